This is an optimization exercise on Yosys and OpenROAD, whose aim is a short achievable clock period and few clock cycles, not a production implementation.
The RTL was checked by simulation tests, not by an equivalence proof against the original design.
Runs are listed by start time; runs that overlapped did not see each other's results, and the first one shown may already differ from the original design.
Not every run is shown, and edits may drop behaviour that the tests do not exercise.
The clock port is modelled as an ideal driver; clocking choices that lean on that would not hold on a real chip.

==> design/flow/design.v <==
module processor (
  input  logic        clk,
  input  logic        reset,
  input  logic [31:0] instruction,
  output logic [31:0] addr,
  output logic [31:0] out,
  output logic        sys_dne,
  output logic        rw
);
  localparam logic [5:0] OP_AND = 6'd6;
  localparam logic [5:0] OP_OR  = 6'd7;
  localparam logic [5:0] OP_XOR = 6'd8;
  localparam logic [5:0] OP_NOT = 6'd9;
  localparam logic [5:0] OP_LI  = 6'd10;
  logic [31:0] pc_q;
  logic [5:0]  f_op;
  logic [4:0]  f_rs, f_rt, f_rd;
  logic        f_and, f_or, f_xor, f_not, f_li, f_wr;
  logic [4:0]  f_dst;
  logic [31:0] f_sel_a, f_sel_b;
  assign f_op  = instruction[31:26];
  assign f_rs  = instruction[25:21];
  assign f_rt  = instruction[20:16];
  assign f_rd  = instruction[15:11];
  assign f_and = (f_op == OP_AND);
  assign f_or  = (f_op == OP_OR);
  assign f_xor = (f_op == OP_XOR);
  assign f_not = (f_op == OP_NOT);
  assign f_li  = (f_op == OP_LI);
  assign f_wr  = f_and | f_or | f_xor | f_not | f_li;
  assign f_dst = f_not ? f_rt : (f_li ? f_rs : f_rd);
  always_comb begin
    for (int j = 0; j < 32; j++) begin
      f_sel_a[j] = (f_rs == 5'(j)) && !f_li;
      f_sel_b[j] = (f_rt == 5'(j)) && (f_and || f_or || f_xor);
    end
  end
  logic        r_v;
  logic [31:0] r_sel_a, r_sel_b;
  logic [4:0]  r_rs, r_rt, r_dst;
  logic        r_wr, r_fa, r_fb;      
  logic [1:0]  r_fn;                  
  logic        r_not, r_li;
  logic [15:0] r_imm;
  logic [31:0] rf [32];
  logic [31:0] rd_a, rd_b;
  always_comb begin
    rd_a = '0;
    rd_b = '0;
    for (int j = 0; j < 32; j++) begin
      rd_a = rd_a | ({32{r_sel_a[j]}} & rf[j]);
      rd_b = rd_b | ({32{r_sel_b[j]}} & rf[j]);
    end
  end
  logic        e_v, e_wr, e_fa, e_fb;
  logic [1:0]  e_fn;
  logic [4:0]  e_dst;
  logic [31:0] e_we;
  logic [31:0] e_a, e_b;
  logic [31:0] res_q;
  logic        dne_q;
  logic [31:0] x_a, x_b, x_r;
  assign x_a = e_fa ? res_q : e_a;
  assign x_b = e_fb ? res_q : e_b;
  always_comb begin
    case (e_fn)
      2'd0:    x_r = x_a & x_b;
      2'd1:    x_r = x_a | x_b;
      default: x_r = x_a ^ x_b;
    endcase
  end
  always_ff @(posedge clk or negedge reset) begin
    if (!reset) begin
      pc_q  <= '0;
      r_v   <= 1'b0;
      r_wr  <= 1'b0;
      e_v   <= 1'b0;
      e_wr  <= 1'b0;
      e_we  <= '0;
      res_q <= '0;
      dne_q <= 1'b0;
    end else begin
      pc_q  <= pc_q + 32'd1;
      r_v   <= 1'b1;
      r_wr  <= f_wr;
      e_v   <= r_v;
      e_wr  <= r_v & r_wr;
      for (int j = 0; j < 32; j++) e_we[j] <= r_v & r_wr & (r_dst == 5'(j));
      if (e_wr) res_q <= x_r;
      dne_q <= e_v;
    end
  end
  always_ff @(posedge clk) begin
    r_sel_a <= f_sel_a;
    r_sel_b <= f_sel_b;
    r_rs    <= f_rs;
    r_rt    <= f_rt;
    r_dst   <= f_dst;
    r_fa    <= !f_li;
    r_fb    <= f_and | f_or | f_xor;
    r_fn    <= f_and ? 2'd0 : ((f_or | f_li) ? 2'd1 : 2'd2);
    r_not   <= f_not;
    r_li    <= f_li;
    r_imm   <= instruction[15:0];
    e_a   <= rd_a;
    e_b   <= rd_b | ({32{r_not}}) | (r_li ? {16'h0000, r_imm} : 32'h0);
    e_fa  <= r_fa & e_wr & (e_dst == r_rs);
    e_fb  <= r_fb & e_wr & (e_dst == r_rt);
    e_fn  <= r_fn;
    e_dst <= r_dst;
    for (int j = 0; j < 32; j++)
      if (e_we[j]) rf[j] <= x_r;
  end
  assign addr    = pc_q;
  assign out     = res_q;
  assign sys_dne = dne_q;
  assign rw      = 1'b0;
endmodule
==> design/flow/run.sh <==
#!/bin/bash
# synth_recipe.tcl (not shown) runs the flow's synth.tcl, then flattens the netlist and writes it again
# the make line also repeats each setting of config.mk as NAME=value (left out here)
make -C /OpenROAD-flow-scripts/flow DESIGN_CONFIG=/design/flow/config.mk WORK_HOME=/design/flow/orfs CLKGATE_MAP_FILE= SYNTH_SCRIPT=/design/flow/synth_recipe.tcl finish
==> design/flow/config.mk <==
export PLATFORM = sky130hd
export DESIGN_NAME = processor
export DESIGN_NICKNAME = processor
export VERILOG_FILES = /design/flow/design.v
export SDC_FILE = /design/flow/constraint.sdc
export NUM_CORES = 4
export LEC_CHECK = 0
export CAP_MARGIN = 20
export CORE_MARGIN = 2
export CORE_UTILIZATION = 40
export SLEW_MARGIN = 20
==> design/flow/constraint.sdc <==
create_clock -name core_clock -period 6.0 [get_ports {clk}]
set_input_delay 1.2000 -clock core_clock [delete_from_list [all_inputs] [get_ports {clk}]]
set_output_delay 1.2000 -clock core_clock [all_outputs]
set_load 0.01 [all_outputs]
==> flow_metrics.env, run 1 <==
export IMPL_rsz0062_at_grt="no"
export IMPL_cts_resized=0
export IMPL_grt_pass1_wl_um=306000
export IMPL_hpwlAfterDp_um=103000
export IMPL_cp_arrival_ns=2.02
export IMPL_cts_tree="done"
export IMPL_critPathTopFamily="flip-flops"
export IMPL_grt_ovfl_total=0
export IMPL_ys_flop_type="edfxtp_1"
export IMPL_holdBufCountCts=0
export IMPL_vias=40600
export IMPL_crit_fanout=4
export IMPL_die_w_um=364
export IMPL_finalCritPeriodShare_pct=53.7
export IMPL_relSlewSlack_pct=15.2
export IMPL_clkLatencyLatePin_ns=0.78
export IMPL_ctsLongestPathBuffers=3
export IMPL_ys_seq_area_share_pct=70.8
export IMPL_ys_types=45
export IMPL_synthesis_instances=3539
export IMPL_antenna_left=0
export IMPL_worst_setup_path_type="flip-flop to output pin"
export IMPL_critPathBufInv=1
export IMPL_startpoint_type="flip-flop"
export IMPL_initial_utilization_pct=40.2
export IMPL_cts_sinks=1299
export IMPL_synth_seq_cells=1299
export IMPL_cts_setup_buffers=0
export IMPL_yosys_area_top_type_share_pct=59.2
export IMPL_hp_class="flip-flop to flip-flop"
export IMPL_cap_viol_max_count=0
export IMPL_synth_area_leaders="edfxtp_1 (59%), a22oi_1 (12%), dfxtp_1 (6.7%), dfrtp_1 (4.9%), nand4_1 (2.4%)"
export IMPL_layout_common_cells="edfxtp_1 (1024), a22oi_1 (845), nand4_1 (203), clkbuf_16 (143), dfxtp_1 (104)"
export IMPL_nFillCells=11300
export IMPL_fin_nets=3718
export IMPL_hold_violations=0
export IMPL_end_kind="output pin"
export IMPL_tightest_slew_ns=1.27
export IMPL_crit_chain="clkdlybuf4s50_1"
export IMPL_grt_use_total_pct=33.7
export IMPL_cp_required_ns=4.80
export IMPL_fin_crit_ns=3.22
export IMPL_drc=0
export IMPL_yosys_warnings=2
export IMPL_drv_slew=0
export IMPL_std_cell_rows=132
export IMPL_cts_clk_slew_worst_paths_ns=0.06
export IMPL_max_stage_delay_ns=0.63
export IMPL_syn_mean_instance_area_um2=14.7
export IMPL_area_delta_synth_final_pct=15.1
export IMPL_final_common_cell="edfxtp_1"
export IMPL_antenna_found_initial=8
export IMPL_synth_top_area_cell="edfxtp_1"
export IMPL_crit_slowest_cell="dfrtp_1"
export IMPL_grt_max_degree=60
export IMPL_port_buffer_count=98
export IMPL_setup_tns_ns=0
export IMPL_ios=100
export IMPL_setup_violations=0
export IMPL_cts_max_level=4
export IMPL_clockRootBuffer="clkbuf_16"
export IMPL_drt_pass1_iterations=10
export IMPL_max_freq_ghz=0.310
export IMPL_coreArea_um2=129000
export IMPL_avgViaCountPerCell=7.40
export IMPL_dr_first_iter_drc_count=10200
export IMPL_syn_area_um2=51900
export IMPL_place_congestion=0.885
export IMPL_dieHeight_um=364
export IMPL_numCtsBuffers=134
export IMPL_synthArstFlopShare_pct=7.78
export IMPL_status="finished clean"
export IMPL_drive_above_1_share_pct=12.5
export IMPL_wire_per_inst_um=42.0
export IMPL_synth_edf_count=1024
export IMPL_final_setup_skew_ns=0.0397
export IMPL_drt_wl_total_um=230000
export IMPL_grt_pass1_vias=38000
export IMPL_fp_dieArea_um2=133000
==> kinds of logic (layout without fill, tap and decap cells) <==
family	Yosys count	after routing	share of synthesized area (%)
adder cells (fa/ha/maj)	65	65	1.57
flip-flops	1299	1299	70.8
AND/OR/NAND/NOR	606	606	6.32
other	2	9	0.0145
AO/OA/AOI/OAI	1115	1115	16.2
buffers and inverters	314	506	2.44
multiplexers	98	98	1.97
XOR/XNOR	40	40	0.675
==> state kept, by name, indices dropped and copies added (netlist names), 2 cells and up <==
name and cells:
r_sel_b 32, r_dst 5, pc_q 32, rf 1024
r_imm 16, r_rs 5, e_fn 2, res_q 32
e_we 32, r_fn 2, e_dst 5, r_sel_a 32
e_b 32, r_rt 5, e_a 32
==> final timing paths <==
path / endpoint / cells after the start / from / slack (ns)
worst max-delay path: out[14] / 1 / res_q[14]$_DFFE_PN0P_ / 2.78
worst max register to register: rf[14][16]$_DFFE_PP_ / 7 / e_fb$_DFF_P_ / 2.94
worst min-delay path: e_fn[1]$_DFF_P_ / 0 / r_fn[1]$_SDFF_PP0_ / 0.32
max in group asynchronous: e_we[4]$_DFF_PN0_ / 2 / reset / 4.20
min in group asynchronous: res_q[20]$_DFFE_PN0P_ / 1 / reset / 0.54
worst min register to register: e_fn[1]$_DFF_P_ / 0 / r_fn[1]$_SDFF_PP0_ / 0.32
==> cells in the mapped netlist (all sizes together), types with 32 or more instances <==
| cell type | count |
|---|---|
| nor3 | 36 |
| nand4 | 203 |
| mux2 | 32 |
| o21ai | 64 |
| a22oi | 845 |
| clkbuf | 176 |
| a221oi | 74 |
| nand3 | 86 |
| mux2i | 66 |
| dfxtp | 174 |
| edfxtp | 1024 |
| dfrtp | 101 |
| ha | 65 |
| a21oi | 33 |
| nand2 | 100 |
| a22o | 78 |
| inv | 71 |
| nor2 | 78 |
| buf | 67 |
| or4 | 48 |
==> worst reg2reg max path, cell delays in order, from the launching register on <==
cell and delay [ns]:
dfxtp_4 0.99, buf_4 0.40, mux2i_1 0.56, inv_1 0.10, ha_1 0.21, o21ai_0 0.15, o21ai_1 0.09, buf_4 0.25
==> through the flow <==
step	utilization (%)	cell area, um^2	hold WS, ns	instances	worst slack (ns)
floorplan	-	51900	0.310	3539	3.00
finish	46.3	59800	0.324	5480	2.78
CTS	46.1	59600	0.322	5473	2.78
global placement	42.6	55100	0.311	5225	2.69
global route	46.3	59800	0.332	5473	2.76
detailed placement	42.6	55100	0.314	5225	2.87
==> layer usage <==
layer	vias up	share of wire, %	GRT usage [%]
li1	14800	-	-
met1	19800	34	43.6
met2	4855	40	47.0
met3	1128	19	14.6
met4	10	6.8	19.3
met5	-	0.053	0
==> area by class of cell <==
type | count | area [um^2] | share of cell area (%)
antenna | 7 | 17.5 | 0.0293
clock buffer | 187 | 3830 | 6.41
clock inverter | 61 | 696 | 1.16
inverter | 71 | 267 | 0.446
multi-input combinational | 1926 | 14200 | 23.8
sequential | 1299 | 37000 | 61.8
tap | 1742 | 2180 | 3.64
timing repair buffer | 187 | 1650 | 2.76
Testbench counts, summed over its fixed seeds: cycles 16,272.
Power of run 1 is not shown: the default activity estimate is doubtful for this run.
==> run 2: changes to the inputs <==
--- a/design/flow/config.mk
+++ b/design/flow/config.mk
@@ -7,5 +7,7 @@
 export LEC_CHECK = 0
 export CAP_MARGIN = 20
 export CORE_MARGIN = 2
-export CORE_UTILIZATION = 40
+export CORE_UTILIZATION = 60
+export SETUP_SLACK_MARGIN = 4.0
 export SLEW_MARGIN = 20
+export TNS_END_PERCENT = 100
==> flow_metrics.env, run 2 <==
export IMPL_status="finished clean"
export IMPL_place_congestion=0.910
export IMPL_ys_seq_area_share_pct=70.8
export IMPL_rsz0062_at_grt="yes"
export IMPL_vias=46200
export IMPL_synth_seq_cells=1299
export IMPL_port_buffer_count=98
export IMPL_synthArstFlopShare_pct=7.78
export IMPL_initial_utilization_pct=60.8
export IMPL_ios=100
export IMPL_worst_setup_path_type="flip-flop to output pin"
export IMPL_std_cell_rows=107
export IMPL_die_w_um=298
export IMPL_final_setup_skew_ns=0.0288
export IMPL_largest_reg_flops=1024
export IMPL_drc=0
export IMPL_numCtsBuffers=136
export IMPL_drive_above_1_share_pct=26.1
export IMPL_cts_max_level=4
export IMPL_grt_max_degree=78
export IMPL_dieHeight_um=298
export IMPL_startpoint_type="flip-flop"
export IMPL_synthesis_instances=3539
export IMPL_largest_register="rf"
export IMPL_critPathBufInv=1
export IMPL_cts_clk_slew_worst_paths_ns=0.06
export IMPL_cp_required_ns=4.80
export IMPL_nFillCells=4904
export IMPL_fin_nets=4016
export IMPL_final_common_cell="edfxtp_1"
export IMPL_hp_class="flip-flop to flip-flop"
export IMPL_ctsLongestPathBuffers=3
export IMPL_avgViaCountPerCell=8.86
export IMPL_grt_use_total_pct=56.5
export IMPL_clockRootBuffer="clkbuf_16"
export IMPL_antenna_left=0
export IMPL_critPathTopFamily="flip-flops"
export IMPL_hpwlAfterDp_um=104000
export IMPL_cts_sinks=1299
export IMPL_drt_pass1_iterations=17
export IMPL_end_kind="output pin"
export IMPL_dr_first_iter_drc_count=12700
export IMPL_wire_per_inst_um=50.2
export IMPL_clkLatencyLatePin_ns=0.77
export IMPL_crit_slowest_cell="dfrtp_2"
export IMPL_synth_area_leaders="edfxtp_1 (59%), a22oi_1 (12%), dfxtp_1 (6.7%), dfrtp_1 (4.9%), nand4_1 (2.4%)"
export IMPL_ys_flop_type="edfxtp_1"
export IMPL_post_synth_top_count_cell="edfxtp_1"
export IMPL_setup_violations=0
export IMPL_grt_pass1_wl_um=338000
export IMPL_ys_types=45
export IMPL_finalCritPeriodShare_pct=45.0
export IMPL_hold_violations=0
export IMPL_fin_crit_ns=2.70
export IMPL_max_stage_delay_ns=0.57
export IMPL_relSlewSlack_pct=18.2
export IMPL_r2r_slack_ns=3.66
export IMPL_setup_tns_ns=0
export IMPL_crit_fanout=2
export IMPL_syn_area_um2=51900
export IMPL_yosys_area_top_type_share_pct=59.2
export IMPL_drv_slew=0
export IMPL_grt_ovfl_total=0
export IMPL_yosys_warnings=2
export IMPL_coreArea_um2=85400
export IMPL_stdcell_area_um2=65600
export IMPL_syn_mean_instance_area_um2=14.7
export IMPL_layout_common_cells="edfxtp_1 (1024), a22oi_1 (845), nand4_1 (203), clkbuf_16 (158), buf_4 (139)"
export IMPL_synth_top_area_cell="edfxtp_1"
export IMPL_grt_pass1_vias=42200
export IMPL_place_area_um2=54200
export IMPL_fp_dieArea_um2=88900
export IMPL_crit_chain="buf_6"
export IMPL_synth_commonest_cells="edfxtp_1 (1024), a22oi_1 (845), nand4_1 (203)"
export IMPL_drt_wl_total_um=261000
export IMPL_max_freq_ghz=0.371
export IMPL_cp_arrival_ns=1.50
export IMPL_antenna_found_initial=19
export IMPL_tightest_slew_ns=1.23
export IMPL_cap_viol_max_count=0
export IMPL_synth_edf_count=1024
export IMPL_whs_ns=0.343
export IMPL_area_delta_synth_final_pct=26.2
export IMPL_cts_tree="done"
[run 2: cell counts after synthesis]
No cell type changed its count.
[run 2: logic make-up (layout without fill, tap and decap cells)]
| group | after synthesis | after routing | synth area share [%] |
|---|---|---|---|
| DFF | 1299 | 1299 | 70.8 |
| adders and majority gates | 65 | 65 | 1.57 |
| muxes | 98 | 98 | 1.97 |
| AOI/OAI and AO/OA | 1115 | 1162 | 16.2 |
| xor gates and xnor gates | 40 | 40 | 0.675 |
| other | 2 | 38 | 0.0145 |
| and+or+nand+nor | 606 | 606 | 6.32 |
| buffers and inverters | 314 | 758 | 2.44 |
[run 2: what timing repair did]
action | CTS | global route
gates resized for setup | 645 | 212
pin swaps | 85 | 107
setup buffers | 178 | 83
cloned | 51 | 23
hold buffers | 0 | 0
endpoints found under the setup margin | 1206 | 1252
[run 2: layer usage]
metal / part of all wire (%) / vias up / track usage, %
met1: 29 / 21700 / 65.8
met4: 11 / 25 / 43.8
li1: - / 15500 / -
met2: 38 / 6639 / 73.7
met5: 0.17 / - / 2.38
met3: 22 / 2331 / 35.4
[run 2: through the flow]
stage / util (%) / std cells / setup slack (ns)
2_1_floorplan: - / 3539 / 3.86
3_3_place_gp: 63.5 / 4588 / 2.71
3_5_place_dp: 63.5 / 4588 / 2.54
4_1_cts: 73.8 / 5068 / 3.36
5_1_grt: 76.7 / 5179 / 3.34
6_report: 76.7 / 5210 / 3.30
[run 2: path summary, 6_finish.rpt]
| check | from | to | cells past startpoint |
|---|---|---|---|
| min | r_fn[0]$_SDFF_PP0_ | e_fn[0]$_DFF_P_ | 0 |
| max | res_q[0]$_DFFE_PN0P_ | out[0] | 1 |
| min in group asynchronous | reset | res_q[19]$_DFFE_PN0P_ | 1 |
| min reg2reg | r_fn[0]$_SDFF_PP0_ | e_fn[0]$_DFF_P_ | 0 |
| max in group asynchronous | reset | e_we[3]$_DFF_PN0_ | 2 |
| max reg2reg | e_fb$_DFF_P_ | rf[8][31]$_DFFE_PP_ | 11 |
[run 2: worst register-to-register path, stage by stage, from the launching register on]
cell and delay [ns]:
dfxtp_4 0.37, buf_12 0.14, buf_12 0.16, buf_16 0.15, buf_12 0.11, buf_8 0.11, mux2i_4 0.24, inv_1 0.07
ha_2 0.18, o21ai_4 0.25, o21ai_4 0.13, buf_12 0.17
[run 2: final cells by class]
cell class                 count  area (um^2)  area share [%]
multi-input combinational   1973        16400            25.1
tap                         1144         1430            2.18
sequential                  1299        37100            56.6
antenna                       36         90.1           0.137
clock buffer                 185         3830            5.85
timing repair buffer         436         5580            8.51
clock inverter                66          836            1.27
inverter                      71          267           0.407
Power of run 2 is not shown: the default activity estimate is doubtful for this run.
==> run 3: changes to the inputs <==
==> design/flow/design.v (replaced) <==
module processor (
  input  logic        clk,
  input  logic        reset,
  input  logic [31:0] instruction,
  output logic [31:0] addr,
  output logic [31:0] out,
  output logic        sys_dne,
  output logic        rw
);
  localparam logic [5:0] OP_AND = 6'd6;
  localparam logic [5:0] OP_OR  = 6'd7;
  localparam logic [5:0] OP_XOR = 6'd8;
  localparam logic [5:0] OP_NOT = 6'd9;
  localparam logic [5:0] OP_LI  = 6'd10;
  localparam logic [1:0] FN_AND = 2'd0;
  localparam logic [1:0] FN_OR  = 2'd1;
  localparam logic [1:0] FN_XOR = 2'd2;
  logic [31:0] pc_q;       
  logic [31:0] npc_q;      
  logic [5:0]  f_op;
  logic [4:0]  f_rs, f_rt, f_rd;
  logic        f_and, f_or, f_xor, f_not, f_li, f_wr, f_ua, f_ub;
  logic [4:0]  f_dst;
  logic [31:0] f_sel_a, f_sel_b;
  logic [31:0] f_bk;
  logic        r1_v;
  logic [31:0] r1_sel_a, r1_sel_b;
  logic [31:0] r1_bk;                 
  logic [4:0]  r1_dst;
  logic        r1_wr;
  logic        r1_fa1, r1_fb1;        
  logic        r1_fa2, r1_fb2;        
  logic [1:0]  r1_fn;
  logic        r2_v;
  logic [4:0]  r2_dst;
  logic        r2_wr;
  logic        r2_fa2, r2_fb2;
  logic [31:0] r2_a, r2_b;
  logic [3:0]  r2_t0, r2_t1;          
  assign f_op  = instruction[31:26];
  assign f_rs  = instruction[25:21];
  assign f_rt  = instruction[20:16];
  assign f_rd  = instruction[15:11];
  assign f_and = (f_op == OP_AND);
  assign f_or  = (f_op == OP_OR);
  assign f_xor = (f_op == OP_XOR);
  assign f_not = (f_op == OP_NOT);
  assign f_li  = (f_op == OP_LI);
  assign f_wr  = f_and | f_or | f_xor | f_not | f_li;
  assign f_ua  = f_and | f_or | f_xor | f_not;    
  assign f_ub  = f_and | f_or | f_xor;            
  assign f_dst = f_not ? f_rt : (f_li ? f_rs : f_rd);
  assign f_bk  = f_not ? '1 : (f_li ? {16'h0000, instruction[15:0]} : 32'h0);
  always_comb begin
    for (int j = 0; j < 32; j++) begin
      f_sel_a[j] = (f_rs == 5'(j)) && f_ua;
      f_sel_b[j] = (f_rt == 5'(j)) && f_ub;
    end
  end
  logic [31:0] rf [32];
  logic [31:0] rd_a, rd_b;
  logic        hold1, fa, fb;
  logic [1:0]  fn;
  logic [3:0]  t0, t1;
  always_comb begin
    rd_a = '0;
    rd_b = r1_bk;
    for (int j = 0; j < 32; j++) begin
      rd_a = rd_a | ({32{r1_sel_a[j]}} & rf[j]);
      rd_b = rd_b | ({32{r1_sel_b[j]}} & rf[j]);
    end
  end
  assign hold1 = !(r1_v && r1_wr);
  assign fa    = hold1 | r1_fa1;
  assign fb    = hold1 | r1_fb1;
  assign fn    = hold1 ? FN_OR : r1_fn;
  logic [3:0] ka, kb, ka0, kb0, ka1, kb1;
  assign ka  = 4'b1100;
  assign kb  = 4'b1010;
  assign ka0 = fa ? 4'b0000 : ka;
  assign kb0 = fb ? 4'b0000 : kb;
  assign ka1 = fa ? 4'b1111 : ka;
  assign kb1 = fb ? 4'b1111 : kb;
  always_comb begin
    case (fn)
      FN_AND:  begin t0 = ka0 & kb0; t1 = ka1 & kb1; end
      FN_OR:   begin t0 = ka0 | kb0; t1 = ka1 | kb1; end
      default: begin t0 = ka0 ^ kb0; t1 = ka1 ^ kb1; end
    endcase
  end
  logic [31:0] resn_q;     
  logic [31:0] op_a, op_b, p0, p1;
  assign op_a = r2_fa2 ? ~resn_q : r2_a;
  assign op_b = r2_fb2 ? ~resn_q : r2_b;
  always_comb begin
    for (int i = 0; i < 32; i++) begin
      p0[i] = r2_v & r2_t0[{op_a[i], op_b[i]}];
      p1[i] = !r2_v | r2_t1[{op_a[i], op_b[i]}];
    end
  end
  logic        e_v;
  logic        e_clr;      
  logic [31:0] e_we;
  logic [31:0] e_p0, e_p1;
  logic [31:0] out_q;      
  logic        dne_q;
  logic [31:0] x_r;
  assign x_r = {32{!e_clr}} & ((resn_q & e_p0) | (~resn_q & e_p1));
  always_ff @(posedge clk or negedge reset) begin
    if (!reset) begin
      pc_q   <= '0;
      r1_v   <= 1'b0;
      r2_v   <= 1'b0;
      e_v    <= 1'b0;
      e_clr  <= 1'b1;
      dne_q  <= 1'b0;
    end else begin
      pc_q   <= r1_v ? npc_q : 32'd1;
      r1_v   <= 1'b1;
      r2_v   <= r1_v;
      e_v    <= r2_v;
      e_clr  <= 1'b0;
      dne_q  <= e_v;
    end
  end
  always_ff @(posedge clk) begin
    npc_q  <= r1_v ? npc_q + 32'd1 : 32'd2;
    for (int j = 0; j < 32; j++) e_we[j] <= r2_v & r2_wr & (r2_dst == 5'(j));
    e_p0   <= p0;
    e_p1   <= p1;
    out_q  <= x_r;
    resn_q <= ~x_r;
  end
  always_ff @(posedge clk) begin
    r1_sel_a <= f_sel_a;
    r1_sel_b <= f_sel_b;
    r1_bk    <= f_bk;
    r1_dst   <= f_dst;
    r1_wr    <= f_wr;
    r1_fa1   <= f_ua & r1_v & r1_wr & (r1_dst == f_rs);
    r1_fb1   <= f_ub & r1_v & r1_wr & (r1_dst == f_rt);
    r1_fa2   <= f_ua & r2_v & r2_wr & (r2_dst == f_rs);
    r1_fb2   <= f_ub & r2_v & r2_wr & (r2_dst == f_rt);
    r1_fn    <= f_and ? FN_AND : ((f_or | f_li) ? FN_OR : FN_XOR);
    r2_dst   <= r1_dst;
    r2_wr    <= r1_wr;
    r2_fa2   <= r1_fa2;
    r2_fb2   <= r1_fb2;
    r2_a     <= rd_a;
    r2_b     <= rd_b;
    r2_t0    <= t0;
    r2_t1    <= t1;
    for (int j = 0; j < 32; j++)
      if (e_we[j]) rf[j] <= x_r;
  end
  assign addr    = pc_q;
  assign out     = out_q;
  assign sys_dne = dne_q;
  assign rw      = 1'b0;
endmodule
==> design/flow/flow/run.sh (new file) <==
#!/bin/bash
set -euo pipefail
cd "$(dirname "$0")/.."
bash standard.sh cts > flow_cts.log 2>&1
R=orfs/results/${FLOW_PLATFORM:-sky130hd}/processor/base
ROOT_DB=$R/4_cts.odb CLK_PORT=clk openroad -no_init -exit flow/root.tcl > flow_root.log 2>&1
touch $R/4_cts.sdc
bash standard.sh > flow_finish.log 2>&1
==> design/flow/flow/root.tcl (new file) <==
set db_file $::env(ROOT_DB)
read_db $db_file
set block [ord::get_db_block]
set clk [$block findNet $::env(CLK_PORT)]
set loads [$clk getITerms]
if {[llength $loads] != 1} {
  puts "ROOT: clock net has [llength $loads] cell loads; left as it is"
  exit 0
}
set root_it [lindex $loads 0]
set root [$root_it getInst]
set onet ""
foreach it [$root getITerms] {
  if {[$it isOutputSignal]} { set onet [$it getNet] }
}
if {$onet eq ""} { puts "ROOT: no output net"; exit 0 }
set sinks {}
foreach it [$onet getITerms] {
  if {[$it getInst] ne $root} { lappend sinks $it }
}
if {[llength $sinks] > 4 || [llength [$onet getBTerms]] > 0} {
  puts "ROOT: root [$root getName] drives [llength $sinks] pins; left as it is"
  exit 0
}
foreach it $sinks {
  if {![string match "*clkbuf*" [[[$it getInst] getMaster] getName]]} {
    puts "ROOT: root drives a non-buffer [[$it getInst] getName]; left as it is"
    exit 0
  }
}
puts "ROOT: removing [$root getName] ([[$root getMaster] getName]); clock port now drives [llength $sinks] buffers"
foreach it $sinks {
  $it disconnect
  $it connect $clk
}
foreach it [$root getITerms] { $it disconnect }
odb::dbInst_destroy $root
odb::dbNet_destroy $onet
write_db $db_file
==> design/flow/standard.sh (new file) <==
#!/bin/bash
# synth_recipe.tcl (not shown) runs the flow's synth.tcl, then flattens the netlist and writes it again
# the make line also repeats each setting of config.mk as NAME=value (left out here)
make -C /OpenROAD-flow-scripts/flow DESIGN_CONFIG=/design/flow/config.mk WORK_HOME=/design/flow/orfs CLKGATE_MAP_FILE= SYNTH_SCRIPT=/design/flow/synth_recipe.tcl "${@:-finish}"
--- a/design/flow/config.mk
+++ b/design/flow/config.mk
@@ -7,7 +7,8 @@
 export LEC_CHECK = 0
 export CAP_MARGIN = 20
 export CORE_MARGIN = 2
-export CORE_UTILIZATION = 60
+export CORE_UTILIZATION = 45
+export CTS_CLUSTER_DIAMETER = 100
+export CTS_CLUSTER_SIZE = 25
 export SETUP_SLACK_MARGIN = 4.0
 export SLEW_MARGIN = 20
-export TNS_END_PERCENT = 100
removed: design/flow/run.sh
==> flow_metrics.env, run 3 <==
export IMPL_fp_dieArea_um2=128000
export IMPL_hold_violations=0
export IMPL_setup_violations=0
export IMPL_synth_edf_count=1024
export IMPL_dieHeight_um=357
export IMPL_synthesis_instances=4027
export IMPL_syn_area_um2=56100
export IMPL_final_common_cell="edfxtp_1"
export IMPL_drc=0
export IMPL_setup_tns_ns=0
export IMPL_critPathTopFamily="flip-flops"
export IMPL_yosys_area_top_type_share_pct=54.8
export IMPL_status="finished clean"
export IMPL_worst_setup_path_type="flip-flop to output pin"
export IMPL_grt_pass1_wl_um=334000
export IMPL_max_freq_ghz=0.411
export IMPL_crit_chain="buf_2"
export IMPL_grt_use_total_pct=38.2
export IMPL_synth_fa_ha_area_share_pct=0.0669
export IMPL_finalCritPeriodShare_pct=40.6
export IMPL_dr_first_iter_drc_count=10700
export IMPL_clkLatencyLatePin_ns=0.71
export IMPL_crit_slowest_cell="dfrtp_1"
export IMPL_r2r_slack_ns=3.91
export IMPL_layoutNonFillerInstCount=5823
export IMPL_startpoint_type="flip-flop"
export IMPL_post_synth_top_count_cell="edfxtp_1"
export IMPL_drt_wl_total_um=256000
export IMPL_drive_above_1_share_pct=15.1
export IMPL_avgViaCountPerCell=7.74
export IMPL_vias=45100
export IMPL_crit_path_start="pc_q[1]$_DFF_PN0_"
export IMPL_synth_area_leaders="edfxtp_1 (55%), dfxtp_1 (13%), a22oi_1 (8.8%), a221oi_1 (2.3%), a22o_1 (2.3%)"
export IMPL_coreArea_um2=124000
export IMPL_cts_tree="done"
export IMPL_critPathBufInv=1
export IMPL_syn_mean_instance_area_um2=13.9
export IMPL_drv_slew=0
export IMPL_fin_nets=4156
export IMPL_grt_pass1_vias=41000
export IMPL_crit_end="addr[1]"
export IMPL_fin_ws_ns=3.56
export IMPL_rsz0062_at_grt="yes"
export IMPL_die_w_um=357
export IMPL_yosys_warnings=2
export IMPL_pre_cts_ws_ns=2.68
export IMPL_initial_utilization_pct=45.3
export IMPL_final_setup_skew_ns=0.0358
export IMPL_ff2ff_path_depth=4
export IMPL_tightest_slew_ns=1.21
export IMPL_antenna_found_initial=14
export IMPL_std_cell_rows=129
export IMPL_numCtsBuffers=67
export IMPL_cp_arrival_ns=1.24
export IMPL_fin_crit_ns=2.44
export IMPL_ys_seq_area_share_pct=69.4
export IMPL_grt_max_degree=68
export IMPL_crit_fanout=1
export IMPL_cp_depth=1
export IMPL_hp_class="flip-flop to flip-flop"
export IMPL_largest_register="rf"
export IMPL_synth_comb_area_leader="compound AO/OA/AOI/OAI gates"
export IMPL_cts_max_level=3
export IMPL_ys_types=60
export IMPL_r2r_end="r2_a[22]$_DFF_P_"
export IMPL_grt_ovfl_total=0
export IMPL_ios=100
export IMPL_drt_pass1_iterations=23
export IMPL_dp_cells=5563
export IMPL_cap_viol_max_count=0
export IMPL_holdBufCountCts=0
export IMPL_ys_flop_type="edfxtp_1"
export IMPL_place_congestion=0.913
export IMPL_cts_sinks=1425
export IMPL_synth_xor_area_share_pct=0.484
export IMPL_cp_required_ns=4.80
export IMPL_max_stage_delay_ns=0.40
export IMPL_hpwlAfterDp_um=114000
export IMPL_relSlewSlack_pct=19.2
export IMPL_cts_clk_slew_worst_paths_ns=0.10
export IMPL_synthArstFlopShare_pct=2.60
export IMPL_port_buffer_count=98
export IMPL_layout_common_cells="edfxtp_1 (1024), a22oi_1 (660), dfxtp_1 (238), nand4_1 (201), nor2_1 (154)"
export IMPL_ctsLongestPathBuffers=3
export IMPL_end_kind="output pin"
export IMPL_area_delta_synth_final_pct=11.5
export IMPL_clockRootBuffer="clkbuf_16"
export IMPL_synth_compound_area_share_pct=18.3
export IMPL_synth_seq_cells=1425
export IMPL_synth_mux_area_share_pct=0.800
export IMPL_synthSimpleGateAreaFrac_pct=8.75
export IMPL_wire_per_inst_um=43.9
export IMPL_synth_commonest_cells="edfxtp_1 (1024), a22oi_1 (660), dfxtp_1 (364)"
export IMPL_largest_reg_flops=1024
export IMPL_synth_top_area_cell="edfxtp_1"
export IMPL_antenna_left=0
export IMPL_r2r_start="r1_sel_a[26]$_DFF_P_"
[run 3: cell count changes after synthesis, moves of 62 or more]
| cell | previous run | this run |
|---|---|---|
| dfrtp_1 | 101 | 36 |
| nand2b_1 | 5 | 70 |
| ha_1 | 65 | 3 |
| a22oi_1 | 845 | 660 |
| dfxtp_1 | 174 | 364 |
| a221oi_1 | 62 | 150 |
| nor2_1 | 78 | 155 |
| clkbuf_1 | 176 | 257 |
| a22o_1 | 78 | 150 |
| o21a_1 | 0 | 68 |
[run 3: worst min path at each step]
stage	start	slack (ns)	end	cells after the start
2_1_floorplan	r1_fa2$_DFF_P_	0.31	r2_fa2$_DFF_P_	0
3_3_place_gp	e_v$_DFF_PN0_	0.34	dne_q$_DFF_PN0_	0
3_5_place_dp	e_v$_DFF_PN0_	0.34	dne_q$_DFF_PN0_	0
4_1_cts	e_v$_DFF_PN0_	0.37	dne_q$_DFF_PN0_	0
5_1_grt	e_v$_DFF_PN0_	0.38	dne_q$_DFF_PN0_	0
6_report	e_v$_DFF_PN0_	0.37	dne_q$_DFF_PN0_	0
[run 3: layout make-up]
cell class	count	area, um^2
fill	10400	61200
sequential	1425	39200
multi-input combinational	2292	16200
timing repair buffer	261	2610
tap	1637	2050
clock buffer	111	1860
inverter	40	274
timing repair inverter	32	240
clock inverter	11	95.1
antenna	14	35.0
[run 3: timing repair]
action	CTS	global route
pin swaps	6	5
resized for setup	414	80
cloned	34	4
setup buffers	50	36
endpoints found under the setup margin	1272	512
[run 3: cell families after synthesis]
family,Yosys count
DFF,1425
AOI/OAI and AO/OA,1339
and+or+nand+nor,866
buffers and inverters,317
muxes,44
xor gates and xnor gates,31
adders and majority gates,3
other,2
[run 3: through the flow]
stage	hold WS (ns)	area (um^2)	util, %
floorplan	0.310	56300	-
global placement	0.344	58900	47.6
detailed placement	0.339	58900	47.6
CTS	0.369	61800	49.9
global route	0.380	62600	50.6
finish	0.368	62600	50.6
[run 3: metal layers]
metal  up-vias  part of all wire [%]  track usage [%]
met1     21800                    33             47.9
li1      16600                     -                -
met4        12                   8.9             24.4
met5         -                 0.058            0.556
met2      5163                    39             53.4
met3      1551                    19             17.1
[run 3: worst register-to-register path: cells and delay by family, from the launching register on]
| family | cells | cell delay (ns) |
|---|---|---|
| AOI/OAI and AO/OA | 1 | 0.26 |
| buffers and inverters | 1 | 0.32 |
| DFF | 1 | 0.55 |
| and+or+nand+nor | 2 | 0.79 |
Testbench counts for the RTL of run 3, summed over its fixed seeds: cycles 16,280.
Power of run 3 is not shown: the default activity estimate is doubtful for this run.
==> run 4: changes to the inputs <==
--- a/design/flow/design.v
+++ b/design/flow/design.v
@@ -106,6 +106,8 @@
   logic        dne_q;
   logic [31:0] x_r;
   assign x_r = {32{!e_clr}} & ((resn_q & e_p0) | (~resn_q & e_p1));
+  logic [31:0] x_out;
+  assign x_out = {32{!e_clr}} & ((~out_q & e_p0) | (out_q & e_p1));
   always_ff @(posedge clk or negedge reset) begin
     if (!reset) begin
       pc_q   <= '0;
@@ -128,7 +130,7 @@
     for (int j = 0; j < 32; j++) e_we[j] <= r2_v & r2_wr & (r2_dst == 5'(j));
     e_p0   <= p0;
     e_p1   <= p1;
-    out_q  <= x_r;
+    out_q  <= x_out;
     resn_q <= ~x_r;
   end
   always_ff @(posedge clk) begin
==> design/flow/flow/run.sh (replaced) <==
#!/bin/bash
set -euo pipefail
cd "$(dirname "$0")/.."
P=${FLOW_PLATFORM:-sky130hd}
R=orfs/results/$P/processor/base
PD=$FLOW_HOME/platforms/$P
LIB=$PD/lib/sky130_fd_sc_hd__tt_025C_1v80.lib
bash standard.sh place > flow_place.log 2>&1
best=""
bestlat=99
for combo in 25:100 22:100 25:150 20:100 28:100 25:70; do
  s=${combo%:*}; d=${combo#*:}
  rm -f $R/4_1_cts.odb $R/4_cts.odb $R/4_cts.sdc
  if ! bash standard.sh CTS_CLUSTER_SIZE=$s CTS_CLUSTER_DIAMETER=$d cts > flow_cts_${s}_${d}.log 2>&1; then
    continue
  fi
  m=$(ROOT_MEASURE=1 ROOT_LIB=$LIB PLATFORM_DIR=$PD ROOT_DB=$R/4_cts.odb ROOT_SDC=$R/4_cts.sdc CLK_PORT=clk \
      openroad -no_init -exit flow/root.tcl 2>&1 | tee flow_measure_${s}_${d}.log | grep '^MEASURE' || true)
  echo "$s $d $m" >> flow_cts_choice.log
  read -r _ fan lat slew <<< "$m" || continue
  [[ -z "${slew:-}" ]] && continue
  ok=$(awk -v f="$fan" -v l="$lat" -v sl="$slew" -v b="$bestlat" 'BEGIN{print (f>=1 && f<=16 && sl<0.112 && l<b) ? 1 : 0}')
  if [[ "$ok" == 1 ]]; then
    bestlat=$lat; best=$combo
    mkdir -p flow_best; cp $R/4_1_cts.odb $R/4_cts.odb $R/4_cts.sdc flow_best/
    cp orfs/logs/$P/processor/base/4_1_cts.log flow_best/ 2>/dev/null || true
  fi
done
echo "chosen: ${best:-none} latency $bestlat" >> flow_cts_choice.log
if [[ -n "$best" ]]; then
  cp flow_best/4_1_cts.odb flow_best/4_cts.odb flow_best/4_cts.sdc $R/
  cp flow_best/4_1_cts.log orfs/logs/$P/processor/base/4_1_cts.log 2>/dev/null || true
  ROOT_LIB=$LIB ROOT_DB=$R/4_cts.odb CLK_PORT=clk openroad -no_init -exit flow/root.tcl > flow_root.log 2>&1
  touch $R/4_cts.sdc
else
  rm -f $R/4_1_cts.odb $R/4_cts.odb $R/4_cts.sdc
  bash standard.sh CTS_CLUSTER_SIZE=25 CTS_CLUSTER_DIAMETER=100 cts > flow_cts_fallback.log 2>&1
fi
bash standard.sh > flow_finish.log 2>&1
==> design/flow/flow/root.tcl (replaced) <==
set db_file $::env(ROOT_DB)
if {[info exists ::env(ROOT_LIB)]} { read_liberty $::env(ROOT_LIB) }
read_db $db_file
set block [ord::get_db_block]
set clk [$block findNet $::env(CLK_PORT)]
set loads [$clk getITerms]
if {[llength $loads] != 1} {
  puts "ROOT: clock net has [llength $loads] cell loads; left as it is"
  exit 0
}
set root_it [lindex $loads 0]
set root [$root_it getInst]
proc out_net {inst} {
  foreach it [$inst getITerms] { if {[$it isOutputSignal]} { return [$it getNet] } }
  return ""
}
proc in_iterm {inst} {
  foreach it [$inst getITerms] { if {[$it isInputSignal]} { return $it } }
  return ""
}
set onet [out_net $root]
if {$onet eq ""} { puts "ROOT: no output net"; exit 0 }
set mids {}
foreach it [$onet getITerms] {
  if {[$it getInst] ne $root} { lappend mids [$it getInst] }
}
set n [llength $mids]
if {$n > 16 || [llength [$onet getBTerms]] > 0} {
  puts "ROOT: root [$root getName] drives $n pins; left as it is"
  if {[info exists ::env(ROOT_MEASURE)]} { puts "MEASURE 99 99 99" }
  exit 0
}
foreach m $mids {
  if {![string match "*buf_*" [[$m getMaster] getName]] || [out_net $m] eq ""} {
    puts "ROOT: root drives a non-buffer [$m getName]; left as it is"
    exit 0
  }
}
proc loc {inst} {
  set b [$inst getBBox]
  return [list [expr {([$b xMin] + [$b xMax]) / 2.0}] [expr {([$b yMin] + [$b yMax]) / 2.0}]]
}
proc dist {a b} {
  lassign [loc $a] ax ay
  lassign [loc $b] bx by
  return [expr {abs($ax - $bx) + abs($ay - $by)}]
}
set groups {}
foreach m $mids { lappend groups [list $m] }
while {[llength $groups] > 4} {
  set best -1
  set bi 0
  set bj 1
  for {set i 0} {$i < [llength $groups]} {incr i} {
    for {set j [expr {$i + 1}]} {$j < [llength $groups]} {incr j} {
      set gi [lindex $groups $i]
      set gj [lindex $groups $j]
      # distance between group centroids
      set sx 0; set sy 0
      foreach m $gi { lassign [loc $m] x y; set sx [expr {$sx + $x}]; set sy [expr {$sy + $y}] }
      set cix [expr {$sx / [llength $gi]}]; set ciy [expr {$sy / [llength $gi]}]
      set sx 0; set sy 0
      foreach m $gj { lassign [loc $m] x y; set sx [expr {$sx + $x}]; set sy [expr {$sy + $y}] }
      set cjx [expr {$sx / [llength $gj]}]; set cjy [expr {$sy / [llength $gj]}]
      set d [expr {abs($cix - $cjx) + abs($ciy - $cjy)}]
      if {$best < 0 || $d < $best} { set best $d; set bi $i; set bj $j }
    }
  }
  set merged [concat [lindex $groups $bi] [lindex $groups $bj]]
  set groups [lreplace $groups $bj $bj]
  set groups [lreplace $groups $bi $bi $merged]
}
puts "ROOT: removing [$root getName] ([[$root getMaster] getName]); $n buffers below it, in [llength $groups] groups"
set keep {}
foreach g $groups {
  set k [lindex $g 0]
  set knet [out_net $k]
  foreach m [lrange $g 1 end] {
    set mnet [out_net $m]
    foreach it [$mnet getITerms] {
      if {[$it getInst] ne $m} { $it disconnect; $it connect $knet }
    }
    foreach it [$m getITerms] { $it disconnect }
    odb::dbInst_destroy $m
    odb::dbNet_destroy $mnet
  }
  if {[llength $g] > 1} {
    # move k to the centroid of its loads
    set sx 0; set sy 0; set c 0
    foreach it [$knet getITerms] {
      if {[$it getInst] eq $k} { continue }
      lassign [loc [$it getInst]] x y
      set sx [expr {$sx + $x}]; set sy [expr {$sy + $y}]; incr c
    }
    if {$c > 0} {
      set b [$k getBBox]
      set w [expr {[$b xMax] - [$b xMin]}]
      set h [expr {[$b yMax] - [$b yMin]}]
      $k setLocation [expr {int($sx / $c - $w / 2)}] [expr {int($sy / $c - $h / 2)}]
      $k setPlacementStatus PLACED
    }
  }
  lappend keep $k
}
foreach k $keep {
  set it [in_iterm $k]
  $it disconnect
  $it connect $clk
}
foreach it [$root getITerms] { $it disconnect }
odb::dbInst_destroy $root
odb::dbNet_destroy $onet
if {$n > 4} {
  detailed_placement
  check_placement
}
if {[info exists ::env(ROOT_MEASURE)]} {
  # Report instead of saving: "MEASURE <buffers below the root> <max clock
  # latency> <max flip-flop clock slew>" with placement parasitics.
  read_sdc $::env(ROOT_SDC)
  source $::env(PLATFORM_DIR)/setRC.tcl
  set_propagated_clock [all_clocks]
  estimate_parasitics -placement
  set lat 0
  set slew 0
  foreach pin [all_registers -clock_pins -edge_triggered] {
    foreach e {rise fall} {
      set v [get_property $pin slew_max_$e]
      if {$v > $slew} { set slew $v }
    }
    set a [get_property $pin arrival_max_rise]
    if {$a > $lat} { set lat $a }
  }
  puts "MEASURE $n $lat $slew"
  exit 0
}
write_db $db_file
--- a/design/flow/config.mk
+++ b/design/flow/config.mk
@@ -8,7 +8,5 @@
 export CAP_MARGIN = 20
 export CORE_MARGIN = 2
 export CORE_UTILIZATION = 45
-export CTS_CLUSTER_DIAMETER = 100
-export CTS_CLUSTER_SIZE = 25
 export SETUP_SLACK_MARGIN = 4.0
 export SLEW_MARGIN = 20
==> flow_metrics.env, run 4 <==
export IMPL_initial_utilization_pct=45.2
export IMPL_drt_pass1_iterations=10
export IMPL_layoutNonFillerInstCount=5875
export IMPL_drt_wl_total_um=254000
export IMPL_synthesis_instances=4091
export IMPL_final_setup_skew_ns=0.0370
export IMPL_vias=45100
export IMPL_synth_seq_cells=1425
export IMPL_hold_violations=0
export IMPL_cts_sinks=1425
export IMPL_layout_common_cells="edfxtp_1 (1024), a22oi_1 (639), dfxtp_1 (228), nand4_1 (199), nor2_1 (183)"
export IMPL_grt_pass1_vias=40300
export IMPL_ys_seq_area_share_pct=68.8
export IMPL_crit_fanout=1
export IMPL_synth_top_area_cell="edfxtp_1"
export IMPL_yosys_area_top_type_share_pct=54.3
export IMPL_grt_use_total_pct=37.5
export IMPL_finalCritPeriodShare_pct=37.6
export IMPL_dr_first_iter_drc_count=10900
export IMPL_final_common_cell="edfxtp_1"
export IMPL_grt_pass1_wl_um=333000
export IMPL_cts_clk_slew_worst_paths_ns=0.11
export IMPL_yosys_warnings=2
export IMPL_ctsLongestPathBuffers=3
export IMPL_wire_per_inst_um=43.3
export IMPL_hp_class="flip-flop to flip-flop"
export IMPL_largest_reg_flops=1024
export IMPL_synthArstFlopShare_pct=2.60
export IMPL_antenna_left=0
export IMPL_rsz0062_at_grt="yes"
export IMPL_drv_slew=0
export IMPL_fin_nets=4184
export IMPL_numCtsBuffers=66
export IMPL_end_kind="output pin"
export IMPL_fp_dieArea_um2=129000
export IMPL_syn_mean_instance_area_um2=13.8
export IMPL_clkLatencyLatePin_ns=0.55
export IMPL_critPathTopFamily="flip-flops"
export IMPL_setup_violations=0
export IMPL_worst_setup_path_type="flip-flop to output pin"
export IMPL_avgViaCountPerCell=7.68
export IMPL_syn_area_um2=56600
export IMPL_cp_required_ns=4.80
export IMPL_grt_ovfl_total=0
export IMPL_drive_above_1_share_pct=14.3
export IMPL_synth_commonest_cells="edfxtp_1 (1024), a22oi_1 (640), dfxtp_1 (364)"
export IMPL_setup_tns_ns=0
export IMPL_r2r_start="r1_sel_a[4]$_DFF_P_"
export IMPL_largest_register="rf"
export IMPL_std_cell_rows=130
export IMPL_tightest_slew_ns=1.23
export IMPL_crit_path_start="pc_q[0]$_DFF_PN0_"
export IMPL_clockRootBuffer="clkbuf_16"
export IMPL_fin_crit_ns=2.25
export IMPL_port_buffer_count=98
export IMPL_dieHeight_um=359
export IMPL_hold_start="e_v$_DFF_PN0_"
export IMPL_dp_cells=5624
export IMPL_drc=0
export IMPL_critPathBufInv=1
export IMPL_max_freq_ghz=0.444
export IMPL_cp_arrival_ns=1.05
export IMPL_grt_max_degree=68
export IMPL_post_synth_top_count_cell="edfxtp_1"
export IMPL_ios=100
export IMPL_synth_edf_count=1024
export IMPL_status="finished clean"
export IMPL_crit_slowest_cell="dfrtp_1"
export IMPL_startpoint_type="flip-flop"
export IMPL_cts_tree="done"
export IMPL_antenna_found_initial=16
export IMPL_ys_flop_type="edfxtp_1"
export IMPL_area_delta_synth_final_pct=10.9
export IMPL_cts_max_level=3
export IMPL_whs_ns=0.360
export IMPL_final_util_pct=50.1
export IMPL_die_w_um=359
export IMPL_cap_viol_max_count=0
export IMPL_ys_types=60
export IMPL_synth_area_leaders="edfxtp_1 (54%), dfxtp_1 (13%), a22oi_1 (8.5%), a221oi_1 (2.5%), a22o_1 (2.5%)"
export IMPL_coreArea_um2=125000
export IMPL_crit_chain="buf_2"
export IMPL_hpwlAfterDp_um=116000
export IMPL_max_stage_delay_ns=0.40
export IMPL_relSlewSlack_pct=18.3
export IMPL_place_congestion=0.899
## run 4: repair_timing
item / CTS / global route
setup buffers: 45 / 32
setup endpoints to repair: 1280 / 816
endpoints found under the hold margin: 0 / 0
resized for setup: 407 / 111
pin swaps: 6 / 13
hold buffers: 0 / 0
gates cloned: 14 / 19
## run 4: metal layers
| layer | vias to the layer above | wire, um | global-route usage (%) | share of wire, % |
|---|---|---|---|---|
| li1 | 16800 | - | - | - |
| met1 | 21600 | 83600 | 46.9 | 33 |
| met2 | 5219 | 101000 | 52.5 | 40 |
| met3 | 1490 | 47800 | 17.6 | 19 |
| met4 | 16 | 22000 | 22.9 | 8.7 |
| met5 | - | 204 | 1.70 | 0.080 |
## run 4: final cells by class
type / instances / area (um^2)
clock inverter: 2 / 17.5
antenna: 28 / 70.1
timing repair inverter: 29 / 218
fill: 10700 / 62500
clock buffer: 111 / 1780
multi-input combinational: 2350 / 16700
timing repair buffer: 240 / 2360
inverter: 40 / 270
sequential: 1425 / 39300
tap: 1650 / 2060
## run 4: cells by family after synthesis
kind of cell	after synthesis	synth area share, %
compound gates	1339	18.2
simple gates	894	8.86
xor+xnor	31	0.480
mux	76	1.36
flops	1425	68.8
buf+inv	321	2.18
fa+ha+maj	3	0.0663
other cells	2	0.0133
## run 4: worst paths after layout
| kind | to | slack, ns | depth (start not counted) |
|---|---|---|---|
| worst max-delay path | addr[0] | 3.75 | 1 |
| worst min-delay path | dne_q$_DFF_PN0_ | 0.36 | 0 |
| worst max register to register | r2_a[22]$_DFF_P_ | 3.86 | 3 |
| worst min register to register | dne_q$_DFF_PN0_ | 0.36 | 0 |
| max in group asynchronous | r2_v$_DFF_PN0_ | 4.63 | 1 |
| min in group asynchronous | r1_v$_DFF_PN0_ | 0.78 | 1 |
## run 4: stage by stage
stage	cell area (um^2)	worst slack [ns]
after CTS	62300	3.53
after global placement	59400	2.65
after detailed placement	59400	2.58
final	62700	3.75
after floorplan	56800	3.79
after global routing	62700	3.73
Testbench counts for the RTL of run 4, summed over its fixed seeds: cycles 16,280.
Power of run 4 is not shown: the default activity estimate is doubtful for this run.
==> run 5: changes to the inputs <==
--- a/design/flow/design.v
+++ b/design/flow/design.v
@@ -12,6 +12,7 @@
   localparam logic [5:0] OP_XOR = 6'd8;
   localparam logic [5:0] OP_NOT = 6'd9;
   localparam logic [5:0] OP_LI  = 6'd10;
+  localparam int W = 17;
   localparam logic [1:0] FN_AND = 2'd0;
   localparam logic [1:0] FN_OR  = 2'd1;
   localparam logic [1:0] FN_XOR = 2'd2;
@@ -22,10 +23,10 @@
   logic        f_and, f_or, f_xor, f_not, f_li, f_wr, f_ua, f_ub;
   logic [4:0]  f_dst;
   logic [31:0] f_sel_a, f_sel_b;
-  logic [31:0] f_bk;
+  logic [W-1:0] f_bk;
   logic        r1_v;
   logic [31:0] r1_sel_a, r1_sel_b;
-  logic [31:0] r1_bk;                 
+  logic [W-1:0] r1_bk;                 
   logic [4:0]  r1_dst;
   logic        r1_wr;
   logic        r1_fa1, r1_fb1;        
@@ -35,7 +36,7 @@
   logic [4:0]  r2_dst;
   logic        r2_wr;
   logic        r2_fa2, r2_fb2;
-  logic [31:0] r2_a, r2_b;
+  logic [W-1:0] r2_a, r2_b;
   logic [3:0]  r2_t0, r2_t1;          
   assign f_op  = instruction[31:26];
   assign f_rs  = instruction[25:21];
@@ -50,15 +51,15 @@
   assign f_ua  = f_and | f_or | f_xor | f_not;    
   assign f_ub  = f_and | f_or | f_xor;            
   assign f_dst = f_not ? f_rt : (f_li ? f_rs : f_rd);
-  assign f_bk  = f_not ? '1 : (f_li ? {16'h0000, instruction[15:0]} : 32'h0);
+  assign f_bk  = f_not ? '1 : (f_li ? {1'b0, instruction[15:0]} : '0);
   always_comb begin
     for (int j = 0; j < 32; j++) begin
       f_sel_a[j] = (f_rs == 5'(j)) && f_ua;
       f_sel_b[j] = (f_rt == 5'(j)) && f_ub;
     end
   end
-  logic [31:0] rf [32];
-  logic [31:0] rd_a, rd_b;
+  logic [W-1:0] rf [32];
+  logic [W-1:0] rd_a, rd_b;
   logic        hold1, fa, fb;
   logic [1:0]  fn;
   logic [3:0]  t0, t1;
@@ -66,8 +67,8 @@
     rd_a = '0;
     rd_b = r1_bk;
     for (int j = 0; j < 32; j++) begin
-      rd_a = rd_a | ({32{r1_sel_a[j]}} & rf[j]);
-      rd_b = rd_b | ({32{r1_sel_b[j]}} & rf[j]);
+      rd_a = rd_a | ({W{r1_sel_a[j]}} & rf[j]);
+      rd_b = rd_b | ({W{r1_sel_b[j]}} & rf[j]);
     end
   end
   assign hold1 = !(r1_v && r1_wr);
@@ -88,12 +89,12 @@
       default: begin t0 = ka0 ^ kb0; t1 = ka1 ^ kb1; end
     endcase
   end
-  logic [31:0] resn_q;     
-  logic [31:0] op_a, op_b, p0, p1;
+  logic [W-1:0] resn_q;    
+  logic [W-1:0] op_a, op_b, p0, p1;
   assign op_a = r2_fa2 ? ~resn_q : r2_a;
   assign op_b = r2_fb2 ? ~resn_q : r2_b;
   always_comb begin
-    for (int i = 0; i < 32; i++) begin
+    for (int i = 0; i < W; i++) begin
       p0[i] = r2_v & r2_t0[{op_a[i], op_b[i]}];
       p1[i] = !r2_v | r2_t1[{op_a[i], op_b[i]}];
     end
@@ -101,13 +102,15 @@
   logic        e_v;
   logic        e_clr;      
   logic [31:0] e_we;
-  logic [31:0] e_p0, e_p1;
+  logic [W-1:0] e_p0, e_p1;
   logic [31:0] out_q;      
   logic        dne_q;
-  logic [31:0] x_r;
-  assign x_r = {32{!e_clr}} & ((resn_q & e_p0) | (~resn_q & e_p1));
-  logic [31:0] x_out;
-  assign x_out = {32{!e_clr}} & ((~out_q & e_p0) | (out_q & e_p1));
+  logic [W-1:0] x_r;
+  assign x_r = {W{!e_clr}} & ((resn_q & e_p0) | (~resn_q & e_p1));
+  logic [31:0] x_out, o_p0, o_p1;
+  assign o_p0  = {{16{e_p0[16]}}, e_p0[15:0]};
+  assign o_p1  = {{16{e_p1[16]}}, e_p1[15:0]};
+  assign x_out = {32{!e_clr}} & ((~out_q & o_p0) | (out_q & o_p1));
   always_ff @(posedge clk or negedge reset) begin
     if (!reset) begin
       pc_q   <= '0;
==> flow_metrics.env, run 5 <==
export IMPL_status="finished clean"
export IMPL_grt_pass1_wl_um=193000
export IMPL_syn_mean_instance_area_um2=13.2
export IMPL_cts_tree="done"
export IMPL_crit_chain="buf_6"
export IMPL_layout_common_cells="edfxtp_1 (544), a22oi_1 (360), dfxtp_1 (164), nor2_1 (143), nand4_1 (120)"
export IMPL_grt_use_total_pct=35.8
export IMPL_ctsLongestPathBuffers=3
export IMPL_hpwlAfterDp_um=73900
export IMPL_final_util_pct=51.3
export IMPL_fin_nets=2649
export IMPL_final_common_cell="edfxtp_1"
export IMPL_port_buffer_count=98
export IMPL_tightest_slew_ns=1.19
export IMPL_critPathBufInv=1
export IMPL_cts_sinks=870
export IMPL_std_cell_rows=100
export IMPL_die_w_um=279
export IMPL_ys_types=56
export IMPL_startpoint_type="flip-flop"
export IMPL_hp_class="flip-flop to flip-flop"
export IMPL_cap_viol_max_count=0
export IMPL_coreArea_um2=74600
export IMPL_hold_violations=0
export IMPL_crit_fanout=1
export IMPL_drc=0
export IMPL_cp_arrival_ns=0.98
export IMPL_synth_edf_count=544
export IMPL_rsz0062_at_grt="yes"
export IMPL_fp_dieArea_um2=77600
export IMPL_setup_violations=0
export IMPL_cts_clk_slew_worst_paths_ns=0.09
export IMPL_end_kind="output pin"
export IMPL_drv_slew=0
export IMPL_relSlewSlack_pct=20.7
export IMPL_yosys_area_top_type_share_pct=48.1
export IMPL_synth_seq_cells=870
export IMPL_wire_per_inst_um=39.8
export IMPL_cts_max_level=2
export IMPL_ys_seq_area_share_pct=67.9
export IMPL_grt_ovfl_total=0
export IMPL_ys_flop_type="edfxtp_1"
export IMPL_worst_setup_path_type="flip-flop to output pin"
export IMPL_crit_slowest_cell="dfrtp_1"
export IMPL_drt_wl_total_um=144000
export IMPL_syn_area_um2=33900
export IMPL_seqCellArea_um2=23300
export IMPL_cp_required_ns=4.80
export IMPL_final_setup_skew_ns=0.0344
export IMPL_post_synth_top_count_cell="edfxtp_1"
export IMPL_drt_pass1_iterations=9
export IMPL_numCtsBuffers=45
export IMPL_grt_pass1_vias=24700
export IMPL_drive_above_1_share_pct=17.9
export IMPL_nFillCells=6280
export IMPL_fin_crit_ns=2.18
export IMPL_antenna_left=0
export IMPL_synth_commonest_cells="edfxtp_1 (544), a22oi_1 (360), dfxtp_1 (289)"
export IMPL_antenna_found_initial=3
export IMPL_area_delta_synth_final_pct=12.7
export IMPL_finalCritPeriodShare_pct=36.3
export IMPL_clkLatencyLatePin_ns=0.44
export IMPL_largest_reg_flops=544
export IMPL_ios=100
export IMPL_clockRootBuffer="clkbuf_16"
export IMPL_yosys_warnings=2
export IMPL_synthesis_instances=2567
export IMPL_holdBufCountCts=0
export IMPL_critPathTopFamily="flip-flops"
export IMPL_vias=26500
export IMPL_whs_ns=0.355
export IMPL_max_freq_ghz=0.459
export IMPL_synth_top_area_cell="edfxtp_1"
export IMPL_grt_max_degree=50
export IMPL_max_stage_delay_ns=0.41
export IMPL_multi_input_area_um2=10500
export IMPL_avgViaCountPerCell=7.30
export IMPL_dieHeight_um=279
export IMPL_place_congestion=0.906
export IMPL_initial_utilization_pct=45.5
export IMPL_synthArstFlopShare_pct=4.25
export IMPL_dr_first_iter_drc_count=5115
export IMPL_setup_tns_ns=0
export IMPL_synth_area_leaders="edfxtp_1 (48%), dfxtp_1 (17%), a22oi_1 (8.0%), dfrtp_1 (2.7%), nand4_1 (2.2%)"
export IMPL_largest_register="rf"
-- run 5: changes by cell type after synthesis, sizes merged, moves of 25 or more --
| cell | change |
|---|---|
| a221oi | -85 |
| nor3 | +25 |
| a22oi | -280 |
| nand4 | -79 |
| a22o | -85 |
| nand3 | -33 |
| nor2 | -41 |
| nor2b | -27 |
| nand2b | -32 |
| o21a | -30 |
| dfxtp | -75 |
| clkbuf | -71 |
| edfxtp | -480 |
| a21oi | -28 |
-- run 5: timing repair --
item,CTS,global route
hold endpoints to repair,0,0
resized for setup,374,154
setup endpoints to repair,730,668
setup buffers,44,24
pin swaps,8,32
cloned,8,16
-- run 5: layer usage --
metal | wire length [um] | GRT usage [%]
met1 | 49500 | 44.0
met2 | 59400 | 52.2
met3 | 23600 | 15.9
met4 | 11600 | 21.2
met5 | 133 | 0.500
-- run 5: logic make-up after synthesis --
group,share of synthesized area [%]
adders and majority gates,0.111
DFF,67.9
xor gates and xnor gates,0.800
buffers and inverters,2.57
and+or+nand+nor,10.2
muxes,1.73
other,0.0221
AOI/OAI and AO/OA,16.6
-- run 5: area by class of cell --
| cell class | instances | share of cell area (%) |
|---|---|---|
| sequential | 870 | 60.9 |
| multi-input combinational | 1476 | 27.4 |
| timing repair buffer | 179 | 4.40 |
| clock buffer | 81 | 3.35 |
| tap | 969 | 3.17 |
| inverter | 24 | 0.402 |
| timing repair inverter | 17 | 0.334 |
| clock inverter | 2 | 0.0523 |
| antenna | 7 | 0.0458 |
-- run 5: path summary, 6_finish.rpt --
path,cells past startpoint,startpoint,endpoint,slack (ns)
max,1,pc_q[10]$_DFF_PN0_,addr[10],3.82
min,0,r1_fb2$_DFF_P_,r2_fb2$_DFF_P_,0.35
max reg2reg,3,r1_sel_a[17]$_DFF_P_,r2_a[10]$_DFF_P_,3.91
min reg2reg,0,r1_fb2$_DFF_P_,r2_fb2$_DFF_P_,0.35
max in group asynchronous,1,reset,r1_v$_DFF_PN0_,4.51
min in group asynchronous,1,reset,pc_q[26]$_DFF_PN0_,0.87
-- run 5: metrics by stage --
stage,worst slack (ns),cell area (um^2),cells
after global routing,3.80,38200,3619
after detailed placement,2.78,35600,3443
after CTS,3.56,37700,3581
final,3.82,38200,3625
after global placement,2.72,35600,3443
after floorplan,3.80,34100,2568
Testbench counts for the RTL of run 5, summed over its fixed seeds: cycles 16,280.
Power of run 5 is not shown: the default activity estimate is doubtful for this run.
==> run 6: changes to the inputs <==
--- a/design/flow/design.v
+++ b/design/flow/design.v
@@ -16,6 +16,7 @@
   localparam logic [1:0] FN_AND = 2'd0;
   localparam logic [1:0] FN_OR  = 2'd1;
   localparam logic [1:0] FN_XOR = 2'd2;
+  logic        run_q;      
   logic [31:0] pc_q;       
   logic [31:0] npc_q;      
   logic [5:0]  f_op;
@@ -113,15 +114,15 @@
   assign x_out = {32{!e_clr}} & ((~out_q & o_p0) | (out_q & o_p1));
   always_ff @(posedge clk or negedge reset) begin
     if (!reset) begin
-      pc_q   <= '0;
+      run_q  <= 1'b0;
       r1_v   <= 1'b0;
       r2_v   <= 1'b0;
       e_v    <= 1'b0;
       e_clr  <= 1'b1;
       dne_q  <= 1'b0;
     end else begin
-      pc_q   <= r1_v ? npc_q : 32'd1;
-      r1_v   <= 1'b1;
+      run_q  <= 1'b1;
+      r1_v   <= run_q;
       r2_v   <= r1_v;
       e_v    <= r2_v;
       e_clr  <= 1'b0;
@@ -129,7 +130,8 @@
     end
   end
   always_ff @(posedge clk) begin
-    npc_q  <= r1_v ? npc_q + 32'd1 : 32'd2;
+    pc_q   <= run_q ? npc_q : 32'd0;
+    npc_q  <= run_q ? npc_q + 32'd1 : 32'd1;
     for (int j = 0; j < 32; j++) e_we[j] <= r2_v & r2_wr & (r2_dst == 5'(j));
     e_p0   <= p0;
     e_p1   <= p1;
==> flow_metrics.env, run 6 <==
export IMPL_synth_area_leaders="edfxtp_1 (48%), dfxtp_1 (19%), a22oi_1 (7.6%), a221oi_1 (2.2%), a22o_1 (2.2%)"
export IMPL_startpoint_type="flip-flop"
export IMPL_synth_top_area_cell="edfxtp_1"
export IMPL_worst_setup_path_type="flip-flop to output pin"
export IMPL_drv_slew=0
export IMPL_hp_class="flip-flop to flip-flop"
export IMPL_wire_per_inst_um=39.0
export IMPL_critPathBufInv=1
export IMPL_initial_utilization_pct=45.4
export IMPL_seqCellArea_um2=23100
export IMPL_cts_clk_slew_worst_paths_ns=0.10
export IMPL_cts_sinks=871
export IMPL_dr_first_iter_drc_count=5878
export IMPL_ys_seq_area_share_pct=67.9
export IMPL_synthesis_instances=2559
export IMPL_place_congestion=0.921
export IMPL_area_delta_synth_final_pct=11.5
export IMPL_nFillCells=6329
export IMPL_fin_crit_ns=2.13
export IMPL_grt_pass1_vias=24400
export IMPL_layout_common_cells="edfxtp_1 (544), a22oi_1 (340), dfxtp_1 (174), nor2_1 (173), dfxtp_2 (129)"
export IMPL_critPathTopFamily="flip-flops"
export IMPL_grt_use_total_pct=34.8
export IMPL_post_synth_top_count_cell="edfxtp_1"
export IMPL_grt_pass1_wl_um=188000
export IMPL_syn_area_um2=33700
export IMPL_grt_max_degree=50
export IMPL_avgViaCountPerCell=7.32
export IMPL_ys_flop_type="edfxtp_1"
export IMPL_drt_wl_total_um=140000
export IMPL_end_kind="output pin"
export IMPL_cp_arrival_ns=0.93
export IMPL_crit_fanout=1
export IMPL_hpwlAfterDp_um=73200
export IMPL_ys_types=54
export IMPL_drc=0
export IMPL_ios=100
export IMPL_coreArea_um2=74300
export IMPL_numCtsBuffers=40
export IMPL_rsz0062_at_grt="yes"
export IMPL_fin_nets=2635
export IMPL_synthArstFlopShare_pct=0.689
export IMPL_max_stage_delay_ns=0.37
export IMPL_tightest_slew_ns=1.18
export IMPL_yosys_area_top_type_share_pct=48.4
export IMPL_antenna_left=0
export IMPL_clockRootBuffer="clkbuf_16"
export IMPL_largest_reg_flops=544
export IMPL_clkLatencyLatePin_ns=0.43
export IMPL_antenna_found_initial=2
export IMPL_fp_dieArea_um2=77200
export IMPL_hold_violations=0
export IMPL_dieHeight_um=278
export IMPL_die_w_um=278
export IMPL_grt_ovfl_total=0
export IMPL_crit_slowest_cell="dfrtp_1"
export IMPL_largest_register="rf"
export IMPL_cts_tree="done"
export IMPL_finalCritPeriodShare_pct=35.5
export IMPL_yosys_warnings=2
export IMPL_port_buffer_count=98
export IMPL_setup_violations=0
export IMPL_synth_edf_count=544
export IMPL_ctsLongestPathBuffers=3
export IMPL_synth_commonest_cells="edfxtp_1 (544), a22oi_1 (340), dfxtp_1 (321)"
export IMPL_multi_input_area_um2=10200
export IMPL_status="finished clean"
export IMPL_relSlewSlack_pct=21.3
export IMPL_cap_viol_max_count=0
export IMPL_std_cell_rows=100
export IMPL_crit_chain="buf_2"
export IMPL_cts_max_level=2
export IMPL_max_freq_ghz=0.469
export IMPL_drt_pass1_iterations=9
export IMPL_final_setup_skew_ns=0.0187
export IMPL_setup_tns_ns=0
export IMPL_vias=26400
export IMPL_cp_required_ns=4.80
export IMPL_drive_above_1_share_pct=17.3
export IMPL_syn_mean_instance_area_um2=13.2
export IMPL_final_common_cell="edfxtp_1"
export IMPL_synth_seq_cells=871
run 6: per-layer routing:
layer	vias up	GRT usage, %	share of wire (%)
li1	10100	-	-
met1	12800	44.4	35
met2	2700	49.1	40
met3	742	15.3	17
met4	4	19.8	7.8
met5	-	0.500	0.061
run 6: worst paths after layout:
path                               endpoint  cells past startpoint                 from  slack (ns)
min reg2reg                 dne_q$_DFF_PN0_                      0        e_v$_DFF_PN0_        0.37
max in group asynchronous   e_clr$_DFF_PN1_                      1                reset        4.73
max                                 sys_dne                      1      dne_q$_DFF_PN0_        3.87
min in group asynchronous     e_v$_DFF_PN0_                      1                reset        1.00
max reg2reg                r2_a[10]$_DFF_P_                      3  r1_sel_a[2]$_DFF_P_        3.95
min                         dne_q$_DFF_PN0_                      0        e_v$_DFF_PN0_        0.37
run 6: repair_timing:
item	CTS	global route
hold buffers	0	0
gates resized for setup	385	117
setup buffers	42	10
endpoints found under the setup margin	632	693
hold endpoints to repair	0	0
cloned	5	18
pin swaps	6	15
run 6: through the flow:
step / instance area (um^2) / setup slack (ns) / hold WS [ns] / utilization, % / cells
floorplan: 33900 / 3.79 / 0.310 / - / 2560
global placement: 35500 / 2.51 / 0.333 / 47.8 / 3451
detailed placement: 35500 / 2.40 / 0.350 / 47.8 / 3451
CTS: 37500 / 3.65 / 0.371 / 50.5 / 3584
global route: 37600 / 3.82 / 0.386 / 50.6 / 3599
finish: 37600 / 3.87 / 0.373 / 50.6 / 3601
run 6: cell type report:
cell class / count / area share, %
sequential: 871 / 61.5
multi-input combinational: 1471 / 27.1
timing repair buffer: 169 / 4.20
tap: 969 / 3.22
clock buffer: 70 / 2.96
inverter: 28 / 0.452
timing repair inverter: 18 / 0.359
clock inverter: 3 / 0.126
antenna: 2 / 0.0133
run 6: cell families after synthesis:
| family | Yosys count | synth area share (%) |
|---|---|---|
| simple gates | 634 | 10.1 |
| buf+inv | 220 | 2.47 |
| mux | 64 | 1.94 |
| other cells | 2 | 0.0223 |
| flops | 871 | 67.9 |
| compound gates | 735 | 16.6 |
| fa+ha+maj | 3 | 0.111 |
| xor+xnor | 30 | 0.779 |
Testbench counts for the RTL of run 6, summed over its fixed seeds: cycles 16,288.
Power of run 6 is not shown: the default activity estimate is doubtful for this run.
==> run 7: changes to the inputs <==
--- a/design/flow/design.v
+++ b/design/flow/design.v
@@ -24,10 +24,11 @@
   logic        f_and, f_or, f_xor, f_not, f_li, f_wr, f_ua, f_ub;
   logic [4:0]  f_dst;
   logic [31:0] f_sel_a, f_sel_b;
-  logic [W-1:0] f_bk;
   logic        r1_v;
-  logic [31:0] r1_sel_a, r1_sel_b;
-  logic [W-1:0] r1_bk;                 
+  logic [31:0] r1_sel_a, r1_sel_b;   
+  logic        r1_ua, r1_ub;          
+  logic        r1_not, r1_li;
+  logic [15:0] r1_imm;
   logic [4:0]  r1_dst;
   logic        r1_wr;
   logic        r1_fa1, r1_fb1;        
@@ -37,7 +38,9 @@
   logic [4:0]  r2_dst;
   logic        r2_wr;
   logic        r2_fa2, r2_fb2;
-  logic [W-1:0] r2_a, r2_b;
+  logic [W-1:0] r2_a0, r2_a1, r2_b0, r2_b1;    
+  logic        r2_ua, r2_ub;
+  logic [W-1:0] r2_bk;                
   logic [3:0]  r2_t0, r2_t1;          
   assign f_op  = instruction[31:26];
   assign f_rs  = instruction[25:21];
@@ -52,26 +55,30 @@
   assign f_ua  = f_and | f_or | f_xor | f_not;    
   assign f_ub  = f_and | f_or | f_xor;            
   assign f_dst = f_not ? f_rt : (f_li ? f_rs : f_rd);
-  assign f_bk  = f_not ? '1 : (f_li ? {1'b0, instruction[15:0]} : '0);
   always_comb begin
     for (int j = 0; j < 32; j++) begin
-      f_sel_a[j] = (f_rs == 5'(j)) && f_ua;
-      f_sel_b[j] = (f_rt == 5'(j)) && f_ub;
+      f_sel_a[j] = (f_rs == 5'(j));
+      f_sel_b[j] = (f_rt == 5'(j));
     end
   end
   logic [W-1:0] rf [32];
-  logic [W-1:0] rd_a, rd_b;
+  logic [W-1:0] rd_a0, rd_a1, rd_b0, rd_b1, bk;
   logic        hold1, fa, fb;
   logic [1:0]  fn;
   logic [3:0]  t0, t1;
   always_comb begin
-    rd_a = '0;
-    rd_b = r1_bk;
-    for (int j = 0; j < 32; j++) begin
-      rd_a = rd_a | ({W{r1_sel_a[j]}} & rf[j]);
-      rd_b = rd_b | ({W{r1_sel_b[j]}} & rf[j]);
+    rd_a0 = '0;
+    rd_a1 = '0;
+    rd_b0 = '0;
+    rd_b1 = '0;
+    for (int j = 0; j < 16; j++) begin
+      rd_a0 = rd_a0 | ({W{r1_sel_a[j]}} & rf[j]);
+      rd_a1 = rd_a1 | ({W{r1_sel_a[j + 16]}} & rf[j + 16]);
+      rd_b0 = rd_b0 | ({W{r1_sel_b[j]}} & rf[j]);
+      rd_b1 = rd_b1 | ({W{r1_sel_b[j + 16]}} & rf[j + 16]);
     end
   end
+  assign bk = r1_not ? '1 : (r1_li ? {1'b0, r1_imm} : '0);
   assign hold1 = !(r1_v && r1_wr);
   assign fa    = hold1 | r1_fa1;
   assign fb    = hold1 | r1_fb1;
@@ -92,8 +99,8 @@
   end
   logic [W-1:0] resn_q;    
   logic [W-1:0] op_a, op_b, p0, p1;
-  assign op_a = r2_fa2 ? ~resn_q : r2_a;
-  assign op_b = r2_fb2 ? ~resn_q : r2_b;
+  assign op_a = r2_fa2 ? ~resn_q : ({W{r2_ua}} & (r2_a0 | r2_a1));
+  assign op_b = r2_fb2 ? ~resn_q : (r2_ub ? (r2_b0 | r2_b1) : r2_bk);
   always_comb begin
     for (int i = 0; i < W; i++) begin
       p0[i] = r2_v & r2_t0[{op_a[i], op_b[i]}];
@@ -141,7 +148,11 @@
   always_ff @(posedge clk) begin
     r1_sel_a <= f_sel_a;
     r1_sel_b <= f_sel_b;
-    r1_bk    <= f_bk;
+    r1_ua    <= f_ua;
+    r1_ub    <= f_ub;
+    r1_not   <= f_not;
+    r1_li    <= f_li;
+    r1_imm   <= instruction[15:0];
     r1_dst   <= f_dst;
     r1_wr    <= f_wr;
     r1_fa1   <= f_ua & r1_v & r1_wr & (r1_dst == f_rs);
@@ -153,8 +164,13 @@
     r2_wr    <= r1_wr;
     r2_fa2   <= r1_fa2;
     r2_fb2   <= r1_fb2;
-    r2_a     <= rd_a;
-    r2_b     <= rd_b;
+    r2_a0    <= rd_a0;
+    r2_a1    <= rd_a1;
+    r2_b0    <= rd_b0;
+    r2_b1    <= rd_b1;
+    r2_ua    <= r1_ua;
+    r2_ub    <= r1_ub;
+    r2_bk    <= bk;
     r2_t0    <= t0;
     r2_t1    <= t1;
     for (int j = 0; j < 32; j++)
==> flow_metrics.env, run 7 <==
export IMPL_setup_tns_ns=0
export IMPL_ys_flop_type="edfxtp_1"
export IMPL_yosys_warnings=2
export IMPL_antenna_found_initial=0
export IMPL_syn_area_um2=34700
export IMPL_largest_reg_flops=544
export IMPL_max_stage_delay_ns=0.37
export IMPL_drv_slew=0
export IMPL_gr_usage_met2_pct=44.6
export IMPL_rsz0062_at_grt="yes"
export IMPL_ctsLongestPathBuffers=3
export IMPL_hpwlAfterDp_um=64900
export IMPL_coreArea_um2=76200
export IMPL_crit_fanout=1
export IMPL_grt_pass1_wl_um=167000
export IMPL_synthesis_instances=2480
export IMPL_final_setup_skew_ns=0.0307
export IMPL_drive_above_1_share_pct=16.8
export IMPL_wire_per_inst_um=32.6
export IMPL_max_freq_ghz=0.469
export IMPL_place_area_um2=36900
export IMPL_cts_tree="done"
export IMPL_clkLatencyLatePin_ns=0.44
export IMPL_layout_common_cells="edfxtp_1 (544), dfxtp_1 (326), a22o_1 (275), a221oi_1 (272), nor2_1 (173)"
export IMPL_yosys_area_top_type_share_pct=47.1
export IMPL_critPathTopFamily="flip-flops"
export IMPL_synthArstFlopShare_pct=0.647
export IMPL_port_buffer_count=98
export IMPL_end_kind="output pin"
export IMPL_avgViaCountPerCell=6.75
export IMPL_cp_arrival_ns=0.93
export IMPL_nFillCells=6298
export IMPL_grtUsageMet1_pct=38.9
export IMPL_relSlewSlack_pct=15.6
export IMPL_dr_first_iter_drc_count=3957
export IMPL_antenna_left=0
export IMPL_fp_dieArea_um2=79400
export IMPL_die_w_um=282
export IMPL_status="finished clean"
export IMPL_dp_cells=3499
export IMPL_post_synth_top_count_cell="edfxtp_1"
export IMPL_vias=24600
export IMPL_synth_edf_count=544
export IMPL_grt_use_total_pct=29.4
export IMPL_setup_violations=0
export IMPL_synth_area_leaders="edfxtp_1 (47%), dfxtp_1 (22%), a22o_1 (6.9%), a221oi_1 (6.9%), mux2i_1 (2.4%)"
export IMPL_hp_class="flip-flop to flip-flop"
export IMPL_std_cell_rows=101
export IMPL_grt_pass1_vias=23500
export IMPL_grt_ovfl_total=0
export IMPL_drt_pass1_iterations=6
export IMPL_critPathBufInv=1
export IMPL_cts_sinks=927
export IMPL_layoutNonFillerInstCount=3652
export IMPL_hold_violations=0
export IMPL_area_delta_synth_final_pct=13.0
export IMPL_cts_clk_slew_worst_paths_ns=0.10
export IMPL_place_congestion=0.901
export IMPL_synth_top_area_cell="edfxtp_1"
export IMPL_initial_utilization_pct=45.5
export IMPL_finalCritPeriodShare_pct=35.6
export IMPL_cts_max_level=2
export IMPL_stdcell_area_um2=39200
export IMPL_tightest_slew_ns=1.26
export IMPL_use_met3_pct=8.65
export IMPL_drt_wl_total_um=119000
export IMPL_fin_crit_ns=2.13
export IMPL_synth_seq_cells=927
export IMPL_worst_setup_path_type="flip-flop to output pin"
export IMPL_grt_busiest_layer="met2"
export IMPL_crit_slowest_cell="dfrtp_1"
export IMPL_fin_nets=2628
export IMPL_ys_types=57
export IMPL_ys_seq_area_share_pct=69.3
export IMPL_clockRootBuffer="clkbuf_16"
export IMPL_drc=0
export IMPL_syn_mean_instance_area_um2=14.0
export IMPL_grt_max_degree=35
export IMPL_ios=100
export IMPL_numCtsBuffers=43
export IMPL_cp_required_ns=4.80
export IMPL_cap_viol_max_count=0
export IMPL_dieHeight_um=282
export IMPL_final_common_cell="edfxtp_1"
export IMPL_startpoint_type="flip-flop"
export IMPL_synth_commonest_cells="edfxtp_1 (544), dfxtp_1 (377), a22o_1 (275)"
export IMPL_crit_chain="buf_2"
export IMPL_largest_register="rf"
export IMPL_antenna_cells=0
## run 7: logic make-up (layout without fill, tap and decap cells)
family	count (synthesis)	in the layout	synth area share [%]
simple gates	451	452	6.89
flops	927	927	69.3
mux	89	89	2.65
compound gates	744	744	17.7
buf+inv	235	375	2.61
xor+xnor	29	29	0.732
other cells	2	3	0.0216
fa+ha+maj	3	3	0.108
## run 7: worst paths after layout
path	start	endpoint	slack [ns]	depth (start not counted)
worst max-delay path	dne_q$_DFF_PN0_	sys_dne	3.87	1
worst min-delay path	e_v$_DFF_PN0_	dne_q$_DFF_PN0_	0.36	0
worst max register to register	r1_sel_b[0]$_DFF_P_	r2_b0[11]$_DFF_P_	3.97	3
worst min register to register	e_v$_DFF_PN0_	dne_q$_DFF_PN0_	0.36	0
max in group asynchronous	reset	e_clr$_DFF_PN1_	4.65	1
min in group asynchronous	reset	dne_q$_DFF_PN0_	1.03	1
## run 7: layout make-up
| type | instances | area (um^2) | share of cell area [%] |
|---|---|---|---|
| clock inverter | 3 | 55.1 | 0.140 |
| timing repair inverter | 17 | 128 | 0.325 |
| timing repair buffer | 253 | 2330 | 5.94 |
| inverter | 30 | 181 | 0.463 |
| tap | 1030 | 1290 | 3.29 |
| multi-input combinational | 1320 | 9940 | 25.3 |
| sequential | 927 | 24100 | 61.5 |
| clock buffer | 72 | 1180 | 3.02 |
## run 7: layer usage
layer  share of wire (%)  wire, um
met3                  13     15500
met1                  38     45100
met4                 5.8      6900
met5               0.041        49
met2                  43     51700
## run 7: repair_timing
action / in CTS / in global routing
cloned: 18 / 1
setup endpoints to repair: 642 / 446
pin swaps: 2 / 3
hold endpoints to repair: 0 / 0
setup buffers: 34 / 23
gates resized for setup: 396 / 65
hold buffers: 0 / 0
## run 7: metrics by stage
step           util, %  hold WS (ns)  setup slack, ns
6_report          51.5         0.357             3.87
5_1_grt           51.5         0.372             3.82
4_1_cts           51.1         0.351             3.65
3_5_place_dp      48.5         0.330             3.19
3_3_place_gp      48.5         0.326             3.23
2_1_floorplan        -         0.310             3.94
Testbench counts for the RTL of run 7, summed over its fixed seeds: cycles 16,288.
Power of run 7 is not shown: the default activity estimate is doubtful for this run.
==> run 8: changes to the inputs <==
--- a/design/flow/flow/run.sh
+++ b/design/flow/flow/run.sh
@@ -8,7 +8,7 @@
 bash standard.sh place > flow_place.log 2>&1
 best=""
 bestlat=99
-for combo in 25:100 22:100 25:150 20:100 28:100 25:70; do
+for combo in 25:100 22:100 25:150 28:100 28:150 30:100 30:150 32:120; do
   s=${combo%:*}; d=${combo#*:}
   rm -f $R/4_1_cts.odb $R/4_cts.odb $R/4_cts.sdc
   if ! bash standard.sh CTS_CLUSTER_SIZE=$s CTS_CLUSTER_DIAMETER=$d cts > flow_cts_${s}_${d}.log 2>&1; then
@@ -19,7 +19,7 @@
   echo "$s $d $m" >> flow_cts_choice.log
   read -r _ fan lat slew <<< "$m" || continue
   [[ -z "${slew:-}" ]] && continue
-  ok=$(awk -v f="$fan" -v l="$lat" -v sl="$slew" -v b="$bestlat" 'BEGIN{print (f>=1 && f<=16 && sl<0.112 && l<b) ? 1 : 0}')
+  ok=$(awk -v f="$fan" -v l="$lat" -v sl="$slew" -v b="$bestlat" 'BEGIN{print (f>=1 && f<=16 && sl<0.117 && l<b) ? 1 : 0}')
   if [[ "$ok" == 1 ]]; then
     bestlat=$lat; best=$combo
     mkdir -p flow_best; cp $R/4_1_cts.odb $R/4_cts.odb $R/4_cts.sdc flow_best/
==> flow_metrics.env, run 8 <==
export IMPL_status="finished clean"
export IMPL_drt_pass1_iterations=6
export IMPL_crit_fanout=2
export IMPL_fp_dieArea_um2=79400
export IMPL_coreArea_um2=76200
export IMPL_cts_sinks=927
export IMPL_ios=100
export IMPL_wire_per_inst_um=32.5
export IMPL_clkLatencyLatePin_ns=0.42
export IMPL_ys_seq_area_share_pct=69.3
export IMPL_ys_types=57
export IMPL_dp_cells=3499
export IMPL_drv_slew=0
export IMPL_holdBufCountCts=0
export IMPL_cts_tree="done"
export IMPL_clockRootBuffer="clkbuf_16"
export IMPL_drt_wl_total_um=118000
export IMPL_cts_max_level=2
export IMPL_numCtsBuffers=39
export IMPL_cp_arrival_ns=0.92
export IMPL_hold_violations=0
export IMPL_dieHeight_um=282
export IMPL_cp_required_ns=4.80
export IMPL_cap_viol_max_count=0
export IMPL_end_kind="output pin"
export IMPL_relSlewSlack_pct=11.6
export IMPL_max_stage_delay_ns=0.38
export IMPL_layout_common_cells="edfxtp_1 (544), dfxtp_1 (325), a22o_1 (275), a221oi_1 (272), nor2_1 (173)"
export IMPL_cts_clk_slew_worst_paths_ns=0.11
export IMPL_grt_use_total_pct=29.1
export IMPL_yosys_warnings=2
export IMPL_cp_depth=1
export IMPL_ff2ff_path_depth=3
export IMPL_yosys_area_top_type_share_pct=47.1
export IMPL_std_cell_rows=101
export IMPL_ctsLongestPathBuffers=3
export IMPL_final_setup_skew_ns=0.0397
export IMPL_drive_above_1_share_pct=16.4
export IMPL_grt_ovfl_total=0
export IMPL_final_common_cell="edfxtp_1"
export IMPL_place_congestion=0.901
export IMPL_tightest_slew_ns=1.32
export IMPL_synthesis_instances=2480
export IMPL_crit_chain="buf_6"
export IMPL_drc=0
export IMPL_hp_class="flip-flop to flip-flop"
export IMPL_finalCritPeriodShare_pct=35.3
export IMPL_crit_slowest_cell="dfxtp_4"
export IMPL_synth_top_area_cell="edfxtp_1"
export IMPL_worst_setup_path_type="flip-flop to output pin"
export IMPL_setup_violations=0
export IMPL_post_synth_top_count_cell="edfxtp_1"
export IMPL_antenna_left=0
export IMPL_grt_max_degree=35
export IMPL_grt_pass1_vias=23400
export IMPL_fin_crit_ns=2.12
export IMPL_startpoint_type="flip-flop"
export IMPL_area_delta_synth_final_pct=12.2
export IMPL_largest_reg_flops=544
export IMPL_synth_seq_cells=927
export IMPL_fin_nets=2613
export IMPL_critPathBufInv=1
export IMPL_die_w_um=282
export IMPL_rsz0062_at_grt="yes"
export IMPL_layoutNonFillerInstCount=3635
export IMPL_hold_depth=0
export IMPL_synthArstFlopShare_pct=0.647
export IMPL_setup_tns_ns=0
export IMPL_dr_first_iter_drc_count=4010
export IMPL_max_freq_ghz=0.472
export IMPL_synth_edf_count=544
export IMPL_hpwlAfterDp_um=64900
export IMPL_vias=24500
export IMPL_syn_mean_instance_area_um2=14.0
export IMPL_syn_area_um2=34700
export IMPL_grt_pass1_wl_um=166000
export IMPL_initial_utilization_pct=45.5
export IMPL_critPathTopFamily="flip-flops"
export IMPL_antenna_found_initial=0
export IMPL_synth_commonest_cells="edfxtp_1 (544), dfxtp_1 (377), a22o_1 (275)"
export IMPL_largest_register="rf"
export IMPL_ys_flop_type="edfxtp_1"
export IMPL_avgViaCountPerCell=6.75
export IMPL_port_buffer_count=98
export IMPL_synth_area_leaders="edfxtp_1 (47%), dfxtp_1 (22%), a22o_1 (6.9%), a221oi_1 (6.9%), mux2i_1 (2.4%)"
==> run 8: cell counts after synthesis <==
Identical to the previous run, type by type.
==> run 8: what timing repair did <==
action / CTS / global route
gates cloned: 18 / 1
setup buffers: 37 / 10
setup endpoints to repair: 643 / 368
pin swaps: 2 / 3
gates resized for setup: 396 / 68
==> run 8: final cells by class <==
class / instances / area [um^2]
inverter: 30 / 181
multi-input combinational: 1320 / 9930
timing repair inverter: 17 / 128
antenna: 2 / 5.00
clock inverter: 1 / 30.0
sequential: 927 / 24100
timing repair buffer: 242 / 2170
clock buffer: 66 / 1100
fill: 6339 / 37300
tap: 1030 / 1290
==> run 8: per-layer routing <==
metal | vias up | share of wire, % | track usage [%]
li1 | 10100 | - | -
met1 | 12200 | 38 | 38.9
met2 | 1906 | 44 | 44.4
met3 | 388 | 13 | 8.09
met4 | 0 | 5.2 | 12.9
met5 | - | 0 | 0
==> run 8: cells by family (layout without fill, tap and decap cells) <==
| logic type | count (synthesis) | in the layout | synth area share (%) |
|---|---|---|---|
| and+or+nand+nor | 451 | 452 | 6.89 |
| muxes | 89 | 89 | 2.65 |
| other | 2 | 5 | 0.0216 |
| AOI/OAI and AO/OA | 744 | 744 | 17.7 |
| buffers and inverters | 235 | 356 | 2.61 |
| xor gates and xnor gates | 29 | 29 | 0.732 |
| adders and majority gates | 3 | 3 | 0.108 |
| DFF | 927 | 927 | 69.3 |
==> run 8: worst paths after layout <==
kind / to / start / slack (ns)
max: out[13] / out_q[13]$_DFF_P_ / 3.88
min: r2_ub$_DFF_P_ / r1_ub$_DFF_P_ / 0.33
max reg2reg: r2_a0[16]$_DFF_P_ / r1_sel_a[15]$_DFF_P_ / 3.98
min reg2reg: r2_ub$_DFF_P_ / r1_ub$_DFF_P_ / 0.33
max in group asynchronous: e_clr$_DFF_PN1_ / reset / 4.68
min in group asynchronous: e_v$_DFF_PN0_ / reset / 1.05
==> run 8: metrics by stage <==
step	area (um^2)	worst slack, ns	util (%)	hold slack, ns
after floorplan	34800	3.94	-	0.310
after global placement	36900	3.23	48.5	0.326
after detailed placement	36900	3.19	48.5	0.330
after CTS	38500	3.67	50.5	0.334
after global routing	38900	3.83	51.1	0.348
final	38900	3.88	51.1	0.325
Power of run 8 is not shown: the default activity estimate is doubtful for this run.
==> run 9: changes to the inputs <==
--- a/design/flow/design.v
+++ b/design/flow/design.v
@@ -12,7 +12,7 @@
   localparam logic [5:0] OP_XOR = 6'd8;
   localparam logic [5:0] OP_NOT = 6'd9;
   localparam logic [5:0] OP_LI  = 6'd10;
-  localparam int W = 17;
+  localparam int W = 32;
   localparam logic [1:0] FN_AND = 2'd0;
   localparam logic [1:0] FN_OR  = 2'd1;
   localparam logic [1:0] FN_XOR = 2'd2;
@@ -78,7 +78,7 @@
       rd_b1 = rd_b1 | ({W{r1_sel_b[j + 16]}} & rf[j + 16]);
     end
   end
-  assign bk = r1_not ? '1 : (r1_li ? {1'b0, r1_imm} : '0);
+  assign bk = r1_not ? '1 : (r1_li ? {16'h0000, r1_imm} : '0);
   assign hold1 = !(r1_v && r1_wr);
   assign fa    = hold1 | r1_fa1;
   assign fb    = hold1 | r1_fb1;
@@ -115,10 +115,8 @@
   logic        dne_q;
   logic [W-1:0] x_r;
   assign x_r = {W{!e_clr}} & ((resn_q & e_p0) | (~resn_q & e_p1));
-  logic [31:0] x_out, o_p0, o_p1;
-  assign o_p0  = {{16{e_p0[16]}}, e_p0[15:0]};
-  assign o_p1  = {{16{e_p1[16]}}, e_p1[15:0]};
-  assign x_out = {32{!e_clr}} & ((~out_q & o_p0) | (out_q & o_p1));
+  logic [31:0] x_out;
+  assign x_out = {32{!e_clr}} & ((~out_q & e_p0) | (out_q & e_p1));
   always_ff @(posedge clk or negedge reset) begin
     if (!reset) begin
       run_q  <= 1'b0;
==> flow_metrics.env, run 9 <==
export IMPL_status="finished clean"
export IMPL_place_congestion=0.929
export IMPL_wire_per_inst_um=38.6
export IMPL_cts_clk_slew_worst_paths_ns=0.11
export IMPL_drive_above_1_share_pct=16.4
export IMPL_synth_area_leaders="edfxtp_1 (53%), dfxtp_1 (17%), a22o_1 (7.8%), a221oi_1 (7.8%), mux2i_1 (2.2%)"
export IMPL_crit_slowest_cell="dfxtp_4"
export IMPL_numCtsBuffers=59
export IMPL_grt_use_total_pct=32.5
export IMPL_holdBufCountCts=0
export IMPL_area_delta_synth_final_pct=11.3
export IMPL_hpwlAfterDp_um=111000
export IMPL_yosys_warnings=2
export IMPL_syn_area_um2=57700
export IMPL_worst_setup_path_type="flip-flop to output pin"
export IMPL_ys_flop_type="edfxtp_1"
export IMPL_critPathTopFamily="flip-flops"
export IMPL_fin_crit_ns=2.28
export IMPL_crit_fanout=2
export IMPL_rsz0062_at_grt="yes"
export IMPL_grt_max_degree=65
export IMPL_cp_arrival_ns=1.08
export IMPL_cts_max_level=2
export IMPL_ctsLongestPathBuffers=3
export IMPL_drt_pass1_iterations=6
export IMPL_antenna_left=0
export IMPL_met2_length_um=97300
export IMPL_setup_violations=0
export IMPL_syn_mean_instance_area_um2=14.7
export IMPL_ys_types=56
export IMPL_cap_viol_max_count=0
export IMPL_crit_chain="buf_6"
export IMPL_drt_wl_total_um=222000
export IMPL_antenna_found_initial=11
export IMPL_coreArea_um2=127000
export IMPL_hp_class="flip-flop to flip-flop"
export IMPL_max_stage_delay_ns=0.44
export IMPL_final_setup_skew_ns=0.0316
export IMPL_synth_seq_cells=1512
export IMPL_fp_dieArea_um2=131000
export IMPL_max_freq_ghz=0.438
export IMPL_critPathBufInv=1
export IMPL_grt_pass1_vias=39400
export IMPL_fin_nets=4064
export IMPL_drv_slew=0
export IMPL_relSlewSlack_pct=31.4
export IMPL_ios=100
export IMPL_port_buffer_count=98
export IMPL_grt_ovfl_total=0
export IMPL_grt_pass1_wl_um=301000
export IMPL_largest_reg_flops=1024
export IMPL_clockRootBuffer="clkbuf_16"
export IMPL_clkLatencyLatePin_ns=0.52
export IMPL_cts_tree="done"
export IMPL_tightest_slew_ns=1.03
export IMPL_layout_common_cells="edfxtp_1 (1024), a22o_1 (515), a221oi_1 (512), dfxtp_1 (328), nor2_1 (186)"
export IMPL_vias=41500
export IMPL_synth_top_area_cell="edfxtp_1"
export IMPL_largest_register="rf"
export IMPL_dr_first_iter_drc_count=7268
export IMPL_finalCritPeriodShare_pct=38.1
export IMPL_setup_tns_ns=0
export IMPL_hold_violations=0
export IMPL_synthArstFlopShare_pct=0.397
export IMPL_dr_wl_met3_um=29500
export IMPL_yosys_area_top_type_share_pct=53.3
export IMPL_post_synth_top_count_cell="edfxtp_1"
export IMPL_avgViaCountPerCell=7.23
export IMPL_synthesis_instances=3917
export IMPL_hold_start="r1_fb2$_DFF_P_"
export IMPL_initial_utilization_pct=45.3
export IMPL_startpoint_type="flip-flop"
export IMPL_whs_ns=0.333
export IMPL_final_common_cell="edfxtp_1"
export IMPL_crit_path_start="out_q[16]$_DFF_P_"
export IMPL_r2r_start="r1_sel_b[9]$_DFF_P_"
export IMPL_top_layer_used="met5"
export IMPL_synth_edf_count=1024
export IMPL_dieHeight_um=362
export IMPL_fin_ws_ns=3.72
export IMPL_end_kind="output pin"
export IMPL_cp_required_ns=4.80
export IMPL_ys_seq_area_share_pct=70.3
export IMPL_nFillCells=10600
export IMPL_die_w_um=362
export IMPL_met1_length_um=79900
export IMPL_pre_cts_ws_ns=2.99
export IMPL_drc=0
export IMPL_cts_sinks=1512
export IMPL_synth_commonest_cells="edfxtp_1 (1024), a22o_1 (515), a221oi_1 (512)"
export IMPL_std_cell_rows=131
## run 9: cell type report
class	count	area, um^2	share of cell area [%]
Clock inverter	3	26.3	0.0409
Tap cell	1662	2080	3.24
Timing Repair inverter	31	233	0.363
Multi-Input combinational cell	2074	16200	25.2
Inverter	47	303	0.472
Timing Repair Buffer	303	2890	4.50
Antenna cell	7	17.5	0.0273
Sequential cell	1512	40800	63.6
Clock buffer	108	1640	2.55
## run 9: cells by family (layout without fill, tap and decap cells)
family | count (synthesis) | count (layout) | synth area share [%]
flops | 1512 | 1512 | 70.3
xor+xnor | 29 | 29 | 0.440
buf+inv | 336 | 492 | 2.23
other cells | 2 | 10 | 0.0130
compound gates | 1327 | 1328 | 19.1
simple gates | 574 | 577 | 5.50
mux | 134 | 134 | 2.38
fa+ha+maj | 3 | 3 | 0.0651
## run 9: path summary, 6_finish.rpt
path | slack [ns] | depth (start not counted) | endpoint
setup / recovery | 3.72 | 1 | out[16]
hold / removal | 0.33 | 0 | r2_fb2$_DFF_P_
setup reg to reg | 3.96 | 4 | r2_b0[8]$_DFF_P_
hold reg to reg | 0.33 | 0 | r2_fb2$_DFF_P_
max in group asynchronous | 4.81 | 1 | e_clr$_DFF_PN1_
min in group asynchronous | 0.92 | 1 | r2_v$_DFF_PN0_
## run 9: worst register-to-register path: cells and delay by family (launching register included)
family | cells | cell delay (ns)
AOI/OAI and AO/OA | 2 | 0.55
buffers and inverters | 1 | 0.37
DFF | 1 | 0.45
and+or+nand+nor | 1 | 0.42
## run 9: layer usage
metal / GRT usage, % / vias up
li1: - / 16400
met1: 42.3 / 20700
met2: 50.0 / 3645
met3: 8.47 / 791
met4: 17.5 / 14
met5: 0 / -
## run 9: what timing repair did
action                     4_1_cts  5_1_grt
setup endpoints to repair     1213      565
pin swaps                        4        7
setup buffers                   69       29
gates cloned                    33        3
gates resized for setup        478       94
## run 9: through the flow
step | std cells | cell area [um^2] | utilization [%]
final | 5747 | 64200 | 50.4
after global routing | 5740 | 64200 | 50.4
after CTS | 5686 | 63300 | 49.7
after detailed placement | 5495 | 60600 | 47.6
after global placement | 5494 | 60600 | 47.6
after floorplan | 3918 | 57700 | -
Testbench counts for the RTL of run 9, summed over its fixed seeds: cycles 16,288.
Power of run 9 is not shown: the default activity estimate is doubtful for this run.
==> run 10: changes to the inputs <==
--- a/design/flow/design.v
+++ b/design/flow/design.v
@@ -12,7 +12,7 @@
   localparam logic [5:0] OP_XOR = 6'd8;
   localparam logic [5:0] OP_NOT = 6'd9;
   localparam logic [5:0] OP_LI  = 6'd10;
-  localparam int W = 32;
+  localparam int W = 17;
   localparam logic [1:0] FN_AND = 2'd0;
   localparam logic [1:0] FN_OR  = 2'd1;
   localparam logic [1:0] FN_XOR = 2'd2;
@@ -78,7 +78,7 @@
       rd_b1 = rd_b1 | ({W{r1_sel_b[j + 16]}} & rf[j + 16]);
     end
   end
-  assign bk = r1_not ? '1 : (r1_li ? {16'h0000, r1_imm} : '0);
+  assign bk = r1_not ? '1 : (r1_li ? {1'b0, r1_imm} : '0);
   assign hold1 = !(r1_v && r1_wr);
   assign fa    = hold1 | r1_fa1;
   assign fb    = hold1 | r1_fb1;
@@ -115,8 +115,10 @@
   logic        dne_q;
   logic [W-1:0] x_r;
   assign x_r = {W{!e_clr}} & ((resn_q & e_p0) | (~resn_q & e_p1));
-  logic [31:0] x_out;
-  assign x_out = {32{!e_clr}} & ((~out_q & e_p0) | (out_q & e_p1));
+  logic [31:0] x_out, o_p0, o_p1;
+  assign o_p0  = {{16{e_p0[16]}}, e_p0[15:0]};
+  assign o_p1  = {{16{e_p1[16]}}, e_p1[15:0]};
+  assign x_out = {32{!e_clr}} & ((~out_q & o_p0) | (out_q & o_p1));
   always_ff @(posedge clk or negedge reset) begin
     if (!reset) begin
       run_q  <= 1'b0;
--- a/design/flow/config.mk
+++ b/design/flow/config.mk
@@ -7,6 +7,6 @@
 export LEC_CHECK = 0
 export CAP_MARGIN = 20
 export CORE_MARGIN = 2
-export CORE_UTILIZATION = 45
+export CORE_UTILIZATION = 65
 export SETUP_SLACK_MARGIN = 4.0
 export SLEW_MARGIN = 20
==> flow_metrics.env, run 10 <==
export IMPL_synth_area_leaders="edfxtp_1 (47%), dfxtp_1 (22%), a22o_1 (6.9%), a221oi_1 (6.9%), mux2i_1 (2.4%)"
export IMPL_drt_wl_total_um=114000
export IMPL_ys_flop_type="edfxtp_1"
export IMPL_status="finished clean"
export IMPL_numCtsBuffers=36
export IMPL_drc=0
export IMPL_hpwlAfterDp_um=62800
export IMPL_max_stage_delay_ns=0.37
export IMPL_ys_types=57
export IMPL_startpoint_type="flip-flop"
export IMPL_final_common_cell="edfxtp_1"
export IMPL_cp_arrival_ns=0.91
export IMPL_grt_pass1_wl_um=160000
export IMPL_tightest_slew_ns=1.35
export IMPL_avgViaCountPerCell=7.69
export IMPL_seqCellArea_um2=24100
export IMPL_coreArea_um2=52700
export IMPL_synthesis_instances=2480
export IMPL_synth_seq_cells=927
export IMPL_post_synth_top_count_cell="edfxtp_1"
export IMPL_rsz0062_at_grt="yes"
export IMPL_port_buffer_count=98
export IMPL_grt_max_degree=35
export IMPL_crit_slowest_cell="dfrtp_1"
export IMPL_finalCritPeriodShare_pct=35.2
export IMPL_relSlewSlack_pct=9.85
export IMPL_fin_nets=2573
export IMPL_critPathBufInv=1
export IMPL_crit_path_start="dne_q$_DFF_PN0_"
export IMPL_drt_pass1_iterations=7
export IMPL_place_congestion=0.919
export IMPL_max_freq_ghz=0.474
export IMPL_fp_dieArea_um2=55300
export IMPL_die_w_um=235
export IMPL_synth_commonest_cells="edfxtp_1 (544), dfxtp_1 (377), a22o_1 (275)"
export IMPL_dr_first_iter_drc_count=4265
export IMPL_met2_length_um=48800
export IMPL_hold_start="r1_ub$_DFF_P_"
export IMPL_nFillCells=3460
export IMPL_ys_seq_area_share_pct=69.3
export IMPL_grt_pass1_vias=23800
export IMPL_top_layer_used="met4"
export IMPL_hold_violations=0
export IMPL_end_kind="output pin"
export IMPL_largest_register="rf"
export IMPL_drive_above_1_share_pct=15.4
export IMPL_setup_tns_ns=0
export IMPL_dieHeight_um=235
export IMPL_yosys_warnings=2
export IMPL_cts_sinks=927
export IMPL_initial_utilization_pct=65.9
export IMPL_layout_common_cells="edfxtp_1 (544), dfxtp_1 (313), a22o_1 (275), a221oi_1 (272), nor2_1 (173)"
export IMPL_synthArstFlopShare_pct=0.647
export IMPL_crit_chain="buf_2"
export IMPL_critPathTopFamily="flip-flops"
export IMPL_met1_length_um=40300
export IMPL_cts_max_level=2
export IMPL_stdcell_area_um2=38100
export IMPL_synth_top_area_cell="edfxtp_1"
export IMPL_dr_wl_met3_um=17100
export IMPL_cts_clk_slew_worst_paths_ns=0.11
export IMPL_cap_viol_max_count=0
export IMPL_largest_reg_flops=544
export IMPL_ctsLongestPathBuffers=3
export IMPL_clockRootBuffer="clkbuf_16"
export IMPL_ios=100
export IMPL_setup_violations=0
export IMPL_syn_mean_instance_area_um2=14.0
export IMPL_vias=25000
export IMPL_multi_input_area_um2=9930
export IMPL_antenna_found_initial=2
export IMPL_final_util_pct=72.3
export IMPL_cp_required_ns=4.80
export IMPL_crit_fanout=1
export IMPL_grt_use_total_pct=39.7
export IMPL_worst_setup_path_type="flip-flop to output pin"
export IMPL_place_area_um2=36300
export IMPL_area_delta_synth_final_pct=9.68
export IMPL_grt_ovfl_total=0
export IMPL_yosys_area_top_type_share_pct=47.1
export IMPL_fin_crit_ns=2.11
export IMPL_syn_area_um2=34700
export IMPL_antenna_left=0
export IMPL_clkLatencyLatePin_ns=0.42
export IMPL_std_cell_rows=84
export IMPL_hp_class="flip-flop to flip-flop"
export IMPL_final_setup_skew_ns=0.0205
export IMPL_drv_slew=0
export IMPL_r2r_start="e_clr$_DFF_PN1_"
export IMPL_synth_edf_count=544
export IMPL_cts_tree="done"
export IMPL_wire_per_inst_um=35.2
-- run 10: final timing paths --
kind / cells past startpoint / slack, ns / end
setup / recovery: 1 / 3.89 / sys_dne
hold / removal: 0 / 0.33 / r2_ub$_DFF_P_
setup reg to reg: 2 / 4.00 / rf[7][16]$_DFFE_PP_
hold reg to reg: 0 / 0.33 / r2_ub$_DFF_P_
max in group asynchronous: 1 / 4.58 / e_clr$_DFF_PN1_
min in group asynchronous: 1 / 1.09 / r1_v$_DFF_PN0_
-- run 10: per-layer routing --
layer | track usage [%] | vias to the layer above
li1 | - | 9976
met1 | 54.6 | 12000
met2 | 57.3 | 2425
met3 | 10.9 | 558
met4 | 22.4 | 0
met5 | 0 | -
-- run 10: area by class of cell --
class                   count  share of cell area [%]
repair inverters           17                   0.335
repair buffers            205                    4.82
clock buffers              61                    2.64
diodes                      1                 0.00657
inverters                  30                   0.467
well taps                 688                    2.26
multi-input cells        1320                    26.1
flip-flops and latches    927                    63.4
-- run 10: through the flow --
step                hold WS, ns  instances  worst slack (ns)
floorplan                 0.310       2481              3.94
global placement          0.313       3127              3.23
detailed placement        0.315       3127              3.20
CTS                       0.336       3231              3.65
global route              0.337       3248              3.87
finish                    0.334       3249              3.89
-- run 10: logic make-up (layout without fill, tap and decap cells) --
family,after synthesis,in the layout,synth area share (%)
flops,927,927,69.3
other cells,2,4,0.0216
mux,89,89,2.65
simple gates,451,452,6.89
fa+ha+maj,3,3,0.108
compound gates,744,744,17.7
xor+xnor,29,29,0.732
buf+inv,235,313,2.61
-- run 10: what timing repair did --
item / CTS / global route
pin swaps: 1 / 5
resized for setup: 393 / 71
setup buffers: 32 / 8
hold buffers: 0 / 0
endpoints found under the setup margin: 644 / 537
gates cloned: 9 / 10
Testbench counts for the RTL of run 10, summed over its fixed seeds: cycles 16,288.
Power of run 10 is not shown: the default activity estimate is doubtful for this run.
==> run 11: changes to the inputs <==
--- a/design/flow/flow/run.sh
+++ b/design/flow/flow/run.sh
@@ -6,6 +6,7 @@
 PD=$FLOW_HOME/platforms/$P
 LIB=$PD/lib/sky130_fd_sc_hd__tt_025C_1v80.lib
 bash standard.sh place > flow_place.log 2>&1
+IO_LIB=$LIB IO_DB=$R/3_place.odb IO_BUF=sky130_fd_sc_hd__buf_6 openroad -no_init -exit flow/io.tcl > flow_io.log 2>&1
 best=""
 bestlat=99
 for combo in 25:100 22:100 25:150 28:100 28:150 30:100 30:150 32:120; do
==> design/flow/flow/io.tcl (new file) <==
# Output ports: each port's buffer is sized to at least IO_BUF, and the
# flip-flop that drives the buffer is moved next to it (the placement is
# then legalized), so that the flip-flop's output wire is short.
if {[info exists ::env(IO_LIB)]} { read_liberty $::env(IO_LIB) }
read_db $::env(IO_DB)
set block [ord::get_db_block]
set db [ord::get_db]
set bufm [$db findMaster $::env(IO_BUF)]
set order {sky130_fd_sc_hd__buf_1 sky130_fd_sc_hd__buf_2 sky130_fd_sc_hd__buf_4 sky130_fd_sc_hd__buf_6 sky130_fd_sc_hd__buf_8 sky130_fd_sc_hd__buf_12 sky130_fd_sc_hd__buf_16}
set want [lsearch $order $::env(IO_BUF)]
proc driver {net} {
  if {$net eq "NULL" || $net eq ""} { return "" }
  foreach it [$net getITerms] { if {[$it isOutputSignal]} { return [$it getInst] } }
  return ""
}
set moved 0
set sized 0
foreach bt [$block getBTerms] {
  if {[$bt getIoType] ne "OUTPUT"} { continue }
  set buf [driver [$bt getNet]]
  if {$buf eq ""} { continue }
  set bm [[$buf getMaster] getName]
  if {![string match "sky130_fd_sc_hd__buf_*" $bm] && ![string match "sky130_fd_sc_hd__clkbuf_*" $bm] && ![string match "sky130_fd_sc_hd__clkdlybuf*" $bm]} { continue }
  set in ""
  foreach it [$buf getITerms] { if {[$it isInputSignal]} { set in $it } }
  if {$in eq ""} { continue }
  set have [lsearch $order $bm]
  if {$have < $want} { $buf swapMaster $bufm; incr sized }
  set ff [driver [$in getNet]]
  if {$ff eq ""} { continue }
  if {![string match "sky130_fd_sc_hd__df*" [[$ff getMaster] getName]]} { continue }
  # only a flip-flop whose output feeds this buffer and at most one more cell
  if {[llength [[$in getNet] getITerms]] > 3} { continue }
  set b [$buf getBBox]
  $ff setLocation [$b xMin] [$b yMin]
  $ff setPlacementStatus PLACED
  # and the flip-flop's other load (out_q's own multiplexer)
  foreach it [[$in getNet] getITerms] {
    set c [$it getInst]
    if {$c eq $buf || $c eq $ff} { continue }
    $c setLocation [$b xMin] [$b yMin]
    $c setPlacementStatus PLACED
  }
  incr moved
}
puts "IO: $sized output buffers resized, $moved flip-flops moved"
detailed_placement
check_placement
write_db $::env(IO_DB)
--- a/design/flow/config.mk
+++ b/design/flow/config.mk
@@ -7,6 +7,6 @@
 export LEC_CHECK = 0
 export CAP_MARGIN = 20
 export CORE_MARGIN = 2
-export CORE_UTILIZATION = 65
+export CORE_UTILIZATION = 45
 export SETUP_SLACK_MARGIN = 4.0
 export SLEW_MARGIN = 20
==> flow_metrics.env, run 11 <==
export IMPL_status="finished clean"
export IMPL_syn_mean_instance_area_um2=14.0
export IMPL_post_synth_top_count_cell="edfxtp_1"
export IMPL_layout_common_cells="edfxtp_1 (544), dfxtp_1 (307), a22o_1 (275), a221oi_1 (272), nor2_1 (173)"
export IMPL_ys_types=57
export IMPL_r2r_slack_ns=3.97
export IMPL_vias=24700
export IMPL_drc=0
export IMPL_clkLatencyLatePin_ns=0.43
export IMPL_grt_pass1_wl_um=170000
export IMPL_hold_start="e_v$_DFF_PN0_"
export IMPL_fin_nets=2612
export IMPL_dp_cells=3499
export IMPL_end_kind="output pin"
export IMPL_avgViaCountPerCell=6.78
export IMPL_drive_above_1_share_pct=17.0
export IMPL_synth_commonest_cells="edfxtp_1 (544), dfxtp_1 (377), a22o_1 (275)"
export IMPL_dr_first_iter_drc_count=4077
export IMPL_cp_arrival_ns=0.95
export IMPL_crit_slowest_cell="dfrtp_1"
export IMPL_grt_ovfl_total=0
export IMPL_worst_setup_path_type="flip-flop to output pin"
export IMPL_die_w_um=282
export IMPL_whs_ns=0.365
export IMPL_tightest_slew_ns=1.29
export IMPL_wire_per_inst_um=33.6
export IMPL_antenna_left=0
export IMPL_cts_sinks=927
export IMPL_antenna_found_initial=1
export IMPL_final_util_pct=51.3
export IMPL_max_freq_ghz=0.465
export IMPL_grt_max_degree=35
export IMPL_fin_crit_ns=2.15
export IMPL_numCtsBuffers=39
export IMPL_setup_violations=0
export IMPL_crit_path_start="dne_q$_DFF_PN0_"
export IMPL_syn_area_um2=34700
export IMPL_drt_wl_total_um=122000
export IMPL_cap_viol_max_count=0
export IMPL_synth_area_leaders="edfxtp_1 (47%), dfxtp_1 (22%), a22o_1 (6.9%), a221oi_1 (6.9%), mux2i_1 (2.4%)"
export IMPL_cp_required_ns=4.80
export IMPL_largest_register="rf"
export IMPL_layoutNonFillerInstCount=3634
export IMPL_clockRootBuffer="clkbuf_16"
export IMPL_dieHeight_um=282
export IMPL_final_setup_skew_ns=0.0299
export IMPL_yosys_warnings=2
export IMPL_yosys_area_top_type_share_pct=47.1
export IMPL_synthArstFlopShare_pct=0.647
export IMPL_place_congestion=0.901
export IMPL_setup_tns_ns=0
export IMPL_coreArea_um2=76200
export IMPL_ys_seq_area_share_pct=69.3
export IMPL_grt_use_total_pct=30.0
export IMPL_ys_flop_type="edfxtp_1"
export IMPL_drt_pass1_iterations=6
export IMPL_hpwlAfterDp_um=64900
export IMPL_r2r_start="r1_sel_a[15]$_DFF_P_"
export IMPL_fp_dieArea_um2=79400
export IMPL_ctsLongestPathBuffers=3
export IMPL_hold_violations=0
export IMPL_initial_utilization_pct=45.5
export IMPL_ios=100
export IMPL_cts_max_level=2
export IMPL_largest_reg_flops=544
export IMPL_port_buffer_count=98
export IMPL_synthesis_instances=2480
export IMPL_crit_fanout=1
export IMPL_rsz0062_at_grt="yes"
export IMPL_cts_tree="done"
export IMPL_critPathBufInv=1
export IMPL_grt_pass1_vias=23800
export IMPL_cts_clk_slew_worst_paths_ns=0.11
export IMPL_critPathTopFamily="flip-flops"
export IMPL_crit_chain="buf_6"
export IMPL_antenna_cells=0
export IMPL_synth_edf_count=544
export IMPL_finalCritPeriodShare_pct=35.9
export IMPL_max_stage_delay_ns=0.40
export IMPL_area_delta_synth_final_pct=12.6
export IMPL_final_common_cell="edfxtp_1"
export IMPL_synth_seq_cells=927
export IMPL_relSlewSlack_pct=14.1
export IMPL_std_cell_rows=101
export IMPL_startpoint_type="flip-flop"
export IMPL_synth_top_area_cell="edfxtp_1"
export IMPL_drv_slew=0
export IMPL_hp_class="flip-flop to flip-flop"
export IMPL_holdBufCountCts=0
==> run 11: cell counts after synthesis <==
Identical to the previous run, type by type.
==> run 11: layer usage <==
layer / track usage [%] / wire, um / vias up
li1: - / - / 10100
met1: 39.8 / 45900 / 12200
met2: 45.7 / 53500 / 1935
met3: 8.34 / 15800 / 425
met4: 14.2 / 7000 / 0
met5: 0.305 / 0 / -
==> run 11: cell type report <==
type,instances,area (um^2)
fillers,6283,37100
flip-flops and latches,927,24100
multi-input cells,1320,9930
repair buffers,241,2310
well taps,1030,1290
clock buffers,66,1080
inverters,30,181
repair inverters,17,128
clock inverters,3,55.1
==> run 11: path summary, 6_finish.rpt <==
kind                                     endpoint  cells past startpoint
min in group asynchronous         dne_q$_DFF_PN0_                      1
max in group asynchronous         e_clr$_DFF_PN1_                      1
worst max register to register  r2_a0[16]$_DFF_P_                      3
worst min register to register    dne_q$_DFF_PN0_                      0
worst min-delay path              dne_q$_DFF_PN0_                      0
worst max-delay path                      sys_dne                      1
==> run 11: worst register-to-register path, cell delays in order, from the launching register on <==
cell and delay [ns]:
dfxtp_1 0.75, a22o_1 0.42, a221oi_1 0.21, nand4_1 0.38
==> run 11: cell families (layout without fill, tap and decap cells) <==
kind of cell               Yosys count  after routing  share of synthesized area (%)
buffers and inverters              235            357                           2.61
adders and majority gates            3              3                          0.108
xor gates and xnor gates            29             29                          0.732
and+or+nand+nor                    451            452                           6.89
AOI/OAI and AO/OA                  744            744                           17.7
other                                2              3                         0.0216
DFF                                927            927                           69.3
muxes                               89             89                           2.65
==> run 11: timing repair <==
action	in CTS	in global routing
endpoints found under the hold margin	0	0
cloned	17	2
pin swaps	2	3
setup buffers	23	22
setup endpoints to repair	643	383
resized for setup	117	57
==> run 11: through the flow <==
step	worst slack (ns)	area, um^2
3_3_place_gp	3.23	36900
2_1_floorplan	3.94	34800
4_1_cts	3.64	38600
6_report	3.85	39100
3_5_place_dp	3.19	36900
5_1_grt	3.82	39100
Power of run 11 is not shown: the default activity estimate is doubtful for this run.
==> run 12: changes to the inputs <==
--- a/design/flow/flow/run.sh
+++ b/design/flow/flow/run.sh
@@ -20,7 +20,7 @@
   echo "$s $d $m" >> flow_cts_choice.log
   read -r _ fan lat slew <<< "$m" || continue
   [[ -z "${slew:-}" ]] && continue
-  ok=$(awk -v f="$fan" -v l="$lat" -v sl="$slew" -v b="$bestlat" 'BEGIN{print (f>=1 && f<=16 && sl<0.117 && l<b) ? 1 : 0}')
+  ok=$(awk -v f="$fan" -v l="$lat" -v sl="$slew" -v b="$bestlat" 'BEGIN{print (f>=1 && f<=16 && sl<0.110 && l<b) ? 1 : 0}')
   if [[ "$ok" == 1 ]]; then
     bestlat=$lat; best=$combo
     mkdir -p flow_best; cp $R/4_1_cts.odb $R/4_cts.odb $R/4_cts.sdc flow_best/
--- a/design/flow/config.mk
+++ b/design/flow/config.mk
@@ -7,6 +7,6 @@
 export LEC_CHECK = 0
 export CAP_MARGIN = 20
 export CORE_MARGIN = 2
-export CORE_UTILIZATION = 45
+export CORE_UTILIZATION = 65
 export SETUP_SLACK_MARGIN = 4.0
 export SLEW_MARGIN = 20
==> flow_metrics.env, run 12 <==
export IMPL_antenna_found_initial=2
export IMPL_dieHeight_um=235
export IMPL_r2r_slack_ns=4.00
export IMPL_final_util_pct=72.7
export IMPL_grt_ovfl_total=0
export IMPL_ys_types=57
export IMPL_rsz0062_at_grt="yes"
export IMPL_fp_dieArea_um2=55300
export IMPL_synth_top_area_cell="edfxtp_1"
export IMPL_synthArstFlopShare_pct=0.647
export IMPL_hold_start="r1_ub$_DFF_P_"
export IMPL_clkLatencyLatePin_ns=0.41
export IMPL_grt_pass1_vias=24100
export IMPL_yosys_warnings=2
export IMPL_relSlewSlack_pct=9.01
export IMPL_ctsLongestPathBuffers=3
export IMPL_synth_edf_count=544
export IMPL_drc=0
export IMPL_synth_seq_cells=927
export IMPL_hold_violations=0
export IMPL_cp_arrival_ns=0.92
export IMPL_antenna_left=0
export IMPL_crit_path_start="dne_q$_DFF_PN0_"
export IMPL_largest_register="rf"
export IMPL_dr_first_iter_drc_count=4327
export IMPL_nFillCells=3403
export IMPL_status="finished clean"
export IMPL_startpoint_type="flip-flop"
export IMPL_grt_use_total_pct=40.9
export IMPL_cp_required_ns=4.80
export IMPL_die_w_um=235
export IMPL_tightest_slew_ns=1.36
export IMPL_std_cell_rows=84
export IMPL_hp_class="flip-flop to flip-flop"
export IMPL_hpwlAfterDp_um=62800
export IMPL_max_stage_delay_ns=0.39
export IMPL_critPathBufInv=1
export IMPL_setup_violations=0
export IMPL_cts_sinks=927
export IMPL_cts_tree="done"
export IMPL_vias=25200
export IMPL_cts_max_level=2
export IMPL_drive_above_1_share_pct=16.1
export IMPL_wire_per_inst_um=36.7
export IMPL_ys_flop_type="edfxtp_1"
export IMPL_r2r_start="e_clr$_DFF_PN1_"
export IMPL_ios=100
export IMPL_crit_fanout=1
export IMPL_place_congestion=0.919
export IMPL_grt_pass1_wl_um=164000
export IMPL_synthesis_instances=2480
export IMPL_area_delta_synth_final_pct=10.3
export IMPL_final_setup_skew_ns=0.0339
export IMPL_fin_nets=2575
export IMPL_post_synth_top_count_cell="edfxtp_1"
export IMPL_clockRootBuffer="clkbuf_16"
export IMPL_crit_chain="buf_6"
export IMPL_max_freq_ghz=0.472
export IMPL_avgViaCountPerCell=7.76
export IMPL_fin_crit_ns=2.12
export IMPL_whs_ns=0.335
export IMPL_ff2ff_path_depth=2
export IMPL_port_buffer_count=98
export IMPL_crit_slowest_cell="dfrtp_1"
export IMPL_worst_hold_path_endpoint="r2_ub$_DFF_P_"
export IMPL_synth_area_leaders="edfxtp_1 (47%), dfxtp_1 (22%), a22o_1 (6.9%), a221oi_1 (6.9%), mux2i_1 (2.4%)"
export IMPL_numCtsBuffers=39
export IMPL_cap_viol_max_count=0
export IMPL_largest_reg_flops=544
export IMPL_initial_utilization_pct=65.9
export IMPL_finalCritPeriodShare_pct=35.3
export IMPL_worst_setup_path_type="flip-flop to output pin"
export IMPL_end_kind="output pin"
export IMPL_drt_pass1_iterations=7
export IMPL_drt_wl_total_um=119000
export IMPL_drv_slew=0
export IMPL_layout_common_cells="edfxtp_1 (544), dfxtp_1 (295), a22o_1 (275), a221oi_1 (272), nor2_1 (173)"
export IMPL_coreArea_um2=52700
export IMPL_critPathTopFamily="flip-flops"
export IMPL_holdBufCountCts=0
export IMPL_syn_area_um2=34700
export IMPL_synth_commonest_cells="edfxtp_1 (544), dfxtp_1 (377), a22o_1 (275)"
export IMPL_setup_tns_ns=0
export IMPL_grt_max_degree=35
export IMPL_syn_mean_instance_area_um2=14.0
export IMPL_yosys_area_top_type_share_pct=47.1
export IMPL_hold_depth=0
export IMPL_r2r_end="rf[2][15]$_DFFE_PP_"
export IMPL_ys_seq_area_share_pct=69.3
export IMPL_cts_clk_slew_worst_paths_ns=0.10
export IMPL_final_common_cell="edfxtp_1"
[run 12: changes by cell type in the layout (fill, tap and decap cells not counted), moves of 3 or more]
cell / change
dfxtp_2: +11
buf_4: -31
nand2b_1: -3
dfxtp_1: -12
a2111oi_0: +3
or3b_1: +3
nand2b_2: +3
buf_12: -5
[run 12: cell families after synthesis]
| kind of cell | share of synthesized area (%) |
|---|---|
| adder cells (fa/ha/maj) | 0.108 |
| other | 0.0216 |
| AO/OA/AOI/OAI | 17.7 |
| flip-flops | 69.3 |
| AND/OR/NAND/NOR | 6.89 |
| buffers and inverters | 2.61 |
| XOR/XNOR | 0.732 |
| multiplexers | 2.65 |
[run 12: final cells by class]
| type | instances | area (um^2) | area share [%] |
|---|---|---|---|
| flip-flops and latches | 927 | 24100 | 63.1 |
| multi-input cells | 1320 | 9930 | 26.0 |
| repair buffers | 204 | 1940 | 5.07 |
| clock buffers | 64 | 1050 | 2.74 |
| well taps | 688 | 861 | 2.25 |
| inverters | 30 | 178 | 0.464 |
| repair inverters | 17 | 128 | 0.333 |
| clock inverters | 2 | 38.8 | 0.101 |
| diodes | 1 | 2.50 | 0.00654 |
[run 12: metal layers]
layer,global-route usage [%],up-vias,part of all wire [%]
met1,55.2,12200,35
met2,60.0,2483,43
met4,21.9,2,6.9
li1,-,9970,-
met3,12.5,551,15
met5,0.173,-,0.011
[run 12: stage by stage]
| step | setup slack (ns) | cells | instance area, um^2 |
|---|---|---|---|
| 6_report | 3.88 | 3253 | 38300 |
| 5_1_grt | 3.86 | 3252 | 38300 |
| 4_1_cts | 3.66 | 3217 | 37800 |
| 3_5_place_dp | 3.20 | 3127 | 36300 |
| 3_3_place_gp | 3.23 | 3127 | 36300 |
| 2_1_floorplan | 3.94 | 2481 | 34800 |
[run 12: how the worst max path moves through the flow]
| stage | slack [ns] | depth (start not counted) | end |
|---|---|---|---|
| 2_1_floorplan | 3.94 | 5 | r1_dst[1]$_DFF_P_ |
| 3_3_place_gp | 3.23 | 5 | r1_dst[0]$_DFF_P_ |
| 3_5_place_dp | 3.20 | 5 | r1_fa2$_DFF_P_ |
| 4_1_cts | 3.66 | 1 | sys_dne |
| 5_1_grt | 3.86 | 1 | sys_dne |
| 6_report | 3.88 | 1 | sys_dne |
[run 12: worst reg2reg max path: stages (launching register included)]
cell and delay [ns]:
dfstp_4 0.82, or2_2 0.39, clkinvlp_4 0.42
[run 12: what timing repair did]
item,CTS,global route
pin swaps,1,4
gates resized for setup,106,67
setup buffers,24,15
gates cloned,6,13
endpoints found under the setup margin,645,575
Power of run 12 is not shown: the default activity estimate is doubtful for this run.
==> run 13: changes to the inputs <==
--- a/design/flow/flow/run.sh
+++ b/design/flow/flow/run.sh
@@ -6,7 +6,6 @@
 PD=$FLOW_HOME/platforms/$P
 LIB=$PD/lib/sky130_fd_sc_hd__tt_025C_1v80.lib
 bash standard.sh place > flow_place.log 2>&1
-IO_LIB=$LIB IO_DB=$R/3_place.odb IO_BUF=sky130_fd_sc_hd__buf_6 openroad -no_init -exit flow/io.tcl > flow_io.log 2>&1
 best=""
 bestlat=99
 for combo in 25:100 22:100 25:150 28:100 28:150 30:100 30:150 32:120; do
removed: design/flow/flow/io.tcl
==> flow_metrics.env, run 13 <==
export IMPL_tightest_slew_ns=1.36
export IMPL_drt_wl_total_um=116000
export IMPL_ys_types=57
export IMPL_hp_class="flip-flop to flip-flop"
export IMPL_dieHeight_um=235
export IMPL_startpoint_type="flip-flop"
export IMPL_layout_common_cells="edfxtp_1 (544), dfxtp_1 (316), a22o_1 (275), a221oi_1 (272), nor2_1 (173)"
export IMPL_end_kind="output pin"
export IMPL_drv_slew=0
export IMPL_fin_crit_ns=2.13
export IMPL_r2r_slack_ns=3.99
export IMPL_grt_use_total_pct=40.1
export IMPL_synth_seq_cells=927
export IMPL_r2r_start="r1_sel_a[4]$_DFF_P_"
export IMPL_synth_edf_count=544
export IMPL_cts_clk_slew_worst_paths_ns=0.10
export IMPL_clockRootBuffer="clkbuf_16"
export IMPL_cp_required_ns=4.80
export IMPL_grt_ovfl_total=0
export IMPL_crit_path_start="dne_q$_DFF_PN0_"
export IMPL_cp_arrival_ns=0.93
export IMPL_cp_depth=1
export IMPL_setup_violations=0
export IMPL_vias=25300
export IMPL_synth_commonest_cells="edfxtp_1 (544), dfxtp_1 (377), a22o_1 (275)"
export IMPL_grt_pass1_wl_um=161000
export IMPL_cts_tree="done"
export IMPL_worst_setup_path_type="flip-flop to output pin"
export IMPL_relSlewSlack_pct=9.12
export IMPL_final_setup_skew_ns=0.0300
export IMPL_yosys_warnings=2
export IMPL_rsz0062_at_grt="yes"
export IMPL_die_w_um=235
export IMPL_final_common_cell="edfxtp_1"
export IMPL_synthArstFlopShare_pct=0.647
export IMPL_hold_violations=0
export IMPL_drc=0
export IMPL_synth_top_area_cell="edfxtp_1"
export IMPL_port_buffer_count=98
export IMPL_dr_first_iter_drc_count=4541
export IMPL_max_stage_delay_ns=0.37
export IMPL_antenna_found_initial=1
export IMPL_cts_max_level=2
export IMPL_avgViaCountPerCell=7.71
export IMPL_post_synth_top_count_cell="edfxtp_1"
export IMPL_r2r_end="r2_a0[6]$_DFF_P_"
export IMPL_wire_per_inst_um=35.3
export IMPL_cts_sinks=927
export IMPL_grt_max_degree=35
export IMPL_nFillCells=3416
export IMPL_ff2ff_path_depth=3
export IMPL_initial_utilization_pct=65.9
export IMPL_syn_mean_instance_area_um2=14.0
export IMPL_cap_viol_max_count=0
export IMPL_holdBufCountCts=0
export IMPL_final_util_pct=73.0
export IMPL_crit_chain="buf_2"
export IMPL_largest_register="rf"
export IMPL_grt_pass1_vias=23900
export IMPL_status="finished clean"
export IMPL_hpwlAfterDp_um=62800
export IMPL_fin_nets=2589
export IMPL_drt_pass1_iterations=6
export IMPL_seqCellArea_um2=24100
export IMPL_synthesis_instances=2480
export IMPL_finalCritPeriodShare_pct=35.6
export IMPL_antenna_left=0
export IMPL_clkLatencyLatePin_ns=0.45
export IMPL_setup_tns_ns=0
export IMPL_max_freq_ghz=0.469
export IMPL_multi_input_area_um2=9950
export IMPL_place_congestion=0.919
export IMPL_syn_area_um2=34700
export IMPL_std_cell_rows=84
export IMPL_ys_flop_type="edfxtp_1"
export IMPL_ys_seq_area_share_pct=69.3
export IMPL_crit_fanout=1
export IMPL_synth_area_leaders="edfxtp_1 (47%), dfxtp_1 (22%), a22o_1 (6.9%), a221oi_1 (6.9%), mux2i_1 (2.4%)"
export IMPL_drive_above_1_share_pct=15.9
export IMPL_crit_slowest_cell="dfrtp_1"
export IMPL_fp_dieArea_um2=55300
export IMPL_coreArea_um2=52700
export IMPL_yosys_area_top_type_share_pct=47.1
export IMPL_critPathTopFamily="flip-flops"
export IMPL_ios=100
export IMPL_area_delta_synth_final_pct=10.7
export IMPL_crit_end="sys_dne"
export IMPL_critPathBufInv=1
export IMPL_ctsLongestPathBuffers=3
export IMPL_numCtsBuffers=43
export IMPL_largest_reg_flops=544
## run 13: cell counts after synthesis
No cell type changed its count.
## run 13: cell type report
class / instances / share of cell area [%]
inverters: 30 / 0.462
repair buffers: 213 / 5.02
diodes: 2 / 0.0130
multi-input cells: 1321 / 25.9
clock buffers: 74 / 3.10
repair inverters: 17 / 0.332
flip-flops and latches: 927 / 62.8
clock inverters: 3 / 0.143
well taps: 688 / 2.24
## run 13: worst register-to-register path: stages, from the launching register on
cell,delay [ns]
dfxtp_1,0.77
a22o_1,0.46
a221oi_1,0.30
nand4_1,0.30
## run 13: worst min-delay path by stage
stage | startpoint | endpoint | slack (ns) | cells after the start
final | r1_ub$_DFF_P_ | r2_ub$_DFF_P_ | 0.33 | 0
after global routing | r1_ub$_DFF_P_ | r2_ub$_DFF_P_ | 0.33 | 0
after CTS | r1_ub$_DFF_P_ | r2_ub$_DFF_P_ | 0.34 | 0
after detailed placement | r1_ub$_DFF_P_ | r2_ub$_DFF_P_ | 0.31 | 0
after global placement | r1_ub$_DFF_P_ | r2_ub$_DFF_P_ | 0.31 | 0
after floorplan | r1_fa2$_DFF_P_ | r2_fa2$_DFF_P_ | 0.31 | 0
## run 13: cell families (layout without fill, tap and decap cells)
family | count (synthesis) | count (layout) | share of synthesized area [%]
buffers and inverters | 235 | 337 | 2.61
adders and majority gates | 3 | 3 | 0.108
muxes | 89 | 89 | 2.65
DFF | 927 | 927 | 69.3
and+or+nand+nor | 451 | 453 | 6.89
AOI/OAI and AO/OA | 744 | 744 | 17.7
xor gates and xnor gates | 29 | 29 | 0.732
other | 2 | 5 | 0.0216
## run 13: metrics by stage
| step | area [um^2] | hold WS [ns] | std cells | setup WS, ns |
|---|---|---|---|---|
| floorplan | 34800 | 0.310 | 2481 | 3.94 |
| global placement | 36300 | 0.313 | 3127 | 3.23 |
| detailed placement | 36300 | 0.315 | 3127 | 3.20 |
| CTS | 37800 | 0.336 | 3231 | 3.65 |
| global route | 38400 | 0.335 | 3273 | 3.86 |
| finish | 38400 | 0.332 | 3275 | 3.87 |
## run 13: timing repair
item,in CTS,in global routing
endpoints found under the setup margin,644,524
cloned,11,9
setup buffers,32,14
resized for setup,390,72
pin swaps,1,6
hold endpoints to repair,0,0
## run 13: layer usage
metal	routed length, um	vias up	global-route usage [%]	share of wire, %
met5	15	-	0	0.013
met4	7940	2	22.3	6.9
met3	18400	562	12.2	16
li1	-	10000	-	-
met2	49500	2449	58.1	43
met1	39900	12200	54.4	34
Power of run 13 is not shown: the default activity estimate is doubtful for this run.
==> run 14: changes to the inputs <==
--- a/design/flow/design.v
+++ b/design/flow/design.v
@@ -39,7 +39,7 @@
   logic        r2_wr;
   logic        r2_fa2, r2_fb2;
   logic [W-1:0] r2_a0, r2_a1, r2_b0, r2_b1;    
-  logic        r2_ua, r2_ub;
+  logic        r2_ma, r2_mb;          
   logic [W-1:0] r2_bk;                
   logic [3:0]  r2_t0, r2_t1;          
   assign f_op  = instruction[31:26];
@@ -99,8 +99,8 @@
   end
   logic [W-1:0] resn_q;    
   logic [W-1:0] op_a, op_b, p0, p1;
-  assign op_a = r2_fa2 ? ~resn_q : ({W{r2_ua}} & (r2_a0 | r2_a1));
-  assign op_b = r2_fb2 ? ~resn_q : (r2_ub ? (r2_b0 | r2_b1) : r2_bk);
+  assign op_a = r2_fa2 ? ~resn_q : ({W{r2_ma}} & (r2_a0 | r2_a1));
+  assign op_b = r2_fb2 ? ~resn_q : (r2_mb ? (r2_b0 | r2_b1) : r2_bk);
   always_comb begin
     for (int i = 0; i < W; i++) begin
       p0[i] = r2_v & r2_t0[{op_a[i], op_b[i]}];
@@ -168,8 +168,8 @@
     r2_a1    <= rd_a1;
     r2_b0    <= rd_b0;
     r2_b1    <= rd_b1;
-    r2_ua    <= r1_ua;
-    r2_ub    <= r1_ub;
+    r2_ma    <= !hold1 & r1_ua & !r1_fa1;
+    r2_mb    <= !hold1 & r1_ub & !r1_fb1;
     r2_bk    <= bk;
     r2_t0    <= t0;
     r2_t1    <= t1;
==> flow_metrics.env, run 14 <==
export IMPL_syn_area_um2=34800
export IMPL_holdBufCountCts=0
export IMPL_cp_arrival_ns=2.48
export IMPL_cts_clk_slew_worst_paths_ns=0.11
export IMPL_dp_cells=3110
export IMPL_r2r_slack_ns=4.00
export IMPL_drt_pass1_iterations=7
export IMPL_antenna_found_initial=2
export IMPL_drt_wl_total_um=114000
export IMPL_layoutNonFillerInstCount=3254
export IMPL_grt_pass1_vias=23600
export IMPL_rsz0062_at_grt="yes"
export IMPL_setup_violations=0
export IMPL_drc=0
export IMPL_largest_register="rf"
export IMPL_syn_mean_instance_area_um2=14.0
export IMPL_startpoint_type="input pin"
export IMPL_cp_required_ns=6.34
export IMPL_ctsLongestPathBuffers=3
export IMPL_hold_start="r1_fb2$_DFF_P_"
export IMPL_hpwlAfterDp_um=62400
export IMPL_ys_flop_type="edfxtp_1"
export IMPL_post_synth_top_count_cell="edfxtp_1"
export IMPL_crit_slowest_cell="or4b_4"
export IMPL_nFillCells=3409
export IMPL_dieHeight_um=235
export IMPL_whs_ns=0.335
export IMPL_cts_tree="done"
export IMPL_coreArea_um2=52800
export IMPL_r2r_start="r2_mb$_DFF_P_"
export IMPL_max_freq_ghz=0.467
export IMPL_ys_types=59
export IMPL_tightest_slew_ns=1.37
export IMPL_fp_dieArea_um2=55400
export IMPL_yosys_warnings=2
export IMPL_drive_above_1_share_pct=15.9
export IMPL_grt_use_total_pct=39.7
export IMPL_synthArstFlopShare_pct=0.647
export IMPL_cts_sinks=927
export IMPL_place_congestion=0.915
export IMPL_avgViaCountPerCell=7.67
export IMPL_crit_end="r1_fb1$_DFF_P_"
export IMPL_synth_top_area_cell="edfxtp_1"
export IMPL_final_common_cell="edfxtp_1"
export IMPL_synth_seq_cells=927
export IMPL_grt_max_degree=35
export IMPL_status="finished clean"
export IMPL_grt_ovfl_total=0
export IMPL_die_w_um=235
export IMPL_ff2ff_path_depth=5
export IMPL_largest_reg_flops=544
export IMPL_setup_tns_ns=0
export IMPL_synth_edf_count=544
export IMPL_layout_common_cells="edfxtp_1 (544), dfxtp_1 (304), a22o_1 (276), a221oi_1 (272), nor2_1 (177)"
export IMPL_std_cell_rows=84
export IMPL_relSlewSlack_pct=8.56
export IMPL_clockRootBuffer="clkbuf_16"
export IMPL_synth_area_leaders="edfxtp_1 (47%), dfxtp_1 (22%), a22o_1 (6.9%), a221oi_1 (6.8%), mux2i_1 (2.4%)"
export IMPL_hold_violations=0
export IMPL_end_kind="flip-flop"
export IMPL_crit_path_start="instruction[27]"
export IMPL_synthesis_instances=2483
export IMPL_hp_class="flip-flop to flip-flop"
export IMPL_grt_pass1_wl_um=159000
export IMPL_crit_chain="buf_8, or4b_4, a211o_4, buf_6, nor4_4"
export IMPL_finalCritPeriodShare_pct=35.7
export IMPL_yosys_area_top_type_share_pct=47.0
export IMPL_dr_first_iter_drc_count=4343
export IMPL_clkLatencyLatePin_ns=0.42
export IMPL_initial_utilization_pct=65.9
export IMPL_max_stage_delay_ns=0.53
export IMPL_area_delta_synth_final_pct=9.94
export IMPL_r2r_end="e_p1[12]$_DFF_P_"
export IMPL_cts_max_level=2
export IMPL_antenna_left=0
export IMPL_worst_setup_path_type="input pin to flip-flop"
export IMPL_final_setup_skew_ns=0.0301
export IMPL_crit_fanout=3
export IMPL_drv_slew=0
export IMPL_fin_crit_ns=2.14
export IMPL_synth_commonest_cells="edfxtp_1 (544), dfxtp_1 (377), a22o_1 (276)"
export IMPL_cap_viol_max_count=0
export IMPL_ios=100
export IMPL_ys_seq_area_share_pct=69.1
export IMPL_wire_per_inst_um=35.1
export IMPL_numCtsBuffers=39
export IMPL_port_buffer_count=98
export IMPL_vias=25000
export IMPL_fin_nets=2575
## run 14: cell types whose count changed after synthesis, moves of 4 or more
cell	previous run	this run
or3b_1	11	15
a21oi_1	41	35
mux2_2	3	8
o31ai_1	11	7
nor3_1	6	11
nor2_1	174	179
o21ai_0	10	5
## run 14: routing by layer
layer  GRT usage, %  vias up  part of all wire, %
li1               -     9993                    -
met1           51.8    12100                   35
met2           59.5     2341                   43
met3           14.7      549                   16
met4           18.2        2                  6.1
met5          0.433        -                0.027
## run 14: cells by family (layout without fill, tap and decap cells)
| kind of cell | count (synthesis) | in the layout | share of synthesized area, % |
|---|---|---|---|
| buf+inv | 233 | 314 | 2.57 |
| simple gates | 463 | 463 | 7.17 |
| mux | 92 | 92 | 2.75 |
| flops | 927 | 927 | 69.1 |
| xor+xnor | 31 | 31 | 0.780 |
| fa+ha+maj | 3 | 3 | 0.108 |
| compound gates | 732 | 732 | 17.5 |
| other cells | 2 | 4 | 0.0216 |
## run 14: how the worst min path moves through the flow
stage / end / slack, ns / depth (start not counted)
global placement: r2_fb2$_DFF_P_ / 0.32 / 0
detailed placement: r2_fb2$_DFF_P_ / 0.32 / 0
floorplan: r2_fa2$_DFF_P_ / 0.31 / 0
CTS: r2_fb2$_DFF_P_ / 0.34 / 0
finish: r2_fb2$_DFF_P_ / 0.34 / 0
global route: r2_fb2$_DFF_P_ / 0.34 / 0
## run 14: layout make-up
type                            instances  area (um^2)  share of cell area [%]
Antenna cell                            1         2.50                 0.00654
Multi-Input combinational cell       1324        10000                    26.2
Inverter                               31          189                   0.494
Timing Repair inverter                 18          130                   0.340
Clock inverter                          1         30.0                  0.0785
Timing Repair Buffer                  198         1790                    4.68
Sequential cell                       927        24100                    63.1
Tap cell                              688          861                    2.25
Clock buffer                           66         1100                    2.87
## run 14: what timing repair did
action,4_1_cts,5_1_grt
pin swaps,5,5
endpoints found under the setup margin,666,413
cloned,11,7
gates resized for setup,401,57
setup buffers,43,14
## run 14: through the flow
step                setup WS, ns  util (%)  area [um^2]
CTS                         3.66      71.5        37700
finish                      3.86      72.5        38300
detailed placement          2.98      68.6        36200
global placement            3.03      68.6        36200
floorplan                   3.68         -        34800
global route                3.84      72.5        38200
## run 14: worst max-delay path: cells and delay by family
| kind | cells | cell delay, ns |
|---|---|---|
| compound gates | 1 | 0.38 |
| buf+inv | 2 | 0.24 |
| simple gates | 2 | 0.66 |
Testbench counts for the RTL of run 14, summed over its fixed seeds: cycles 16,288.
Power of run 14 is not shown: the default activity estimate is doubtful for this run.
==> run 15: changes to the inputs <==
--- a/design/flow/design.v
+++ b/design/flow/design.v
@@ -12,7 +12,7 @@
   localparam logic [5:0] OP_XOR = 6'd8;
   localparam logic [5:0] OP_NOT = 6'd9;
   localparam logic [5:0] OP_LI  = 6'd10;
-  localparam int W = 17;
+  localparam int W = 32;
   localparam logic [1:0] FN_AND = 2'd0;
   localparam logic [1:0] FN_OR  = 2'd1;
   localparam logic [1:0] FN_XOR = 2'd2;
@@ -78,7 +78,7 @@
       rd_b1 = rd_b1 | ({W{r1_sel_b[j + 16]}} & rf[j + 16]);
     end
   end
-  assign bk = r1_not ? '1 : (r1_li ? {1'b0, r1_imm} : '0);
+  assign bk = r1_not ? '1 : (r1_li ? {16'h0000, r1_imm} : '0);
   assign hold1 = !(r1_v && r1_wr);
   assign fa    = hold1 | r1_fa1;
   assign fb    = hold1 | r1_fb1;
@@ -115,10 +115,8 @@
   logic        dne_q;
   logic [W-1:0] x_r;
   assign x_r = {W{!e_clr}} & ((resn_q & e_p0) | (~resn_q & e_p1));
-  logic [31:0] x_out, o_p0, o_p1;
-  assign o_p0  = {{16{e_p0[16]}}, e_p0[15:0]};
-  assign o_p1  = {{16{e_p1[16]}}, e_p1[15:0]};
-  assign x_out = {32{!e_clr}} & ((~out_q & o_p0) | (out_q & o_p1));
+  logic [31:0] x_out;
+  assign x_out = {32{!e_clr}} & ((~out_q & e_p0) | (out_q & e_p1));
   always_ff @(posedge clk or negedge reset) begin
     if (!reset) begin
       run_q  <= 1'b0;
==> flow_metrics.env, run 15 <==
export IMPL_status="finished clean"
export IMPL_setup_tns_ns=0
export IMPL_synth_seq_cells=1512
export IMPL_initial_utilization_pct=65.5
export IMPL_syn_area_um2=57800
export IMPL_cts_max_level=3
export IMPL_stdcell_area_um2=63400
export IMPL_antenna_found_initial=8
export IMPL_nFillCells=5736
export IMPL_synthesis_instances=3879
export IMPL_vias=41700
export IMPL_drt_pass1_iterations=9
export IMPL_layoutNonFillerInstCount=5205
export IMPL_hold_start="r1_fb2$_DFF_P_"
export IMPL_ys_flop_type="edfxtp_1"
export IMPL_grt_use_total_pct=44.4
export IMPL_ys_seq_area_share_pct=70.1
export IMPL_final_setup_skew_ns=0.0369
export IMPL_numCtsBuffers=70
export IMPL_critPathBufInv=1
export IMPL_antenna_left=0
export IMPL_ys_types=65
export IMPL_drc=0
export IMPL_ctsLongestPathBuffers=3
export IMPL_synth_edf_count=1024
export IMPL_drv_slew=0
export IMPL_tightest_slew_ns=1.26
export IMPL_std_cell_rows=109
export IMPL_fin_nets=4014
export IMPL_layout_common_cells="edfxtp_1 (1024), a22o_1 (512), a221oi_1 (512), dfxtp_1 (384), nor2_1 (173)"
export IMPL_cp_arrival_ns=1.04
export IMPL_final_common_cell="edfxtp_1"
export IMPL_avgViaCountPerCell=8.01
export IMPL_yosys_warnings=2
export IMPL_hold_violations=0
export IMPL_dieHeight_um=302
export IMPL_hold_depth=0
export IMPL_grt_ovfl_total=0
export IMPL_syn_mean_instance_area_um2=14.9
export IMPL_whs_ns=0.331
export IMPL_end_kind="output pin"
export IMPL_max_stage_delay_ns=0.40
export IMPL_max_freq_ghz=0.446
export IMPL_post_synth_top_count_cell="edfxtp_1"
export IMPL_worst_setup_path_type="flip-flop to output pin"
export IMPL_place_congestion=0.966
export IMPL_cp_required_ns=4.80
export IMPL_grt_pass1_vias=39700
export IMPL_crit_chain="buf_6"
export IMPL_grt_pass1_wl_um=285000
export IMPL_cts_tree="done"
export IMPL_dp_cells=4967
export IMPL_synth_commonest_cells="edfxtp_1 (1024), a221oi_1 (512), a22o_1 (512)"
export IMPL_rsz0062_at_grt="yes"
export IMPL_fp_dieArea_um2=91400
export IMPL_finalCritPeriodShare_pct=37.4
export IMPL_synth_top_area_cell="edfxtp_1"
export IMPL_port_buffer_count=98
export IMPL_drt_wl_total_um=207000
export IMPL_die_w_um=302
export IMPL_synthArstFlopShare_pct=0.397
export IMPL_hpwlAfterDp_um=108000
export IMPL_area_delta_synth_final_pct=9.61
export IMPL_startpoint_type="flip-flop"
export IMPL_coreArea_um2=88200
export IMPL_r2r_slack_ns=3.86
export IMPL_r2r_end="r2_a1[26]$_DFF_P_"
export IMPL_yosys_area_top_type_share_pct=53.2
export IMPL_grt_max_degree=65
export IMPL_holdBufCountCts=0
export IMPL_r2r_start="r1_sel_a[22]$_DFF_P_"
export IMPL_crit_slowest_cell="dfxtp_4"
export IMPL_largest_register="rf"
export IMPL_cap_viol_max_count=0
export IMPL_place_area_um2=60000
export IMPL_cts_clk_slew_worst_paths_ns=0.10
export IMPL_wire_per_inst_um=39.8
export IMPL_dr_first_iter_drc_count=8615
export IMPL_setup_violations=0
export IMPL_crit_fanout=2
export IMPL_largest_reg_flops=1024
export IMPL_ios=100
export IMPL_relSlewSlack_pct=16.1
export IMPL_worst_hold_path_endpoint="r2_fb2$_DFF_P_"
export IMPL_cts_sinks=1512
export IMPL_drive_above_1_share_pct=15.8
export IMPL_fin_crit_ns=2.24
export IMPL_clockRootBuffer="clkbuf_16"
export IMPL_ff2ff_path_depth=4
export IMPL_synth_area_leaders="edfxtp_1 (53%), dfxtp_1 (17%), a221oi_1 (7.8%), a22o_1 (7.8%), mux2i_1 (2.7%)"
export IMPL_critPathTopFamily="flip-flops"
export IMPL_hp_class="flip-flop to flip-flop"
export IMPL_clkLatencyLatePin_ns=0.54
==> run 15: cell types whose count changed in the layout (fill, tap and decap cells not counted), moves of 46 or more <==
cell      previous run  this run
nand2_1             28        74
edfxtp_1           544      1024
mux2i_1             82       156
a221oi_1           272       512
nand4_1             78       137
dfxtp_1            304       384
buf_4               90       159
a22o_1             276       512
==> run 15: area by class of cell <==
class	count	area, um^2	area share (%)
Antenna cell	6	15.0	0.0237
Clock buffer	120	1940	3.06
Clock inverter	4	48.8	0.0770
Inverter	43	284	0.448
Multi-Input combinational cell	2046	16100	25.5
Sequential cell	1512	40700	64.2
Tap cell	1165	1460	2.30
Timing Repair Buffer	277	2560	4.04
Timing Repair inverter	32	240	0.379
==> run 15: metrics by stage <==
step	util [%]	worst slack, ns
after floorplan	-	3.87
after global placement	68.0	3.25
after detailed placement	68.0	3.13
after CTS	70.8	3.58
after global routing	71.8	3.74
final	71.8	3.76
==> run 15: per-layer routing <==
layer,track usage (%),share of wire [%],up-vias
met1,58.3,34,20300
met3,17.7,18,1027
met4,21.9,6.2,6
li1,-,-,16100
met5,0,0.034,-
met2,64.6,42,4321
==> run 15: what timing repair did <==
| action | in CTS | in global routing |
|---|---|---|
| gates cloned | 29 | 3 |
| resized for setup | 459 | 55 |
| pin swaps | 2 | 4 |
| setup buffers | 56 | 20 |
| setup endpoints to repair | 1224 | 896 |
==> run 15: worst max-delay path by stage <==
stage | start | endpoint | slack (ns) | depth (start not counted)
2_1_floorplan | instruction[29] | r1_wr$_DFF_P_ | 3.87 | 5
3_5_place_dp | instruction[31] | r1_dst[4]$_DFF_P_ | 3.13 | 5
4_1_cts | out_q[22]$_DFF_P_ | out[22] | 3.58 | 1
6_report | out_q[26]$_DFF_P_ | out[26] | 3.76 | 1
5_1_grt | dne_q$_DFF_PN0_ | sys_dne | 3.74 | 1
3_3_place_gp | instruction[27] | r1_fa2$_DFF_P_ | 3.25 | 5
==> run 15: cell families after synthesis <==
| group | share of synthesized area (%) |
|---|---|
| flops | 70.1 |
| compound gates | 18.0 |
| simple gates | 5.59 |
| buf+inv | 2.23 |
| mux | 3.42 |
| xor+xnor | 0.591 |
| fa+ha+maj | 0.0649 |
| other cells | 0.0130 |
Testbench counts for the RTL of run 15, summed over its fixed seeds: cycles 16,288.
Power of run 15 is not shown: the default activity estimate is doubtful for this run.
==> run 16: changes to the inputs <==
--- a/design/flow/design.v
+++ b/design/flow/design.v
@@ -12,7 +12,7 @@
   localparam logic [5:0] OP_XOR = 6'd8;
   localparam logic [5:0] OP_NOT = 6'd9;
   localparam logic [5:0] OP_LI  = 6'd10;
-  localparam int W = 32;
+  localparam int W = 17;
   localparam logic [1:0] FN_AND = 2'd0;
   localparam logic [1:0] FN_OR  = 2'd1;
   localparam logic [1:0] FN_XOR = 2'd2;
@@ -78,10 +78,10 @@
       rd_b1 = rd_b1 | ({W{r1_sel_b[j + 16]}} & rf[j + 16]);
     end
   end
-  assign bk = r1_not ? '1 : (r1_li ? {16'h0000, r1_imm} : '0);
+  assign bk = r1_not ? '1 : (r1_li ? {1'b0, r1_imm} : '0);
   assign hold1 = !(r1_v && r1_wr);
-  assign fa    = hold1 | r1_fa1;
-  assign fb    = hold1 | r1_fb1;
+  assign fa    = hold1 | (r1_fa1 & r1_ua);
+  assign fb    = hold1 | (r1_fb1 & r1_ub);
   assign fn    = hold1 ? FN_OR : r1_fn;
   logic [3:0] ka, kb, ka0, kb0, ka1, kb1;
   assign ka  = 4'b1100;
@@ -115,8 +115,10 @@
   logic        dne_q;
   logic [W-1:0] x_r;
   assign x_r = {W{!e_clr}} & ((resn_q & e_p0) | (~resn_q & e_p1));
-  logic [31:0] x_out;
-  assign x_out = {32{!e_clr}} & ((~out_q & e_p0) | (out_q & e_p1));
+  logic [31:0] x_out, o_p0, o_p1;
+  assign o_p0  = {{16{e_p0[16]}}, e_p0[15:0]};
+  assign o_p1  = {{16{e_p1[16]}}, e_p1[15:0]};
+  assign x_out = {32{!e_clr}} & ((~out_q & o_p0) | (out_q & o_p1));
   always_ff @(posedge clk or negedge reset) begin
     if (!reset) begin
       run_q  <= 1'b0;
@@ -153,15 +155,15 @@
     r1_imm   <= instruction[15:0];
     r1_dst   <= f_dst;
     r1_wr    <= f_wr;
-    r1_fa1   <= f_ua & r1_v & r1_wr & (r1_dst == f_rs);
-    r1_fb1   <= f_ub & r1_v & r1_wr & (r1_dst == f_rt);
-    r1_fa2   <= f_ua & r2_v & r2_wr & (r2_dst == f_rs);
-    r1_fb2   <= f_ub & r2_v & r2_wr & (r2_dst == f_rt);
+    r1_fa1   <= r1_v & r1_wr & (r1_dst == f_rs);
+    r1_fb1   <= r1_v & r1_wr & (r1_dst == f_rt);
+    r1_fa2   <= r2_v & r2_wr & (r2_dst == f_rs);
+    r1_fb2   <= r2_v & r2_wr & (r2_dst == f_rt);
     r1_fn    <= f_and ? FN_AND : ((f_or | f_li) ? FN_OR : FN_XOR);
     r2_dst   <= r1_dst;
     r2_wr    <= r1_wr;
-    r2_fa2   <= r1_fa2;
-    r2_fb2   <= r1_fb2;
+    r2_fa2   <= r1_fa2 & r1_ua;
+    r2_fb2   <= r1_fb2 & r1_ub;
     r2_a0    <= rd_a0;
     r2_a1    <= rd_a1;
     r2_b0    <= rd_b0;
==> flow_metrics.env, run 16 <==
export IMPL_vias=25300
export IMPL_wire_per_inst_um=35.3
export IMPL_hpwlAfterDp_um=62800
export IMPL_fp_dieArea_um2=55300
export IMPL_synthesis_instances=2481
export IMPL_cts_max_level=2
export IMPL_grt_pass1_vias=23900
export IMPL_crit_fanout=1
export IMPL_antenna_found_initial=8
export IMPL_area_delta_synth_final_pct=11.3
export IMPL_std_cell_rows=84
export IMPL_dr_first_iter_drc_count=5025
export IMPL_avgViaCountPerCell=7.66
export IMPL_setup_tns_ns=0
export IMPL_synth_area_leaders="edfxtp_1 (47%), dfxtp_1 (22%), a221oi_1 (6.9%), a22o_1 (6.9%), mux2i_1 (2.5%)"
export IMPL_cp_arrival_ns=0.92
export IMPL_cts_clk_slew_worst_paths_ns=0.11
export IMPL_hold_violations=0
export IMPL_critPathBufInv=1
export IMPL_cp_required_ns=4.80
export IMPL_crit_slowest_cell="dfrtp_1"
export IMPL_numCtsBuffers=39
export IMPL_setup_violations=0
export IMPL_max_freq_ghz=0.471
export IMPL_met2_length_um=49500
export IMPL_grt_ovfl_total=0
export IMPL_dieHeight_um=235
export IMPL_synth_seq_cells=927
export IMPL_relSlewSlack_pct=4.46
export IMPL_cap_viol_max_count=0
export IMPL_grt_use_total_pct=40.9
export IMPL_yosys_area_top_type_share_pct=47.1
export IMPL_final_util_pct=73.4
export IMPL_coreArea_um2=52700
export IMPL_drt_wl_total_um=117000
export IMPL_drv_slew=0
export IMPL_ios=100
export IMPL_drive_above_1_share_pct=16.4
export IMPL_startpoint_type="flip-flop"
export IMPL_drt_pass1_iterations=9
export IMPL_synth_top_area_cell="edfxtp_1"
export IMPL_fin_nets=2618
export IMPL_cts_tree="done"
export IMPL_yosys_warnings=2
export IMPL_synth_commonest_cells="edfxtp_1 (544), dfxtp_1 (377), a221oi_1 (273)"
export IMPL_cts_sinks=927
export IMPL_drc=0
export IMPL_synth_edf_count=544
export IMPL_end_kind="output pin"
export IMPL_finalCritPeriodShare_pct=35.4
export IMPL_hp_class="flip-flop to flip-flop"
export IMPL_crit_chain="buf_2"
export IMPL_grt_pass1_wl_um=163000
export IMPL_tightest_slew_ns=1.43
export IMPL_initial_utilization_pct=65.9
export IMPL_nFillCells=3413
export IMPL_antenna_left=0
export IMPL_final_setup_skew_ns=0.0456
export IMPL_ctsLongestPathBuffers=3
export IMPL_ys_flop_type="edfxtp_1"
export IMPL_die_w_um=235
export IMPL_met1_length_um=39500
export IMPL_synthArstFlopShare_pct=0.647
export IMPL_rsz0062_at_grt="yes"
export IMPL_ys_seq_area_share_pct=69.2
export IMPL_dr_wl_met3_um=18600
export IMPL_syn_mean_instance_area_um2=14.0
export IMPL_largest_reg_flops=544
export IMPL_status="finished clean"
export IMPL_fin_crit_ns=2.12
export IMPL_worst_setup_path_type="flip-flop to output pin"
export IMPL_ys_types=50
export IMPL_layout_common_cells="edfxtp_1 (544), dfxtp_1 (318), a221oi_1 (273), a22o_1 (272), nor2_1 (180)"
export IMPL_port_buffer_count=98
export IMPL_clkLatencyLatePin_ns=0.44
export IMPL_max_stage_delay_ns=0.37
export IMPL_place_congestion=0.952
export IMPL_syn_area_um2=34700
export IMPL_largest_register="rf"
export IMPL_critPathTopFamily="flip-flops"
export IMPL_post_synth_top_count_cell="edfxtp_1"
export IMPL_grt_max_degree=50
export IMPL_final_common_cell="edfxtp_1"
export IMPL_clockRootBuffer="clkbuf_16"
export IMPL_top_layer_used="met5"
run 16: cell count changes after synthesis, moves of 61 or more:
| cell | change |
|---|---|
| nand4_1 | -61 |
| a22o_1 | -240 |
| dfxtp_1 | -105 |
| a221oi_1 | -239 |
| mux2i_1 | -70 |
| clkbuf_1 | -61 |
| edfxtp_1 | -480 |
run 16: cell type report:
cell class	count	area, um^2	share of cell area, %
repair buffers	242	2320	6.01
repair inverters	17	128	0.330
clock buffers	66	1080	2.79
inverters	38	208	0.537
clock inverters	3	55.1	0.142
diodes	2	5.00	0.0130
flip-flops and latches	927	24100	62.4
multi-input cells	1317	9870	25.5
well taps	688	861	2.23
run 16: path summary, 6_finish.rpt:
kind | from | endpoint | slack [ns] | depth (start not counted)
max | dne_q$_DFF_PN0_ | sys_dne | 3.88 | 1
min | e_v$_DFF_PN0_ | dne_q$_DFF_PN0_ | 0.36 | 0
max reg2reg | r1_sel_b[14]$_DFF_P_ | r2_b0[15]$_DFF_P_ | 3.88 | 3
min reg2reg | e_v$_DFF_PN0_ | dne_q$_DFF_PN0_ | 0.36 | 0
max in group asynchronous | reset | e_clr$_DFF_PN1_ | 4.74 | 1
min in group asynchronous | reset | run_q$_DFF_PN0_ | 1.00 | 1
run 16: logic make-up (layout without fill, tap and decap cells):
logic type / after synthesis / count (layout) / synth area share, %
and+or+nand+nor: 464 / 464 / 6.85
adders and majority gates: 3 / 3 / 0.108
DFF: 927 / 927 / 69.2
muxes: 108 / 108 / 3.26
xor gates and xnor gates: 28 / 28 / 0.707
other: 2 / 5 / 0.0216
AOI/OAI and AO/OA: 711 / 711 / 17.2
buffers and inverters: 238 / 366 / 2.64
run 16: metrics by stage:
stage                     setup WS [ns]  instance area (um^2)  hold slack, ns  cells
after floorplan                    4.00                 34700           0.329   2482
after global placement             3.30                 36300           0.334   3137
after detailed placement           3.29                 36300           0.336   3137
after CTS                          3.67                 38000           0.363   3268
after global routing               3.86                 38600           0.379   3298
final                              3.88                 38600           0.363   3300
run 16: per-layer routing:
| metal | up-vias | GRT usage (%) |
|---|---|---|
| met2 | 2415 | 59.3 |
| met5 | - | 2.42 |
| met3 | 678 | 15.6 |
| met1 | 12100 | 52.7 |
| met4 | 10 | 23.4 |
| li1 | 10100 | - |
run 16: timing repair:
| item | in CTS | in global routing |
|---|---|---|
| setup endpoints to repair | 654 | 488 |
| pin swaps | 1 | 4 |
| gates resized for setup | 397 | 46 |
| hold buffers | 0 | 0 |
| hold endpoints to repair | 0 | 0 |
| gates cloned | 17 | 0 |
| setup buffers | 36 | 37 |
Testbench counts for the RTL of run 16, summed over its fixed seeds: cycles 16,288.
Power of run 16 is not shown: the default activity estimate is doubtful for this run.
==> run 17: changes to the inputs <==
--- a/design/flow/design.v
+++ b/design/flow/design.v
@@ -38,7 +38,7 @@
   logic [4:0]  r2_dst;
   logic        r2_wr;
   logic        r2_fa2, r2_fb2;
-  logic [W-1:0] r2_a0, r2_a1, r2_b0, r2_b1;    
+  logic [3:0][W-1:0] r2_a, r2_b;      
   logic        r2_ma, r2_mb;          
   logic [W-1:0] r2_bk;                
   logic [3:0]  r2_t0, r2_t1;          
@@ -62,20 +62,19 @@
     end
   end
   logic [W-1:0] rf [32];
-  logic [W-1:0] rd_a0, rd_a1, rd_b0, rd_b1, bk;
+  logic [3:0][W-1:0] rd_a, rd_b;
+  logic [W-1:0] bk;
   logic        hold1, fa, fb;
   logic [1:0]  fn;
   logic [3:0]  t0, t1;
   always_comb begin
-    rd_a0 = '0;
-    rd_a1 = '0;
-    rd_b0 = '0;
-    rd_b1 = '0;
-    for (int j = 0; j < 16; j++) begin
-      rd_a0 = rd_a0 | ({W{r1_sel_a[j]}} & rf[j]);
-      rd_a1 = rd_a1 | ({W{r1_sel_a[j + 16]}} & rf[j + 16]);
-      rd_b0 = rd_b0 | ({W{r1_sel_b[j]}} & rf[j]);
-      rd_b1 = rd_b1 | ({W{r1_sel_b[j + 16]}} & rf[j + 16]);
+    rd_a = '0;
+    rd_b = '0;
+    for (int q = 0; q < 4; q++) begin
+      for (int j = 8 * q; j < 8 * q + 8; j++) begin
+        rd_a[q] = rd_a[q] | ({W{r1_sel_a[j]}} & rf[j]);
+        rd_b[q] = rd_b[q] | ({W{r1_sel_b[j]}} & rf[j]);
+      end
     end
   end
   assign bk = r1_not ? '1 : (r1_li ? {1'b0, r1_imm} : '0);
@@ -99,8 +98,10 @@
   end
   logic [W-1:0] resn_q;    
   logic [W-1:0] op_a, op_b, p0, p1;
-  assign op_a = r2_fa2 ? ~resn_q : ({W{r2_ma}} & (r2_a0 | r2_a1));
-  assign op_b = r2_fb2 ? ~resn_q : (r2_mb ? (r2_b0 | r2_b1) : r2_bk);
+  assign op_a = r2_fa2 ? ~resn_q
+                       : ({W{r2_ma}} & (r2_a[0] | r2_a[1] | r2_a[2] | r2_a[3]));
+  assign op_b = r2_fb2 ? ~resn_q
+                       : (r2_mb ? (r2_b[0] | r2_b[1] | r2_b[2] | r2_b[3]) : r2_bk);
   always_comb begin
     for (int i = 0; i < W; i++) begin
       p0[i] = r2_v & r2_t0[{op_a[i], op_b[i]}];
@@ -164,10 +165,8 @@
     r2_wr    <= r1_wr;
     r2_fa2   <= r1_fa2 & r1_ua;
     r2_fb2   <= r1_fb2 & r1_ub;
-    r2_a0    <= rd_a0;
-    r2_a1    <= rd_a1;
-    r2_b0    <= rd_b0;
-    r2_b1    <= rd_b1;
+    r2_a     <= rd_a;
+    r2_b     <= rd_b;
     r2_ma    <= !hold1 & r1_ua & !r1_fa1;
     r2_mb    <= !hold1 & r1_ub & !r1_fb1;
     r2_bk    <= bk;
==> flow_metrics.env, run 17 <==
export IMPL_status="finished clean"
export IMPL_layout_common_cells="a22oi_1 (544), edfxtp_1 (544), dfxtp_1 (403), nor2_1 (148), nand4_1 (143)"
export IMPL_grt_use_total_pct=37.9
export IMPL_startpoint_type="flip-flop"
export IMPL_finalCritPeriodShare_pct=35.4
export IMPL_cp_arrival_ns=0.92
export IMPL_setup_violations=0
export IMPL_clkLatencyLatePin_ns=0.44
export IMPL_max_stage_delay_ns=0.37
export IMPL_synth_edf_count=544
export IMPL_dr_first_iter_drc_count=3829
export IMPL_avgViaCountPerCell=7.05
export IMPL_port_buffer_count=98
export IMPL_cts_sinks=995
export IMPL_synth_area_leaders="edfxtp_1 (45%), dfxtp_1 (25%), a22oi_1 (11%), mux2i_1 (3.2%), nand4_1 (2.5%)"
export IMPL_std_cell_rows=86
export IMPL_die_w_um=240
export IMPL_rsz0062_at_grt="yes"
export IMPL_syn_mean_instance_area_um2=13.8
export IMPL_grt_pass1_vias=22700
export IMPL_critPathTopFamily="flip-flops"
export IMPL_max_freq_ghz=0.471
export IMPL_grt_ovfl_total=0
export IMPL_fin_nets=2695
export IMPL_ios=100
export IMPL_ctsLongestPathBuffers=3
export IMPL_hold_violations=0
export IMPL_vias=24300
export IMPL_ys_seq_area_share_pct=70.2
export IMPL_drc=0
export IMPL_synthArstFlopShare_pct=0.603
export IMPL_largest_reg_flops=544
export IMPL_relSlewSlack_pct=22.2
export IMPL_clockRootBuffer="clkbuf_16"
export IMPL_crit_slowest_cell="dfrtp_1"
export IMPL_ys_flop_type="edfxtp_1"
export IMPL_antenna_found_initial=13
export IMPL_cts_tree="done"
export IMPL_synth_commonest_cells="a22oi_1 (544), edfxtp_1 (544), dfxtp_1 (445)"
export IMPL_dieHeight_um=240
export IMPL_ys_types=59
export IMPL_area_delta_synth_final_pct=9.54
export IMPL_end_kind="output pin"
export IMPL_hpwlAfterDp_um=65100
export IMPL_hp_class="flip-flop to flip-flop"
export IMPL_syn_area_um2=36200
export IMPL_crit_chain="buf_2"
export IMPL_cts_clk_slew_worst_paths_ns=0.09
export IMPL_grt_pass1_wl_um=156000
export IMPL_numCtsBuffers=45
export IMPL_final_setup_skew_ns=0.0190
export IMPL_crit_fanout=1
export IMPL_drive_above_1_share_pct=12.7
export IMPL_cp_required_ns=4.80
export IMPL_reg_top3="rf (544), r2_a (68), r2_b (68)"
export IMPL_setup_tns_ns=0
export IMPL_initial_utilization_pct=65.7
export IMPL_yosys_warnings=2
export IMPL_drv_slew=0
export IMPL_worst_setup_path_type="flip-flop to output pin"
export IMPL_antenna_left=0
export IMPL_drt_wl_total_um=111000
export IMPL_grt_max_degree=64
export IMPL_coreArea_um2=55100
export IMPL_drt_pass1_iterations=6
export IMPL_place_congestion=0.960
export IMPL_fin_crit_ns=2.12
export IMPL_fp_dieArea_um2=57600
export IMPL_tightest_slew_ns=1.17
export IMPL_synth_seq_cells=995
export IMPL_cap_viol_max_count=0
export IMPL_cts_max_level=2
export IMPL_wire_per_inst_um=32.1
export IMPL_largest_register="rf"
export IMPL_yosys_area_top_type_share_pct=45.1
export IMPL_synthesis_instances=2629
export IMPL_critPathBufInv=1
export IMPL_synth_top_area_cell="edfxtp_1"
-- run 17: kinds of logic (layout without fill, tap and decap cells) --
group	count (synthesis)	count (layout)	share of synthesized area [%]
flops	995	995	70.2
buf+inv	225	288	2.45
mux	135	135	3.80
simple gates	586	586	8.96
compound gates	637	637	13.4
other cells	2	7	0.0207
xor+xnor	46	46	1.11
fa+ha+maj	3	3	0.104
-- run 17: cell type report --
type / instances / area, um^2
multi-input cells: 1410 / 10000
flip-flops and latches: 995 / 25500
fillers: 3698 / 15400
well taps: 748 / 936
clock buffers: 79 / 1270
repair inverters: 16 / 120
inverters: 30 / 176
diodes: 4 / 10.0
repair buffers: 161 / 1630
clock inverters: 2 / 15.0
-- run 17: per-stage QoR --
| stage | setup slack (ns) | instance area (um^2) | std cells | hold slack (ns) | utilization [%] |
|---|---|---|---|---|---|
| 2_1_floorplan | 3.94 | 36200 | 2630 | 0.329 | - |
| 3_3_place_gp | 3.23 | 37400 | 3285 | 0.337 | 67.9 |
| 3_5_place_dp | 3.19 | 37400 | 3285 | 0.338 | 67.9 |
| 4_1_cts | 3.64 | 39000 | 3414 | 0.365 | 70.8 |
| 5_1_grt | 3.84 | 39600 | 3442 | 0.378 | 72.0 |
| 6_report | 3.88 | 39700 | 3445 | 0.357 | 72.0 |
-- run 17: final timing paths --
check / from / to / slack, ns / cells after the start
hold / removal: e_v$_DFF_PN0_ / dne_q$_DFF_PN0_ / 0.36 / 0
max in group asynchronous: reset / e_clr$_DFF_PN1_ / 4.72 / 1
setup reg to reg: e_clr$_DFF_PN1_ / rf[18][16]$_DFFE_PP_ / 3.97 / 2
setup / recovery: dne_q$_DFF_PN0_ / sys_dne / 3.88 / 1
hold reg to reg: e_v$_DFF_PN0_ / dne_q$_DFF_PN0_ / 0.36 / 0
min in group asynchronous: reset / r2_v$_DFF_PN0_ / 1.01 / 1
-- run 17: timing repair --
item / CTS / global route
endpoints found under the hold margin: 0 / 0
endpoints found under the setup margin: 650 / 414
gates resized for setup: 371 / 39
pin swaps: 2 / 3
hold buffers: 0 / 0
setup buffers: 35 / 24
gates cloned: 16 / 0
-- run 17: per-layer routing --
layer | up-vias | GRT usage (%) | routed length, um
met5 | - | 0 | 113
met4 | 18 | 18.0 | 6600
met3 | 337 | 10.3 | 15400
met2 | 1885 | 57.9 | 49100
met1 | 11900 | 50.9 | 39400
li1 | 10200 | - | -
Testbench counts for the RTL of run 17, summed over its fixed seeds: cycles 16,288.
Power of run 17 is not shown: the default activity estimate is doubtful for this run.
==> run 18: changes to the inputs <==
--- a/design/flow/config.mk
+++ b/design/flow/config.mk
@@ -7,6 +7,6 @@
 export LEC_CHECK = 0
 export CAP_MARGIN = 20
 export CORE_MARGIN = 2
-export CORE_UTILIZATION = 65
+export CORE_UTILIZATION = 55
 export SETUP_SLACK_MARGIN = 4.0
 export SLEW_MARGIN = 20
==> flow_metrics.env, run 18 <==
export IMPL_status="finished clean"
export IMPL_cp_arrival_ns=0.93
export IMPL_setup_violations=0
export IMPL_crit_fanout=1
export IMPL_hp_class="flip-flop to flip-flop"
export IMPL_drc=0
export IMPL_fp_dieArea_um2=67900
export IMPL_r2r_end="e_p1[8]$_DFF_P_"
export IMPL_nFillCells=4981
export IMPL_cts_clk_slew_worst_paths_ns=0.10
export IMPL_grt_ovfl_total=0
export IMPL_critPathBufInv=1
export IMPL_crit_path_start="dne_q$_DFF_PN0_"
export IMPL_max_stage_delay_ns=0.38
export IMPL_area_delta_synth_final_pct=11.1
export IMPL_reg_top3="rf (544), r2_a (68), r2_b (68)"
export IMPL_grt_pass1_wl_um=162000
export IMPL_tightest_slew_ns=1.21
export IMPL_syn_mean_instance_area_um2=13.8
export IMPL_hold_depth=0
export IMPL_initial_utilization_pct=55.3
export IMPL_syn_area_um2=36200
export IMPL_synth_top_area_cell="edfxtp_1"
export IMPL_finalCritPeriodShare_pct=35.4
export IMPL_drive_above_1_share_pct=14.0
export IMPL_std_cell_rows=94
export IMPL_port_buffer_count=98
export IMPL_grt_max_degree=50
export IMPL_clockRootBuffer="clkbuf_16"
export IMPL_end_kind="output pin"
export IMPL_fin_ws_ns=3.87
export IMPL_final_setup_skew_ns=0.0239
export IMPL_drt_pass1_iterations=7
export IMPL_place_congestion=0.902
export IMPL_ff2ff_path_depth=5
export IMPL_crit_end="sys_dne"
export IMPL_cts_tree="done"
export IMPL_seqCellArea_um2=25500
export IMPL_avgViaCountPerCell=6.75
export IMPL_ys_flop_type="edfxtp_1"
export IMPL_drt_wl_total_um=116000
export IMPL_wire_per_inst_um=32.3
export IMPL_crit_chain="buf_2"
export IMPL_pre_cts_ws_ns=3.26
export IMPL_synth_edf_count=544
export IMPL_cts_sinks=995
export IMPL_critPathTopFamily="flip-flops"
export IMPL_largest_register="rf"
export IMPL_cts_max_level=2
export IMPL_synth_commonest_cells="a22oi_1 (544), edfxtp_1 (544), dfxtp_1 (445)"
export IMPL_ctsLongestPathBuffers=3
export IMPL_max_freq_ghz=0.470
export IMPL_largest_reg_flops=544
export IMPL_die_w_um=261
export IMPL_fin_nets=2732
export IMPL_dieHeight_um=261
export IMPL_antenna_found_initial=13
export IMPL_hold_violations=0
export IMPL_yosys_warnings=2
export IMPL_worst_setup_path_type="flip-flop to output pin"
export IMPL_r2r_start="r2_b[8]$_DFF_P_"
export IMPL_synthesis_instances=2629
export IMPL_synthArstFlopShare_pct=0.603
export IMPL_clkLatencyLatePin_ns=0.44
export IMPL_ys_seq_area_share_pct=70.2
export IMPL_drv_slew=0
export IMPL_cp_depth=1
export IMPL_cp_required_ns=4.80
export IMPL_dr_first_iter_drc_count=4025
export IMPL_antenna_left=0
export IMPL_vias=24300
export IMPL_synth_seq_cells=995
export IMPL_grt_use_total_pct=33.5
export IMPL_hpwlAfterDp_um=68600
export IMPL_grt_pass1_vias=22600
export IMPL_numCtsBuffers=45
export IMPL_r2r_slack_ns=4.03
export IMPL_rsz0062_at_grt="yes"
export IMPL_ios=100
export IMPL_multi_input_area_um2=10000
export IMPL_synth_area_leaders="edfxtp_1 (45%), dfxtp_1 (25%), a22oi_1 (11%), mux2i_1 (3.2%), nand4_1 (2.5%)"
export IMPL_crit_slowest_cell="dfrtp_1"
export IMPL_cap_viol_max_count=0
export IMPL_coreArea_um2=65500
export IMPL_yosys_area_top_type_share_pct=45.1
export IMPL_setup_tns_ns=0
export IMPL_startpoint_type="flip-flop"
export IMPL_layout_common_cells="a22oi_1 (544), edfxtp_1 (544), dfxtp_1 (397), nor2_1 (148), nand4_1 (143)"
export IMPL_fin_crit_ns=2.13
export IMPL_ys_types=59
export IMPL_relSlewSlack_pct=19.1
[run 18: cell types whose count changed in the layout (fill, tap and decap cells not counted), sizes merged]
cell          before  now
clkinvlp          33   26
clkinv             0    1
buf              128  169
dlymetal6s2s      13   14
inv               15   17
diode              4    3
[run 18: cell type report]
type | count | area share, %
flip-flops and latches | 995 | 63.3
multi-input cells | 1410 | 25.0
repair buffers | 203 | 5.23
clock buffers | 79 | 3.09
well taps | 864 | 2.69
inverters | 30 | 0.420
repair inverters | 11 | 0.205
clock inverters | 3 | 0.0560
diodes | 3 | 0.0187
[run 18: worst min-delay path by stage]
stage | endpoint | start
2_1_floorplan | r2_bk[16]$_SDFF_PP1_ | r1_not$_DFF_P_
3_3_place_gp | dne_q$_DFF_PN0_ | e_v$_DFF_PN0_
3_5_place_dp | dne_q$_DFF_PN0_ | e_v$_DFF_PN0_
4_1_cts | dne_q$_DFF_PN0_ | e_v$_DFF_PN0_
5_1_grt | dne_q$_DFF_PN0_ | e_v$_DFF_PN0_
6_report | dne_q$_DFF_PN0_ | e_v$_DFF_PN0_
[run 18: repair_timing]
item,4_1_cts,5_1_grt
setup buffers,57,18
pin swaps,3,3
gates resized for setup,370,47
setup endpoints to repair,512,363
gates cloned,11,0
hold endpoints to repair,0,0
hold buffers,0,0
[run 18: stage by stage]
stage	instances	util [%]	instance area [um^2]	hold slack, ns
after floorplan	2630	-	36200	0.329
after global placement	3422	57.6	37700	0.337
after detailed placement	3427	57.8	37800	0.346
after CTS	3556	60.4	39500	0.374
after global routing	3597	61.4	40200	0.393
final	3598	61.4	40200	0.366
[run 18: cell families after synthesis]
logic type	synth area share, %
xor gates and xnor gates	1.11
other	0.0207
DFF	70.2
and+or+nand+nor	8.96
adders and majority gates	0.104
muxes	3.80
buffers and inverters	2.45
AOI/OAI and AO/OA	13.4
[run 18: routing by layer]
metal	routed length, um	track usage, %
met2	51700	50.8
met1	44100	46.3
met4	5750	15.2
met5	52	0
met3	14400	7.34
Power of run 18 is not shown: the default activity estimate is doubtful for this run.
==> run 19: changes to the inputs <==
--- a/design/flow/flow/run.sh
+++ b/design/flow/flow/run.sh
@@ -19,7 +19,7 @@
   echo "$s $d $m" >> flow_cts_choice.log
   read -r _ fan lat slew <<< "$m" || continue
   [[ -z "${slew:-}" ]] && continue
-  ok=$(awk -v f="$fan" -v l="$lat" -v sl="$slew" -v b="$bestlat" 'BEGIN{print (f>=1 && f<=16 && sl<0.110 && l<b) ? 1 : 0}')
+  ok=$(awk -v f="$fan" -v l="$lat" -v sl="$slew" -v b="$bestlat" 'BEGIN{print (f>=1 && f<=16 && sl<0.114 && l<b) ? 1 : 0}')
   if [[ "$ok" == 1 ]]; then
     bestlat=$lat; best=$combo
     mkdir -p flow_best; cp $R/4_1_cts.odb $R/4_cts.odb $R/4_cts.sdc flow_best/
--- a/design/flow/config.mk
+++ b/design/flow/config.mk
@@ -7,6 +7,6 @@
 export LEC_CHECK = 0
 export CAP_MARGIN = 20
 export CORE_MARGIN = 2
-export CORE_UTILIZATION = 55
+export CORE_UTILIZATION = 65
 export SETUP_SLACK_MARGIN = 4.0
 export SLEW_MARGIN = 20
==> flow_metrics.env, run 19 <==
export IMPL_stdcell_area_um2=39600
export IMPL_setup_tns_ns=0
export IMPL_r2r_slack_ns=3.86
export IMPL_ys_types=59
export IMPL_cts_sinks=995
export IMPL_fp_dieArea_um2=57600
export IMPL_setup_violations=0
export IMPL_wire_per_inst_um=32.1
export IMPL_crit_slowest_cell="nor4_1"
export IMPL_place_congestion=0.960
export IMPL_ys_flop_type="edfxtp_1"
export IMPL_grt_pass1_vias=22800
export IMPL_finalCritPeriodShare_pct=35.7
export IMPL_drc=0
export IMPL_vias=24400
export IMPL_ff2ff_path_depth=5
export IMPL_layoutNonFillerInstCount=3447
export IMPL_cts_tree="done"
export IMPL_die_w_um=240
export IMPL_syn_mean_instance_area_um2=13.8
export IMPL_synth_top_area_cell="edfxtp_1"
export IMPL_dp_cells=3285
export IMPL_grt_max_degree=64
export IMPL_cts_max_level=2
export IMPL_drive_above_1_share_pct=12.7
export IMPL_largest_register="rf"
export IMPL_synth_edf_count=544
export IMPL_layout_common_cells="a22oi_1 (544), edfxtp_1 (544), dfxtp_1 (404), nor2_1 (148), nand4_1 (143)"
export IMPL_dieHeight_um=240
export IMPL_grt_use_total_pct=38.0
export IMPL_max_freq_ghz=0.466
export IMPL_cts_clk_slew_worst_paths_ns=0.11
export IMPL_worst_hold_path_endpoint="dne_q$_DFF_PN0_"
export IMPL_r2r_start="r2_a[14]$_DFF_P_"
export IMPL_yosys_warnings=2
export IMPL_ys_seq_area_share_pct=70.2
export IMPL_hold_depth=0
export IMPL_hpwlAfterDp_um=65100
export IMPL_pre_cts_ws_ns=3.19
export IMPL_coreArea_um2=55100
export IMPL_yosys_area_top_type_share_pct=45.1
export IMPL_largest_reg_flops=544
export IMPL_drv_slew=0
export IMPL_hold_violations=0
export IMPL_rsz0062_at_grt="yes"
export IMPL_avgViaCountPerCell=7.08
export IMPL_synth_seq_cells=995
export IMPL_place_area_um2=37400
export IMPL_cap_viol_max_count=0
export IMPL_port_buffer_count=98
export IMPL_grt_ovfl_total=0
export IMPL_ctsLongestPathBuffers=3
export IMPL_std_cell_rows=86
export IMPL_hold_start="e_v$_DFF_PN0_"
export IMPL_ios=100
export IMPL_crit_chain="nor4_1, o22ai_1, mux2i_1, mux2_2, nand2_1"
export IMPL_holdBufCountCts=0
export IMPL_synthArstFlopShare_pct=0.603
export IMPL_synth_area_leaders="edfxtp_1 (45%), dfxtp_1 (25%), a22oi_1 (11%), mux2i_1 (3.2%), nand4_1 (2.5%)"
export IMPL_fin_nets=2699
export IMPL_drt_pass1_iterations=8
export IMPL_nFillCells=3725
export IMPL_clkLatencyLatePin_ns=0.42
export IMPL_fin_crit_ns=2.14
export IMPL_crit_fanout=4
export IMPL_numCtsBuffers=41
export IMPL_syn_area_um2=36200
export IMPL_antenna_left=0
export IMPL_reg_top3="rf (544), r2_a (68), r2_b (68)"
export IMPL_worst_setup_path_type="flip-flop to flip-flop"
export IMPL_grt_pass1_wl_um=156000
export IMPL_r2r_end="e_p1[14]$_DFF_P_"
export IMPL_status="finished clean"
export IMPL_hp_class="flip-flop to flip-flop"
export IMPL_drt_wl_total_um=111000
export IMPL_startpoint_type="flip-flop"
export IMPL_clockRootBuffer="clkbuf_16"
export IMPL_synthesis_instances=2629
export IMPL_cp_arrival_ns=2.52
export IMPL_end_kind="flip-flop"
export IMPL_final_setup_skew_ns=0.0198
export IMPL_fin_ws_ns=3.86
export IMPL_synth_commonest_cells="a22oi_1 (544), edfxtp_1 (544), dfxtp_1 (445)"
export IMPL_max_stage_delay_ns=0.81
export IMPL_relSlewSlack_pct=20.8
export IMPL_initial_utilization_pct=65.7
export IMPL_dr_first_iter_drc_count=4009
export IMPL_antenna_found_initial=16
export IMPL_cp_required_ns=6.37
export IMPL_tightest_slew_ns=1.19
export IMPL_area_delta_synth_final_pct=9.30
-- run 19: per-stage QoR --
step / utilization [%] / hold slack (ns)
after floorplan: - / 0.329
after global placement: 67.9 / 0.337
after detailed placement: 67.9 / 0.338
after CTS: 70.8 / 0.365
after global routing: 71.8 / 0.379
final: 71.8 / 0.360
-- run 19: area by class of cell --
cell class	count	area [um^2]	area share, %
Antenna cell	5	12.5	0.0316
Clock buffer	71	1120	2.82
Clock inverter	3	33.8	0.0854
Inverter	30	176	0.446
Multi-Input combinational cell	1410	10000	25.3
Sequential cell	995	25500	64.3
Tap cell	748	936	2.37
Timing Repair Buffer	169	1690	4.27
Timing Repair inverter	16	120	0.304
-- run 19: how the worst max path moves through the flow --
stage                     depth (start not counted)                end  slack (ns)              from
final                                             5   e_p1[14]$_DFF_P_        3.86  r2_a[14]$_DFF_P_
after global routing                              1            sys_dne        3.85   dne_q$_DFF_PN0_
after CTS                                         1             out[2]        3.64  out_q[2]$_DFF_P_
after detailed placement                          5     r1_fb2$_DFF_P_        3.19   instruction[19]
after global placement                            5     r1_fb2$_DFF_P_        3.23   instruction[19]
after floorplan                                   4  r1_dst[4]$_DFF_P_        3.94   instruction[28]
-- run 19: critical path: cells and delay by family (launching register included) --
kind	cells	cell delay (ns)
AO/OA/AOI/OAI	1	0.33
flip-flops	1	0.39
multiplexers	2	0.50
AND/OR/NAND/NOR	2	0.87
-- run 19: cells by family after synthesis --
group / Yosys count / share of synthesized area (%)
buffers and inverters: 225 / 2.45
xor gates and xnor gates: 46 / 1.11
and+or+nand+nor: 586 / 8.96
other: 2 / 0.0207
DFF: 995 / 70.2
adders and majority gates: 3 / 0.104
AOI/OAI and AO/OA: 637 / 13.4
muxes: 135 / 3.80
-- run 19: metal layers --
metal,part of all wire (%),track usage (%),wire [um],up-vias
met5,0.063,0,70,-
met4,6.2,19.3,6820,12
met3,14,10.2,15400,313
met2,44,57.6,48900,1905
met1,36,51.0,39600,12000
li1,-,-,-,10200
-- run 19: what timing repair did --
item | 4_1_cts | 5_1_grt
setup buffers | 41 | 26
pin swaps | 2 | 3
cloned | 16 | 0
resized for setup | 368 | 40
endpoints found under the hold margin | 0 | 0
setup endpoints to repair | 654 | 427
Power of run 19 is not shown: the default activity estimate is doubtful for this run.

==> what the ideal ports hide <==
The flow's constraints put no driver on any port. The routed layouts listed below were extracted and timed again, unchanged, in two steps.
Step 1 (the two cells are an assumption about what drives the block):
set clk [get_ports {clk}]
set_driving_cell -lib_cell sky130_fd_sc_hd__clkbuf_16 $clk
set_driving_cell -lib_cell sky130_fd_sc_hd__buf_2 [delete_from_list [all_inputs] $clk]
Step 2 moves the port delays by t, midway between the first and last clock arrival at a register: inputs arrive t later, outputs are due t later. That takes back most of the time a late clock gives input paths.
Slacks: ideal ports / drivers / drivers and shift; pairs: ideal ports / drivers.
| run | t (ns) | setup WS [ns] | worst setup path after step 2 | worst data-port slew with drivers (ns) |
|---|---|---|---|---|
| run 1 | 0.839 | 2.778 / 2.701 / 2.866 | input to register | 0.05 |
| run 2 | 0.829 | 3.301 / 3.231 / 3.288 | input to register | 0.04 |
| run 3 | 0.771 | 3.564 / 3.488 / 3.341 | input to register | 0.04 |
| run 4 | 0.690 | 3.745 / 3.581 / 3.481 | input to register | 0.18 |
| run 5 | 0.559 | 3.822 / 3.688 / 3.436 | input to register | 0.06 |
| run 6 | 0.558 | 3.870 / 3.734 / 3.537 | input to register | 0.05 |
| run 7 | 0.549 | 3.867 / 3.739 / 3.702 | input to register | 0.04 |
| run 8 | 0.538 | 3.881 / 3.752 / 3.615 | input to register | 0.04 |
| run 9 | 0.667 | 3.716 / 3.554 / 3.335 | input to register | 0.22 |
| run 10 | 0.529 | 3.891 / 3.766 / 3.642 | input to register | 0.05 |
| run 11 | 0.550 | 3.848 / 3.720 / 3.601 | input to register | 0.04 |
| run 12 | 0.533 | 3.883 / 3.752 / 3.621 | input to register | 0.05 |
| run 13 | 0.552 | 3.866 / 3.742 / 3.619 | input to register | 0.05 |
| run 14 | 0.544 | 3.859 / 3.736 / 3.402 | input to register | 0.06 |
| run 15 | 0.688 | 3.757 / 3.596 / 3.443 | input to register | 0.08 |
| run 16 | 0.552 | 3.879 / 3.747 / 3.509 | input to register | 0.09 |
| run 17 | 0.557 | 3.876 / 3.749 / 3.651 | input to register | 0.11 |
| run 18 | 0.553 | 3.873 / 3.745 / 3.601 | input to register | 0.15 |
| run 19 | 0.539 | 3.856 / 3.760 / 3.651 | input to register | 0.12 |
After both steps every run listed still meets setup and hold. The setup slack of run 14, which loses most, moves by -0.123 ns with the drivers and by -0.457 ns with both steps.
